From an optimization exercise on the open Yosys and OpenROAD flow, aimed at small area and a short achievable clock period; shortcuts taken in it are not production practice.
At most, simulation tests tie the RTL to the original design; equivalence was not proved.
Order is by start time. A run may have started before the one above it ended, and the first run may already hold edits.
Some runs may be left out. An edit can pass the tests and still lose a function that they never use.
No functional check of the RTL was part of runs 2 to 5, 15, 17, 18 and 25.
Power is estimated from default activity; no workload was simulated.

==> design.v <==
`timescale 1ns/10ps
package squeeze_pkg;
	localparam int CHAN_AW = (8 > 1) ? $clog2(8) : 1;
	typedef logic signed [16-1:0]   pix_t;
	typedef logic signed [2*16-1:0] acc_t;
	typedef logic [CHAN_AW-1:0]             chan_addr_t;
	function automatic pix_t weight_of(input int lane, input int chan);
		int raw;
		logic signed [16-1:0] w;
		raw = ((lane * 7 + chan * 3 + 2) % 13) - 6;
		w = raw * 1024;
		weight_of = w;
	endfunction
	function automatic acc_t bias_of(input int lane);
		int raw;
		logic signed [2*16-1:0] b;
		raw = ((lane * 5 + 1) % 7) - 3;
		b = raw * 4 * (1 << 14);
		bias_of = b;
	endfunction
endpackage
`timescale 1ns/10ps
module coef_rom (
	input  logic                                  clk,
	input  logic                                  arst_n,
	input  squeeze_pkg::chan_addr_t               addr,
	output logic [4*16-1:0]      weights,
	output logic [4*2*16-1:0]    biases
);
	logic [16-1:0] w_tab [4*8];
	genvar l, c;
	generate
		for (l = 0; l < 4; l++) begin : g_lane
			for (c = 0; c < 8; c++) begin : g_chan
				assign w_tab[l*8 + c] = squeeze_pkg::weight_of(l, c);
			end
			assign biases[l*2*16 +: 2*16] = squeeze_pkg::bias_of(l);
		end
	endgenerate
	always_ff @(posedge clk or negedge arst_n) begin
		if (!arst_n) begin
			weights <= '0;
		end else begin
			for (int i = 0; i < 4; i++) begin
				weights[i*16 +: 16] <= w_tab[i*8 + addr];
			end
		end
	end
endmodule
`timescale 1ns/10ps
module mac_lane (
	input  logic              clk,
	input  logic              arst_n,
	input  logic              clr,
	input  logic              lane_en,
	input  squeeze_pkg::pix_t pix,
	input  squeeze_pkg::pix_t weight,
	output squeeze_pkg::acc_t sum
);
	squeeze_pkg::acc_t prod;
	assign prod = pix * weight;
	always_ff @(posedge clk or negedge arst_n) begin
		if (!arst_n) begin
			sum <= '0;
		end else if (clr) begin
			if (lane_en) begin
				sum <= prod;
			end else begin
				sum <= '0;
			end
		end else if (lane_en) begin
			sum <= sum + prod;
		end
	end
endmodule
`timescale 1ns/10ps
module requant (
	input  logic                               clk,
	input  logic                               arst_n,
	input  logic                               clr,
	input  logic [4*2*16-1:0] sums,
	input  logic [4*2*16-1:0] biases,
	output logic [4*16-1:0]   ofm,
	output logic                               sample
);
	logic [4*16-1:0] q;
	genvar i;
	generate
		for (i = 0; i < 4; i++) begin : g_rq
			logic [2*16-1:0] biased;
			assign biased = sums[i*2*16 +: 2*16]
				+ biases[i*2*16 +: 2*16];
			assign q[i*16 +: 16] = biased[2*16-1] ? '0 :
				{1'b0, biased[14+16-2:14]};
		end
	endgenerate
	always_ff @(posedge clk or negedge arst_n) begin
		if (!arst_n) begin
			ofm <= '0;
		end else if (clr) begin
			ofm <= q;
		end
	end
	always_ff @(posedge clk or negedge arst_n) begin
		if (!arst_n) begin
			sample <= 1'b0;
		end else begin
			sample <= clr;
		end
	end
endmodule
`timescale 1ns/10ps
module squeeze_ctrl (
	input  logic       clk,
	input  logic       arst_n,
	input  logic       en,
	input  squeeze_pkg::pix_t       ifm,
	input  logic       ram_feedback,
	output squeeze_pkg::pix_t       pix_d,
	output logic       lane_en,
	output squeeze_pkg::chan_addr_t addr,
	output logic       clr,
	output logic       finish
);
	localparam int NPIX   = 3 * 3;
	localparam int PIX_CW = $clog2(NPIX + 1);
	localparam squeeze_pkg::chan_addr_t LAST_CHAN = 8 - 1;
	logic en_d1;
	squeeze_pkg::pix_t pix_d1;
	logic wrap;
	logic last_chan;
	logic [PIX_CW-1:0] pix_cnt;
	logic              layer_end;
	logic              fb_seen;
	always_ff @(posedge clk or negedge arst_n) begin
		if (!arst_n) begin
			en_d1   <= 1'b0;
			lane_en <= 1'b0;
		end else begin
			en_d1   <= en;
			lane_en <= en_d1;
		end
	end
	always_ff @(posedge clk or negedge arst_n) begin
		if (!arst_n) begin
			pix_d1 <= '0;
			pix_d  <= '0;
		end else begin
			pix_d1 <= ifm;
			pix_d  <= pix_d1;
		end
	end
	assign last_chan = en_d1 && (addr == LAST_CHAN);
	always_ff @(posedge clk or negedge arst_n) begin
		if (!arst_n) begin
			addr <= '0;
		end else if (last_chan) begin
			addr <= '0;
		end else if (en_d1) begin
			addr <= addr + 1'b1;
		end
	end
	always_ff @(posedge clk or negedge arst_n) begin
		if (!arst_n) begin
			wrap <= 1'b0;
			clr  <= 1'b0;
		end else begin
			wrap <= last_chan;
			clr  <= wrap;
		end
	end
	always_ff @(posedge clk or negedge arst_n) begin
		if (!arst_n) begin
			pix_cnt   <= '0;
			layer_end <= 1'b0;
		end else if (clr && !layer_end) begin
			pix_cnt <= pix_cnt + 1'b1;
			if (pix_cnt == NPIX - 1) begin
				layer_end <= 1'b1;
			end
		end
	end
	always_ff @(posedge clk or negedge arst_n) begin
		if (!arst_n) begin
			fb_seen <= 1'b0;
		end else if (ram_feedback) begin
			fb_seen <= 1'b1;
		end
	end
	assign finish = layer_end && !fb_seen;
endmodule
`timescale 1ns/10ps
module squeeze_top (
	input  logic                             clk,
	input  logic                             arst_n,
	input  logic                             en,
	input  logic [16-1:0]            ifm,
	input  logic                             ram_feedback,
	output logic [4*16-1:0] ofm,
	output logic                             sample,
	output logic                             finish
);
	squeeze_pkg::pix_t       pix_d;
	logic                    lane_en;
	squeeze_pkg::chan_addr_t addr;
	logic                    clr;
	logic [4*16-1:0]   weights;
	logic [4*2*16-1:0] biases;
	logic [4*2*16-1:0] sums;
	squeeze_ctrl ctrl_i (
		.clk          (clk),
		.arst_n       (arst_n),
		.en           (en),
		.ifm          (ifm),
		.ram_feedback (ram_feedback),
		.pix_d        (pix_d),
		.lane_en      (lane_en),
		.addr         (addr),
		.clr          (clr),
		.finish       (finish)
	);
	coef_rom rom_i (
		.clk     (clk),
		.arst_n  (arst_n),
		.addr    (addr),
		.weights (weights),
		.biases  (biases)
	);
	genvar l;
	generate
		for (l = 0; l < 4; l++) begin : g_mac
			mac_lane mac_i (
				.clk     (clk),
				.arst_n  (arst_n),
				.clr     (clr),
				.lane_en (lane_en),
				.pix     (pix_d),
				.weight  (weights[l*16 +: 16]),
				.sum     (sums[l*2*16 +: 2*16])
			);
		end
	endgenerate
	requant rq_i (
		.clk    (clk),
		.arst_n (arst_n),
		.clr    (clr),
		.sums   (sums),
		.biases (biases),
		.ofm    (ofm),
		.sample (sample)
	);
endmodule
==> run.sh <==
#!/bin/bash
# synth_recipe.tcl (not shown) runs the flow's synth.tcl, then flattens the netlist and writes it again
# the make line also repeats each setting of config.mk as NAME=value (left out here)
make -C /OpenROAD-flow-scripts/flow DESIGN_CONFIG=/design/flow/config.mk WORK_HOME=/design/flow/orfs CLKGATE_MAP_FILE= SYNTH_SCRIPT=/design/flow/synth_recipe.tcl finish
==> config.mk <==
export PLATFORM = sky130hd
export DESIGN_NAME = squeeze_top
export DESIGN_NICKNAME = squeeze_top
export VERILOG_FILES = /design/flow/design.v
export SDC_FILE = /design/flow/constraint.sdc
export NUM_CORES = 4
export LEC_CHECK = 0
export CAP_MARGIN = 20
export CORE_MARGIN = 2
export CORE_UTILIZATION = 40
export SLEW_MARGIN = 20
==> constraint.sdc <==
create_clock -name core_clock -period 7.5 [get_ports {clk}]
set_input_delay 1.5000 -clock core_clock [delete_from_list [all_inputs] [get_ports {clk}]]
set_output_delay 1.5000 -clock core_clock [all_outputs]
set_load 0.01 [all_outputs]
==> notes.md, run 1 <==
The required time of the worst setup path came out at 8010 ps. The synthesized design contains 0 enable-type register cells. The worst setup path is launched from a register. The final cycle utilization of the critical path came out at 94.5%. The met2 wire length is 34,000 um.

The sum of routed wire segments on met1 came out at between 20,000 and 30,000 um. The quantity of I/O buffers inserted on ports came out at 81. The finished layout holds 3,796 standard cells, fillers aside. The post-synthesis to final-layout area growth is 11.3%.

The flow ran to the end and the layout has no timing, DRC or antenna violations. The aggregate global-route resource usage is between 20% and 30%. The final setup TNS came out at 0 ps. The routed length on met3 is between 1500 and 2000 um. Yosys mapped the design onto 82 distinct sky130hd cell types. The fraction of synthesized cell area taken by the top area cell type came out at around a fifth. The share of layout cells above drive strength 1 is 5.32%.

The worst pin sits at a relative slew slack of 26.0%. For this design, the CTS-stage hold fixing added 0 buffers. For this configuration, the core starts out at a cell density of 40.4%.

The detailed router placed 20,200 vias in this run. The number of buffers inserted during clock tree synthesis is 28. The final hold violation count is 0. The buffer type at the clock tree root is clkbuf_16. In this run the top signal layer used is met4.

The remaining global-route overflow is 0. The core area came out at 65,700 sq um. In this run the worst hold path is classified as register to register. At the end of routability-driven placement, the weighted congestion stood at roughly 0.94. The H-tree depth reported by CTS is 1. dfrtp_1 takes more of the synthesized area than any other cell. For this block, the initial DRC count from the detailed router was approximately 970. The post-synthesis area per instance came out at 9.28 sq um. The portion of the post-synthesis area used by sequential elements is between 10% and 20%. The final cell utilization of the core is 44.9%.

In the synthesized netlist, the number of instances is about 2,900. For the worst setup path, the data arrival time is 7600 ps. By count the netlist is led by 403 x ha_1, 304 x inv_1, 266 x and2_1. The number of top-level pins came out at 86. The CTS sink count came out at 210.

The slowest stage of the critical path is the fa_1 cell. The number of placement rows came out at 94. The floorplan step defined a die boundary enclosing approximately 68,000 sq um.

The worst-case clock buffer depth came out at 3. The first TritonRoute pass finished after 5 iterations. The horizontal die dimension is 262 um. The total of endpoints with negative setup slack in the final report came out at 0. The detailed-placement wirelength estimate came out at 52,800 um.

The maximum number of pins on one net before global-route repair is 82. After synthesis the cells add up to 26,500 sq um. By area the synthesized netlist is led by dfrtp_1 20%, ha_1 19%, fa_1 19%. The remaining design rule violation count came out at 0. The share of synthesized flip-flops with an asynchronous set or reset came out at between 90% and 100%. Yosys instantiated no cell more often than ha_1. TritonCTS built the clock tree. The tool flagged a number of max-cap violations equal to 0. The critical path in this run is classified as register to register. The routed wirelength normalized by instance count came out at 17.8 um. Yosys printed 5 warnings. The vertical die dimension came out at 262 um. The first-pass GRT wire length came out at between 100,000 and 150,000 um. The count of nets left with antenna violations once routing finished came out at 0. The largest stage delay on the critical path came out at 510 ps. The post-placement cell count came out at 3,742. The final layout contains routed wiring with a total length of between 60,000 and 70,000 um. The transition time at the pin with the least slew margin is 1110 ps. After detailed routing, the number of vias per cell comes to 5.32. The highest attainable clock frequency came out at 141 MHz. The primary flip-flop cell chosen by synthesis mapping is dfrtp_1. The largest fanout on the critical path came out at 11. The number of fill cells in the layout came out at 6,327.

Counting flops and latches in the post-synthesis netlist gives 210. The worst setup path is captured at a register. The final critical path time including I/O delays and setup is 7090 ps.

The number of nets in the final layout is 3,583. The clock reaches the later pin of the worst-skew pair after 580 ps. The number of antenna violations at the first check in global routing is 0. The max-slew violation count came out at 0. The clock transition time at the flip-flop clock pins of the worst setup and hold paths is 70 ps. The number of global-route vias before repair came out at 21,400.

The clock arrives with 16.7 ps of skew.
worst paths after layout:
check                                  from                endpoint  slack (ps)  cells after the start
max                         ctrl_i.pix_d[4]  g_mac[1].mac_i.sum[31]         410                     32
min reg2reg                ctrl_i.pix_d1[9]         ctrl_i.pix_d[9]         350                      0
max reg2reg                 ctrl_i.pix_d[4]  g_mac[1].mac_i.sum[31]         410                     32
min                        ctrl_i.pix_d1[9]         ctrl_i.pix_d[9]         350                      0
max in group asynchronous            arst_n  g_mac[1].mac_i.sum[23]        5210                      2
min in group asynchronous            arst_n            rq_i.ofm[58]         900                      1
critical path, delay by kind of cell, from the launching register on:
kind,cells,cell delay (ps)
flops,1,480
fa+ha+maj,9,3220
xor+xnor,1,180
mux,1,170
buf+inv,6,490
compound gates,8,1660
simple gates,7,810
repair_timing:
item	4_1_cts	5_1_grt
setup buffers	0	3
setup endpoints to repair	0	15
gates resized for setup	0	27
cells in the final DEF (no fill, tap or decap), drive strengths merged, types with 38 or more instances in the layout:
cell / n
xnor2: 132
nand2: 201
nand3: 40
buf: 54
a21oi: 136
clkdlybuf4s50: 80
ha: 403
dfrtp: 210
and2: 267
fa: 249
nor3: 43
nor2: 160
a21o: 53
clkbuf: 38
xor2: 66
o21ai: 141
inv: 305
o2bb2ai: 53
per-stage QoR:
step	cell area [sq um]	hold WS, ps	setup WS (ps)
3_3_place_gp	28400	336	349
2_1_floorplan	26500	331	745
4_1_cts	29400	349	173
3_5_place_dp	28400	336	125
6_report	29500	346	415
5_1_grt	29500	355	-13.9
layer usage:
metal / up-vias / global-route usage, %
li1: 9656 / -
met1: 10100 / 25.9
met2: 317 / 36.4
met3: 120 / 1.88
met4: 0 / 6.12
met5: - / 0
area by class of cell:
class / count / area [sq um] / area share [%]
clock buffers: 38 / 830 / 2.81
diodes: 1 / 2.50 / 0.00848
inverters: 304 / 1150 / 3.88
repair buffers: 134 / 1220 / 4.12
clock inverters: 12 / 183 / 0.619
multi-input cells: 2233 / 19800 / 67.1
well taps: 864 / 1080 / 3.66
flip-flops and latches: 210 / 5270 / 17.8
flip-flops by register name (all words and copies together) (netlist names):
name and flops:
ctrl_i.pix_cnt 4, rq_i.ofm 60, ctrl_i.addr 3, rq_i.sample 1
ctrl_i.lane_en 1, ctrl_i.layer_end 1, ctrl_i.wrap 1, ctrl_i.pix_d1 16
g_mac.mac_i.sum 88, ctrl_i.en_d1 1, ctrl_i.fb_seen 1, ctrl_i.clr 1
ctrl_i.pix_d 16, rom_i.weights 16
cells by family after synthesis:
logic type                 after synthesis  synth area share [%]
xor gates and xnor gates               198                  6.56
other                                    1                0.0141
buffers and inverters                  419                  5.99
AOI/OAI and AO/OA                      545                  13.6
adders and majority gates              652                  37.8
DFF                                    210                  19.8
muxes                                   16                 0.637
and+or+nand+nor                        818                  15.6
Power of run 1 is left out: the tool's default activity adds up to more than one toggle a clock period on the data nets, which glitch-free logic cannot reach.
==> inputs of run 2 (changes only) <==
==> design.v (replaced) <==
`timescale 1ns/10ps
package squeeze_pkg;
	function automatic int wk(input int lane, input int chan);
		wk = ((lane * 7 + chan * 3 + 2) % 13) - 6;
	endfunction
	function automatic int bk(input int lane);
		bk = (((lane * 5 + 1) % 7) - 3) * 64;
	endfunction
	function automatic int nneg(input int lane);
		nneg = ((wk(lane, 0) < 0) ? 1 : 0) + ((wk(lane, 1) < 0) ? 1 : 0) + ((wk(lane, 2) < 0) ? 1 : 0) + ((wk(lane, 3) < 0) ? 1 : 0)
		     + ((wk(lane, 4) < 0) ? 1 : 0) + ((wk(lane, 5) < 0) ? 1 : 0) + ((wk(lane, 6) < 0) ? 1 : 0) + ((wk(lane, 7) < 0) ? 1 : 0);
	endfunction
endpackage
`timescale 1ns/10ps
module coef_rom #(
	parameter int LANE = 0
) (
	input  logic                   vld,
	input  logic [2:0]             chan,
	input  logic [21-1:0]   m1,
	input  logic [21-1:0]   m3,
	input  logic [21-1:0]   m5,
	output logic [21-1:0]   op
);
	logic [21-1:0] term [8];
	genvar c;
	generate
		for (c = 0; c < 8; c++) begin : g_chan
			localparam int K = squeeze_pkg::wk(LANE, c);
			localparam int A = (K < 0) ? -K : K;
			localparam bit N = (K < 0);
			logic [21-1:0] mag;
			logic                 hit;
			assign mag = (A == 1) ? m1 :
			             (A == 2) ? (m1 << 1) :
			             (A == 3) ? m3 :
			             (A == 4) ? (m1 << 2) :
			             (A == 5) ? m5 :
			             (A == 6) ? (m3 << 1) : '0;
			assign hit = vld && (chan == c);
			assign term[c] = hit ? (mag ^ {21{N}}) : '0;
		end
	endgenerate
	always_comb begin
		op = '0;
		for (int i = 0; i < 8; i++) op = op | term[i];
	end
endmodule
`timescale 1ns/10ps
module mac_lane #(
	parameter int LANE = 0
) (
	input  logic                   clk,
	input  logic                   first,
	input  logic [21-1:0]   op,
	output logic [21-1:0]   acc
);
	localparam int PRE_I = squeeze_pkg::bk(LANE) + squeeze_pkg::nneg(LANE);
	logic [21-1:0] preload;
	assign preload = PRE_I;
	always_ff @(posedge clk) begin
		acc <= (first ? preload : acc) + op;
	end
endmodule
`timescale 1ns/10ps
module requant (
	input  logic [21-1:0] acc,
	output logic [16-1:0] q
);
	assign q = {1'b0, acc[18:4] & {15{~acc[21-1]}}};
endmodule
`timescale 1ns/10ps
module squeeze_ctrl (
	input  logic       clk,
	input  logic       arst_n,
	input  logic       en,
	input  logic       ram_feedback,
	output logic       vld,
	output logic [2:0] chan,
	output logic       sample,
	output logic       finish
);
	localparam int NPIX = 3 * 3;
	logic [3:0] pix_cnt;
	logic       layer_end;
	logic       fb_seen;
	logic       last;
	assign last = vld && (chan == 3'd7);
	always_ff @(posedge clk or negedge arst_n) begin
		if (!arst_n) begin
			vld    <= 1'b0;
			chan   <= 3'd0;
			sample <= 1'b0;
		end else begin
			vld    <= en;
			sample <= last;
			if (vld) chan <= chan + 3'd1;
		end
	end
	always_ff @(posedge clk or negedge arst_n) begin
		if (!arst_n) begin
			pix_cnt   <= '0;
			layer_end <= 1'b0;
		end else if (last && !layer_end) begin
			pix_cnt <= pix_cnt + 1'b1;
			if (pix_cnt == NPIX - 1) layer_end <= 1'b1;
		end
	end
	always_ff @(posedge clk or negedge arst_n) begin
		if (!arst_n) begin
			fb_seen <= 1'b0;
		end else if (ram_feedback) begin
			fb_seen <= 1'b1;
		end
	end
	assign finish = layer_end && !fb_seen;
endmodule
`timescale 1ns/10ps
module squeeze_top (
	input  logic                             clk,
	input  logic                             arst_n,
	input  logic                             en,
	input  logic [16-1:0]            ifm,
	input  logic                             ram_feedback,
	output logic [4*16-1:0] ofm,
	output logic                             sample,
	output logic                             finish
);
	logic                 vld;
	logic [2:0]           chan;
	logic [16-1:0] x;
	logic [21-1:0] m1, m3, m5;
	squeeze_ctrl ctrl_i (
		.clk          (clk),
		.arst_n       (arst_n),
		.en           (en),
		.ram_feedback (ram_feedback),
		.vld          (vld),
		.chan         (chan),
		.sample       (sample),
		.finish       (finish)
	);
	always_ff @(posedge clk) begin
		x <= ifm;
	end
	assign m1 = {{(21-16){x[16-1]}}, x};
	assign m3 = m1 + (m1 << 1);
	assign m5 = m1 + (m1 << 2);
	genvar l;
	generate
		for (l = 0; l < 4; l++) begin : g_lane
			logic [21-1:0] op;
			logic [21-1:0] acc;
			coef_rom #(.LANE(l)) sel_i (
				.vld  (vld),
				.chan (chan),
				.m1   (m1),
				.m3   (m3),
				.m5   (m5),
				.op   (op)
			);
			mac_lane #(.LANE(l)) mac_i (
				.clk   (clk),
				.first (chan == 3'd0),
				.op    (op),
				.acc   (acc)
			);
			requant rq_i (
				.acc (acc),
				.q   (ofm[l*16 +: 16])
			);
		end
	endgenerate
endmodule
==> notes.md, run 2 <==
The area of the multi-input gates is 8750 sq um. The quantity of I/O buffers inserted on ports is 81. The final layout contains 1,707 nets. The clock transition time at the flip-flop clock pins of the worst setup and hold paths is around 80 ps. The dominant combinational cell family by area after synthesis is compound AO/OA/AOI/OAI gates. The number of warning messages in the yosys log is 14.

The wire length reported by the detailed router came out at 37,300 um. The final cycle utilization of the critical path came out at roughly 73%. The number of max-cap violations is 0. The endpoint identified for the worst register-to-register timing path is g_lane[0].mac_i.acc[13]. The floorplan step set the die width to 174 um. The kind of end point of the critical path is a register. The count of hold-fix buffers inserted at cts is 0. The aggregate global-route resource usage is 24.3%. By startpoint and endpoint, the worst setup path is classified as register to register. The worst register-to-register path has a depth of 15. The critical path goes through inv_1 > ha_1 > nand3_1 > nand2_1 > o21ai_0 > nand3_1 > ha_1 > a21oi_1 > o21ai_1 > a2111oi_0 > o31ai_1 > o41a_1 > a21o_1 > a21oi_1 > xnor2_1.

The primary flip-flop cell chosen by synthesis mapping is dfxtp_1. In the detailed route, the total length drawn on met2 is 16,200 um. The share of synthesized flip-flops with an asynchronous set or reset is 9.91%. The remaining number of nets flagged by the antenna check after routing came out at 0. The commonest non-fill, non-tap cell in the layout is nand2_1. The core region is 28,600 sq um.

For this run, the slowest stage of the critical path takes 950 ps. The worst clock skew on the final layout came out at 7.02 ps. The clock reaches the later pin of the worst-skew pair after approximately 370 ps. The sum of routed wire segments on met1 is 16,300 um. The register with the most flip-flops in the layout has 84 of them.

The worst setup path startpoint is ctrl_i.chan[0]. Row generation in the floorplan step produced 62 rows. For this run, the top clock speed supported by timing is 184 MHz. The number of global-route vias before repair is between 10,000 and 15,000. The buffer type at the clock tree root is clkbuf_16. The synthesized netlist devotes between 20 and 25% of its cell area to simple gates. The number of buffers inserted during clock tree synthesis is 9. Setup repair after global routing left no endpoint under its margin. The synthesized netlist devotes 29.2% of its cell area to compound gates. The detailed router finished its first iteration with 1,128 violations. The post-synthesis to final-layout area growth is 12.4%.

The worst-case clock buffer depth is 2. The die is 174 um tall. The number of antenna violations at the first check in global routing is 0. The tightest hold path in the finished design has a slack of 474 ps. The storage element area is 2280 sq um. The max-slew violation count came out at 0. The most common cell in the synthesized netlist is nand2_1.

The capture point of the worst path is g_lane[0].mac_i.acc[13]. The share of layout cells above drive strength 1 came out at 6.89%. After detailed routing, the number of remaining DRC violations is 0. The clock net in this run drives a total of ~110 sinks. The initial standard-cell utilization of the core is 40.5%. The worst hold path belongs to the class register to register. The worst reg-to-reg setup slack came out at 2060 ps.

The fraction of the mapped netlist area in adder cells came out at 13.9%. The die area came out at ~30,000 sq um. The detailed router used layers up to and including met4. Setup violations remaining at the end of the flow were counted as 0. The remaining global-route overflow came out at 0. In this run the most critical hold path is launched from ctrl_i.pix_cnt[3]. TritonCTS built the clock tree. The multiplexer fraction of the synthesized cell area came out at roughly 1.2%.

The fraction of synthesized cell area taken by the top area cell type is 17.3%. By area the synthesized netlist is led by dfxtp_1 17%, ha_1 13%, nor2b_1 6.4%. The worst path in the final design needs a cycle of 5440 ps, including I/O delays and setup. Data on the critical path arrives at its endpoint at around 5700 ps. The H-tree depth reported by CTS is 3.

The routed wirelength normalized by instance count is 19.1 um. The final setup TNS came out at 0 ps. The required time of the worst setup path came out at 7790 ps. In this run, post-CTS repair resized a total of 0 instances. The launch instance of the worst register-to-register path is ctrl_i.chan[0]. The critical path's slowest cell is nand3_1.

The portion of the post-synthesis area used by sequential elements came out at 19.7%. The final hold violation count came out at 0. The routability-driven placement congestion ratio is 0.977. Counting flops per register, the top entry is g_lane.mac_i.acc. The area of the mapped netlist is 11,600 sq um. The post-synthesis cell type with the largest combined area is dfxtp_1. The number of distinct library cells after synthesis is 76. Summed over all nets, wire length on met3 after detailed routing comes to between 3000 and 4000 um. The total inserted antenna cells came out at 0. The first detailed-routing pass took 6 iterations. The maximum number of pins on one net before global-route repair is 37. Measured against its own limit, the worst slew margin works out to 21.8%. The routed layout has roughly 12,000 vias. The xor and xnor area share after synthesis came out at 7.78%. In the final layout, the registers with the most flip-flops are g_lane.mac_i.acc x84, x x16, ctrl_i.pix_cnt x4.

Counting instances in the post-synthesis netlist gives the leading cell types as 141 x nand2_1, 119 x ha_1, 118 x nor2b_1. The detailed-placement wirelength estimate is 26,400 um. 86 I/O pins were placed.

The first global-routing pass estimated 59,300 um of wire. The synthesized instance count came out at 1,534. The number of register bits inferred by synthesis is 111. The worst setup path is launched from a register. The flow ran to the end and the layout has no timing, DRC or antenna violations. The detail-routed via count per cell came out at about 6.0.

Along the worst path, the maximum fanout reaches 23. The transition time at the pin with the least slew margin is 1170 ps. Yosys mapped a number of flops with a built-in enable equal to 0. In the layout the commonest cells are 141 x nand2_1, 119 x ha_1, 117 x nor2b_1, 111 x a21oi_1, 100 x dfxtp_1.

The layout has 2,907 filler cells. In this run the post-CTS setup repair buffer count came out at 0. The post-synthesis area per instance is between 7 and 8 sq um.
run 2: cell count changes after synthesis, moves of 99 or more:
cell	delta
and2_1	-261
dfrtp_1	-199
dfxtp_1	+100
nor2b_1	+99
ha_1	-284
inv_1	-250
fa_1	-243
run 2: layer usage:
| metal | global-route usage (%) | vias up |
|---|---|---|
| met5 | 0 | - |
| met3 | 5.45 | 109 |
| met2 | 38.5 | 475 |
| met1 | 31.3 | 5407 |
| li1 | - | 5665 |
| met4 | 11.6 | 0 |
run 2: cell type report:
type	count	share of cell area [%]
Timing Repair Buffer	110	7.90
Clock buffer	9	1.73
Inverter	56	1.62
Clock inverter	7	0.346
Sequential cell	111	17.5
Tap cell	384	3.69
Multi-Input combinational cell	1274	67.2
run 2: logic make-up after synthesis:
family,count (synthesis)
simple gates,539
compound gates,490
buf+inv,152
fa+ha+maj,125
flops,111
xor+xnor,102
mux,14
other cells,1
run 2: through the flow:
stage                     setup slack [ps]  std cells  utilization [%]  area (sq um)
after floorplan                       3140       1537                -         11600
after global placement                2180       1935             44.5         12700
after detailed placement              2210       1935             44.5         12700
after CTS                             2180       1951             45.5         13000
after global routing                  1720       1951             45.5         13000
final                                 2060       1951             45.5         13000
run 2: worst min path at each step:
stage,endpoint,cells past startpoint,slack (ps)
3_5_place_dp,ctrl_i.fb_seen,1,460
4_1_cts,ctrl_i.fb_seen,1,480
6_report,ctrl_i.pix_cnt[3],1,470
5_1_grt,ctrl_i.pix_cnt[3],1,490
3_3_place_gp,ctrl_i.fb_seen,1,460
2_1_floorplan,ctrl_i.fb_seen,1,440
run 2: critical path: cells and delay by family, from the launching register on:
| kind | cells | cell delay (ps) |
|---|---|---|
| buf+inv | 1 | 100 |
| simple gates | 3 | 1570 |
| xor+xnor | 1 | 140 |
| flops | 1 | 420 |
| fa+ha+maj | 2 | 990 |
| compound gates | 8 | 2120 |
Power of run 2 is not shown: the default activity estimate is doubtful for this run.
==> inputs of run 3 (changes only) <==
--- a/design.v
+++ b/design.v
@@ -16,6 +16,5 @@
 	parameter int LANE = 0
 ) (
-	input  logic                   vld,
-	input  logic [2:0]             chan,
+	input  logic [8-1:0]   sel,
 	input  logic [21-1:0]   m1,
 	input  logic [21-1:0]   m3,
@@ -31,5 +30,4 @@
 			localparam bit N = (K < 0);
 			logic [21-1:0] mag;
-			logic                 hit;
 			assign mag = (A == 1) ? m1 :
 			             (A == 2) ? (m1 << 1) :
@@ -38,6 +36,5 @@
 			             (A == 5) ? m5 :
 			             (A == 6) ? (m3 << 1) : '0;
-			assign hit = vld && (chan == c);
-			assign term[c] = hit ? (mag ^ {21{N}}) : '0;
+			assign term[c] = sel[c] ? (mag ^ {21{N}}) : '0;
 		end
 	endgenerate
@@ -72,28 +69,26 @@
 `timescale 1ns/10ps
 module squeeze_ctrl (
-	input  logic       clk,
-	input  logic       arst_n,
-	input  logic       en,
-	input  logic       ram_feedback,
-	output logic       vld,
-	output logic [2:0] chan,
-	output logic       sample,
-	output logic       finish
+	input  logic                 clk,
+	input  logic                 arst_n,
+	input  logic                 en,
+	input  logic                 ram_feedback,
+	output logic [8-1:0] sel,
+	output logic                 sample,
+	output logic                 finish
 );
 	localparam int NPIX = 3 * 3;
-	logic [3:0] pix_cnt;
-	logic       layer_end;
-	logic       fb_seen;
-	logic       last;
-	assign last = vld && (chan == 3'd7);
+	logic [8-1:0] ring;
+	logic [3:0]           pix_cnt;
+	logic                 layer_end;
+	logic                 fb_seen;
 	always_ff @(posedge clk or negedge arst_n) begin
 		if (!arst_n) begin
-			vld    <= 1'b0;
-			chan   <= 3'd0;
+			ring   <= 8'd1;
+			sel    <= '0;
 			sample <= 1'b0;
 		end else begin
-			vld    <= en;
-			sample <= last;
-			if (vld) chan <= chan + 3'd1;
+			if (en) ring <= {ring[8-2:0], ring[8-1]};
+			sel    <= en ? ring : '0;
+			sample <= sel[8-1];
 		end
 	end
@@ -102,5 +97,5 @@
 			pix_cnt   <= '0;
 			layer_end <= 1'b0;
-		end else if (last && !layer_end) begin
+		end else if (sel[8-1] && !layer_end) begin
 			pix_cnt <= pix_cnt + 1'b1;
 			if (pix_cnt == NPIX - 1) layer_end <= 1'b1;
@@ -127,8 +122,11 @@
 	output logic                             finish
 );
-	logic                 vld;
-	logic [2:0]           chan;
+	logic [8-1:0]  sel;
+	logic [21-1:0]  m1, m3, m5;
+	logic [17:0]           i3;
+	logic [18:0]           i5;
 	logic [16-1:0] x;
-	logic [21-1:0] m1, m3, m5;
+	logic [17:1]           x3;
+	logic [18:2]           x5;
 	squeeze_ctrl ctrl_i (
 		.clk          (clk),
@@ -136,15 +134,18 @@
 		.en           (en),
 		.ram_feedback (ram_feedback),
-		.vld          (vld),
-		.chan         (chan),
+		.sel          (sel),
 		.sample       (sample),
 		.finish       (finish)
 	);
+	assign i3 = {{2{ifm[15]}}, ifm} + {ifm[15], ifm, 1'b0};
+	assign i5 = {{3{ifm[15]}}, ifm} + {ifm[15], ifm, 2'b0};
 	always_ff @(posedge clk) begin
-		x <= ifm;
+		x  <= ifm;
+		x3 <= i3[17:1];
+		x5 <= i5[18:2];
 	end
-	assign m1 = {{(21-16){x[16-1]}}, x};
-	assign m3 = m1 + (m1 << 1);
-	assign m5 = m1 + (m1 << 2);
+	assign m1 = {{(21-16){x[15]}}, x};
+	assign m3 = {{(21-18){x3[17]}}, x3, x[0]};
+	assign m5 = {{(21-19){x5[18]}}, x5, x[1:0]};
 	genvar l;
 	generate
@@ -153,6 +154,5 @@
 			logic [21-1:0] acc;
 			coef_rom #(.LANE(l)) sel_i (
-				.vld  (vld),
-				.chan (chan),
+				.sel  (sel),
 				.m1   (m1),
 				.m3   (m3),
@@ -162,5 +162,5 @@
 			mac_lane #(.LANE(l)) mac_i (
 				.clk   (clk),
-				.first (chan == 3'd0),
+				.first (sel[0]),
 				.op    (op),
 				.acc   (acc)
==> notes.md, run 3 <==
The fraction of the mapped netlist area in compound gates came out at 21.7%. The number of cells on the worst hold path is 1. The smallest clock period supported by the final layout is computed as 4050 ps.

The highest attainable clock frequency is around 250 MHz. The worst register-to-register path begins at ctrl_i.sel[2]. The wire length reported by the detailed router is 34,700 um. The final setup TNS came out at 0 ps. The flip-flop count of the largest register after layout is 84. The worst-case clock buffer depth came out at 2. A synthesized cell averages 8.29 sq um.

The number of nets in the final layout came out at 1,667. The final cycle utilization of the critical path is 54.0%. The final cell utilization of the core came out at 45.3%.

Dividing the detail-routed via count by the number of cells gives 5.76. Leaving out fill and tap cells, the most frequent cells in the layout are 132 x dfxtp_1, 114 x nor2b_1, 111 x ha_1, 102 x nand2_1, 93 x mux2i_1. In the post-synthesis netlist, the biggest area contributors are dfxtp_1 21%, ha_1 11%, mux2i_1 7.4%.

The remaining global-route overflow came out at 0. The largest fanout on the critical path is 50. The worst register-to-register path ends at g_lane[1].mac_i.acc[19]. The core area came out at 31,300 sq um. The number of top-level pins is 86.

The share of synthesized flip-flops with an asynchronous set or reset is 14.8%. By instance count, the cell type seen most on the critical path is a31oi_1. The post-synthesis to final-layout area growth came out at 12.4%. The top register by number of flip-flops is g_lane.mac_i.acc. The number of antenna violations at the first check in global routing came out at 0. The largest stage delay on the critical path is around 700 ps. Synthesis instantiated 87 different standard cells from the library.

The number of buffers inserted during clock tree synthesis came out at 17. The H-tree generated during clock tree synthesis spans 4 levels. The setup check on the worst reg-to-reg path leaves a slack of ~3400 ps. The remaining number of nets flagged by the antenna check after routing came out at 0.

Leaving out fill and tap cells, the most frequent cell in the layout is dfxtp_1. The number of global-route vias before repair was 10,500. The number of register bits inferred by synthesis is 155. The max-slew violation count is 0. The transition time at the pin with the least slew margin is 859 ps.

Setup repair after global routing left no endpoint under its margin. The total inserted antenna cells came out at 0. The routed layout has 11,200 vias. The run finished with no timing, DRC or antenna violations.

The initial standard-cell utilization of the core is roughly 40%. The CTS tree is built. For this run, design rule violations remaining after detail routing come to 0. The tool flagged a number of max-cap violations equal to 0.

The cell internal power dissipation is 0.00211 W. The total stage count of the critical path came out at 12. The detailed-placement wirelength estimate came out at 25,200 um. In this run, placement finished with an instance count of 1,913. Measured along the y axis, the die boundary spans 182 um. The critical path is of the register to register type. The post-cts resize count came out at 0. The number of placement rows came out at 65. The area of the mapped netlist came out at 12,600 sq um.

The fraction of synthesized cell area taken by the top area cell type came out at 20.9%. The post-synthesis share of cell area spent on and, or, nand and nor gates is 21.4%. The hold slack came out at 476 ps. The total setup buffers inserted after CTS came out at 0. Among all flip-flop cells after synthesis, the most frequent one is dfxtp_1. The clock transition time at the flip-flop clock pins of the worst setup and hold paths is around 70 ps. In this run, the combinational gates consume about a third of the power. After technology mapping, the gate count stands at 1,523. The first-iteration detailed-routing DRC count is 1,127. The cell area power density came out at 229 nW/um^2.

The number of fill cells in the layout came out at slightly above 3,000. The multiplexer fraction of the synthesized cell area is 8.09%. The worst-case reg-to-reg path depth is 12. The horizontal die dimension came out at 182 um. The portion of the post-synthesis area used by sequential elements came out at approximately 26%. The aggregate global-route resource usage is 21.2%. The share of layout cells above drive strength 1 came out at 7.19%.

The routability-driven placement congestion ratio is 0.876. Following the worst setup path forward leads to its endpoint at g_lane[1].mac_i.acc[19]. Summed over all cells, the static leakage comes to approximately 6.6 nW.

The xor and xnor area share after synthesis is 6.31%. The required time of the worst setup path is 7820 ps. The path category of the worst min-delay check is register to register.

The critical path goes through buf_4 > clkinv_1 > o22ai_1 > a221oi_1 > o2111ai_1 > ha_1 > a211o_1 > o311ai_0 > nand2_1 > a31oi_1 > a31oi_1 > xor2_1. The routed wirelength normalized by instance count came out at 17.8 um. The most used standard cell by instance count after synthesis is dfxtp_1. STA puts the critical path data arrival time at ~4400 ps.

The slowest stage of the critical path is the clkinv_1 cell. In this run the worst setup path begins at ctrl_i.sel[2]. The cell family contributing the most delay on the critical path is compound AO/OA/AOI/OAI gates. The worst clock skew on the final layout came out at 18.4 ps.

Hold repair after CTS inserted 0 buffers. By count the netlist is led by 132 x dfxtp_1, 114 x nor2b_1, 111 x ha_1. For the worst-skew pair, the clock arrives at the later sink with an insertion delay of 450 ps. Summed over all nets, the switching power comes to about 0.0011 W.

dfxtp_1 takes more of the synthesized area than any other cell. The final hold violation count is 0. STA classifies the critical path startpoint as a register. The total of endpoints with negative setup slack in the final report came out at 0. The maximum number of pins on one net before global-route repair is a little over 60. The maximum ir drop on the vdd rail is roughly 0.16 mV. The count of flip-flops with a built-in enable after synthesis is 0. By area, the combinational part of the netlist is dominated by compound AO/OA/AOI/OAI gates. Yosys printed 14 warnings. The first global-routing pass estimated 55,900 um of wire. The worst slew margin relative to its limit came out at a little over two fifths. The die area came out at about 33,000 sq um. The worst path buffer plus inverter count is 2. The first detailed-routing pass took 9 iterations.

The root buffer cell chosen for the clock tree is clkbuf_16. The finished layout holds 1,945 standard cells, fillers aside. The switching share of power is a little over a third.

The fraction of the mapped netlist area in adder cells is 12.0%. The quantity of I/O buffers inserted on ports is 81. The clock network burns 27.3% of the power. The clock drives between 150 and 200 sinks. The kind of end point of the critical path is a register.

The sequential share of power came out at 37.6%.
## run 3: cell types whose count changed in the layout (fill, tap and decap cells not counted), moves of 11 or more
cell	previous run	this run
a21oi_1	111	85
a22oi_1	20	9
buf_4	29	9
dfxtp_1	100	132
mux2i_1	14	93
nand2_1	141	102
nand3_1	58	30
nand4_1	11	34
nor2_1	99	84
o211ai_1	23	8
o21ai_0	79	63
o221ai_1	15	1
o22ai_1	38	16
## run 3: cells by family (layout without fill, tap and decap cells)
group / count (synthesis) / after routing
AND/OR/NAND/NOR: 508 / 508
AO/OA/AOI/OAI: 387 / 387
buffers and inverters: 164 / 181
flip-flops: 155 / 155
adder cells (fa/ha/maj): 117 / 117
multiplexers: 101 / 101
XOR/XNOR: 90 / 90
other: 1 / 4
## run 3: layer usage
metal  track usage (%)  share of wire [%]  vias to the layer above
met4              10.4                4.0                        0
met3              3.21                6.3                       62
met1              29.8                 47                     5243
li1                  -                  -                     5535
met5                 0                  0                        -
met2              31.7                 43                      357
## run 3: cell type report
class	instances	area (sq um)	area share (%)
Tap cell	402	503	3.54
Clock inverter	13	150	1.06
Inverter	59	221	1.56
Timing Repair Buffer	90	873	6.15
Clock buffer	19	443	3.12
Sequential cell	155	3220	22.7
Multi-Input combinational cell	1207	8780	61.8
## run 3: power groups by stage
stage / registers [W] / clock network [W] / logic (W)
2_1_floorplan: 0.00110 / 0 / 0.000915
3_3_place_gp: 0.00123 / 0 / 0.00112
3_5_place_dp: 0.00123 / 0 / 0.00114
4_1_cts: 0.00122 / 0.000910 / 0.00114
5_1_grt: 0.00125 / 0.000944 / 0.00128
6_report: 0.00122 / 0.000887 / 0.00114
## run 3: stage by stage
stage | instance area [sq um] | setup slack (ps) | power, W
after floorplan | 12600 | 4290 | 0.00201
after global placement | 13600 | 3470 | 0.00235
after detailed placement | 13600 | 3380 | 0.00237
after CTS | 14200 | 3530 | 0.00327
after global routing | 14200 | 3090 | 0.00347
final | 14200 | 3450 | 0.00325
## run 3: worst min-delay path by stage
stage,from,to,slack (ps)
after floorplan,ctrl_i.sel[7],ctrl_i.sample,350
after global placement,ctrl_i.fb_seen,ctrl_i.fb_seen,450
after detailed placement,ctrl_i.fb_seen,ctrl_i.fb_seen,470
after CTS,ctrl_i.pix_cnt[3],ctrl_i.pix_cnt[3],480
after global routing,ctrl_i.pix_cnt[3],ctrl_i.pix_cnt[3],490
final,ctrl_i.fb_seen,ctrl_i.fb_seen,480
==> inputs of run 4 (changes only) <==
--- a/design.v
+++ b/design.v
@@ -16,31 +16,49 @@
 	parameter int LANE = 0
 ) (
-	input  logic [8-1:0]   sel,
+	input  logic                   clk,
+	input  logic                   arst_n,
+	input  logic                   en,
+	input  logic [2:0]             chan,
 	input  logic [21-1:0]   m1,
 	input  logic [21-1:0]   m3,
 	input  logic [21-1:0]   m5,
+	output logic                   first,
 	output logic [21-1:0]   op
 );
-	logic [21-1:0] term [8];
-	genvar c;
-	generate
-		for (c = 0; c < 8; c++) begin : g_chan
-			localparam int K = squeeze_pkg::wk(LANE, c);
-			localparam int A = (K < 0) ? -K : K;
-			localparam bit N = (K < 0);
-			logic [21-1:0] mag;
-			assign mag = (A == 1) ? m1 :
-			             (A == 2) ? (m1 << 1) :
-			             (A == 3) ? m3 :
-			             (A == 4) ? (m1 << 2) :
-			             (A == 5) ? m5 :
-			             (A == 6) ? (m3 << 1) : '0;
-			assign term[c] = sel[c] ? (mag ^ {21{N}}) : '0;
+	logic [6:1] s_d, s_q;
+	logic       n_d, n_q;
+	logic       f_d;
+	always_comb begin
+		s_d = '0;
+		n_d = 1'b0;
+		for (int c = 0; c < 8; c++) begin
+			if (en && chan == c) begin
+				for (int a = 1; a <= 6; a++) begin
+					if (squeeze_pkg::wk(LANE, c) == a || squeeze_pkg::wk(LANE, c) == -a) s_d[a] = 1'b1;
+				end
+				if (squeeze_pkg::wk(LANE, c) < 0) n_d = 1'b1;
+			end
 		end
-	endgenerate
-	always_comb begin
-		op = '0;
-		for (int i = 0; i < 8; i++) op = op | term[i];
+		f_d = en && chan == 3'd0;
 	end
+	always_ff @(posedge clk or negedge arst_n) begin
+		if (!arst_n) begin
+			s_q   <= '0;
+			n_q   <= 1'b0;
+			first <= 1'b0;
+		end else begin
+			s_q   <= s_d;
+			n_q   <= n_d;
+			first <= f_d;
+		end
+	end
+	logic [21-1:0] mag;
+	assign mag = ({21{s_q[1]}} & m1)
+	           | ({21{s_q[2]}} & (m1 << 1))
+	           | ({21{s_q[3]}} & m3)
+	           | ({21{s_q[4]}} & (m1 << 2))
+	           | ({21{s_q[5]}} & m5)
+	           | ({21{s_q[6]}} & (m3 << 1));
+	assign op = mag ^ {21{n_q}};
 endmodule
 `timescale 1ns/10ps
@@ -69,26 +87,26 @@
 `timescale 1ns/10ps
 module squeeze_ctrl (
-	input  logic                 clk,
-	input  logic                 arst_n,
-	input  logic                 en,
-	input  logic                 ram_feedback,
-	output logic [8-1:0] sel,
-	output logic                 sample,
-	output logic                 finish
+	input  logic       clk,
+	input  logic       arst_n,
+	input  logic       en,
+	input  logic       ram_feedback,
+	output logic [2:0] chan,
+	output logic       sample,
+	output logic       finish
 );
 	localparam int NPIX = 3 * 3;
-	logic [8-1:0] ring;
-	logic [3:0]           pix_cnt;
-	logic                 layer_end;
-	logic                 fb_seen;
+	logic       last;
+	logic [3:0] pix_cnt;
+	logic       layer_end;
+	logic       fb_seen;
 	always_ff @(posedge clk or negedge arst_n) begin
 		if (!arst_n) begin
-			ring   <= 8'd1;
-			sel    <= '0;
+			chan   <= 3'd0;
+			last   <= 1'b0;
 			sample <= 1'b0;
 		end else begin
-			if (en) ring <= {ring[8-2:0], ring[8-1]};
-			sel    <= en ? ring : '0;
-			sample <= sel[8-1];
+			if (en) chan <= chan + 3'd1;
+			last   <= en && (chan == 3'd7);
+			sample <= last;
 		end
 	end
@@ -97,5 +115,5 @@
 			pix_cnt   <= '0;
 			layer_end <= 1'b0;
-		end else if (sel[8-1] && !layer_end) begin
+		end else if (last && !layer_end) begin
 			pix_cnt <= pix_cnt + 1'b1;
 			if (pix_cnt == NPIX - 1) layer_end <= 1'b1;
@@ -122,5 +140,5 @@
 	output logic                             finish
 );
-	logic [8-1:0]  sel;
+	logic [2:0]            chan;
 	logic [21-1:0]  m1, m3, m5;
 	logic [17:0]           i3;
@@ -134,5 +152,5 @@
 		.en           (en),
 		.ram_feedback (ram_feedback),
-		.sel          (sel),
+		.chan         (chan),
 		.sample       (sample),
 		.finish       (finish)
@@ -153,6 +171,11 @@
 			logic [21-1:0] op;
 			logic [21-1:0] acc;
+			logic                 first;
 			coef_rom #(.LANE(l)) sel_i (
-				.sel  (sel),
+				.clk    (clk),
+				.arst_n (arst_n),
+				.en     (en),
+				.chan   (chan),
+				.first  (first),
 				.m1   (m1),
 				.m3   (m3),
@@ -162,5 +185,5 @@
 			mac_lane #(.LANE(l)) mac_i (
 				.clk   (clk),
-				.first (sel[0]),
+				.first (first),
 				.op    (op),
 				.acc   (acc)
--- a/config.mk
+++ b/config.mk
@@ -9,3 +9,6 @@
 export CORE_MARGIN = 2
 export CORE_UTILIZATION = 40
+export CTS_BUF_LIST = sky130_fd_sc_hd__clkbuf_4 sky130_fd_sc_hd__clkbuf_8
+export PLACE_DENSITY = 0.4
+export SETUP_SLACK_MARGIN = 4.0
 export SLEW_MARGIN = 20
==> notes.md, run 4 <==
The required time of the worst setup path is 7930 ps. For the final routed database, the setup TNS stands at 0 ps. The area of the mapped netlist is 12,400 sq um. After synthesis, the cell types taking the most area are dfxtp_1 21%, ha_1 12%, xnor2_1 7.3%. The least setup slack across all paths after layout is 4080 ps. Clock tree synthesis found a total of 164 sinks. The commonest non-fill, non-tap cell in the layout is dfxtp_1. The number of antenna violations at the first check in global routing came out at 0.

The transition time at the pin with the least slew margin is 758 ps. The smallest clock period supported by the final layout is computed as 3420 ps. The floorplan step defined a core boundary enclosing 30,600 sq um. After synthesis, the most frequently instantiated cells are 132 x dfxtp_1, 122 x nor2b_1, 117 x ha_1.

The final cycle utilization of the critical path is 45.6%. For the worst-skew pair, the clock arrives at the later sink with an insertion delay of 500 ps. The flow ran to the end and the layout has no timing, DRC or antenna violations. Once layout is complete, the cells apart from fillers number between 1,500 and 2,000. The routed wirelength normalized by instance count is 18.6 um. The total of endpoints with negative setup slack in the final report came out at 0. Setup repair after global routing could not meet its margin everywhere. The hold slack is 486 ps. After detailed routing, the number of remaining DRC violations is 0.

The first-iteration detailed-routing DRC count is between 800 and 900. Headroom to the max-slew limit came out at 49.4%. The max-slew violation count came out at 0. The largest fanout on the critical path is 5. The number of fill cells in the layout came out at approximately 3,000. Port buffering added 81 buffers. The H-tree depth reported by CTS came out at 4. Based on the critical path, the design can be clocked at up to 292 MHz. Across the run, the number of max-cap violations was 0. The count of nets left with antenna violations once routing finished came out at 0. The share of synthesized flip-flops with an asynchronous set or reset came out at 19.5%. The kind of end point of the critical path is a register.

The horizontal die dimension came out at 180 um. The vertical die dimension came out at between 150 and 200 um. The number of nets in the final layout is roughly 1,600.

The number of distinct library cells after synthesis came out at 67. The top cell type by area accounts for 21.3% of the synthesized area. The startpoint type of the worst setup path is a primary input. The first global-routing pass estimated 56,300 um of wire. In the final layout, the registers with the most flip-flops are g_lane.mac_i.acc x84, g_lane.sel_i.s_q x18. The worst hold path belongs to the class register to register. The number of cells on the worst hold path is 1. In the global route stage, overall resource usage came out at 21.7%.

TritonCTS built the clock tree. The number of clock buffers added by TritonCTS is 17. The final hold violation count is 0.

The die covers around 32,000 sq um. The pre-CTS setup slack is 3030 ps. The clock arrives with 18.9 ps of skew. The number of global-route vias before repair is 10,200.

The number of placement rows came out at 64. The detailed-placement wirelength estimate is 25,300 um. The detail-routed via count per cell is 5.64. The worst-case reg-to-reg path depth is 12. The critical path is of the primary input to register type. The maximum number of pins on one net before global-route repair is between 50 and 60.

The number of warning messages in the yosys log came out at 10. The portion of the post-synthesis area used by sequential elements came out at between 20% and 30%. After synthesis the netlist holds a flip-flop and latch count of 164. The most used standard cell by instance count after synthesis is dfxtp_1. The count of flip-flops with a built-in enable after synthesis came out at 0. The clock transition time at the flip-flop clock pins of the worst setup and hold paths came out at 100 ps.

The synthesized instance count came out at ~1,500. The data arrival time of the critical path came out at 3850 ps. The initial standard-cell utilization of the core came out at approximately 41%. The routability-driven placement congestion ratio came out at between 0.8 and 0.9.

The number of top-level pins came out at 86. For this block, the via count after detailed routing is 10,700. The share of layout cells above drive strength 1 came out at 8.82%.

The primary flip-flop cell chosen by synthesis mapping is dfxtp_1. The flip-flop count of the largest register after layout is between 80 and 90. The post-synthesis cell type with the largest combined area is dfxtp_1.

The total inserted antenna cells is 0. The top cell types in the final layout, fill and taps aside, are 129 x dfxtp_1, 122 x nor2b_1, 115 x ha_1, 104 x xnor2_1, 91 x a22oi_1. The post-synthesis area per instance is about 8.6 sq um. The worst-case clock buffer depth came out at 2. The post-synthesis to final-layout area growth came out at 13.3%. The post-placement cell count is 1,854.

Ranked by flip-flop count, first place goes to g_lane.mac_i.acc. Summed over all layers, the routed wires come to 35,300 um. CTS placed an instance of clkbuf_8 at the clock tree root. Before antenna repair, the detailed router went through 5 iterations. The remaining global-route overflow is 0.
run 4: cell types whose count changed after synthesis, moves of 16 or more:
cell,previous run,this run
mux2i_1,93,7
a22oi_1,9,92
nand2_1,102,53
xor2_1,23,63
xnor2_1,66,104
a22o_1,0,29
nand4_1,34,8
nand3_1,30,53
buf_1,25,9
run 4: repair_timing:
| action | CTS | global route |
|---|---|---|
| hold buffers | 0 | 0 |
| setup buffers | 2 | 4 |
| setup endpoints to repair | 13 | 33 |
| pin swaps | 5 | 5 |
| gates cloned | 0 | 1 |
| gates resized for setup | 24 | 35 |
run 4: path summary, 6_finish.rpt:
path / end / slack [ps] / from
setup / recovery: x5[16] / 4080 / ifm[5]
hold / removal: ctrl_i.fb_seen / 490 / ctrl_i.fb_seen
setup reg to reg: g_lane[1].mac_i.acc[18] / 4160 / g_lane[1].sel_i.s_q[3]
hold reg to reg: ctrl_i.fb_seen / 490 / ctrl_i.fb_seen
max in group asynchronous: g_lane[1].sel_i.n_q / 5750 / arst_n
min in group asynchronous: ctrl_i.pix_cnt[0] / 1390 / arst_n
run 4: area by class of cell:
type | count | area, sq um | area share, %
Clock inverter | 15 | 161 | 1.15
Sequential cell | 164 | 3470 | 24.6
Multi-Input combinational cell | 1159 | 8600 | 61.1
Clock buffer | 17 | 234 | 1.66
Tap cell | 396 | 495 | 3.52
Inverter | 48 | 180 | 1.28
Timing Repair Buffer | 94 | 937 | 6.66
run 4: logic make-up after synthesis:
| logic type | Yosys count | share of synthesized area, % |
|---|---|---|
| simple gates | 419 | 18.1 |
| xor+xnor | 167 | 11.8 |
| other cells | 1 | 0.0302 |
| flops | 164 | 27.7 |
| compound gates | 439 | 24.9 |
| mux | 7 | 0.564 |
| buf+inv | 133 | 4.14 |
| fa+ha+maj | 123 | 12.8 |
run 4: worst max-delay path, cell delays in order:
cell and delay, ps:
clkdlybuf4s50_1 570, ha_1 410, o21a_1 170, o21ai_1 100
a21oi_2 240, a311oi_4 130, or4b_2 640, nand3_1 80
run 4: stage by stage:
stage	util, %	cell area [sq um]
floorplan	-	12400
global placement	44.0	13500
detailed placement	44.0	13500
CTS	45.6	13900
global route	46.0	14100
finish	46.0	14100
run 4: layer usage:
| metal | wire (um) | part of all wire (%) | track usage, % | vias up |
|---|---|---|---|---|
| met5 | 0 | 0 | 0 | - |
| met4 | 788 | 2.2 | 6.87 | 0 |
| met3 | 1260 | 3.6 | 3.23 | 38 |
| met2 | 16200 | 46 | 34.8 | 236 |
| met1 | 17100 | 48 | 29.9 | 5048 |
| li1 | - | - | - | 5351 |
Power of run 4 is not shown: the default activity estimate is doubtful for this run.
==> inputs of run 5 (changes only) <==
==> flow/run.sh (new file) <==
#!/bin/bash
# Standard layout, with every input and output port buffered by a plain
# buf_2 instead of the delay buffer the port buffering step picks by default.
set -euo pipefail
bash standard.sh "BUFFER_PORTS_ARGS=-buffer_cell sky130_fd_sc_hd__buf_2" finish > make_finish.log 2>&1
==> standard.sh (new file) <==
#!/bin/bash
# synth_recipe.tcl (not shown) runs the flow's synth.tcl, then flattens the netlist and writes it again
# the make line also repeats each setting of config.mk as NAME=value (left out here)
make -C /OpenROAD-flow-scripts/flow DESIGN_CONFIG=/design/flow/config.mk WORK_HOME=/design/flow/orfs CLKGATE_MAP_FILE= SYNTH_SCRIPT=/design/flow/synth_recipe.tcl "${@:-finish}"
removed: run.sh
==> notes.md, run 5 <==
The run finished with no timing, DRC or antenna violations. The floorplan step set the die width to approximately 180 um. The final critical path time including I/O delays and setup is roughly 3400 ps.

The share of layout cells above drive strength 1 is ~14%. The data arrival time of the critical path is 3830 ps. After the last flow step, the layout net total stands at 1,620. The core area is 30,600 sq um. The post-synthesis cell type with the largest combined area is dfxtp_1. The flip-flop count of the largest register after layout came out at 84. Measured along the y axis, the die boundary spans 180 um. The largest fanout on the critical path came out at 6. Setup repair after global routing could not meet its margin everywhere.

In the synthesized netlist, the cells that appear most often are 132 x dfxtp_1, 122 x nor2b_1, 117 x ha_1. The detail-routed via count per cell is ~5.7. The H-tree depth reported by CTS is 4. The initial standard-cell utilization of the core came out at between 40% and 50%. The tree built by TritonCTS fans out to 164 sinks.

Compared with the post-synthesis result, the final layout area differs by 9.61%. The first routing iteration left 962 violations. The repair_antennas step left the layout with diodes totalling 0. Leaving out fill and tap cells, the most frequent cells in the layout are 127 x dfxtp_1, 122 x nor2b_1, 116 x ha_1, 104 x xnor2_1, 91 x a22oi_1. The type of the worst setup path is primary input to register. In the post-synthesis netlist, the cell with the most instances is dfxtp_1. The number of global-route vias before repair is 10,300. The wire length reported by the detailed router is 36,100 um. The portion of the post-synthesis area used by sequential elements came out at 27.7%. TritonCTS built the clock tree. The largest registers in the layout are g_lane.mac_i.acc x84, g_lane.sel_i.s_q x18. For the worst setup path, the data required time is 7950 ps. The commonest non-fill, non-tap cell in the layout is dfxtp_1. The final setup TNS is 0 ps. The aggregate global-route resource usage is 22.1%. The clock transition time at the flip-flop clock pins of the worst setup and hold paths is 110 ps. The total via count after detailed routing came out at about 11,000. The routability-driven placement congestion ratio is 0.844. The fraction of synthesized cell area taken by the top area cell type is between 20% and 30%. The number of buffers inserted during clock tree synthesis is 17.

Timing would allow up to 295 MHz. The first global-routing pass estimated about 57,000 um of wire. The clock latency reported for the late side of the worst-skew pair is approximately 510 ps. The worst-case clock buffer depth came out at 2.

In this run the core area contains 64 standard-cell rows. The max-slew violation count is 0. The worst clock skew on the final layout is about 18 ps. The area of the mapped netlist is about 12,000 sq um. The count of flip-flops with a built-in enable after synthesis came out at 0. The share of synthesized flip-flops with an asynchronous set or reset is 19.5%. The path category of the worst min-delay check is register to register. The primary flip-flop cell chosen by synthesis mapping is dfxtp_1.

The worst setup path is captured at a register. After synthesis, the cell types taking the most area are dfxtp_1 21%, ha_1 12%, xnor2_1 7.3%. The synthesized instance count came out at 1,453.

The startpoint type of the worst setup path is a primary input. The number of antenna violations at the first check in global routing is 0. The number of distinct library cells after synthesis came out at 67.

The remaining number of nets flagged by the antenna check after routing came out at 0. The number of register bits inferred by synthesis is 164. Input and output buffers added on the ports amount to slightly above 80. The die area came out at 32,500 sq um. The final cycle utilization of the critical path is 45.1%. More flip-flops sit in one register than any other, and that register is g_lane.mac_i.acc. The transition time at the pin with the least slew margin is 770 ps. In this run the tightest slew margin relative to its limit is 48.6%.

The routed wirelength normalized by instance count came out at 19.1 um. The tree is rooted in a clkbuf_8. Across the run, the number of max-cap violations was 0.

The remaining design rule violation count came out at 0. The total of endpoints with negative setup slack in the final report is 0. Before antenna repair, the detailed router went through 6 iterations. A synthesized cell averages 8.55 sq um.

During synthesis, Yosys emitted a total of 10 warnings. The maximum number of pins on one net before global-route repair is between 50 and 60. The remaining global-route overflow came out at 0. The final hold violation count is 0.

The detailed-placement wirelength estimate came out at 26,100 um. The number of top-level pins is 86.
run 5: stage by stage:
stage | instance area (sq um) | std cells | setup slack, ps | hold slack (ps) | utilization, %
2_1_floorplan | 12400 | 1456 | 4000 | 381 | -
3_3_place_gp | 13000 | 1852 | 3540 | 456 | 42.6
3_5_place_dp | 13000 | 1852 | 3550 | 459 | 42.6
4_1_cts | 13500 | 1885 | 3980 | 486 | 44.1
5_1_grt | 13600 | 1886 | 3950 | 494 | 44.5
6_report | 13600 | 1886 | 4120 | 479 | 44.5
run 5: path summary, 6_finish.rpt:
kind	from	endpoint	slack, ps	cells past startpoint
max	ifm[2]	x5[16]	4120	11
min	ctrl_i.fb_seen	ctrl_i.fb_seen	480	1
max reg2reg	g_lane[1].sel_i.s_q[3]	g_lane[1].mac_i.acc[18]	4160	12
min reg2reg	ctrl_i.fb_seen	ctrl_i.fb_seen	480	1
max in group asynchronous	arst_n	g_lane[1].sel_i.n_q	5890	1
min in group asynchronous	arst_n	ctrl_i.fb_seen	1050	1
run 5: timing repair:
| action | in CTS | in global routing |
|---|---|---|
| setup buffers | 1 | 1 |
| gates cloned | 0 | 0 |
| hold buffers | 0 | 0 |
| setup endpoints to repair | 10 | 28 |
| pin swaps | 0 | 3 |
| gates resized for setup | 13 | 33 |
run 5: routing by layer:
metal,GRT usage (%),wire [um],vias to the layer above
li1,-,-,5345
met1,30.1,17100,5018
met2,35.8,16500,262
met3,3.92,1920,35
met4,6.52,675,0
met5,0,0,-
run 5: final cells by class:
type	instances	area, sq um
Clock buffer	18	248
Clock inverter	14	156
Fill cell	3124	17000
Inverter	48	180
Multi-Input combinational cell	1159	8600
Sequential cell	164	3470
Tap cell	396	495
Timing Repair Buffer	87	467
run 5: critical path, cell delays in order:
cell and delay (ps):
buf_2 140, ha_1 180, inv_1 50, fa_1 400
nor2b_1 130, o21a_1 150, o21ai_1 100, a21oi_2 260
a311oi_4 160, or4b_2 660, nand3_1 90
run 5: kinds of logic after synthesis:
group | Yosys count | synth area share [%]
muxes | 7 | 0.564
AOI/OAI and AO/OA | 439 | 24.9
adders and majority gates | 123 | 12.8
buffers and inverters | 133 | 4.14
other | 1 | 0.0302
DFF | 164 | 27.7
xor gates and xnor gates | 167 | 11.8
and+or+nand+nor | 419 | 18.1
Power of run 5 is not shown: the default activity estimate is doubtful for this run.
==> inputs of run 6 (changes only) <==
==> design.v (replaced) <==
`timescale 1ns/10ps
package squeeze_pkg;
	function automatic int wk(input int lane, input int chan);
		wk = ((lane * 7 + chan * 3 + 2) % 13) - 6;
	endfunction
	function automatic int bk(input int lane);
		bk = (((lane * 5 + 1) % 7) - 3) * 64;
	endfunction
	function automatic int term_off(input int lane, input int chan);
		int k, a, sneg, lneg;
		k    = wk(lane, chan);
		a    = (k < 0) ? -k : k;
		sneg = (wk(0, chan) < 0) ? 1 : 0;
		lneg = (k < 0) ? 1 : 0;
		if (k == 0)
			term_off = 0;
		else if (lneg == sneg)
			term_off = -a * sneg;
		else
			term_off = a * sneg - 1;
	endfunction
	function automatic int preload(input int lane);
		int p;
		p = bk(lane);
		for (int c = 0; c < 8; c++) p = p - term_off(lane, c);
		preload = p;
	endfunction
endpackage
`timescale 1ns/10ps
module coef_rom #(
	parameter int LANE = 0
) (
	input  logic          clk,
	input  logic          arst_n,
	input  logic          en,
	input  logic [2:0]    chan,
	input  logic [18:0]   m1,
	input  logic [18:0]   m3,
	input  logic [18:0]   m5,
	output logic [18:0]   op
);
	logic [6:1] s_p_d, s_p_q, s_n_d, s_n_q;
	always_comb begin
		s_p_d = '0;
		s_n_d = '0;
		for (int c = 0; c < 8; c++) begin
			if (en && chan == c) begin
				for (int a = 1; a <= 6; a++) begin
					if (squeeze_pkg::wk(LANE, c) == a || squeeze_pkg::wk(LANE, c) == -a) begin
						if ((squeeze_pkg::wk(LANE, c) < 0) == (squeeze_pkg::wk(0, c) < 0))
							s_p_d[a] = 1'b1;
						else
							s_n_d[a] = 1'b1;
					end
				end
			end
		end
	end
	always_ff @(posedge clk or negedge arst_n) begin
		if (!arst_n) begin
			s_p_q <= '0;
			s_n_q <= '0;
		end else begin
			s_p_q <= s_p_d;
			s_n_q <= s_n_d;
		end
	end
	logic [18:0] mul [6:1];
	logic [18:0] t;
	assign mul[1] = m1;
	assign mul[2] = m1 << 1;
	assign mul[3] = m3;
	assign mul[4] = m1 << 2;
	assign mul[5] = m5;
	assign mul[6] = m3 << 1;
	always_comb begin
		t = '0;
		for (int a = 1; a <= 6; a++) begin
			t = t | ({19{s_p_q[a]}} & mul[a])
			      | ({19{s_n_q[a]}} & ~mul[a]);
		end
	end
	always_ff @(posedge clk) begin
		op <= t;
	end
endmodule
`timescale 1ns/10ps
module mac_lane #(
	parameter int LANE = 0
) (
	input  logic                   clk,
	input  logic                   first,
	input  logic [21-1:0]   op,
	output logic [21-1:0]   acc
);
	localparam int PRE_I = squeeze_pkg::preload(LANE);
	logic [21-1:0] preload;
	assign preload = PRE_I;
	always_ff @(posedge clk) begin
		acc <= (first ? preload : acc) + op;
	end
endmodule
`timescale 1ns/10ps
module requant (
	input  logic [21-1:0] acc,
	output logic [16-1:0] q
);
	assign q = {1'b0, acc[18:4] & {15{~acc[21-1]}}};
endmodule
`timescale 1ns/10ps
module squeeze_ctrl (
	input  logic       clk,
	input  logic       arst_n,
	input  logic       en,
	input  logic       ram_feedback,
	output logic [2:0] chan,
	output logic       first,
	output logic       sample,
	output logic       finish
);
	localparam int NPIX = 3 * 3;
	logic       first1;
	logic       last1, last2;
	logic [3:0] pix_cnt;
	logic       layer_end;
	logic       fb_seen;
	always_ff @(posedge clk or negedge arst_n) begin
		if (!arst_n) begin
			chan   <= 3'd0;
			first1 <= 1'b0;
			first  <= 1'b0;
			last1  <= 1'b0;
			last2  <= 1'b0;
			sample <= 1'b0;
		end else begin
			if (en) chan <= chan + 3'd1;
			first1 <= en && (chan == 3'd0);
			first  <= first1;
			last1  <= en && (chan == 3'd7);
			last2  <= last1;
			sample <= last2;
		end
	end
	always_ff @(posedge clk or negedge arst_n) begin
		if (!arst_n) begin
			pix_cnt   <= '0;
			layer_end <= 1'b0;
		end else if (last2 && !layer_end) begin
			pix_cnt <= pix_cnt + 1'b1;
			if (pix_cnt == NPIX - 1) layer_end <= 1'b1;
		end
	end
	always_ff @(posedge clk or negedge arst_n) begin
		if (!arst_n) begin
			fb_seen <= 1'b0;
		end else if (ram_feedback) begin
			fb_seen <= 1'b1;
		end
	end
	assign finish = layer_end && !fb_seen;
endmodule
`timescale 1ns/10ps
module squeeze_top (
	input  logic                             clk,
	input  logic                             arst_n,
	input  logic                             en,
	input  logic [16-1:0]            ifm,
	input  logic                             ram_feedback,
	output logic [4*16-1:0] ofm,
	output logic                             sample,
	output logic                             finish
);
	logic [2:0]            chan;
	logic                  first;
	logic [16-1:0] x;
	logic [18:0]           m1, m3, m5;
	squeeze_ctrl ctrl_i (
		.clk          (clk),
		.arst_n       (arst_n),
		.en           (en),
		.ram_feedback (ram_feedback),
		.chan         (chan),
		.first        (first),
		.sample       (sample),
		.finish       (finish)
	);
	always_ff @(posedge clk) begin
		x <= ifm ^ {16{~chan[1]}};
	end
	assign m1 = {{3{x[15]}}, x};
	assign m3 = m1 + (m1 << 1);
	assign m5 = m1 + (m1 << 2);
	genvar l;
	generate
		for (l = 0; l < 4; l++) begin : g_lane
			logic [18:0]          op;
			logic [21-1:0] acc;
			coef_rom #(.LANE(l)) sel_i (
				.clk    (clk),
				.arst_n (arst_n),
				.en     (en),
				.chan   (chan),
				.m1     (m1),
				.m3     (m3),
				.m5     (m5),
				.op     (op)
			);
			mac_lane #(.LANE(l)) mac_i (
				.clk   (clk),
				.first (first),
				.op    ({{(21-19){op[18]}}, op}),
				.acc   (acc)
			);
			requant rq_i (
				.acc (acc),
				.q   (ofm[l*16 +: 16])
			);
		end
	endgenerate
endmodule
--- a/config.mk
+++ b/config.mk
@@ -11,4 +11,4 @@
 export CTS_BUF_LIST = sky130_fd_sc_hd__clkbuf_4 sky130_fd_sc_hd__clkbuf_8
 export PLACE_DENSITY = 0.4
-export SETUP_SLACK_MARGIN = 4.0
+export SETUP_SLACK_MARGIN = 4.2
 export SLEW_MARGIN = 20
==> notes.md, run 6 <==
The vertical die dimension came out at 183 um. During placement, the flow inserted port buffers numbering around 80. In the synthesized netlist the dominant register cell turns out to be dfxtp_1.

The remaining number of nets flagged by the antenna check after routing came out at 0. The highest attainable clock frequency is 312 MHz. The worst setup path is captured at a register. For this run, the total global-route usage over all layers was measured as between 20% and 30%. The run finished with no timing, DRC or antenna violations.

The top register by number of flip-flops is g_lane.mac_i.acc. The fraction of synthesized cell area taken by the top area cell type came out at 27.4%. The area of the mapped netlist is 12,900 sq um. The number of distinct library cells after synthesis came out at 77. The number of buffers inserted during clock tree synthesis is 40.

The number of max-cap violations is 0. The routability-driven placement congestion ratio is 0.886. The CTS sink count is 205. The largest fanout on the critical path is 11. The tightest min-delay check is of the register to register type. The first-iteration detailed-routing DRC count is 1,097. The synthesized instance count came out at 1,469. TritonCTS built the clock tree. The first detailed-routing pass took 7 iterations.

After routing, the total negative slack on setup checks comes to 0 ps. The remaining design rule violation count came out at 0. For this run, the number of Yosys warnings is 14. The total via count after detailed routing is 11,000. The number of placement rows came out at 65. The required time of the worst setup path is 7910 ps. Summed over all nets, the half-perimeter wirelength after detailed placement is 27,000 um. Setup repair after global routing could not meet its margin everywhere.

Entering global routing, the biggest net connects between 40 and 50 pins. The type of the worst setup path is register to register. The storage element area is 4260 sq um. STA classifies the critical path startpoint as a register. Across the routed clock network, the largest skew measured is roughly 24 ps.

Yosys mapped a number of flops with a built-in enable equal to 0. The register with the most flip-flops in the layout has 84 of them. By instance count, the leading cell after synthesis is dfxtp_1.

The horizontal die dimension came out at 183 um. At the later pin of the worst-skew pair, clock insertion delay measures ~550 ps. The clock transition time at the flip-flop clock pins of the worst setup and hold paths came out at 60 ps.

Leaving out fill and tap cells, the most frequent cell in the layout is dfxtp_1. The final layout contains routed wiring with a total length of 37,200 um. The number of top-level pins came out at 86. The pre-CTS setup slack is 3840 ps. The largest stage delay on the critical path came out at 710 ps.

Data arrives at the worst endpoint at between 3000 and 4000 ps. The H-tree depth reported by CTS is 2. The number of antenna violations at the first check in global routing is 3.

The post-synthesis cell type with the largest combined area is dfxtp_1. The count of hold-fix buffers inserted at cts is 0. The post-synthesis area per instance came out at a little under 9 sq um. The share of synthesized flip-flops with an asynchronous set or reset is 14.1%. The total of endpoints with negative setup slack in the final report came out at 0. The floorplan step defined a die boundary enclosing around 34,000 sq um. The multi-input combinational cells in the finished layout cover a total of just over 8000 sq um. The signal on the critical path passes through ha_1 > a2111oi_4 > o21ai_2 > a31o_2 > a21oi_1 > xnor2_1 > inv_1 > a221o_1.

The first-pass GRT wire length is 58,500 um. The worst path buffer plus inverter count is 1. The core area is 31,600 sq um. The final critical path time including I/O delays and setup is 3200 ps. The final cycle utilization of the critical path is approximately 43%.

The buffer type at the clock tree root is clkbuf_8. The worst slew margin relative to its limit came out at 43.6%. The least setup slack across all paths after layout is 4300 ps.

The number of fill cells in the layout came out at 3,138. The post-synthesis to final-layout area growth is 12.7%. The clock passes through at most 3 buffers.

The critical path's slowest cell is dfxtp_1. Using the TritonRoute via totals, the vias-per-cell ratio works out to 5.60. The library cells used most frequently in the layout, excluding fill and tap cells, are 172 x dfxtp_1, 117 x ha_1, 114 x nor2b_1, 106 x nand2_1, 87 x nor2_1. The final hold violation count is 0. The remaining global-route overflow came out at 0.

The kind of cell adding the most delay to the critical path is compound AO/OA/AOI/OAI gates. In the final layout, the registers with the most flip-flops are g_lane.mac_i.acc x84, g_lane.sel_i.op x76, x x16. Dividing the detail-routed wire length by the instance count gives 18.9 um. For this configuration, the core starts out at a cell density of 40.7%.

The synthesized design contains 205 register bits. The number of global-route vias before repair is 10,500. The share of layout cells above drive strength 1 is 15.6%.

At the pin with the least slew margin, the transition time is 846 ps. The number of nets in the final layout is 1,678. After synthesis, the cell types taking the most area are dfxtp_1 27%, ha_1 11%, dfrtp_1 5.6%.

The portion of the post-synthesis area used by sequential elements is about a third. By count the netlist is led by 176 x dfxtp_1, 117 x ha_1, 114 x nor2b_1. The max-slew violation count is 0.
## run 6: metal layers
| metal | routed length (um) | vias to the layer above | GRT usage [%] |
|---|---|---|---|
| met3 | 2500 | 58 | 4.07 |
| li1 | - | 5481 | - |
| met5 | 0 | - | 0 |
| met4 | 789 | 0 | 6.46 |
| met1 | 17600 | 5106 | 31.2 |
| met2 | 16300 | 386 | 33.6 |
## run 6: stage by stage
stage                     utilization (%)  std cells  area (sq um)  hold slack (ps)
after floorplan                         -       1472         12900              352
after global placement               42.8       1891         13600              406
after detailed placement             42.8       1891         13600              378
after CTS                            45.6       1964         14400              399
after global routing                 45.9       1968         14500              412
final                                45.9       1969         14500              388
## run 6: repair_timing
action,in CTS,in global routing
gates resized for setup,6,13
pin swaps,0,3
setup endpoints to repair,6,19
setup buffers,0,3
gates cloned,0,1
## run 6: worst paths after layout
| kind | startpoint | end | slack, ps | cells after the start |
|---|---|---|---|---|
| worst min-delay path | g_lane[2].sel_i.s_p_q[5] | ctrl_i.last2 | 390 | 0 |
| min in group asynchronous | arst_n | ctrl_i.first | 1010 | 1 |
| worst max register to register | x[6] | g_lane[1].sel_i.op[12] | 4300 | 8 |
| max in group asynchronous | arst_n | ctrl_i.first | 6010 | 1 |
| worst min register to register | g_lane[2].sel_i.s_p_q[5] | ctrl_i.last2 | 390 | 0 |
| worst max-delay path | x[6] | g_lane[1].sel_i.op[12] | 4300 | 8 |
## run 6: final cells by class
class / count / share of cell area (%)
Clock inverter: 11 / 0.405
Tap cell: 402 / 3.47
Clock buffer: 62 / 5.41
Timing Repair Buffer: 92 / 3.60
Sequential cell: 205 / 29.3
Multi-Input combinational cell: 1129 / 56.1
Antenna cell: 1 / 0.0172
Inverter: 67 / 1.73
## run 6: worst register-to-register path, cell delays in order (launching register included)
cell and delay (ps):
dfxtp_1 710, ha_1 470, a2111oi_4 400, o21ai_2 140
a31o_2 260, a21oi_1 160, xnor2_1 350, inv_1 160
a221o_1 420
## run 6: kinds of logic after synthesis
family                     Yosys count  synth area share, %
muxes                               11                0.855
xor gates and xnor gates           110                 7.60
AOI/OAI and AO/OA                  439                 24.4
and+or+nand+nor                    442                 17.6
buffers and inverters              138                 4.24
DFF                                205                 33.0
other                                1               0.0291
adders and majority gates          123                 12.3
Power of run 6 is left out: the tool's default activity adds up to more than one toggle a clock period on the data nets, which glitch-free logic cannot reach.
==> inputs of run 7 (changes only) <==
--- a/design.v
+++ b/design.v
@@ -31,14 +31,16 @@
 	parameter int LANE = 0
 ) (
-	input  logic          clk,
-	input  logic          arst_n,
-	input  logic          en,
-	input  logic [2:0]    chan,
-	input  logic [18:0]   m1,
-	input  logic [18:0]   m3,
-	input  logic [18:0]   m5,
-	output logic [18:0]   op
+	input  logic                   clk,
+	input  logic                   arst_n,
+	input  logic                   en,
+	input  logic [2:0]             chan,
+	input  logic [21-1:0]   m1,
+	input  logic [21-1:0]   m3,
+	input  logic [21-1:0]   m5,
+	output logic                   first,
+	output logic [21-1:0]   op
 );
 	logic [6:1] s_p_d, s_p_q, s_n_d, s_n_q;
+	logic       f_d;
 	always_comb begin
 		s_p_d = '0;
@@ -56,4 +58,5 @@
 			end
 		end
+		f_d = en && chan == 3'd0;
 	end
 	always_ff @(posedge clk or negedge arst_n) begin
@@ -61,11 +64,12 @@
 			s_p_q <= '0;
 			s_n_q <= '0;
+			first <= 1'b0;
 		end else begin
 			s_p_q <= s_p_d;
 			s_n_q <= s_n_d;
-		end
-	end
-	logic [18:0] mul [6:1];
-	logic [18:0] t;
+			first <= f_d;
+		end
+	end
+	logic [21-1:0] mul [6:1];
 	assign mul[1] = m1;
 	assign mul[2] = m1 << 1;
@@ -75,12 +79,9 @@
 	assign mul[6] = m3 << 1;
 	always_comb begin
-		t = '0;
+		op = '0;
 		for (int a = 1; a <= 6; a++) begin
-			t = t | ({19{s_p_q[a]}} & mul[a])
-			      | ({19{s_n_q[a]}} & ~mul[a]);
-		end
-	end
-	always_ff @(posedge clk) begin
-		op <= t;
+			op = op | ({21{s_p_q[a]}} & mul[a])
+			        | ({21{s_n_q[a]}} & ~mul[a]);
+		end
 	end
 endmodule
@@ -115,11 +116,9 @@
 	input  logic       ram_feedback,
 	output logic [2:0] chan,
-	output logic       first,
 	output logic       sample,
 	output logic       finish
 );
 	localparam int NPIX = 3 * 3;
-	logic       first1;
-	logic       last1, last2;
+	logic       last;
 	logic [3:0] pix_cnt;
 	logic       layer_end;
@@ -128,16 +127,10 @@
 		if (!arst_n) begin
 			chan   <= 3'd0;
-			first1 <= 1'b0;
-			first  <= 1'b0;
-			last1  <= 1'b0;
-			last2  <= 1'b0;
+			last   <= 1'b0;
 			sample <= 1'b0;
 		end else begin
 			if (en) chan <= chan + 3'd1;
-			first1 <= en && (chan == 3'd0);
-			first  <= first1;
-			last1  <= en && (chan == 3'd7);
-			last2  <= last1;
-			sample <= last2;
+			last   <= en && (chan == 3'd7);
+			sample <= last;
 		end
 	end
@@ -146,5 +139,5 @@
 			pix_cnt   <= '0;
 			layer_end <= 1'b0;
-		end else if (last2 && !layer_end) begin
+		end else if (last && !layer_end) begin
 			pix_cnt <= pix_cnt + 1'b1;
 			if (pix_cnt == NPIX - 1) layer_end <= 1'b1;
@@ -172,7 +165,10 @@
 );
 	logic [2:0]            chan;
-	logic                  first;
+	logic [21-1:0]  m1, m3, m5;
+	logic [17:0]           i3;
+	logic [18:0]           i5;
 	logic [16-1:0] x;
-	logic [18:0]           m1, m3, m5;
+	logic [17:1]           x3;
+	logic [18:2]           x5;
 	squeeze_ctrl ctrl_i (
 		.clk          (clk),
@@ -181,19 +177,25 @@
 		.ram_feedback (ram_feedback),
 		.chan         (chan),
-		.first        (first),
 		.sample       (sample),
 		.finish       (finish)
 	);
+	logic [15:0] xi;
+	assign xi = ifm ^ {16{~chan[1]}};
+	assign i3 = {{2{xi[15]}}, xi} + {xi[15], xi, 1'b0};
+	assign i5 = {{3{xi[15]}}, xi} + {xi[15], xi, 2'b0};
 	always_ff @(posedge clk) begin
-		x <= ifm ^ {16{~chan[1]}};
-	end
-	assign m1 = {{3{x[15]}}, x};
-	assign m3 = m1 + (m1 << 1);
-	assign m5 = m1 + (m1 << 2);
+		x  <= xi;
+		x3 <= i3[17:1];
+		x5 <= i5[18:2];
+	end
+	assign m1 = {{(21-16){x[15]}}, x};
+	assign m3 = {{(21-18){x3[17]}}, x3, x[0]};
+	assign m5 = {{(21-19){x5[18]}}, x5, x[1:0]};
 	genvar l;
 	generate
 		for (l = 0; l < 4; l++) begin : g_lane
-			logic [18:0]          op;
+			logic [21-1:0] op;
 			logic [21-1:0] acc;
+			logic                 first;
 			coef_rom #(.LANE(l)) sel_i (
 				.clk    (clk),
@@ -201,13 +203,14 @@
 				.en     (en),
 				.chan   (chan),
-				.m1     (m1),
-				.m3     (m3),
-				.m5     (m5),
-				.op     (op)
+				.first  (first),
+				.m1   (m1),
+				.m3   (m3),
+				.m5   (m5),
+				.op   (op)
 			);
 			mac_lane #(.LANE(l)) mac_i (
 				.clk   (clk),
 				.first (first),
-				.op    ({{(21-19){op[18]}}, op}),
+				.op    (op),
 				.acc   (acc)
 			);
==> flow/run.sh (replaced) <==
#!/bin/bash
# Standard layout with three changes to how it is made:
#  - every input and output port is buffered by a plain buf_2 instead of the
#    delay buffer the port buffering step picks by default;
#  - the resizer may change a cell's footprint (e.g. upsize a flip-flop);
#  - clock tree synthesis inserts no dummy loads.
set -euo pipefail
bash standard.sh \
  "BUFFER_PORTS_ARGS=-buffer_cell sky130_fd_sc_hd__buf_2" \
  "MATCH_CELL_FOOTPRINT=0" \
  "CTS_ARGS=-sink_clustering_enable -repair_clock_nets -dont_use_dummy_load -buf_list {sky130_fd_sc_hd__clkbuf_4 sky130_fd_sc_hd__clkbuf_8}" \
  finish > make_finish.log 2>&1
--- a/config.mk
+++ b/config.mk
@@ -10,5 +10,5 @@
 export CORE_UTILIZATION = 40
 export CTS_BUF_LIST = sky130_fd_sc_hd__clkbuf_4 sky130_fd_sc_hd__clkbuf_8
-export PLACE_DENSITY = 0.4
-export SETUP_SLACK_MARGIN = 4.2
+export PLACE_DENSITY = 0.45
+export SETUP_SLACK_MARGIN = 4.3
 export SLEW_MARGIN = 20
==> notes.md, run 7 <==
The run finished with no timing, DRC or antenna violations. Counting every sink on the clock net gives 159. In the final layout, the multi-input gates occupy 8430 sq um. In this run the critical register-to-register path is captured at g_lane[3].mac_i.acc[13]. The area of the mapped netlist came out at roughly 12,000 sq um. The number of warning messages in the yosys log is 14. The max-slew violation count was 0. The register with the most flip-flops in the final layout is g_lane.mac_i.acc.

The register with the most flip-flops in the layout has 84 of them. The data arrival time of the critical path came out at ~3700 ps. The buffer type at the clock tree root is clkbuf_8.

The met2 track utilization from global routing came out at between 30% and 40%. The synthesized instance count is 1,393. The first-pass GRT wire length is around 57,000 um. The first-iteration detailed-routing DRC count is 1,038. The min-delay analysis places its worst path in the category register to register.

Sorting the synthesized cells by area gives the leading types as dfxtp_1 23%, ha_1 13%, xnor2_1 6.3%. Ranked by instance count, the synthesized netlist is headed by 132 x dfxtp_1, 117 x ha_1, 112 x nor2b_1. Summed over all failing endpoints, the final setup total negative slack is 0 ps. The final hold violation count is 0.

The critical path contains buffers and inverters numbering 2 combined. The remaining number of nets flagged by the antenna check after routing came out at 0. The final cycle utilization of the critical path came out at 43.4%.

The fraction of synthesized cell area taken by the top area cell type is 22.8%. The total iterations of the first detailed-routing run is 6. In this run the worst setup path begins at ifm[2]. The number of distinct library cells after synthesis came out at 74. The layer flagged by global routing as most heavily used is met2. The remaining global-route overflow is 0. In the routed layout, each cell is associated on average with a via count of 5.64. Counting the buffers created by CTS gives 17. The post-synthesis to final-layout area growth came out at 20.7%. The number of nets in the final layout is approximately 1,700.

The number of fill cells in the layout is 2,816. The horizontal die dimension is between 150 and 200 um. Setup repair after global routing could not meet its margin everywhere. The required time of the worst setup path is 7910 ps.

The worst reg-to-reg setup slack came out at 4340 ps. The worst slew margin relative to its limit came out at 58.0%. The number of max-cap violations is 0.

The detailed-placement wirelength estimate came out at between 20,000 and 30,000 um. Walking the worst path, the cells encountered are buf_8 > xnor2_4 > ha_4 > inv_2 > fa_2 > nor2b_1 > o21a_1 > o21ai_2 > a21oi_2 > o21ai_2 > a21o_1 > o31a_1 > xnor2_1. The total of endpoints with negative setup slack in the final report is 0. The critical path crosses 13 cells after its start point.

The transition time at the pin with the least slew margin came out at 615 ps. The quantity of I/O buffers inserted on ports came out at 81. STA classifies the critical path startpoint as a primary input. The capture point of the worst path is x5[16]. Derived from the worst setup path, the maximum achievable clock frequency is 307 MHz.

86 I/O pins were placed. In the final layout, the share of cells above drive strength 1 is 25.6%. In this run, synthesis produced a sequential element count of 159. The total inserted antenna cells is 0. The number of antenna violations at the first check in global routing is 0.

The final critical path time including I/O delays and setup came out at 3250 ps. The number of global-route vias before repair is 10,100. The biggest area contributor in the post-synthesis netlist is dfxtp_1. After synthesis, flip-flops and latches occupy 28.6% of the total area. STA classifies the critical path endpoint as a register. The H-tree depth reported by CTS is 4.

The remaining design rule violation count is 0. The synthesized design contains 0 enable-type register cells. Among all stages on the critical path, the largest delay is contributed by fa_2. The routed wirelength normalized by instance count came out at between 15 and 20 um. The kind of cell with the highest combined delay along the critical path is compound AO/OA/AOI/OAI gates.

Counting cells, the worst reg-to-reg path comes to 13. Of all nets on the critical path, the largest fanout is 6. The library cell used most frequently in the layout, excluding fill and tap cells, is dfxtp_1.

The library cells used most frequently in the layout, excluding fill and tap cells, are 118 x dfxtp_1, 110 x nor2b_1, 100 x ha_1, 81 x buf_4. In this run, post-CTS hold repair placed 0 buffers. The wire length reported by the detailed router is 37,000 um. The clock reaches the later pin of the worst-skew pair after 490 ps.

The critical path is of the primary input to register type. The share of synthesized flip-flops with an asynchronous set or reset came out at between 15 and 20%. The met1 demand-to-capacity share in global routing is between 30% and 40%. The die area came out at 30,400 sq um. The CTS tree is built. The aggregate global-route resource usage is 24.1%. Clock skew on the completed layout was measured at 47.8 ps. The maximum number of pins on one net before global-route repair came out at 28.

After floorplanning, the core was sized to cover 28,600 sq um. The launch instance of the worst register-to-register path is g_lane[2].sel_i.s_p_q[5]. In the post-synthesis netlist, the cell with the most instances is dfxtp_1.

The average instance in the mapped netlist occupies 8.34 sq um. At the end of routability-driven placement, the weighted congestion stood at 0.897. The worst-case clock buffer depth is 2. The routing usage on met3 came out at 4.68%.

The die is between 150 and 200 um tall. The most numerous cell type found on the critical path is o21ai_2. Registers take 3360 sq um. The primary flip-flop cell chosen by synthesis mapping is dfxtp_1. The total via count after detailed routing came out at roughly 11,000.

The number of placement rows is 62. Clock-pin slew was measured on the worst setup and hold paths at 110 ps. The initial standard-cell utilization of the core is 40.6%. The largest stage delay on the critical path is 340 ps.
==> run 7: cell count changes in the layout (fill, tap and decap cells not counted), moves of 15 or more <==
cell | previous run | this run
buf_4 | 8 | 81
a22oi_1 | 13 | 72
dfxtp_1 | 172 | 118
o22ai_1 | 10 | 59
a222oi_1 | 39 | 1
clkbuf_8 | 51 | 17
nand2_1 | 106 | 80
o21ai_0 | 80 | 57
nor2_1 | 87 | 68
ha_1 | 117 | 100
nand3_1 | 16 | 31
==> run 7: worst min-delay path by stage <==
| stage | cells past startpoint | slack (ps) | endpoint | from |
|---|---|---|---|---|
| finish | 1 | 470 | ctrl_i.fb_seen | ctrl_i.fb_seen |
| global route | 1 | 510 | ctrl_i.fb_seen | ctrl_i.fb_seen |
| CTS | 1 | 470 | ctrl_i.fb_seen | ctrl_i.fb_seen |
| detailed placement | 1 | 460 | ctrl_i.fb_seen | ctrl_i.fb_seen |
| global placement | 1 | 450 | ctrl_i.fb_seen | ctrl_i.fb_seen |
| floorplan | 1 | 440 | ctrl_i.fb_seen | ctrl_i.fb_seen |
==> run 7: layout make-up <==
type	count	area share, %
timing repair inverter	1	0.0357
inverter	65	2.03
tap	384	3.43
clock buffer	17	1.67
multi-input combinational	1099	60.2
sequential	159	24.0
timing repair buffer	174	8.69
==> run 7: kinds of logic (layout without fill, tap and decap cells) <==
family	Yosys count	in the layout	share of synthesized area, %
buf+inv	138	257	4.65
other cells	1	4	0.0323
simple gates	418	418	18.9
compound gates	439	439	25.4
xor+xnor	114	114	8.66
mux	1	1	0.0862
flops	159	159	28.6
fa+ha+maj	123	123	13.6
==> run 7: what timing repair did <==
| item | 4_1_cts | 5_1_grt |
|---|---|---|
| pin swaps | 20 | 44 |
| setup buffers | 58 | 30 |
| endpoints found under the setup margin | 59 | 42 |
| gates resized for setup | 63 | 103 |
| gates cloned | 1 | 1 |
==> run 7: per-layer routing <==
layer / vias to the layer above / wire [um]
li1: 5219 / -
met1: 5060 / 17100
met2: 368 / 16600
met3: 63 / 2370
met4: 0 / 915
met5: - / 0
==> run 7: per-stage QoR <==
| stage | instance area (sq um) | cells | util [%] | hold slack [ps] | setup slack [ps] |
|---|---|---|---|---|---|
| floorplan | 11700 | 1396 | - | 440 | 4030 |
| global placement | 12300 | 1792 | 43.1 | 452 | 3380 |
| detailed placement | 12300 | 1792 | 43.1 | 457 | 3320 |
| CTS | 13300 | 1868 | 46.5 | 474 | 4200 |
| global route | 14000 | 1899 | 49.0 | 505 | 4150 |
| finish | 14000 | 1899 | 49.0 | 471 | 4250 |
Power of run 7 is left out for the same reason.
==> inputs of run 8 (changes only) <==
==> flow/run.sh (replaced) <==
#!/bin/bash
# Standard layout, with every input and output port buffered by a plain
# buf_2 instead of the delay buffer the port buffering step picks by default.
set -euo pipefail
bash standard.sh "BUFFER_PORTS_ARGS=-buffer_cell sky130_fd_sc_hd__buf_2" finish > make_finish.log 2>&1
--- a/config.mk
+++ b/config.mk
@@ -10,5 +10,5 @@
 export CORE_UTILIZATION = 40
 export CTS_BUF_LIST = sky130_fd_sc_hd__clkbuf_4 sky130_fd_sc_hd__clkbuf_8
-export PLACE_DENSITY = 0.45
+export PLACE_DENSITY = 0.4
 export SETUP_SLACK_MARGIN = 4.3
 export SLEW_MARGIN = 20
==> notes.md, run 8 <==
The count of non-filler cells in the finished layout came out at 1,922. The post-synthesis to final-layout area growth is 22.9%. In this run the worst hold path is classified as register to register.

STA classifies the critical path startpoint as a primary input. The clock period could shrink to 3230 ps. Using the TritonRoute via totals, the vias-per-cell ratio works out to roughly 5.6. The share of layout cells above drive strength 1 came out at between 20 and 30%. In the post-synthesis netlist, the cell with the most instances is dfxtp_1. The synthesized design contains 0 enable-type register cells.

The routability-driven placement congestion ratio came out at ~0.90. During synthesis, Yosys emitted a total of 14 warnings. The register with the most flip-flops in the layout has 84 of them.

The launch instance of the worst register-to-register path is g_lane[2].sel_i.s_p_q[1]. The remaining global-route overflow came out at 0. In this run the register-to-register setup slack is 4380 ps. Sequential elements use 28.6% of the synthesized area.

The H-tree depth reported by CTS is 4. The HPWL after detailed placement is 25,700 um. The number of global-route vias before repair came out at 10,000. Synthesis produced a netlist whose cell count is 1,393. The clock transition time at the flip-flop clock pins of the worst setup and hold paths came out at approximately 110 ps. 0 antenna diodes ended up in the layout. The biggest area contributor in the post-synthesis netlist is dfxtp_1. The terminus of the critical flop-to-flop path is g_lane[3].mac_i.acc[20]. The horizontal die dimension is 174 um. For this run, asynchronously set or reset flops after synthesis account for 17.0%. The aggregate global-route resource usage is 23.9%.

The type of the worst setup path is primary input to register. The total of endpoints with negative setup slack in the final report is 0. The total iterations of the first detailed-routing run is 6. The number of placement rows is 62. Along the worst path, the maximum fanout reaches 5. The kind of end point of the critical path is a register.

The worst hold path begins at ctrl_i.fb_seen. The number of fill cells in the layout came out at ~2,800. The worst-case clock buffer depth is 2. The flow ran to the end and the layout has no timing, DRC or antenna violations. The clock arrives with 22.5 ps of skew.

The detail route stage leaves a number of antenna-violating nets equal to 0. The number of nets in the final layout came out at between 1,500 and 2,000. Setup repair after global routing could not meet its margin everywhere. The core area is 28,600 sq um. The buffer type at the clock tree root is clkbuf_8. The vertical die dimension is between 150 and 200 um. The required time of the worst setup path is 7910 ps. The final hold violation count is 0. g_lane.mac_i.acc holds more flip-flops than any other register. Among all flip-flop cells after synthesis, the most frequent one is dfxtp_1.

Summed over its instances, the top area cell type makes up 22.8% of the synthesized netlist area. After detailed routing, the average wire length per cell comes to 19.4 um. The slowest stage of the critical path is the fa_2 cell. The final cycle utilization of the critical path is 43.1%. In the post-synthesis netlist, the biggest area contributors are dfxtp_1 23%, ha_1 13%, xnor2_1 6.3%.

The tool flagged a number of max-cap violations equal to 0. Buffers placed on the I/O ports in this run total a little over 80. The data arrival time of the critical path is 3640 ps. TritonCTS built the clock tree. For this run, design rule violations remaining after detail routing come to 0. The initial standard-cell utilization of the core came out at 40.6%. The CTS sink count came out at between 150 and 200. The die area came out at 30,400 sq um. The post-synthesis area per instance came out at between 8 and 9 sq um. The first-iteration detailed-routing DRC count came out at 963. The number of register bits inferred by synthesis is 159. The post-placement cell count came out at roughly 1,800. By count the netlist is led by 132 x dfxtp_1, 117 x ha_1, 112 x nor2b_1. The transition time at the pin with the least slew margin is 659 ps. The area of the mapped netlist came out at 11,600 sq um. The final setup TNS is 0 ps. Walking the worst path, the cells encountered are buf_8 > xnor2_4 > ha_4 > inv_2 > fa_2 > nor2b_1 > o21a_1 > o21ai_2 > a21oi_2 > o21ai_2 > a21o_1 > o31a_1 > xnor2_1. The worst path buffer plus inverter count came out at 2. The number of antenna violations at the first check in global routing was 0. In the layout the commonest cells are 120 x dfxtp_1, 109 x nor2b_1, 100 x ha_1, 88 x buf_4, 80 x nand2_1.

The wire length reported by the detailed router is 37,300 um. The max-slew violation count is 0. Entering global routing, the biggest net connects 37 pins.

The number of distinct library cells after synthesis is 74. The largest stage delay on the critical path came out at 330 ps. The number of buffers inserted during clock tree synthesis came out at 17. The final cell utilization of the core came out at 49.8%. Pin placement for this block handled 86 I/O pins.

The library cell used most frequently in the layout, excluding fill and tap cells, is dfxtp_1. Counting cells, the worst reg-to-reg path comes to 14. The number of cells on the worst hold path is 1. The clock latency reported for the late side of the worst-skew pair came out at 490 ps. The worst pin sits at a relative slew slack of between 50 and 60%. The first-pass GRT wire length is 56,600 um. The most repeated library cell on the critical path is o21ai_2.

For hold timing, the worst endpoint is ctrl_i.fb_seen. The kind of cell adding the most delay to the critical path is compound AO/OA/AOI/OAI gates. The routed layout has around 11,000 vias. The highest attainable clock frequency came out at slightly above 300 MHz.
-- run 8: changes by cell type in the layout (fill, tap and decap cells not counted), sizes merged --
cell and delta:
inv +9, buf +9, clkinvlp -2, clkinv +5, clkbuf +2
-- run 8: logic make-up (layout without fill, tap and decap cells) --
family / after synthesis / after routing / synth area share [%]
compound gates: 439 / 439 / 25.4
simple gates: 418 / 418 / 18.9
flops: 159 / 159 / 28.6
buf+inv: 138 / 280 / 4.65
fa+ha+maj: 123 / 123 / 13.6
xor+xnor: 114 / 114 / 8.66
other cells: 1 / 4 / 0.0323
mux: 1 / 1 / 0.0862
-- run 8: final cells by class --
type | count | area [sq um] | area share (%)
clock buffer | 19 | 262 | 1.83
clock inverter | 13 | 143 | 1.00
inverter | 65 | 297 | 2.08
multi-input combinational | 1099 | 8410 | 58.9
sequential | 159 | 3360 | 23.6
tap | 384 | 480 | 3.37
timing repair buffer | 183 | 1320 | 9.24
-- run 8: worst max-delay path by stage --
stage                             startpoint                 endpoint  slack (ps)  cells past startpoint
global route                          ifm[2]                   x3[15]        4140                     13
CTS                 g_lane[1].sel_i.s_n_q[3]  g_lane[1].mac_i.acc[20]        4230                     12
detailed placement  g_lane[1].sel_i.s_n_q[3]  g_lane[1].mac_i.acc[19]        3320                     12
floorplan                             ifm[2]                   x5[16]        4030                     12
global placement    g_lane[1].sel_i.s_n_q[3]  g_lane[1].mac_i.acc[14]        3380                     14
finish                                ifm[2]                   x5[16]        4270                     13
-- run 8: repair_timing --
action,4_1_cts,5_1_grt
gates resized for setup,70,107
hold buffers,0,0
endpoints found under the setup margin,58,39
gates cloned,0,1
pin swaps,22,57
setup buffers,47,50
-- run 8: metal layers --
metal  vias up  share of wire [%]  GRT usage (%)
met5         -                  0              0
met4         0                2.9           8.23
met3        56                6.2           4.42
met2       356                 45           37.3
met1      5083                 46           33.1
li1       5268                  -              -
-- run 8: through the flow --
stage / hold slack, ps / worst slack [ps] / cell area, sq um
2_1_floorplan: 440 / 4030 / 11700
3_3_place_gp: 452 / 3380 / 12300
3_5_place_dp: 457 / 3320 / 12300
4_1_cts: 480 / 4230 / 13400
5_1_grt: 511 / 4140 / 14300
6_report: 475 / 4270 / 14300
Power of run 8 is left out for the same reason.
==> inputs of run 9 (changes only) <==
==> flow/run.sh (replaced) <==
#!/bin/bash
# Standard layout with three changes to how it is made:
#  - every input and output port is buffered by a plain buf_2 instead of the
#    delay buffer the port buffering step picks by default;
#  - the resizer may change a cell's footprint (e.g. upsize a flip-flop);
#  - clock tree synthesis inserts no dummy loads.
set -euo pipefail
bash standard.sh \
  "BUFFER_PORTS_ARGS=-buffer_cell sky130_fd_sc_hd__buf_2" \
  "MATCH_CELL_FOOTPRINT=0" \
  "CTS_ARGS=-sink_clustering_enable -repair_clock_nets -dont_use_dummy_load -buf_list {sky130_fd_sc_hd__clkbuf_4 sky130_fd_sc_hd__clkbuf_8}" \
  finish > make_finish.log 2>&1
--- a/config.mk
+++ b/config.mk
@@ -6,9 +6,10 @@
 export NUM_CORES = 4
 export LEC_CHECK = 0
+export ABC_AREA = 1
 export CAP_MARGIN = 20
 export CORE_MARGIN = 2
 export CORE_UTILIZATION = 40
 export CTS_BUF_LIST = sky130_fd_sc_hd__clkbuf_4 sky130_fd_sc_hd__clkbuf_8
-export PLACE_DENSITY = 0.4
-export SETUP_SLACK_MARGIN = 4.3
+export PLACE_DENSITY = 0.45
+export SETUP_SLACK_MARGIN = 4.5
 export SLEW_MARGIN = 20
==> notes.md, run 9 <==
The Yosys step of the flow raised 14 warnings. The share of layout cells above drive strength 1 is 8.87%. Timing would allow up to 349 MHz. The first-iteration detailed-routing DRC count is 1,145.

The total via count after detailed routing came out at 14,000. Of the total synthesized cell area, the portion taken by AND, OR, NAND and NOR gates is 32.9%. The remaining number of nets flagged by the antenna check after routing came out at 0. The worst-case reg-to-reg path depth came out at 13. The type of the worst setup path is primary input to register. Counting flops per register, the top entry is g_lane.mac_i.acc.

The routability-driven placement congestion ratio came out at 1.02. The fraction of the mapped netlist area in compound gates came out at 14.6%. The horizontal die dimension is 188 um. The worst register-to-register path begins at g_lane[0].sel_i.s_p_q[1]. The flow ran to the end and the layout has no timing, DRC or antenna violations. Summed over all instances, the cell type with the most area after synthesis is dfxtp_1. Of all flip-flops after synthesis, the portion carrying an async set or reset was 17.0%. The cell sitting at the root of the clock tree is a clkbuf_8. By area the synthesized netlist is led by dfxtp_1 20%, nand2_1 18%, ha_1 11%. The average instance in the mapped netlist occupies 6.20 sq um. The worst clock skew on the final layout came out at between 30 and 40 ps. The cell area that synthesis handed to floorplanning was approximately 14,000 sq um. Tracing the worst setup path back leads to its startpoint at ifm[2]. The pre-CTS setup slack came out at 4000 ps. The primary flip-flop cell chosen by synthesis mapping is dfxtp_1. In the layout the commonest cells are 630 x nand2_1, 350 x inv_1, 246 x nor2_1, 149 x a21oi_1, 127 x dfxtp_1. The longest clock path from root to sink contains 2 buffers. The post-synthesis to final-layout area growth is 9.78%. The portion of the post-synthesis area used by sequential elements came out at 24.5%. The clock latency reported for the late side of the worst-skew pair came out at 500 ps. 86 I/O pins were placed. The total inserted antenna cells is 0. The number of nets in the final layout came out at 2,400.

The multiplexer fraction of the synthesized cell area is 0%. The path class of the tightest hold or removal check is register to register. The remaining design rule violation count is 0. Entering global routing, the biggest net connects 57 pins. The number of antenna violations at the first check in global routing was 0. Measured against its own limit, the worst slew margin works out to 53.9%. For this configuration, the core starts out at a cell density of 40.5%. The number of buffers inserted during clock tree synthesis came out at 17. The wire length reported by the detailed router came out at 48,000 um. The detail-routed via count per cell came out at 5.19.

The required time of the worst setup path came out at 7910 ps. The commonest non-fill, non-tap cell in the layout is nand2_1. The H-tree depth reported by CTS is 4. The final hold violation count was 0.

The dominant combinational cell family by area after synthesis is simple AND/OR/NAND/NOR gates. The aggregate global-route resource usage is between 20% and 30%. Of the total synthesized cell area, the portion taken by XOR and XNOR cells is 4.46%. The final cycle utilization of the critical path is 38.2%. The core area came out at between 30,000 and 40,000 sq um. The critical path ends at x5[16]. Setup repair after global routing could not meet its margin everywhere. The clock net in this run drives a total of 159 sinks. The first-pass GRT wire length is 72,800 um. Counting instances in the post-synthesis netlist gives the leading cell types as 632 x nand2_1, 357 x inv_1, 246 x nor2_1. Counting flops with a built-in enable in the synthesized netlist gives 0. Summed over all layers, the global routing overflow is 0. The most used standard cell by instance count after synthesis is nand2_1.

At the pin with the least slew margin, the transition time is 691 ps. The number of global-route vias before repair is about 13,000. The kind of end point of the critical path is a register. In this run the tool buffered the top-level ports with between 80 and 90 buffer cells. The placed instance area came out at 14,300 sq um. The largest fanout on the critical path is 5. The worst reg-to-reg setup slack came out at 4660 ps. The final setup TNS came out at 0 ps.

The final non-filler cell area came out at 14,900 sq um. The routed wirelength normalized by instance count is 17.8 um. The data arrival time of the critical path is 3280 ps.

TritonCTS built the clock tree. Subtracting the final worst setup slack from the clock period gives 2870 ps. The total of endpoints with negative setup slack in the final report came out at 0. The number of max-cap violations is 0.

The terminus of the critical flop-to-flop path is g_lane[0].mac_i.acc[16]. The max-slew violation count came to 0. After Yosys synthesis, full adders, half adders and majority gates account for 11.7% of the synthesized area. The flip-flop count of the largest register after layout came out at 84. The fraction of synthesized cell area taken by the top area cell type came out at between 10% and 20%. Before antenna repair, the detailed router went through 6 iterations. The die area came out at approximately 35,000 sq um. The wire-length estimate of the detail-placed layout is 36,900 um. The number of placement rows is between 60 and 70. The count of hold-fix buffers inserted at cts is 0.

STA classifies the critical path startpoint as a primary input. Once layout is complete, the utilization of the core stands at ~44%. The clock transition time at the flip-flop clock pins of the worst setup and hold paths came out at roughly 100 ps. Yosys mapped the design onto 45 distinct sky130hd cell types. The synthesized instance count came out at between 2,000 and 2,500. The worst path meets setup with 4630 ps of slack. From bottom edge to top edge, the die measures about 190 um.

The number of register bits inferred by synthesis came out at 159.
[run 9: final cells by class]
type	instances	area (sq um)
clock buffer	17	234
fill	3669	18600
inverter	362	1390
multi-input combinational	1616	8710
sequential	159	3340
tap	448	561
timing repair buffer	100	629
timing repair inverter	1	7.51
[run 9: cell families after synthesis]
logic type               count (synthesis)
flip-flops                             159
adder cells (fa/ha/maj)                123
buffers and inverters                  414
other                                    1
XOR/XNOR                                69
AO/OA/AOI/OAI                          331
AND/OR/NAND/NOR                       1089
[run 9: worst min-delay path by stage]
stage	start	cells past startpoint	slack [ps]	to
2_1_floorplan	g_lane[2].sel_i.s_p_q[5]	0	350	ctrl_i.sample
3_3_place_gp	ctrl_i.fb_seen	1	450	ctrl_i.fb_seen
3_5_place_dp	ctrl_i.fb_seen	1	470	ctrl_i.fb_seen
4_1_cts	ctrl_i.fb_seen	1	490	ctrl_i.fb_seen
5_1_grt	ctrl_i.pix_cnt[3]	1	530	ctrl_i.pix_cnt[3]
6_report	ctrl_i.fb_seen	1	480	ctrl_i.fb_seen
[run 9: metal layers]
| layer | share of wire (%) | vias up | GRT usage (%) | routed length, um |
|---|---|---|---|---|
| met5 | 0 | - | 0 | 0 |
| met4 | 4.1 | 0 | 11.2 | 1990 |
| met2 | 41 | 466 | 39.9 | 19800 |
| met1 | 48 | 6342 | 37.6 | 23200 |
| li1 | - | 7115 | - | - |
| met3 | 6.1 | 117 | 4.19 | 2910 |
[run 9: what timing repair did]
action                                  in CTS  in global routing
cloned                                       1                  3
endpoints found under the setup margin     109                 51
pin swaps                                    0                  0
resized for setup                           20                 20
hold endpoints to repair                     0                  0
setup buffers                                0                 14
[run 9: critical path, stage by stage]
cell     delay (ps)
buf_2           100
xor2_1          150
inv_1           190
ha_2            240
inv_2            60
fa_2            360
o21ai_2         250
nand2_1         100
nand2_2         100
nand2_1          80
nand3_1          80
nand2_1          60
[run 9: through the flow]
| stage | std cells | hold WS (ps) |
|---|---|---|
| 3_3_place_gp | 2668 | 454 |
| 5_1_grt | 2703 | 526 |
| 6_report | 2703 | 484 |
| 4_1_cts | 2686 | 486 |
| 3_5_place_dp | 2668 | 465 |
| 2_1_floorplan | 2189 | 349 |
Power of run 9 is left out for the same reason.
==> inputs of run 10 (changes only) <==
--- a/config.mk
+++ b/config.mk
@@ -12,4 +12,4 @@
 export CTS_BUF_LIST = sky130_fd_sc_hd__clkbuf_4 sky130_fd_sc_hd__clkbuf_8
 export PLACE_DENSITY = 0.45
-export SETUP_SLACK_MARGIN = 4.5
+export SETUP_SLACK_MARGIN = 4.8
 export SLEW_MARGIN = 20
==> notes.md, run 10 <==
The final cycle utilization of the critical path is 37.1%. The largest fanout on the critical path is 4. The core area is 33,400 sq um. Global routing used 27.0% of the available tracks across all layers.

The type of the worst setup path is primary input to register. The share of layout cells above drive strength 1 is 15.3%. The number of global-route vias before repair came out at 13,100. The clock latency reported for the late side of the worst-skew pair came out at roughly 500 ps. The routability-driven placement congestion ratio is 0.985. The total via count after detailed routing came out at 14,300.

The die area came out at between 30,000 and 40,000 sq um. Leaving out fill and tap cells, the most frequent cell in the layout is nand2_1. The flow ran to the end and the layout has no timing, DRC or antenna violations. The quantity of I/O buffers inserted on ports came out at 81. The commonest cells after synthesis are 632 x nand2_1, 357 x inv_1, 246 x nor2_1. The final critical path time including I/O delays and setup came out at 2790 ps. The max-slew violation count came out at 0. The data arrival time of the critical path came out at 3210 ps. Entering global routing, the biggest net connects 56 pins. The transition time at the pin with the least slew margin came out at 789 ps. The most used standard cell by instance count after synthesis is nand2_1.

The total of endpoints with negative setup slack in the final report came out at 0. The area of the mapped netlist came out at 13,500 sq um. The required time of the worst setup path is roughly 7900 ps. The tightest min-delay check is of the register to register type.

Dividing the synthesized area by the synthesized cell count gives 6.20 sq um. The number of max-cap violations came out at 0. The number of antenna violations at the first check in global routing came to 1. The H-tree depth reported by CTS is 4. The worst path buffer plus inverter count is 3. The top cell types in the final layout, fill and taps aside, are 618 x nand2_1, 338 x inv_1, 242 x nor2_1, 139 x a21oi_1, 116 x dfxtp_1. The remaining global-route overflow came out at 0.

The vertical die dimension is 188 um. The total iterations of the first detailed-routing run is 6. The worst setup path is captured at a register.

Headroom to the max-slew limit came out at between 40% and 50%. For this run, the slowest stage of the critical path takes 390 ps. The final layout contains routed wiring with a total length of 48,300 um. The register with the most flip-flops in the final layout is g_lane.mac_i.acc. The detailed-placement wirelength estimate is 37,200 um. The horizontal die dimension is 188 um. Across the routed clock network, the largest skew measured is 26.8 ps. In this run the remaining antenna-violating nets after routing total 0. Sequential elements use 24.5% of the synthesized area. Walking the worst path, the cells encountered are buf_8 > xnor2_4 > ha_4 > inv_2 > fa_2 > o21ai_4 > nand2_2 > nand2_4 > buf_6 > xor2_1.

Yosys attributes the largest share of cell area to dfxtp_1 20%, nand2_1 18%, ha_1 11%. In the synthesized netlist the dominant register cell turns out to be dfxtp_1. The number of warning messages in the yosys log came out at 14. Summed over all instances, the cell type with the most area after synthesis is dfxtp_1. STA classifies the critical path startpoint as a primary input.

The number of register bits inferred by synthesis came out at 159. For this block, the initial DRC count from the detailed router was approximately 1,300. The number of distinct library cells after synthesis is 45.

The final hold violation count was 0. Derived from the worst setup path, the maximum achievable clock frequency is 359 MHz. The buffer type at the clock tree root is clkbuf_8. The share of synthesized flip-flops with an asynchronous set or reset came out at 17.0%.

After detailed routing, the number of remaining DRC violations is 0. The final layout contains 2,444 nets. The critical path's slowest cell is fa_2. The area growth from synthesis to layout is 17.5%.

The final setup TNS is 0 ps. The CTS sink count is ~160. The fraction of synthesized cell area taken by the top area cell type came out at 19.5%. The routed wirelength normalized by instance count came out at approximately 18 um. The total inserted antenna cells is 0.

The clock passes through at most 2 buffers. The flip-flop count of the largest register after layout came out at 84. The detail-routed via count per cell came out at 5.20. The count of flip-flops with a built-in enable after synthesis came out at 0.

The number of top-level pins is 86. Setup repair after global routing could not meet its margin everywhere. Buffers inserted to repair hold after CTS numbered 0. After technology mapping, the gate count stands at between 2,000 and 2,500.

The kind of cell adding the most delay to the critical path is adder cells. TritonCTS built the clock tree. The number of buffers inserted during clock tree synthesis came out at 17.

The floorplan has 67 rows. The first-pass GRT wire length is 74,100 um. The initial utilization of the core area, before any placement, comes to 40.5%. After clock tree synthesis, the clock-pin slew on the worst setup and hold paths is 90 ps.
[run 10: cell counts after synthesis]
No cell type changed its count.
[run 10: cells by family (layout without fill, tap and decap cells)]
group | Yosys count | after routing | synth area share, %
XOR/XNOR | 69 | 69 | 4.46
flip-flops | 159 | 159 | 24.5
AO/OA/AOI/OAI | 331 | 331 | 14.6
other | 1 | 4 | 0.0277
buffers and inverters | 414 | 524 | 11.8
adder cells (fa/ha/maj) | 123 | 123 | 11.7
AND/OR/NAND/NOR | 1089 | 1089 | 32.9
[run 10: path summary, 6_finish.rpt]
path	startpoint	to	slack [ps]	cells after the start
setup / recovery	ifm[0]	x3[7]	4710	10
hold / removal	ctrl_i.fb_seen	ctrl_i.fb_seen	470	1
setup reg to reg	ctrl_i.chan[1]	x3[7]	4880	11
hold reg to reg	ctrl_i.fb_seen	ctrl_i.fb_seen	470	1
max in group asynchronous	arst_n	g_lane[1].sel_i.s_n_q[6]	6020	1
min in group asynchronous	arst_n	ctrl_i.layer_end	1010	1
[run 10: cell type report]
cell class	count	area, sq um
multi-input cells	1616	9270
clock buffers	17	234
fillers	3624	17500
inverters	362	1440
well taps	448	561
repair buffers	138	993
repair inverters	7	52.6
flip-flops and latches	159	3380
[run 10: through the flow]
step	utilization (%)	hold WS [ps]	setup slack, ps	cells	area, sq um
final	47.6	473	4710	2747	15900
after global routing	47.6	494	4700	2747	15900
after CTS	44.8	460	4750	2700	15000
after detailed placement	43.3	437	4030	2670	14500
after global placement	43.3	446	4130	2670	14500
after floorplan	-	349	4600	2189	13700
[run 10: repair_timing]
action                     CTS  global route
setup endpoints to repair  131           139
pin swaps                    3            32
gates resized for setup     38           139
setup buffers               11            41
gates cloned                 2             6
[run 10: layer usage]
| metal | routed length (um) | global-route usage [%] | up-vias |
|---|---|---|---|
| li1 | - | - | 7206 |
| met1 | 22800 | 37.7 | 6458 |
| met2 | 20400 | 41.3 | 499 |
| met3 | 3220 | 4.79 | 117 |
| met4 | 1840 | 10.2 | 2 |
| met5 | 13 | 0 | - |
Power of run 10 is left out for the same reason.
==> inputs of run 11 (changes only) <==
--- a/config.mk
+++ b/config.mk
@@ -12,4 +12,4 @@
 export CTS_BUF_LIST = sky130_fd_sc_hd__clkbuf_4 sky130_fd_sc_hd__clkbuf_8
 export PLACE_DENSITY = 0.45
-export SETUP_SLACK_MARGIN = 4.8
+export SETUP_SLACK_MARGIN = 4.2
 export SLEW_MARGIN = 20
==> notes.md, run 11 <==
The run finished with no timing, DRC or antenna violations. The register with the most flip-flops in the layout has 84 of them. Summed over all layers, the global routing overflow is 0. The first-iteration detailed-routing DRC count came out at between 1,000 and 1,500. The area of the mapped netlist came out at 13,500 sq um. The fraction of synthesized cell area taken by the top area cell type is 19.5%. Static timing analysis puts the maximum clock frequency at between 300 and 400 MHz. The final cell utilization of the core came out at 43.7%. The aggregate global-route resource usage is 26.6%. In this run the vertical extent of the chip is 188 um.

The transition time at the pin with the least slew margin came out at 957 ps. The library cells used most frequently in the layout, excluding fill and tap cells, are 632 x nand2_1, 356 x inv_1, 246 x nor2_1, 149 x a21oi_1, 131 x dfxtp_1. In the final design database the tool counted ~2,400 nets. The total iterations of the first detailed-routing run is 6. The detailed-placement wirelength estimate came out at 37,100 um. The post-synthesis cell type with the largest combined area is dfxtp_1. The post-synthesis area per instance came out at 6.20 sq um. The number of distinct library cells after synthesis came out at 45. The horizontal die dimension came out at 188 um. The required time of the worst setup path is 7900 ps. The worst slew margin relative to its limit is 36.2%. STA classifies the critical path startpoint as a register. The pre-CTS setup slack is 3960 ps. The synthesized instance count is between 2,000 and 2,500. The initial standard-cell utilization of the core came out at ~41%. The share of synthesized flip-flops with an asynchronous set or reset came out at 17.0%. In the synthesized netlist the dominant register cell turns out to be dfxtp_1. The number of warning messages in the yosys log came out at 14.

The final cycle utilization of the critical path came out at 41.9%. In this run the post-CTS setup repair buffer count came out at 0. The least setup slack across all paths after layout is 4350 ps. The final setup TNS is 0 ps. After clock tree synthesis, the clock-pin slew on the worst setup and hold paths is around 80 ps. The final hold violation count came out at 0. nand2_1 is the most common cell in the netlist. The number of buffers inserted during clock tree synthesis is 17. The top register by number of flip-flops is g_lane.mac_i.acc. The quantity of I/O buffers inserted on ports came out at 81. The clock tree synthesis step divided the H-tree into 4 levels. The min-delay analysis places its worst path in the category register to register. The floorplan step defined a die boundary enclosing 35,400 sq um.

The total inserted antenna cells came out at 0. The wire length reported by the detailed router came out at 47,000 um. The clock latency reported for the late side of the worst-skew pair came out at 510 ps. The worst setup path is captured at a register. The worst-case clock buffer depth came out at 2. Setup violations remaining at the end of the flow were counted as 0.

The core area came out at around 33,000 sq um. The data arrival time of the critical path came out at between 3000 and 4000 ps. The tree is rooted in a clkbuf_8. The commonest cells after synthesis are 632 x nand2_1, 357 x inv_1, 246 x nor2_1. The remaining design rule violation count is 0. Setup repair after global routing left no endpoint under its margin. The initialized floorplan defines 67 standard-cell rows. The worst path needs 3150 ps of the cycle, external delays included. The first-pass GRT wire length came out at 73,000 um.

The library cell used most frequently in the layout, excluding fill and tap cells, is nand2_1. The total via count after detailed routing came out at about 14,000. Hold is met by 475 ps. Of the cells placed in the final design, the portion with a size suffix greater than 1 is 7.06%. The detail-routed via count per cell came out at 5.19. Clock skew on the completed layout was measured at 40.5 ps. The detail route stage leaves a number of antenna-violating nets equal to 0. The number of register bits inferred by synthesis is 159. The number of global-route vias before repair came out at 12,900. The worst setup path is of the register to register kind. The largest fanout on the critical path came out at 34. The portion of the post-synthesis area used by sequential elements came out at around 24%. In the post-synthesis netlist, the biggest area contributors are dfxtp_1 20%, nand2_1 18%, ha_1 11%. The count of hold-fix buffers inserted at cts came out at 0. TritonCTS built the clock tree. The maximum number of pins on one net before global-route repair came out at 57. After detailed routing, the average wire length per cell comes to 17.5 um. The number of max-cap violations came out at 0. The number of fill cells in the layout came out at 3,665.

The routability-driven placement congestion ratio came out at ~1.0. The max-slew violation count came out at 0. The number of top-level pins came out at 86. The CTS sink count is 159. The number of antenna violations at the first check in global routing was 0.

The post-synthesis to final-layout area growth is 7.79%. Counting flops with a built-in enable in the synthesized netlist gives 0.
[run 11: worst paths after layout]
| path | cells after the start | from | slack, ps | end |
|---|---|---|---|---|
| setup / recovery | 11 | g_lane[2].sel_i.s_p_q[1] | 4350 | g_lane[2].mac_i.acc[14] |
| hold / removal | 1 | ctrl_i.pix_cnt[3] | 480 | ctrl_i.pix_cnt[3] |
| setup reg to reg | 11 | g_lane[2].sel_i.s_p_q[1] | 4350 | g_lane[2].mac_i.acc[14] |
| hold reg to reg | 1 | ctrl_i.pix_cnt[3] | 480 | ctrl_i.pix_cnt[3] |
| max in group asynchronous | 1 | arst_n | 6060 | g_lane[1].sel_i.s_n_q[1] |
| min in group asynchronous | 1 | arst_n | 990 | ctrl_i.pix_cnt[3] |
[run 11: logic make-up (layout without fill, tap and decap cells)]
family / Yosys count / count (layout) / synth area share, %
buffers and inverters: 414 / 463 / 11.8
adder cells (fa/ha/maj): 123 / 123 / 11.7
XOR/XNOR: 69 / 69 / 4.46
other: 1 / 4 / 0.0277
AO/OA/AOI/OAI: 331 / 331 / 14.6
flip-flops: 159 / 159 / 24.5
AND/OR/NAND/NOR: 1089 / 1089 / 32.9
[run 11: critical path: stages (launching register included)]
cell	delay, ps
dfrtp_1	510
clkinvlp_4	590
a31oi_1	580
ha_1	310
fa_1	300
nand3_1	100
nand3_1	160
nand2_1	70
nand2_1	100
nand3b_1	170
nand3_1	120
nand2_1	50
[run 11: stage by stage]
step / cell area (sq um) / instances
after global routing: 14600 / 2686
final: 14600 / 2686
after floorplan: 13600 / 2189
after detailed placement: 14300 / 2668
after global placement: 14300 / 2668
after CTS: 14500 / 2685
[run 11: layout make-up]
class                      count  area (sq um)  share of cell area (%)
inverter                     362          1370                    9.39
tap                          448           561                    3.84
timing repair buffer          84           470                    3.22
sequential                   159          3330                    22.8
multi-input combinational   1616          8640                    59.2
clock buffer                  17           234                    1.60
[run 11: repair_timing]
item                                    in CTS  in global routing
resized for setup                            4                 14
endpoints found under the setup margin      22                 36
gates cloned                                 0                  1
pin swaps                                    0                  0
[run 11: metal layers]
layer	share of wire (%)	up-vias	track usage [%]
met5	0	-	0
met4	3.5	0	9.54
met3	6.3	93	4.59
met2	42	452	40.4
met1	49	6302	37.5
li1	-	7083	-
Power of run 11 is left out for the same reason.
==> inputs of run 12 (changes only) <==
==> design.v: back to that of run 6 <==
--- a/config.mk
+++ b/config.mk
@@ -9,7 +9,7 @@
 export CAP_MARGIN = 20
 export CORE_MARGIN = 2
-export CORE_UTILIZATION = 40
+export CORE_UTILIZATION = 35
 export CTS_BUF_LIST = sky130_fd_sc_hd__clkbuf_4 sky130_fd_sc_hd__clkbuf_8
-export PLACE_DENSITY = 0.45
-export SETUP_SLACK_MARGIN = 4.2
+export PLACE_DENSITY = 0.4
+export SETUP_SLACK_MARGIN = 4.7
 export SLEW_MARGIN = 20
==> notes.md, run 12 <==
The portion of the post-synthesis area used by sequential elements is 30.6%. The final non-filler cell area is about 15,000 sq um. The core area came out at 38,900 sq um. The synthesized instance count is about 2,000. The top register by number of flip-flops is g_lane.mac_i.acc. Summed over its instances, the top area cell type makes up 25.4% of the synthesized netlist area.

The endpoint identified for the worst register-to-register timing path is g_lane[0].mac_i.acc[12]. The first global-routing pass estimated between 70,000 and 80,000 um of wire. The aggregate global-route resource usage is 25.0%.

The detail-routed via count per cell came out at slightly above 5. The count of non-filler cells in the finished layout came out at 2,633. Among all stages on the critical path, the largest delay is contributed by dfxtp_4. The initial utilization of the core area, before any placement, comes to between 30% and 40%. The worst-case clock buffer depth is 3. In the detailed route, the total length drawn on met2 is about 23,000 um. Detailed placement ended at an HPWL of 40,200 um. In the layout the commonest cells are 497 x nand2_1, 264 x inv_1, 220 x nor2_1, 171 x dfxtp_1, 140 x a21oi_1.

Setup repair after global routing could not meet its margin everywhere. The required time of the worst setup path came out at 6000 ps. The critical path goes through nor2_1 > buf_2. The first-iteration detailed-routing DRC count is 1,065. The remaining design rule violation count is 0.

The number of nets in the final layout is 2,260. Detailed routing placed a total of 2650 um of wire on met3. The startpoint type of the worst setup path is a register. The worst reg-to-reg setup slack is between 4000 and 5000 ps. The flip-flop count of the largest register after layout came out at between 80 and 90. The CTS tree is built. The number of buffers inserted during clock tree synthesis is 40.

The largest total area in the synthesized netlist belongs to dfxtp_1. The sum of routed wire segments on met1 came out at 24,600 um. The clock reaches the later pin of the worst-skew pair after 580 ps. Ranked by instance count, the synthesized netlist is headed by 497 x nand2_1, 265 x inv_1, 227 x nor2_1.

The highest metal layer with signal wires is met4. The final cell utilization of the core came out at 39.5%. The total inserted antenna cells came out at 0. The largest stage delay on the critical path came out at around 470 ps.

In the final layout, the registers with the most flip-flops are g_lane.mac_i.acc x84, g_lane.sel_i.op x76, x x16. The wire length reported by the detailed router came out at 51,400 um. The remaining number of nets flagged by the antenna check after routing came out at 0. The count of flip-flops with a built-in enable after synthesis is 0. The remaining global-route overflow is 0.

For this run, the number of Yosys warnings is 14. The number of global-route vias before repair is 13,200. The number of max-cap violations came out at 0.

The share of synthesized flip-flops with an asynchronous set or reset is between 10% and 20%. The worst hold path terminates at ctrl_i.sample. The number of top-level pins is 86. The number of antenna violations at the first check in global routing is 1. The CTS sink count is 205. The type of the worst setup path is register to output pin. The root buffer cell chosen for the clock tree is clkbuf_8. The final cycle utilization of the critical path is 37.0%. The area growth from synthesis to layout is 10.8%.

The share of layout cells above drive strength 1 came out at 8.70%. STA classifies the critical path endpoint as an output pin. Setup violations remaining at the end of the flow were counted as 0. The most used standard cell by instance count after synthesis is nand2_1.

By area the synthesized netlist is led by dfxtp_1 25%, nand2_1 13%, ha_1 11%. The routability-driven placement congestion ratio came out at 0.905. The total iterations of the first detailed-routing run came out at 6. The most used flip-flop cell after synthesis is dfxtp_1. The final critical path time including I/O delays and setup came out at 2780 ps.

The H-tree depth reported by CTS came out at 2. The number of cells on the worst reg-to-reg path is 8. The number of placement rows is 72. The library cell used most frequently in the layout, excluding fill and tap cells, is nand2_1. The max-slew violation count was 0.

The placed instances occupy a cell area of 14,700 sq um. In this run the tightest slew margin relative to its limit is about 36%. The worst clock skew on the final layout is about 33 ps. From bottom edge to top edge, the die measures 203 um.

The die area is between 40,000 and 50,000 sq um. At the worst endpoint, the arrival time is 1280 ps. The total via count after detailed routing came out at 13,700. The clock transition time at the flip-flop clock pins of the worst setup and hold paths is 50 ps.

The number of register bits inferred by synthesis is 205. The startpoint identified for the worst hold timing path is ctrl_i.last2. Setup total negative slack on the finished layout was measured at 0 ps. The min-delay analysis places its worst path in the category register to register. Hold repair after CTS inserted 0 buffers. The largest fanout on the critical path is 16.

The horizontal die dimension is around 200 um. After synthesis, the mean cell area works out to 6.80 sq um. The transition time at the pin with the least slew margin is 958 ps.

The launch instance of the worst register-to-register path is ctrl_i.first. The synthesized netlist occupies a cell area of 13,900 sq um. The routed wirelength normalized by instance count came out at 19.5 um. The run finished with no timing, DRC or antenna violations. The final hold violation count came out at 0.

During placement, the flow inserted port buffers numbering 81. The maximum number of pins on one net before global-route repair came out at 53. In this run, distinct cell masters in the synthesized netlist total 49.

The post-placement cell count is 2,591. The number of cells on the worst hold path came out at 0. The highest attainable clock frequency is 360 MHz.
==> run 12: changes by cell type after synthesis, moves of 16 or more <==
cell      change
o22ai_1      -34
o221ai_1     -21
buf_2        -21
o21ai_0      +22
inv_1        -92
dfxtp_1      +44
nand2_1     -135
nor2_1       -19
nand4_1      +33
nand3_1      +16
clkbuf_1     +28
==> run 12: layout make-up <==
class,count,area [sq um]
clock buffer,40,551
fill,4317,23500
inverter,270,1020
multi-input combinational,1511,8410
sequential,205,4270
tap,518,648
timing repair buffer,89,475
==> run 12: worst max path at each step <==
| stage | endpoint | slack (ps) | from | cells after the start |
|---|---|---|---|---|
| after CTS | ofm[34] | 4660 | g_lane[2].mac_i.acc[20] | 2 |
| after floorplan | ofm[10] | 5110 | g_lane[0].mac_i.acc[20] | 3 |
| final | ofm[7] | 4720 | g_lane[0].mac_i.acc[20] | 2 |
| after detailed placement | g_lane[0].sel_i.op[17] | 4700 | x[4] | 7 |
| after global routing | ofm[4] | 4660 | g_lane[0].mac_i.acc[20] | 2 |
| after global placement | g_lane[1].sel_i.op[17] | 4690 | x[4] | 8 |
==> run 12: logic make-up after synthesis <==
kind of cell	Yosys count	share of synthesized area, %
flip-flops	205	30.6
buffers and inverters	328	9.03
XOR/XNOR	97	6.23
AND/OR/NAND/NOR	960	29.0
adder cells (fa/ha/maj)	123	11.4
AO/OA/AOI/OAI	327	13.7
other	1	0.0270
==> run 12: routing by layer <==
layer	vias up	GRT usage, %
met5	-	0
met4	0	8.52
met3	94	3.98
met2	438	39.0
met1	6341	35.1
li1	6804	-
==> run 12: stage by stage <==
step / hold WS [ps] / worst slack (ps)
finish: 382 / 4720
global route: 398 / 4660
CTS: 385 / 4660
detailed placement: 372 / 4700
global placement: 384 / 4690
floorplan: 352 / 5110
==> run 12: timing repair <==
item	in CTS	in global routing
cloned	0	0
gates resized for setup	12	12
endpoints found under the setup margin	60	75
pin swaps	0	1
setup buffers	0	2
==> run 12: worst max-delay path, delay by kind of cell, from the launching register on <==
family	cells	cell delay (ps)
flops	1	470
buf+inv	1	140
simple gates	1	90
Power of run 12 is not shown: the default activity estimate is doubtful for this run.
==> inputs of run 13 (changes only) <==
==> flow/run.sh (replaced) <==
#!/bin/bash
set -euo pipefail
bash standard.sh \
  "BUFFER_PORTS_ARGS=-buffer_cell sky130_fd_sc_hd__buf_2" \
  "MATCH_CELL_FOOTPRINT=0" \
  "CTS_ARGS=-sink_clustering_enable -repair_clock_nets -dont_use_dummy_load -sink_clustering_size 25 -sink_clustering_max_diameter 80 -buf_list {sky130_fd_sc_hd__clkbuf_8 sky130_fd_sc_hd__clkbuf_16}" \
  finish > make_finish.log 2>&1
--- a/config.mk
+++ b/config.mk
@@ -9,7 +9,9 @@
 export CAP_MARGIN = 20
 export CORE_MARGIN = 2
-export CORE_UTILIZATION = 35
-export CTS_BUF_LIST = sky130_fd_sc_hd__clkbuf_4 sky130_fd_sc_hd__clkbuf_8
-export PLACE_DENSITY = 0.4
+export CORE_UTILIZATION = 40
+export CTS_BUF_LIST = sky130_fd_sc_hd__clkbuf_8 sky130_fd_sc_hd__clkbuf_16
+export CTS_CLUSTER_DIAMETER = 80
+export CTS_CLUSTER_SIZE = 25
+export PLACE_DENSITY = 0.45
 export SETUP_SLACK_MARGIN = 4.7
 export SLEW_MARGIN = 20
==> notes.md, run 13 <==
The flow ran to the end and the layout has no timing, DRC or antenna violations. The kind of cell adding the most delay to the critical path is adder cells. In this run the number of H-tree levels came out at 1. The post-synthesis cell type with the largest combined area is dfxtp_1. Along the worst hold path, the cell count comes to 0. The number of buffers inserted during clock tree synthesis is 17.

The area of the multi-input gates is 8410 sq um. The detail route stage leaves a number of antenna-violating nets equal to 0. The worst reg-to-reg setup slack is 4790 ps.

Pin placement for this block handled 86 I/O pins. The number of antenna violations at the first check in global routing is 1. Along the worst path, the maximum fanout reaches 8.

The wire length reported by the detailed router came out at 46,700 um. The aggregate global-route resource usage came out at about a quarter. Summing the sequential cell areas from Yosys gives 30.6% of the chip area. The max-slew violation count came out at 0. The quantity of I/O buffers inserted on ports came out at 81.

The total overflow left after global routing is 0. The total of endpoints with negative setup slack in the final report came out at 0. After detailed routing, the number of vias per cell comes to 5.28. The critical path's slowest cell is xnor2_1. The horizontal die dimension came out at between 150 and 200 um.

The filler cells instantiated in the layout total about 3,800. The vertical die dimension came out at 190 um. The number of distinct library cells after synthesis came out at 49.

In the final design database the tool counted 2,239 nets. In this run the critical register-to-register path is captured at g_lane[2].sel_i.op[3]. In the routed design, unresolved DRC markers number 0.

Measured in cells, the most critical reg-to-reg path has a length of 6. The worst hold path terminates at ctrl_i.sample. In this run the mean area of a mapped cell was around 6.8 sq um.

Counting every instance in the synthesized netlist gives 2,041. The number of placement rows is 68. The worst setup path is captured at a register. The root buffer cell chosen for the clock tree is clkbuf_16. The initial standard-cell utilization of the core is 40.4%. The total setup buffers inserted after CTS came out at 0. The required time of the worst setup path is 7850 ps. The die area came out at 36,200 sq um. Yosys mapped a number of flops with a built-in enable equal to 0.

Leaving out fill and tap cells, the most frequent cell in the layout is nand2_1. The total inserted antenna cells is 0. The transition time at the pin with the least slew margin came out at 889 ps. The final cycle utilization of the critical path came out at 36.1%. The post-synthesis to final-layout area growth came out at 9.64%. Entering global routing, the biggest net connects 54 pins. The number of register bits inferred by synthesis came out at 205. The clock latency reported for the late side of the worst-skew pair is 500 ps. The number of max-cap violations is 0. After clock tree synthesis, the clock-pin slew on the worst setup and hold paths is 70 ps.

The critical path is of the register to register type. The flip-flop count of the largest register after layout is between 80 and 90. The share of layout cells above drive strength 1 came out at 7.59%. The Yosys step of the flow raised 14 warnings. The first global-routing pass estimated 71,900 um of wire.

Static timing analysis puts the maximum clock frequency at 370 MHz. Setup repair after global routing could not meet its margin everywhere. The startpoint identified for the worst hold timing path is ctrl_i.last2.

The final setup TNS came out at 0 ps. By area the synthesized netlist is led by dfxtp_1 25%, nand2_1 13%, ha_1 11%. The share of synthesized flip-flops with an asynchronous set or reset is between 10% and 20%. The final hold violation count came to 0. Ranked by instance count, the synthesized netlist is headed by 497 x nand2_1, 265 x inv_1, 227 x nor2_1. The data arrival time of the critical path came out at ~3100 ps. The worst path buffer plus inverter count came out at 0.

The routed wirelength normalized by instance count came out at 18.3 um. The total iterations of the first detailed-routing run came out at 5. Counting every sink on the clock net gives just over 200. The path category of the worst min-delay check is register to register. The worst setup path is launched from a register. After layout, the minimum clock period comes to 2710 ps.

The first-iteration detailed-routing DRC count came out at ~1,100. The core area is 34,400 sq um. The worst slew margin relative to its limit is 40.7%.

Leaving out fill and tap cells, the most frequent cells in the layout are 497 x nand2_1, 264 x inv_1, 226 x nor2_1, 169 x dfxtp_1, 142 x a21oi_1. The worst clock skew on the final layout is roughly 35 ps. The launch instance of the worst register-to-register path is x[0]. The largest stage delay on the critical path is 740 ps. The area of the mapped netlist is 13,900 sq um. The detailed-placement wirelength estimate is 36,100 um. g_lane.mac_i.acc holds more flip-flops than any other register. The count of hold-fix buffers inserted at cts came out at 0. In the final layout, flip-flops and latches occupy 4270 sq um. Among all flip-flop cells after synthesis, the most frequent one is dfxtp_1.

The number of global-route vias before repair is 12,700. Walking the worst path, the cells encountered are ha_1 > fa_1 > xnor2_1 > o221ai_1 > a21oi_1 > o211ai_1. The CTS tree is built. At the end of routability-driven placement, the weighted congestion stood at 0.968. In the final layout, the registers with the most flip-flops are g_lane.mac_i.acc x84, g_lane.sel_i.op x76, x x16. No sink is reached through more buffers than the 3 on the longest clock path. The fraction of synthesized cell area taken by the top area cell type is 25.4%. Detailed routing inserted a total of ~13,000 vias. The most used standard cell by instance count after synthesis is nand2_1.
[run 13: worst max-delay path by stage]
stage	from	endpoint	slack, ps	depth (start not counted)
6_report	x[0]	g_lane[2].sel_i.op[3]	4790	6
2_1_floorplan	g_lane[0].mac_i.acc[20]	ofm[10]	5110	3
4_1_cts	ctrl_i.first	g_lane[3].mac_i.acc[18]	4710	12
3_5_place_dp	ctrl_i.first	g_lane[3].mac_i.acc[18]	4520	12
3_3_place_gp	ctrl_i.first	g_lane[3].mac_i.acc[18]	4520	12
5_1_grt	ctrl_i.first	g_lane[3].mac_i.acc[18]	4670	12
[run 13: final cells by class]
cell class / count / area share, %
Clock buffer: 17 / 2.80
Multi-Input combinational cell: 1511 / 55.3
Sequential cell: 205 / 28.0
Tap cell: 455 / 3.74
Inverter: 270 / 6.69
Timing Repair Buffer: 91 / 3.44
[run 13: what timing repair did]
action,4_1_cts,5_1_grt
setup endpoints to repair,81,55
resized for setup,7,16
cloned,0,1
[run 13: metal layers]
metal,wire length (um),vias to the layer above,global-route usage (%)
met4,1360,2,7.07
li1,-,6770,-
met5,18,-,0
met3,2030,87,2.48
met2,20600,387,41.3
met1,22700,6207,36.3
[run 13: metrics by stage]
step | hold slack [ps] | util [%] | setup slack (ps) | cell area, sq um | instances
final | 384 | 44.3 | 4790 | 15200 | 2549
after global routing | 410 | 44.3 | 4670 | 15200 | 2549
after CTS | 388 | 44.0 | 4710 | 15100 | 2548
after detailed placement | 381 | 42.7 | 4520 | 14700 | 2531
after global placement | 369 | 42.7 | 4520 | 14700 | 2531
after floorplan | 352 | - | 5110 | 13900 | 2044
[run 13: cells by family after synthesis]
logic type	share of synthesized area [%]
AO/OA/AOI/OAI	13.7
adder cells (fa/ha/maj)	11.4
flip-flops	30.6
XOR/XNOR	6.23
buffers and inverters	9.03
other	0.0270
AND/OR/NAND/NOR	29.0
Power of run 13 is not shown: the default activity estimate is doubtful for this run.
==> inputs of run 14 (changes only) <==
--- a/config.mk
+++ b/config.mk
@@ -10,8 +10,5 @@
 export CORE_MARGIN = 2
 export CORE_UTILIZATION = 40
-export CTS_BUF_LIST = sky130_fd_sc_hd__clkbuf_8 sky130_fd_sc_hd__clkbuf_16
-export CTS_CLUSTER_DIAMETER = 80
-export CTS_CLUSTER_SIZE = 25
 export PLACE_DENSITY = 0.45
-export SETUP_SLACK_MARGIN = 4.7
+export SETUP_SLACK_MARGIN = 5.0
 export SLEW_MARGIN = 20
==> notes.md, run 14 <==
The run finished with no timing, DRC or antenna violations. The number of nets in the final layout came out at 2,249. The vertical die dimension came out at 190 um. The number of antenna violations at the first check in global routing came out at 2.

Across all register-to-register paths, the minimum setup slack is approximately 5100 ps. The longest clock path from root to sink contains 3 buffers. The worst clock skew on the final layout is around 36 ps. The routed layout has 13,500 vias. The remaining global-route overflow is 0. The buffer type at the clock tree root is clkbuf_16. The number of register bits inferred by synthesis is around 210. The routability-driven placement congestion ratio came out at between 0.9 and 1.

The signal on the critical path passes through nor2_1 > buf_2. The quantity of I/O buffers inserted on ports is a little over 80. The share of synthesized flip-flops with an asynchronous set or reset is 14.1%. The post-synthesis to final-layout area growth came out at 14.1%. The final layout contains routed wiring with a total length of 47,900 um. The total iterations of the first detailed-routing run came out at 7.

STA classifies the critical path startpoint as a register. At the pin with the least slew margin, the transition time is 876 ps. The share of synthesized area in the top cell type comes to 25.4%. The largest fanout on the critical path came out at 16. The worst-case reg-to-reg path depth came out at 11. The routed design could run at a clock period as short as 2670 ps.

After synthesis, flip-flops and latches occupy a little under a third of the total area. The synthesized design spends more area on one cell type than any other, namely dfxtp_1. The top cell types in the final layout, fill and taps aside, are 484 x nand2_1, 262 x inv_1, 215 x nor2_1, 162 x dfxtp_1, 133 x nand3_1. The share of layout cells above drive strength 1 came out at 12.4%.

TritonCTS built the clock tree. The path with the worst hold slack has its endpoint at ctrl_i.sample. The total inserted antenna cells is 0. The detailed router finished its first iteration with roughly 1,200 violations.

The largest registers in the layout are g_lane.mac_i.acc x84, g_lane.sel_i.op x76, x x16. In this design, the largest share of critical-path delay is due to flip-flops. The least setup slack across all paths after layout is 4830 ps. The critical path's slowest cell is dfxtp_4. The type of the worst setup path is register to output pin. The data arrival time of the critical path came out at 1170 ps. In the post-synthesis netlist, the cell with the most instances is nand2_1.

The launch instance of the worst register-to-register path is ctrl_i.first. Row generation in the floorplan step produced 68 rows. The core area is 34,400 sq um. The top register by number of flip-flops is g_lane.mac_i.acc.

Synthesis instantiated 49 different standard cells from the library. The remaining number of nets flagged by the antenna check after routing is 0. Setup repair after global routing could not meet its margin everywhere.

The commonest non-fill, non-tap cell in the layout is nand2_1. Adding up every negative setup slack in the final design gives 0 ps. The die is 190 um wide. In this run the worst hold path is classified as register to register. Pin placement for this block handled 86 I/O pins. The pre-CTS setup slack is between 4000 and 5000 ps. The final hold violation count is 0. The detailed-placement wirelength estimate came out at 36,100 um. The number of cells on the worst hold path is 0. The kind of end point of the critical path is an output pin. The aggregate global-route resource usage is between 20% and 30%. In the post-synthesis netlist, the biggest area contributors are dfxtp_1 25%, nand2_1 13%, ha_1 11%. The startpoint identified for the worst hold timing path is ctrl_i.last2. The terminus of the critical flop-to-flop path is g_lane[0].mac_i.acc[15]. The count of hold-fix buffers inserted at cts came out at 0. The flip-flop count of the largest register after layout came out at 84. The first-pass GRT wire length came out at 73,300 um.

The maximum number of pins on one net before global-route repair is 32. Yosys printed 14 warnings. The CTS sink count is 205. The area of the mapped netlist came out at between 10,000 and 15,000 sq um. Ranked by instance count, the synthesized netlist is headed by 497 x nand2_1, 265 x inv_1, 227 x nor2_1. The final cycle utilization of the critical path came out at 35.6%. The count of flip-flops with a built-in enable after synthesis came out at 0.

The number of max-cap violations is 0. The total of endpoints with negative setup slack in the final report came out at 0. For this run, the leading register cell type out of synthesis is dfxtp_1. The die area is 36,200 sq um. The number of buffers inserted during clock tree synthesis came out at 17.

The H-tree depth reported by CTS came out at 1. The clock latency reported for the late side of the worst-skew pair is around 500 ps. The initial standard-cell utilization of the core is 40.4%.

The worst slew margin relative to its limit came out at 41.6%. The remaining design rule violation count is 0. The synthesized instance count is roughly 2,000. The routed wirelength normalized by instance count came out at 18.7 um. The max-slew violation count is 0. The post-synthesis area per instance is about 7 sq um. The largest stage delay on the critical path is 410 ps. The number of global-route vias before repair is roughly 13,000. Based on the critical path, the design can be clocked at up to about 370 MHz.

The detail-routed via count per cell is 5.29. STA puts the critical path data required time at 6000 ps. The worst path buffer plus inverter count came out at 1.

The clock transition time at the flip-flop clock pins of the worst setup and hold paths came out at 70 ps.
==> run 14: cell counts after synthesis <==
Identical to the previous run, type by type.
==> run 14: repair_timing <==
action | CTS | global route
hold endpoints to repair | 0 | 0
setup buffers | 4 | 4
gates cloned | 3 | 0
pin swaps | 1 | 8
gates resized for setup | 29 | 113
endpoints found under the setup margin | 150 | 124
==> run 14: layout make-up <==
type	count	area, sq um
fillers	3707	18500
multi-input cells	1511	8860
flip-flops and latches	205	4280
inverters	270	1020
repair buffers	101	676
well taps	455	569
clock buffers	17	425
==> run 14: per-layer routing <==
metal / GRT usage (%) / part of all wire (%)
met3: 2.28 / 4.7
met1: 37.1 / 48
met5: 0 / 0.038
met4: 7.04 / 2.7
met2: 42.8 / 45
==> run 14: worst max path at each step <==
stage                              endpoint  slack (ps)                     from  cells after the start
finish                              ofm[24]        4830  g_lane[1].mac_i.acc[20]                      2
global route                        ofm[11]        4760  g_lane[0].mac_i.acc[20]                      2
CTS                                 ofm[26]        4780  g_lane[1].mac_i.acc[20]                      2
detailed placement  g_lane[3].mac_i.acc[18]        4520             ctrl_i.first                     12
global placement    g_lane[3].mac_i.acc[18]        4520             ctrl_i.first                     12
floorplan                           ofm[10]        5110  g_lane[0].mac_i.acc[20]                      3
==> run 14: logic make-up (layout without fill, tap and decap cells) <==
kind of cell	count (synthesis)	in the layout	synth area share (%)
compound gates	327	327	13.7
buf+inv	328	388	9.03
other cells	1	4	0.0270
xor+xnor	97	97	6.23
flops	205	205	30.6
fa+ha+maj	123	123	11.4
simple gates	960	960	29.0
==> run 14: stage by stage <==
| stage | hold WS [ps] | area [sq um] | cells | util [%] |
|---|---|---|---|---|
| 3_5_place_dp | 381 | 14700 | 2531 | 42.7 |
| 6_report | 384 | 15800 | 2559 | 46.1 |
| 3_3_place_gp | 369 | 14700 | 2531 | 42.7 |
| 5_1_grt | 410 | 15800 | 2559 | 46.1 |
| 4_1_cts | 388 | 15300 | 2555 | 44.5 |
| 2_1_floorplan | 352 | 13900 | 2044 | - |
Power of run 14 is not shown: the default activity estimate is doubtful for this run.
==> inputs of run 15 (changes only) <==
--- a/design.v
+++ b/design.v
@@ -103,8 +103,13 @@
 `timescale 1ns/10ps
 module requant (
-	input  logic [21-1:0] acc,
+	input  logic                  clk,
+	input  logic [21-1:0]  acc,
 	output logic [16-1:0] q
 );
-	assign q = {1'b0, acc[18:4] & {15{~acc[21-1]}}};
+	logic [14:0] r;
+	always_ff @(posedge clk) begin
+		r <= acc[18:4] & {15{~acc[21-1]}};
+	end
+	assign q = {1'b0, r};
 endmodule
 `timescale 1ns/10ps
@@ -121,5 +126,5 @@
 	localparam int NPIX = 3 * 3;
 	logic       first1;
-	logic       last1, last2;
+	logic       last1, last2, last3;
 	logic [3:0] pix_cnt;
 	logic       layer_end;
@@ -132,4 +137,5 @@
 			last1  <= 1'b0;
 			last2  <= 1'b0;
+			last3  <= 1'b0;
 			sample <= 1'b0;
 		end else begin
@@ -139,5 +145,6 @@
 			last1  <= en && (chan == 3'd7);
 			last2  <= last1;
-			sample <= last2;
+			last3  <= last2;
+			sample <= last3;
 		end
 	end
@@ -146,5 +153,5 @@
 			pix_cnt   <= '0;
 			layer_end <= 1'b0;
-		end else if (last2 && !layer_end) begin
+		end else if (last3 && !layer_end) begin
 			pix_cnt <= pix_cnt + 1'b1;
 			if (pix_cnt == NPIX - 1) layer_end <= 1'b1;
@@ -213,4 +220,5 @@
 			);
 			requant rq_i (
+				.clk (clk),
 				.acc (acc),
 				.q   (ofm[l*16 +: 16])
==> notes.md, run 15 <==
The wire length reported by the detailed router is 50,000 um. Summing the areas of all and, or, nand and nor instances in the mapped netlist gives 26.4% of the synthesized area. The aggregate global-route resource usage came out at between 20% and 30%.

The remaining number of nets flagged by the antenna check after routing came out at 0. The floorplan step defined a die boundary enclosing 39,400 sq um. Yosys mapped the design onto 52 distinct sky130hd cell types. The detail-routed via count per cell is 5.19. The count of flip-flops with a built-in enable after synthesis is 0. In this run the number of H-tree levels came out at 1. The xor and xnor area share after synthesis is between 5 and 6%. The CTS tree is built. The worst slew margin relative to its limit is 29.9%. The total inserted antenna cells is 0. After routing the design area is 17,600 sq um. Summed over all failing endpoints, the final setup total negative slack is 0 ps. After layout, the worst path uses 35.0% of the clock period. The worst setup path is captured at an output pin. The number of antenna violations at the first check in global routing came out at 1.

The total of endpoints with negative setup slack in the final report came out at 0. After clock tree synthesis, the flow added hold-fix buffers numbering 0. For this design the top-level I/O count stands at 86. The cell sitting at the root of the clock tree is a clkbuf_16.

The commonest non-fill, non-tap cell in the layout is nand2_1. The tightest min-delay check is of the register to register type. In this run the horizontal extent of the chip is 199 um. The multiplexer fraction of the synthesized cell area came out at 0%. The worst clock skew on the final layout is about 36 ps. The fraction of the mapped netlist area in adder cells is 10.5%. STA puts the critical path data required time at about 6000 ps. The first-iteration detailed-routing DRC count came out at 1,264.

Summing the areas of all compound-gate instances in the mapped netlist gives around an eighth of the synthesized area. Cells with a size suffix above 1 make up between 10% and 20% of the layout. By area the synthesized netlist is led by dfxtp_1 31%, nand2_1 12%, ha_1 9.7%. The maximum number of pins on one net before global-route repair came out at 31. The fraction of synthesized cell area taken by the top area cell type is 31.2%. The cell area that synthesis handed to floorplanning was between 15,000 and 20,000 sq um. The primary flip-flop cell chosen by synthesis mapping is dfxtp_1. By area, the combinational part of the netlist is dominated by simple AND/OR/NAND/NOR gates. In this run the critical register-to-register path is launched from x[4]. The number of buffers inserted during clock tree synthesis is 20. The floorplan step set the die height to just under 200 um. The CTS sink count came out at 266. The startpoint type of the worst setup path is a register.

The detailed-placement wirelength estimate came out at 36,800 um. The remaining design rule violation count is 0. The critical path starts at ctrl_i.layer_end. The total area inside the core boundary comes to 37,500 sq um. The first-pass GRT wire length came out at 75,500 um. The commonest cells after synthesis are 477 x nand2_1, 264 x inv_1, 236 x dfxtp_1. Cells fill around 47% of the core in the end. The placed instance area came out at 16,000 sq um. The portion of the post-synthesis area used by sequential elements came out at 36.2%. The post-synthesis cell type with the largest combined area is dfxtp_1. The clock reaches the later pin of the worst-skew pair after 540 ps. The synthesized instance count is 2,092. Across all layers, the routed design uses 13,900 vias. The synthesized design contains 266 register bits.

The flip-flop count of the largest register after layout came out at 84. The number of warning messages in the yosys log came out at 15. The post-synthesis to final-layout area growth is 16.2%. After detailed routing, the average wire length per cell comes to about 19 um. The max-slew violation count came out at 0. The routability-driven placement congestion ratio is 0.941.

The initial standard-cell utilization of the core came out at 40.4%. After clock tree synthesis, the clock-pin slew on the worst setup and hold paths is 60 ps. Input and output buffers added on the ports amount to 81. The remaining global-route overflow came out at 0. For the pin with the worst max-slew slack, the measured transition is 1050 ps. Among all cell types in the netlist, the one instantiated most often is nand2_1. The launch instance of the worst min-delay path is ctrl_i.last2. The number of fill cells in the layout is 3,862.

More flip-flops sit in one register than any other, and that register is g_lane.mac_i.acc. The floorplan has 71 rows. For this run, the top clock speed supported by timing is 381 MHz. The final critical path time including I/O delays and setup is 2620 ps. The number of nets in the final layout is 2,310. Data on the critical path arrives at its endpoint at 1120 ps. The flow ran to the end and the layout has no timing, DRC or antenna violations. The number of global-route vias before repair came out at between 10,000 and 15,000. The final hold violation count came to 0.

The type of the worst setup path is register to output pin. Setup repair after global routing could not meet its margin everywhere. Max-cap violations in this run came to 0.

The largest fanout on the critical path came out at 2. The share of synthesized flip-flops with an asynchronous set or reset came out at 11.3%. The post-synthesis area per instance is just over 7 sq um.

Leaving out fill and tap cells, the most frequent cells in the layout are 455 x nand2_1, 261 x inv_1, 208 x dfxtp_1, 203 x nor2_1, 128 x nand3_1. In the final layout, the registers with the most flip-flops are g_lane.mac_i.acc x84, g_lane.sel_i.op x76, g_lane.rq_i.r x60. The worst-case clock buffer depth came out at 3.

The first detailed-routing pass took 6 iterations.
run 15: changes by cell type in the layout (fill, tap and decap cells not counted), sizes merged, moves of 4 or more:
| cell | delta |
|---|---|
| a21oi | +4 |
| dfxtp | +60 |
| buf | +5 |
| nand2 | -14 |
| o2111ai | -4 |
| clkbuf | +4 |
| o21ai | +4 |
run 15: worst max-delay path, cell delays in order, from the launching register on:
cell and delay [ps]:
dfrtp_1 360, inv_2 40, nor2_2 80, buf_2 120
run 15: final timing paths:
kind	end	slack, ps	depth (start not counted)
worst max register to register	g_lane[2].sel_i.op[7]	5060	8
worst min register to register	ctrl_i.last3	360	0
min in group asynchronous	g_lane[2].sel_i.s_p_q[4]	980	1
worst min-delay path	ctrl_i.last3	360	0
worst max-delay path	finish	4880	3
max in group asynchronous	ctrl_i.first	6060	1
run 15: metal layers:
layer	part of all wire (%)	up-vias	track usage [%]	wire, um
li1	-	6967	-	-
met1	47	6361	35.3	23600
met2	43	452	39.2	21700
met3	6.1	99	3.34	3030
met4	3.4	2	8.35	1690
met5	0.026	-	0	13
run 15: final cells by class:
| type | count | area [sq um] | share of cell area, % |
|---|---|---|---|
| sequential | 266 | 5520 | 31.4 |
| clock buffer | 20 | 500 | 2.85 |
| inverter | 269 | 1020 | 5.78 |
| timing repair buffer | 107 | 826 | 4.70 |
| tap | 511 | 639 | 3.64 |
| multi-input combinational | 1503 | 9080 | 51.6 |
run 15: stage by stage:
| stage | hold WS (ps) | std cells | setup slack (ps) |
|---|---|---|---|
| after floorplan | 331 | 2095 | 5200 |
| after global placement | 338 | 2634 | 4570 |
| after detailed placement | 344 | 2634 | 4550 |
| after CTS | 365 | 2660 | 4850 |
| after global routing | 376 | 2676 | 4800 |
| final | 357 | 2676 | 4880 |
run 15: cell families (layout without fill, tap and decap cells):
group | count (synthesis) | after routing
AOI/OAI and AO/OA | 338 | 338
xor gates and xnor gates | 96 | 96
adders and majority gates | 123 | 123
buffers and inverters | 326 | 396
DFF | 266 | 266
other | 1 | 4
and+or+nand+nor | 942 | 942
run 15: timing repair:
action | in CTS | in global routing
pin swaps | 1 | 21
cloned | 3 | 2
gates resized for setup | 41 | 168
endpoints found under the setup margin | 101 | 98
setup buffers | 3 | 14
Power of run 15 is not shown: the default activity estimate is doubtful for this run.
==> inputs of run 16 (changes only) <==
--- a/design.v
+++ b/design.v
@@ -103,13 +103,8 @@
 `timescale 1ns/10ps
 module requant (
-	input  logic                  clk,
-	input  logic [21-1:0]  acc,
+	input  logic [21-1:0] acc,
 	output logic [16-1:0] q
 );
-	logic [14:0] r;
-	always_ff @(posedge clk) begin
-		r <= acc[18:4] & {15{~acc[21-1]}};
-	end
-	assign q = {1'b0, r};
+	assign q = {1'b0, acc[18:4] & {15{~acc[21-1]}}};
 endmodule
 `timescale 1ns/10ps
@@ -126,5 +121,5 @@
 	localparam int NPIX = 3 * 3;
 	logic       first1;
-	logic       last1, last2, last3;
+	logic       last1, last2;
 	logic [3:0] pix_cnt;
 	logic       layer_end;
@@ -137,5 +132,4 @@
 			last1  <= 1'b0;
 			last2  <= 1'b0;
-			last3  <= 1'b0;
 			sample <= 1'b0;
 		end else begin
@@ -145,6 +139,5 @@
 			last1  <= en && (chan == 3'd7);
 			last2  <= last1;
-			last3  <= last2;
-			sample <= last3;
+			sample <= last2;
 		end
 	end
@@ -153,5 +146,5 @@
 			pix_cnt   <= '0;
 			layer_end <= 1'b0;
-		end else if (last3 && !layer_end) begin
+		end else if (last2 && !layer_end) begin
 			pix_cnt <= pix_cnt + 1'b1;
 			if (pix_cnt == NPIX - 1) layer_end <= 1'b1;
@@ -220,5 +213,4 @@
 			);
 			requant rq_i (
-				.clk (clk),
 				.acc (acc),
 				.q   (ofm[l*16 +: 16])
--- a/config.mk
+++ b/config.mk
@@ -10,5 +10,8 @@
 export CORE_MARGIN = 2
 export CORE_UTILIZATION = 40
+export CTS_BUF_LIST = sky130_fd_sc_hd__clkbuf_8 sky130_fd_sc_hd__clkbuf_16
+export CTS_CLUSTER_DIAMETER = 80
+export CTS_CLUSTER_SIZE = 25
 export PLACE_DENSITY = 0.45
-export SETUP_SLACK_MARGIN = 5.0
+export SETUP_SLACK_MARGIN = 4.9
 export SLEW_MARGIN = 20
==> notes.md, run 16 <==
The remaining number of nets flagged by the antenna check after routing came out at 0. By instance count, the leading cell after synthesis is nand2_1. After detailed routing, the average wire length per cell comes to 18.6 um.

The commonest cells after synthesis are 497 x nand2_1, 265 x inv_1, 227 x nor2_1. In this run the number of H-tree levels came out at 1. The die area came out at roughly 36,000 sq um. The first global-routing pass estimated 71,900 um of wire. In this run the horizontal extent of the chip is between 150 and 200 um. The cell sitting at the root of the clock tree is a clkbuf_16.

The final setup TNS came out at 0 ps. The final cycle utilization of the critical path came out at 35.6%. The fraction of synthesized cell area taken by the top area cell type came out at 25.4%.

After clock tree synthesis, the clock-pin slew on the worst setup and hold paths is 70 ps. After floorplanning, the core was divided into between 60 and 70 placement rows. The post-synthesis share of cell area spent on and, or, nand and nor gates came out at between 20% and 30%. The area of the mapped netlist came out at about 14,000 sq um.

The data arrival time of the critical path is 1170 ps. In the final layout, the registers with the most flip-flops are g_lane.mac_i.acc x84, g_lane.sel_i.op x76, x x16. Setup violations remaining at the end of the flow were counted as 0. The synthesized instance count came out at about 2,000. The initial standard-cell utilization of the core came out at 40.4%. The detailed router finished its first iteration with roughly 1,200 violations.

In this run the tightest slew margin relative to its limit is 40.4%. Synthesis inferred 205 register bits. The total iterations of the first detailed-routing run came out at 6. The number of global-route vias before repair is 12,700. The quantity of I/O buffers inserted on ports came out at 81. In the synthesized netlist the dominant register cell turns out to be dfxtp_1. The startpoint type of the worst setup path is a register. The share of synthesized flip-flops with an asynchronous set or reset came out at 14.1%.

The number of antenna violations at the first check in global routing came to 1. The max-slew violation count is 0. Summed over all layers, the global routing overflow is 0. The number of max-cap violations is 0. The multiplexer fraction of the synthesized cell area is 0%. The register with the most flip-flops in the layout has 84 of them. The number of buffers inserted during clock tree synthesis came out at 17. The clock latency reported for the late side of the worst-skew pair is 500 ps. The post-synthesis to final-layout area growth is 12.0%. Yosys printed 14 warnings.

Measured along the y axis, the die boundary spans 190 um. The aggregate global-route resource usage is 25.6%. In this run, post-CTS hold repair placed 0 buffers. After synthesis, the largest family of logic cells by area is simple AND/OR/NAND/NOR gates.

Ranked by flip-flop count, first place goes to g_lane.mac_i.acc. The fraction of the mapped netlist area in adder cells came out at 11.4%. The total inserted antenna cells is 0. The largest total area in the synthesized netlist belongs to dfxtp_1. The finished layout holds 2,560 standard cells, fillers aside. The xor and xnor area share after synthesis is 6.23%.

In this run the worst path has a maximum fanout of 16. Before CTS, the worst setup slack after placement is 4520 ps. The worst setup path is captured at an output pin. Yosys mapped the design onto 49 distinct sky130hd cell types. The worst-case clock buffer depth came out at 3. The portion of the post-synthesis area used by sequential elements came out at 30.6%. The total via count after detailed routing is 13,500. The fraction of the mapped netlist area in compound gates came out at 13.7%.

The worst setup path is of the register to output pin kind. TritonCTS built the clock tree. The final hold violation count is 0. The routability-driven placement congestion ratio came out at 0.968. The detail-routed via count per cell is 5.27.

The run finished with no timing, DRC or antenna violations. The count of flip-flops with a built-in enable after synthesis is 0. The number of top-level pins came out at 86.

The worst path needs 2670 ps of the cycle, external delays included. The number of nets in the final layout came out at 2,250. The remaining design rule violation count is 0. Clock skew on the completed layout was measured at 34.3 ps. The core area came out at ~34,000 sq um. The post-placement cell count is about 2,500.

Ranked by total cell area, the synthesized netlist is headed by dfxtp_1 25%, nand2_1 13%, ha_1 11%. Entering global routing, the biggest net connects 54 pins. Setup repair after global routing could not meet its margin everywhere.

The highest attainable clock frequency came out at 374 MHz. The post-synthesis area per instance is 6.80 sq um. The CTS sink count came out at 205. Setup slack on the critical path of the routed design comes to around 4800 ps. The detailed-placement wirelength estimate came out at approximately 36,000 um. The share of layout cells above drive strength 1 is 10.0%. The commonest non-fill, non-tap cell in the layout is nand2_1. The transition time at the pin with the least slew margin is 894 ps.

The required time of the worst setup path is 6000 ps. In the layout the commonest cells are 495 x nand2_1, 263 x inv_1, 221 x nor2_1, 163 x dfxtp_1, 133 x nand3_1. The wire length reported by the detailed router is 47,600 um. The path category of the worst min-delay check is register to register.
-- run 16: cell types whose count changed after synthesis, moves of 5 or more --
cell	change
buf_2	-8
nor2_1	+8
dfxtp_1	-60
nand2_1	+20
nand2_2	-6
clkbuf_1	+5
-- run 16: through the flow --
| stage | util (%) | instance area (sq um) | hold slack [ps] |
|---|---|---|---|
| after floorplan | - | 13900 | 352 |
| after global placement | 42.7 | 14700 | 369 |
| after detailed placement | 42.7 | 14700 | 381 |
| after CTS | 44.2 | 15200 | 388 |
| after global routing | 45.2 | 15500 | 410 |
| final | 45.2 | 15500 | 384 |
-- run 16: worst paths after layout --
check | start | endpoint | slack, ps | cells past startpoint
max reg2reg | ctrl_i.first | g_lane[2].mac_i.acc[15] | 4960 | 11
min | ctrl_i.last2 | ctrl_i.sample | 380 | 0
max | g_lane[1].mac_i.acc[20] | ofm[24] | 4830 | 2
max in group asynchronous | arst_n | ctrl_i.first | 6000 | 1
min in group asynchronous | arst_n | ctrl_i.pix_cnt[3] | 1030 | 1
min reg2reg | ctrl_i.last2 | ctrl_i.sample | 380 | 0
-- run 16: repair_timing --
action	CTS	global route
hold endpoints to repair	0	0
gates cloned	0	3
setup buffers	1	8
setup endpoints to repair	118	107
gates resized for setup	23	50
pin swaps	1	2
-- run 16: final cells by class --
class	instances	area, sq um
Clock buffer	17	425
Fill cell	3740	18800
Inverter	270	1020
Multi-Input combinational cell	1511	8570
Sequential cell	205	4280
Tap cell	455	569
Timing Repair Buffer	102	672
-- run 16: logic make-up after synthesis --
group,after synthesis
adder cells (fa/ha/maj),123
AO/OA/AOI/OAI,327
AND/OR/NAND/NOR,960
flip-flops,205
other,1
buffers and inverters,328
XOR/XNOR,97
-- run 16: layer usage --
| layer | vias to the layer above | GRT usage [%] | part of all wire, % |
|---|---|---|---|
| li1 | 6783 | - | - |
| met1 | 6247 | 36.3 | 48 |
| met2 | 387 | 41.4 | 44 |
| met3 | 81 | 2.48 | 4.9 |
| met4 | 2 | 7.07 | 3.0 |
| met5 | - | 0 | 0.038 |
-- run 16: worst max-delay path, stage by stage, from the launching register on --
cell and delay (ps):
dfxtp_4 410, nor2_1 120, buf_2 150
Power of run 16 is not shown: the default activity estimate is doubtful for this run.
==> inputs of run 17 (changes only) <==
--- a/design.v
+++ b/design.v
@@ -92,19 +92,24 @@
 	input  logic                   first,
 	input  logic [21-1:0]   op,
-	output logic [21-1:0]   acc
+	output logic [21-1:0]   acc,
+	output logic                   pos
 );
 	localparam int PRE_I = squeeze_pkg::preload(LANE);
 	logic [21-1:0] preload;
+	logic [21-1:0] sum;
 	assign preload = PRE_I;
+	assign sum     = (first ? preload : acc) + op;
 	always_ff @(posedge clk) begin
-		acc <= (first ? preload : acc) + op;
+		acc <= sum;
+		pos <= ~sum[21-1];
 	end
 endmodule
 `timescale 1ns/10ps
 module requant (
-	input  logic [21-1:0] acc,
+	input  logic [21-1:0]  acc,
+	input  logic                  pos,
 	output logic [16-1:0] q
 );
-	assign q = {1'b0, acc[18:4] & {15{~acc[21-1]}}};
+	assign q = {1'b0, acc[18:4] & {15{pos}}};
 endmodule
 `timescale 1ns/10ps
@@ -196,4 +201,5 @@
 			logic [18:0]          op;
 			logic [21-1:0] acc;
+			logic                 pos;
 			coef_rom #(.LANE(l)) sel_i (
 				.clk    (clk),
@@ -210,8 +216,10 @@
 				.first (first),
 				.op    ({{(21-19){op[18]}}, op}),
-				.acc   (acc)
+				.acc   (acc),
+				.pos   (pos)
 			);
 			requant rq_i (
 				.acc (acc),
+				.pos (pos),
 				.q   (ofm[l*16 +: 16])
 			);
==> flow/run.sh (replaced) <==
#!/bin/bash
set -euo pipefail
bash standard.sh \
  "BUFFER_PORTS_ARGS=-buffer_cell sky130_fd_sc_hd__buf_2" \
  "MATCH_CELL_FOOTPRINT=0" \
  "CTS_ARGS=-repair_clock_nets -dont_use_dummy_load -buf_list {sky130_fd_sc_hd__clkbuf_16}" \
  finish > make_finish.log 2>&1
--- a/config.mk
+++ b/config.mk
@@ -10,7 +10,4 @@
 export CORE_MARGIN = 2
 export CORE_UTILIZATION = 40
-export CTS_BUF_LIST = sky130_fd_sc_hd__clkbuf_8 sky130_fd_sc_hd__clkbuf_16
-export CTS_CLUSTER_DIAMETER = 80
-export CTS_CLUSTER_SIZE = 25
 export PLACE_DENSITY = 0.45
 export SETUP_SLACK_MARGIN = 4.9
==> notes.md, run 17 <==
The final critical path time including I/O delays and setup is roughly 2700 ps. The share of synthesized flip-flops with an asynchronous set or reset came out at between 10% and 20%. The horizontal die dimension came out at 192 um. The most used standard cell by instance count after synthesis is nand2_1.

The number of warning messages in the yosys log is 14. The CTS sink count is 209. The final hold violation count was 0.

The worst-case clock buffer depth came out at 2. The data arrival time of the critical path came out at roughly 1200 ps. The tightest min-delay check is of the register to register type.

Among all stages on the critical path, the largest delay is contributed by dfxtp_4. The total via count after detailed routing came out at 13,700. In this run, the number of DRC markers left after iteration 0 of detailed routing was about 1,100. The commonest non-fill, non-tap cell in the layout is nand2_1.

The highest attainable clock frequency came out at about 370 MHz. The max-slew violation count came to 0. Across every metal layer, demand over resource in global routing totals 25.8%. The number of distinct library cells after synthesis is between 40 and 50. By count the netlist is led by 532 x nand2_1, 298 x inv_1, 180 x dfxtp_1. Port buffering added 81 buffers. The remaining number of nets flagged by the antenna check after routing is 0. Setup violations remaining at the end of the flow were counted as 0. The number of placement rows is between 60 and 70. The wire length reported by the detailed router is 47,800 um. The startpoint type of the worst setup path is a register. The CTS tree is built. The clock transition time at the flip-flop clock pins of the worst setup and hold paths came out at 70 ps. The count of non-filler cells in the finished layout came out at between 2,000 and 3,000.

Yosys attributes the largest share of cell area to dfxtp_1 25%, nand2_1 14%, ha_1 10%. Cells with a size suffix above 1 make up 15.2% of the layout. The fraction of synthesized cell area taken by the top area cell type came out at 25.5%. The flip-flop count of the largest register after layout came out at 84. The largest stage delay on the critical path is approximately 370 ps. The post-synthesis area per instance came out at 6.82 sq um. The library cells used most frequently in the layout, excluding fill and tap cells, are 492 x nand2_1, 270 x inv_1, 165 x dfxtp_1, 152 x nor2_1, 130 x a21oi_1.

The remaining global-route overflow came out at 0. The worst slew margin relative to its limit came out at 40.1%. The required time of the worst setup path came out at 6000 ps. Among all flip-flop cells after synthesis, the most frequent one is dfxtp_1. The core area is approximately 35,000 sq um. The hold slack came out at 431 ps. The maximum number of pins on one net before global-route repair is 53. The total iterations of the first detailed-routing run is 7. The number of buffers inserted during clock tree synthesis came out at 17. The routability-driven placement congestion ratio is 0.943. The final cycle utilization of the critical path came out at 35.6%. The count of hold-fix buffers inserted at cts came out at 0. The number of antenna violations at the first check in global routing came out at 0. The flow ran to the end and the layout has no timing, DRC or antenna violations.

The register with the most flip-flops in the final layout is g_lane.mac_i.acc. The number of fill cells in the layout came out at 3,692. The H-tree depth reported by CTS is 4.

The post-placement cell count came out at 2,567. The final setup TNS came out at 0 ps. CTS placed an instance of clkbuf_16 at the clock tree root.

The die area is 36,900 sq um. The first-pass GRT wire length came out at 72,400 um. The die is around 190 um tall. The type of the worst setup path is register to output pin. The number of global-route vias before repair came out at between 10,000 and 15,000. Setup repair after global routing could not meet its margin everywhere. The clock latency reported for the late side of the worst-skew pair came out at approximately 450 ps. The number of max-cap violations is 0.

In this run the count of I/O pins placed on the die edge is 86. The largest fanout on the critical path came out at 7. The portion of the post-synthesis area used by sequential elements is 30.6%. The largest registers in the layout are g_lane.mac_i.acc x84, g_lane.sel_i.op x76, x x16. The total inserted antenna cells came out at 0. The initial standard-cell utilization of the core came out at 40.7%. Yosys mapped a number of flops with a built-in enable equal to 0.

STA classifies the critical path endpoint as an output pin. The post-synthesis cell type with the largest combined area is dfxtp_1. The net count of the finished layout is 2,296. Walking the worst path, the cells encountered are buf_6 > nand2_1 > inv_1 > buf_2. The remaining design rule violation count came out at 0.

On the final layout, the worst clock skew is 23.6 ps. The routed wirelength normalized by instance count is 18.4 um. Synthesis inferred 209 register bits. The transition time at the pin with the least slew margin came out at 899 ps.

The synthesized instance count came out at 2,072. The post-synthesis to final-layout area growth came out at 15.3%. Dividing the detail-routed via count by the number of cells gives between 5 and 6. The mapped netlist covers 14,100 sq um. The detailed-placement wirelength estimate is 36,000 um.
run 17: cell types whose count changed after synthesis, sizes merged, moves of 3 or more:
cell    change
inv        +33
or2        +30
a21oi       +3
o21a        -3
o21ai       +6
dfxtp       +4
xor2        +3
nand3       -5
nor3        +3
clkbuf      -8
nand2      +31
nor2       -66
run 17: per-layer routing:
| metal | vias up | track usage (%) | share of wire [%] |
|---|---|---|---|
| li1 | 6872 | - | - |
| met5 | - | 0 | 0 |
| met1 | 6329 | 34.1 | 45 |
| met3 | 84 | 4.37 | 5.9 |
| met2 | 462 | 42.3 | 46 |
| met4 | 0 | 9.45 | 3.4 |
run 17: final cells by class:
class                           count  area, sq um  share of cell area [%]
Timing Repair Buffer              110          927                    5.69
Clock buffer                       17          425                    2.61
Sequential cell                   209         4360                    26.8
Multi-Input combinational cell   1512         8870                    54.4
Inverter                          303         1140                    6.98
Tap cell                          455          569                    3.49
run 17: critical path, delay by kind of cell (launching register included):
kind                   cells  cell delay [ps]
AND/OR/NAND/NOR            1               60
buffers and inverters      3              310
flip-flops                 1              370
run 17: worst paths after layout:
check,start,to,slack [ps],cells after the start
min,ctrl_i.last2,ctrl_i.sample,430,0
max in group asynchronous,arst_n,ctrl_i.first,5910,1
max reg2reg,ctrl_i.first,g_lane[0].mac_i.acc[18],4950,15
min in group asynchronous,arst_n,ctrl_i.first,1090,1
min reg2reg,ctrl_i.last2,ctrl_i.sample,430,0
max,g_lane[0].mac_i.pos,ofm[12],4830,4
run 17: cell families after synthesis:
logic type                 Yosys count  synth area share, %
xor gates and xnor gates           102                 6.37
DFF                                209                 30.6
AOI/OAI and AO/OA                  331                 13.5
adders and majority gates          123                 11.2
and+or+nand+nor                    952                 28.7
buffers and inverters              354                 9.57
other                                1               0.0265
run 17: what timing repair did:
item	in CTS	in global routing
endpoints found under the setup margin	140	107
cloned	0	3
pin swaps	1	16
gates resized for setup	34	179
setup buffers	6	13
run 17: stage by stage:
stage               worst slack (ps)  instance area (sq um)  utilization (%)
finish                          4830                  16300             46.9
global route                    4760                  16300             46.9
CTS                             4810                  15500             44.7
detailed placement              4380                  15000             43.1
global placement                4400                  15000             43.1
floorplan                       5110                  14100                -
Power of run 17 is not shown: default switching activity piles up to over one toggle a cycle in this logic, so the estimate is an artifact.
==> inputs of run 18 (changes only) <==
--- a/config.mk
+++ b/config.mk
@@ -11,4 +11,4 @@
 export CORE_UTILIZATION = 40
 export PLACE_DENSITY = 0.45
-export SETUP_SLACK_MARGIN = 4.9
+export SETUP_SLACK_MARGIN = 5.0
 export SLEW_MARGIN = 20
==> notes.md, run 18 <==
In the routed design, unresolved DRC markers number 0. The aggregate global-route resource usage came out at 25.8%. The post-synthesis to final-layout area growth came out at 19.3%.

The detailed-placement wirelength estimate is 36,000 um. The buffer type at the clock tree root is clkbuf_16. The number of placement rows came out at 68.

The post-synthesis share of cell area spent on and, or, nand and nor gates came out at 28.7%. The quantity of I/O buffers inserted on ports is 81. The number of buffers inserted during clock tree synthesis came out at 17. The share of layout cells above drive strength 1 is between 15 and 20%. In the synthesized netlist, the cells that appear most often are 532 x nand2_1, 298 x inv_1, 180 x dfxtp_1.

The wire length reported by the detailed router is 48,100 um. The share of synthesized flip-flops with an asynchronous set or reset is approximately 14%. The required time of the worst setup path came out at around 6000 ps. The number of antenna violations at the first check in global routing was 0.

The CTS sink count is 209. Each instance of the synthesized netlist takes up on average 6.82 sq um. The kind of end point of the critical path is an output pin. The clock tree synthesis step divided the H-tree into 4 levels. By area the synthesized netlist is led by dfxtp_1 25%, nand2_1 14%, ha_1 10%. Once layout is complete, the utilization of the core stands at between 40% and 50%. The hold-critical path endpoint is ctrl_i.sample. The library cells used most frequently in the layout, excluding fill and tap cells, are 471 x nand2_1, 269 x inv_1, 163 x dfxtp_1, 142 x nor2_1, 122 x nand3_1. The synthesized instance count is 2,072.

The maximum number of pins on one net before global-route repair came out at 53. Leaving out fill and tap cells, the most frequent cell in the layout is nand2_1. The final cycle utilization of the critical path came out at approximately 36%. The critical path is of the register to output pin type.

The flip-flop count of the largest register after layout is 84. The hold slack is 432 ps. The worst-case clock buffer depth is 2. The highest attainable clock frequency is 373 MHz.

The total via count after detailed routing is 13,800. The max-slew violation count came out at 0. The most used standard cell by instance count after synthesis is nand2_1. The routability-driven placement congestion ratio came out at 0.943.

The number of max-cap violations is 0. After detailed routing, the average wire length per cell comes to 18.4 um. The number of top-level pins came out at 86. Setup violations remaining at the end of the flow were counted as 0. The clock transition time at the flip-flop clock pins of the worst setup and hold paths is about 70 ps. The horizontal die dimension is 192 um. The final layout contains 2,303 nets. The die covers 36,900 sq um.

The area of the mapped netlist is 14,100 sq um. The dominant combinational cell family by area after synthesis is simple AND/OR/NAND/NOR gates. TritonCTS built the clock tree. The number of warning messages in the yosys log is 14. The final hold violation count is 0. The total iterations of the first detailed-routing run is 5. The final critical path time including I/O delays and setup came out at 2680 ps. After synthesis the netlist holds a flip-flop and latch count of 209. The first-iteration detailed-routing DRC count came out at between 1,000 and 1,500. The largest registers in the layout are g_lane.mac_i.acc x84, g_lane.sel_i.op x76, x x16.

The fraction of synthesized cell area taken by the top area cell type is around a quarter. The number of global-route vias before repair came out at 13,300. The count of flip-flops with a built-in enable after synthesis came out at 0.

The remaining number of nets flagged by the antenna check after routing is 0. The worst reg-to-reg setup slack is 4940 ps. Along the worst path, the maximum fanout reaches 7. The detail-routed via count per cell came out at 5.30. The number of cells on the worst hold path is 0. The vertical die dimension is 192 um. The data arrival time of the critical path is between 1000 and 1500 ps. The initial standard-cell utilization of the core is 40.7%. The terminus of the critical flop-to-flop path is g_lane[0].mac_i.acc[18]. The clock latency reported for the late side of the worst-skew pair is 460 ps. The count of hold-fix buffers inserted at cts is 0. The total inserted antenna cells is 0. The number of distinct library cells after synthesis came out at between 40 and 50. Summing the areas of all compound-gate instances in the mapped netlist gives 13.5% of the synthesized area.

The fraction of the mapped netlist area in adder cells is around 11%. The transition time at the pin with the least slew margin is 903 ps. The path class of the tightest hold or removal check is register to register. The first global-routing pass estimated 72,400 um of wire. The flow ran to the end and the layout has no timing, DRC or antenna violations. The worst-case reg-to-reg path depth is 11. Among all flip-flop cells after synthesis, the most frequent one is dfxtp_1.

The core region is 34,700 sq um. The startpoint type of the worst setup path is a register. The top register by number of flip-flops is g_lane.mac_i.acc.

Headroom to the max-slew limit came out at roughly two fifths. In this run the critical register-to-register path is launched from ctrl_i.first. The total overflow left after global routing is 0. The final setup TNS is 0 ps. The portion of the post-synthesis area used by sequential elements is 30.6%. The multiplexer fraction of the synthesized cell area came out at 0%.

For the final database, setup skew stands at 23.1 ps. Setup repair after global routing could not meet its margin everywhere. The biggest area contributor in the post-synthesis netlist is dfxtp_1.

The xor and xnor area share after synthesis is 6.37%. The startpoint identified for the worst hold timing path is ctrl_i.last2.
run 18: cell count changes in the layout (fill, tap and decap cells not counted), moves of 9 or more:
cell and change:
a21oi_2 +9, a21oi_1 -12, nand2_1 -21, nand2_2 +17
ha_4 +13, nor2_1 -10, ha_1 -13
run 18: per-stage QoR:
step                      std cells  worst slack [ps]  instance area [sq um]
after floorplan                2075              5110                  14100
after global placement         2567              4400                  15000
after detailed placement       2567              4380                  15000
after CTS                      2592              4810                  15600
after global routing           2613              4750                  16900
final                          2613              4820                  16900
run 18: cell type report:
class	instances	area, sq um
fill	3624	17800
clock buffer	17	425
sequential	209	4370
tap	455	569
inverter	303	1140
timing repair buffer	117	1000
multi-input combinational	1512	9360
run 18: worst max-delay path by stage:
stage / start / endpoint / depth (start not counted)
CTS: g_lane[3].mac_i.pos / ofm[49] / 4
global placement: ctrl_i.first / g_lane[0].mac_i.acc[18] / 14
finish: g_lane[1].mac_i.pos / ofm[17] / 4
detailed placement: ctrl_i.first / g_lane[0].mac_i.acc[18] / 14
floorplan: ctrl_i.first / g_lane[3].mac_i.acc[16] / 12
global route: g_lane[1].mac_i.pos / ofm[17] / 4
run 18: worst max-delay path, stage by stage (launching register included):
cell,delay (ps)
dfxtp_4,360
buf_8,130
nand2_1,60
inv_1,30
buf_2,130
run 18: routing by layer:
| metal | share of wire [%] | vias up | wire (um) | global-route usage, % |
|---|---|---|---|---|
| li1 | - | 6900 | - | - |
| met1 | 45 | 6425 | 21600 | 34.1 |
| met2 | 46 | 439 | 22200 | 42.3 |
| met3 | 5.6 | 82 | 2700 | 4.37 |
| met4 | 3.3 | 0 | 1570 | 9.45 |
| met5 | 0 | - | 0 | 0 |
run 18: kinds of logic (layout without fill, tap and decap cells):
kind of cell	after synthesis	in the layout
adders and majority gates	123	123
xor gates and xnor gates	102	102
other	1	4
AOI/OAI and AO/OA	331	331
and+or+nand+nor	952	952
DFF	209	209
buffers and inverters	354	437
run 18: what timing repair did:
item	in CTS	in global routing
pin swaps	1	47
setup buffers	8	18
endpoints found under the setup margin	159	129
cloned	0	3
resized for setup	41	290
Power of run 18 is left out for the same reason.
==> inputs of run 19 (changes only) <==
--- a/design.v
+++ b/design.v
@@ -92,24 +92,19 @@
 	input  logic                   first,
 	input  logic [21-1:0]   op,
-	output logic [21-1:0]   acc,
-	output logic                   pos
+	output logic [21-1:0]   acc
 );
 	localparam int PRE_I = squeeze_pkg::preload(LANE);
 	logic [21-1:0] preload;
-	logic [21-1:0] sum;
 	assign preload = PRE_I;
-	assign sum     = (first ? preload : acc) + op;
 	always_ff @(posedge clk) begin
-		acc <= sum;
-		pos <= ~sum[21-1];
+		acc <= (first ? preload : acc) + op;
 	end
 endmodule
 `timescale 1ns/10ps
 module requant (
-	input  logic [21-1:0]  acc,
-	input  logic                  pos,
+	input  logic [21-1:0] acc,
 	output logic [16-1:0] q
 );
-	assign q = {1'b0, acc[18:4] & {15{pos}}};
+	assign q = {1'b0, acc[18:4] & {15{~acc[21-1]}}};
 endmodule
 `timescale 1ns/10ps
@@ -201,5 +196,4 @@
 			logic [18:0]          op;
 			logic [21-1:0] acc;
-			logic                 pos;
 			coef_rom #(.LANE(l)) sel_i (
 				.clk    (clk),
@@ -216,10 +210,8 @@
 				.first (first),
 				.op    ({{(21-19){op[18]}}, op}),
-				.acc   (acc),
-				.pos   (pos)
+				.acc   (acc)
 			);
 			requant rq_i (
 				.acc (acc),
-				.pos (pos),
 				.q   (ofm[l*16 +: 16])
 			);
--- a/config.mk
+++ b/config.mk
@@ -11,4 +11,4 @@
 export CORE_UTILIZATION = 40
 export PLACE_DENSITY = 0.45
-export SETUP_SLACK_MARGIN = 5.0
+export SETUP_SLACK_MARGIN = 4.9
 export SLEW_MARGIN = 20
==> notes.md, run 19 <==
Setup repair after global routing could not meet its margin everywhere. The global routing stage identified its most utilized layer as met2. The highest attainable clock frequency came out at 381 MHz. The number of fill cells in the layout came out at 3,744. The library cells used most frequently in the layout, excluding fill and tap cells, are 494 x nand2_1, 263 x inv_1, 222 x nor2_1, 163 x dfxtp_1. STA classifies the critical path endpoint as an output pin.

The total via count after detailed routing is 13,400. The horizontal die dimension came out at around 190 um. The post-synthesis to final-layout area growth came out at 11.1%. The remaining design rule violation count came out at 0. After layout, the worst path uses 35.0% of the clock period. The portion of the post-synthesis area used by sequential elements is 30.6%. The H-tree depth reported by CTS came out at 4. The share of synthesized flip-flops with an asynchronous set or reset came out at between 10% and 20%. Counting flops with a built-in enable in the synthesized netlist gives 0. After detailed routing, the average wire length per cell comes to 18.5 um. Yosys instantiated no cell more often than nand2_1.

The path category of the worst min-delay check is register to register. The data arrival time of the critical path came out at 1130 ps. The flow ran to the end and the layout has no timing, DRC or antenna violations. The worst slew margin relative to its limit came out at between 40 and 50%. The required time of the worst setup path came out at roughly 6000 ps. The type of the worst setup path is register to output pin. Clock latency on the worst-skew pair, taken at its later pin, is 450 ps. By area the synthesized netlist is led by dfxtp_1 25%, nand2_1 13%, ha_1 11%.

The wire length reported by the detailed router came out at roughly 47,000 um. The number of register bits inferred by synthesis is 205. The number of distinct library cells after synthesis is 49. The number of max-cap violations came out at 0.

The remaining global-route overflow came out at 0. The flip-flop count of the largest register after layout came out at 84. The largest registers in the layout are g_lane.mac_i.acc x84, g_lane.sel_i.op x76, x x16. The detailed-placement wirelength estimate is 36,100 um.

The first detailed-routing pass took 6 iterations. The share of layout cells above drive strength 1 is a little under a tenth. The die area is around 36,000 sq um. The worst clock skew on the final layout is 21.9 ps. The count of hold-fix buffers inserted at cts came out at 0. The initial utilization of the core area, before any placement, comes to ~40%.

The fraction of synthesized cell area taken by the top area cell type came out at 25.4%. At the pin with the least slew margin, the transition time is ~900 ps. The routability-driven placement congestion ratio is roughly 0.97. The remaining number of nets flagged by the antenna check after routing is 0. The area of the mapped netlist came out at approximately 14,000 sq um. Global routing consumed, on the met1 layer, 35.9% of the routing resources. The largest fanout on the critical path came out at 16. The total inserted antenna cells came out at 0. The number of antenna violations at the first check in global routing came out at 4. The routing usage on met3 came out at 4.01%.

The total of endpoints with negative setup slack in the final report is 0. The synthesized instance count is between 2,000 and 2,500. After the last flow step, the layout net total stands at 2,244. TritonCTS built the clock tree.

The maximum number of pins on one net before global-route repair came out at 54. The buffer type at the clock tree root is clkbuf_16. The first-pass GRT wire length came out at ~72,000 um. The detail-routed via count per cell came out at 5.26.

The worst setup path is launched from a register. For the final routed database, the setup TNS stands at 0 ps. Of all cell types, the one taking the most synthesized area is dfxtp_1. The count of buffers added on input and output ports is 81. The clock transition time at the flip-flop clock pins of the worst setup and hold paths came out at roughly 70 ps. The number of buffers inserted during clock tree synthesis is 17.

The number of warning messages in the yosys log came out at 14. The met2 track utilization from global routing came out at between 40% and 50%. The final hold violation count came out at 0. The number of global-route vias before repair came out at 12,600. In the synthesized netlist the dominant register cell turns out to be dfxtp_1. The worst-case clock buffer depth is 2. The vertical die dimension came out at 190 um. Averaged over all synthesized cells, the footprint is slightly below 7 sq um. The aggregate global-route resource usage is 25.9%.

Ranked by instance count, the synthesized netlist is headed by 497 x nand2_1, 265 x inv_1, 227 x nor2_1. The top register by number of flip-flops is g_lane.mac_i.acc. The commonest non-fill, non-tap cell in the layout is nand2_1. The number of top-level pins is 86. The first-iteration detailed-routing DRC count came out at 1,115.

The max-slew violation count came out at 0. The tree built by TritonCTS fans out to 205 sinks. The number of placement rows came out at between 60 and 70. The final critical path time including I/O delays and setup came out at 2630 ps. In this run the standard cell core region covers 34,400 sq um.
## run 19: worst paths after layout
path,from,endpoint,slack [ps],depth (start not counted)
setup / recovery,g_lane[1].mac_i.acc[20],ofm[24],4870,2
hold / removal,ctrl_i.last2,ctrl_i.sample,380,0
setup reg to reg,ctrl_i.first,g_lane[3].mac_i.acc[15],5000,11
hold reg to reg,ctrl_i.last2,ctrl_i.sample,380,0
max in group asynchronous,arst_n,ctrl_i.first,5930,1
min in group asynchronous,arst_n,ctrl_i.pix_cnt[0],1090,1
## run 19: cell families after synthesis
family	synth area share [%]
buf+inv	9.03
compound gates	13.7
flops	30.6
fa+ha+maj	11.4
simple gates	29.0
other cells	0.0270
xor+xnor	6.23
## run 19: per-stage QoR
stage	util (%)	std cells	cell area [sq um]	setup WS (ps)	hold slack [ps]
after detailed placement	42.7	2531	14700	4520	381
after floorplan	-	2044	13900	5110	352
after CTS	44.1	2548	15200	4820	383
after global placement	42.7	2531	14700	4520	369
final	44.8	2554	15400	4870	379
after global routing	44.8	2554	15400	4800	404
## run 19: per-layer routing
metal	share of wire (%)	vias up
met4	2.6	6
met3	4.9	73
met1	48	6178
met2	44	387
li1	-	6785
met5	0.097	-
## run 19: repair_timing
| item | CTS | global route |
|---|---|---|
| cloned | 0 | 3 |
| gates resized for setup | 23 | 37 |
| hold endpoints to repair | 0 | 0 |
| pin swaps | 0 | 3 |
| setup buffers | 0 | 3 |
| setup endpoints to repair | 119 | 101 |
## run 19: worst max-delay path, stage by stage, from the launching register on
cell and delay (ps):
dfxtp_4 410, nor2_1 120, buf_2 150
## run 19: final cells by class
type	instances	area (sq um)	share of cell area, %
clock buffer	17	425	2.76
inverter	270	1020	6.62
multi-input combinational	1511	8500	55.2
sequential	205	4280	27.7
tap	455	569	3.69
timing repair buffer	96	618	4.01
Power of run 19 is not shown: the default activity estimate is doubtful for this run.
==> inputs of run 20 (changes only) <==
==> flow/run.sh (replaced) <==
#!/bin/bash
set -euo pipefail
bash standard.sh \
  "BUFFER_PORTS_ARGS=-buffer_cell sky130_fd_sc_hd__buf_2" \
  "MATCH_CELL_FOOTPRINT=0" \
  "CTS_ARGS=-repair_clock_nets -dont_use_dummy_load -root_buf sky130_fd_sc_hd__clkbuf_16 -buf_list {sky130_fd_sc_hd__clkbuf_8}" \
  finish > make_finish.log 2>&1
==> notes.md, run 20 <==
The flow ran to the end and the layout has no timing, DRC or antenna violations. The total overflow left after global routing is 0. The data arrival time of the critical path came out at 1130 ps. The aggregate global-route resource usage is 25.9%.

Setup repair after global routing could not meet its margin everywhere. At the end of routability-driven placement, the weighted congestion stood at 0.968. The top register by number of flip-flops is g_lane.mac_i.acc. Of all nets on the critical path, the largest fanout is 16. The horizontal die dimension came out at about 190 um. The final hold violation count was 0. The max-slew violation count is 0. The remaining design rule violation count is 0. The path category of the worst min-delay check is register to register. The area of the multi-input gates is 8490 sq um.

The clock tree synthesis step divided the H-tree into 4 levels. The post-synthesis to final-layout area growth came out at 9.78%. The total iterations of the first detailed-routing run is 6. The number of warning messages in the yosys log is 14. The largest stage delay on the critical path is 420 ps.

For the final database, setup skew stands at approximately 38 ps. The critical path is of the register to output pin type. At the later pin of the worst-skew pair, clock insertion delay measures 420 ps.

The required time of the worst setup path came out at 6000 ps. Leaving out fill and tap cells, the most frequent cell in the layout is nand2_1. CTS saw 205 sinks. The initial standard-cell utilization of the core is 40.4%. In the global route stage, met3 resource usage came out at 3.99%.

In the routed layout, each cell is associated on average with a via count of 5.26. The highest attainable clock frequency is ~380 MHz. The transition time at the pin with the least slew margin is 887 ps.

STA classifies the critical path startpoint as a register. The post-synthesis area per instance came out at 6.80 sq um. The storage element area is about 4300 sq um.

The number of antenna violations at the first check in global routing was 3. The final cell utilization of the core is 44.3%. The final cycle utilization of the critical path is 35.0%.

Grouping stages by cell kind, the critical path spends the most delay in flip-flops. The post-synthesis cell type with the largest combined area is dfxtp_1. The worst reg-to-reg setup slack came out at 4980 ps. The number of placement rows came out at 68. The share of layout cells above drive strength 1 is a little under a tenth. The total of endpoints with negative setup slack in the final report came out at 0. The fraction of synthesized cell area taken by the top area cell type came out at 25.4%. The largest registers in the layout are g_lane.mac_i.acc x84, g_lane.sel_i.op x76, x x16. The worst slew margin relative to its limit came out at between 40% and 50%.

The vertical die dimension came out at 190 um. For the final routed database, the setup TNS stands at 0 ps. The total inserted antenna cells is 0.

The count of flip-flops with a built-in enable after synthesis is 0. After filler insertion, the fill cell instance count of the layout stands at 3,766. The met1 demand-to-capacity share in global routing is 35.9%. Together, buffers and inverters on the worst path number 1. The maximum number of pins on one net before global-route repair is 54. The flip-flop count of the largest register after layout is 84.

TritonCTS built the clock tree. The top cell types in the final layout, fill and taps aside, are 496 x nand2_1, 263 x inv_1, 223 x nor2_1, 165 x dfxtp_1, 135 x a21oi_1. The worst-case clock buffer depth came out at 2. The critical path goes through nor2_1 > buf_2. The number of distinct library cells after synthesis came out at 49. For this design, the CTS-stage hold fixing added 0 buffers. The number of max-cap violations is 0. STA classifies the critical path endpoint as an output pin.

The hold slack came out at 383 ps. The wire length reported by the detailed router came out at 47,300 um. After the first detailed-routing iteration, the DRC count stood at 1,093. After synthesis, the most frequently instantiated cells are 497 x nand2_1, 265 x inv_1, 227 x nor2_1. The least setup slack across all paths after layout is around 5000 ps. The total via count after detailed routing came out at between 10,000 and 15,000. The die area is 36,200 sq um. The share of synthesized flip-flops with an asynchronous set or reset came out at 14.1%. For this run, the post-layout net count is 2,246. The busiest metal layer after global routing is met2.

The primary flip-flop cell chosen by synthesis mapping is dfxtp_1. The number of register bits inferred by synthesis came out at 205. The number of buffers inserted during clock tree synthesis is 17. After clock tree synthesis, the clock-pin slew on the worst setup and hold paths is 100 ps. The number of global-route vias before repair came out at about 13,000.

The quantity of I/O buffers inserted on ports is 81. The core area is 34,400 sq um. The remaining number of nets flagged by the antenna check after routing is 0. The critical path's slowest cell is dfxtp_4. The met2 track utilization from global routing came out at between 40 and 50%.

In the post-synthesis netlist, the biggest area contributors are dfxtp_1 25%, nand2_1 13%, ha_1 11%. After detailed routing, the average wire length per cell comes to between 15 and 20 um. The most common cell in the synthesized netlist is nand2_1. The tree is rooted in a clkbuf_16.

Synthesis produced between 2,000 and 2,500 cells. The pre-CTS setup slack came out at ~4500 ps. The portion of the post-synthesis area used by sequential elements is 30.6%. The detailed-placement wirelength estimate is around 36,000 um. The first global-routing pass estimated just over 70,000 um of wire. The number of top-level pins came out at 86. The smallest clock period supported by the final layout is computed as 2630 ps.

The area of the mapped netlist came out at 13,900 sq um.
[run 20: logic make-up after synthesis]
logic type	share of synthesized area (%)
XOR/XNOR	6.23
AO/OA/AOI/OAI	13.7
buffers and inverters	9.03
AND/OR/NAND/NOR	29.0
adder cells (fa/ha/maj)	11.4
flip-flops	30.6
other	0.0270
[run 20: path summary, 6_finish.rpt]
kind	start	to	cells past startpoint
hold reg to reg	ctrl_i.last2	ctrl_i.sample	0
setup reg to reg	x[11]	g_lane[2].sel_i.op[17]	7
min in group asynchronous	arst_n	ctrl_i.pix_cnt[1]	1
hold / removal	ctrl_i.last2	ctrl_i.sample	0
max in group asynchronous	arst_n	ctrl_i.first	1
setup / recovery	g_lane[1].mac_i.acc[20]	ofm[26]	2
[run 20: final cells by class]
| class | instances | area share, % |
|---|---|---|
| Sequential cell | 205 | 28.1 |
| Timing Repair Buffer | 98 | 4.16 |
| Tap cell | 455 | 3.74 |
| Inverter | 270 | 6.70 |
| Multi-Input combinational cell | 1511 | 55.7 |
| Clock buffer | 17 | 1.61 |
[run 20: per-stage QoR]
step | area (sq um) | std cells
after floorplan | 13900 | 2044
after global placement | 14700 | 2531
after detailed placement | 14700 | 2531
after CTS | 15000 | 2548
after global routing | 15200 | 2556
final | 15200 | 2556
[run 20: layer usage]
metal | vias up | routed length, um
met1 | 6198 | 22700
met2 | 386 | 21000
li1 | 6779 | -
met4 | 6 | 1250
met5 | - | 41
met3 | 67 | 2350
[run 20: timing repair]
item	4_1_cts	5_1_grt
pin swaps	0	4
cloned	0	3
endpoints found under the setup margin	120	101
resized for setup	23	30
setup buffers	0	5
[run 20: worst reg2reg max path, cell delays in order (launching register included)]
cell and delay (ps):
dfxtp_1 720, ha_1 420, nand2_1 150, nor2_1 60, nor2_1 150, nand3_1 130, a21oi_1 580, o21ai_1 180
Power of run 20 is not shown: the default activity estimate is doubtful for this run.
==> inputs of run 21 (changes only) <==
==> flow/run.sh (replaced) <==
#!/bin/bash
set -euo pipefail
bash standard.sh \
  "BUFFER_PORTS_ARGS=-buffer_cell sky130_fd_sc_hd__buf_2" \
  "MATCH_CELL_FOOTPRINT=0" \
  "CTS_ARGS=-repair_clock_nets -dont_use_dummy_load -buf_list {sky130_fd_sc_hd__clkbuf_16}" \
  finish > make_finish.log 2>&1
--- a/config.mk
+++ b/config.mk
@@ -9,6 +9,6 @@
 export CAP_MARGIN = 20
 export CORE_MARGIN = 2
-export CORE_UTILIZATION = 40
-export PLACE_DENSITY = 0.45
+export CORE_UTILIZATION = 45
+export PLACE_DENSITY = 0.55
 export SETUP_SLACK_MARGIN = 4.9
 export SLEW_MARGIN = 20
==> notes.md, run 21 <==
The flow ran to the end and the layout has no timing, DRC or antenna violations. The remaining global-route overflow came out at 0. The vertical die dimension came out at 180 um. The total iterations of the first detailed-routing run is 6. TritonCTS built the clock tree. The path category of the worst min-delay check is register to register. In the final layout, the registers with the most flip-flops are g_lane.mac_i.acc x84, g_lane.sel_i.op x76, x x16. Dividing the detail-routed wire length by the instance count gives 18.0 um. The initialized floorplan defines 64 standard-cell rows. The clock latency reported for the late side of the worst-skew pair came out at 440 ps.

The path with the worst hold slack has its endpoint at ctrl_i.sample. The post-synthesis to final-layout area growth came out at 10.0%. The clock net in this run drives a total of between 200 and 250 sinks. The library cells used most frequently in the layout, excluding fill and tap cells, are 494 x nand2_1, 263 x inv_1, 219 x nor2_1, 161 x dfxtp_1, 141 x a21oi_1. The top register by number of flip-flops is g_lane.mac_i.acc. The fraction of synthesized cell area taken by the top area cell type is ~25%. Entering global routing, the biggest net connects between 50 and 60 pins. For this configuration, the core starts out at a cell density of a little under half. The worst path buffer plus inverter count is 1. The register with the most flip-flops in the layout has 84 of them.

The core area is a little over 30,000 sq um. The launch instance of the worst min-delay path is ctrl_i.last2. Once routing completed, OpenROAD measured the worst setup slack at slightly below 5000 ps. The die area is 32,300 sq um. Sorting the synthesized cells by area gives the leading types as dfxtp_1 25%, nand2_1 13%, ha_1 11%. In the post-synthesis netlist, the cell with the most instances is nand2_1.

The total via count after detailed routing came out at around 14,000. By count the netlist is led by 497 x nand2_1, 265 x inv_1, 227 x nor2_1. Leaving out fill and tap cells, the most frequent cell in the layout is nand2_1. The number of warning messages in the yosys log came out at 14. The post-route netlist has ~9% of its cells at a drive strength greater than 1. The largest stage delay on the critical path came out at ~420 ps. The final setup TNS came out at 0 ps. The area of the mapped netlist came out at 13,900 sq um. The horizontal die dimension came out at 180 um. The placed instance area came out at between 10,000 and 15,000 sq um. The startpoint type of the worst setup path is a register.

The data arrival time of the critical path came out at ~1200 ps. The clock transition time at the flip-flop clock pins of the worst setup and hold paths is ~70 ps. Setup violations remaining at the end of the flow were counted as 0. The routability-driven placement congestion ratio came out at 0.935. The number of antenna violations at the first check in global routing is 0.

In this run the worst setup path begins at g_lane[0].mac_i.acc[20]. The largest fanout on the critical path came out at 16. The max-slew violation count came out at 0. The count of hold-fix buffers inserted at cts is 0. The worst-case clock buffer depth came out at 2.

The number of buffers inserted during clock tree synthesis came out at 17. The pre-CTS setup slack is 4190 ps. In this run the tool buffered the top-level ports with 81 buffer cells. The H-tree generated during clock tree synthesis spans 4 levels.

The number of distinct library cells after synthesis came out at 49. After detailed routing, the total wire length is 44,900 um. The endpoint identified for the worst register-to-register timing path is g_lane[3].mac_i.acc[16].

The worst slew margin relative to its limit is 41.5%. The final hold violation count is 0. The number of register bits inferred by synthesis is just over 200. Once detail routing completed, the nets flagged for antenna violations numbered 0. The portion of the post-synthesis area used by sequential elements is just over 30%.

Averaged over all synthesized cells, the footprint is 6.80 sq um. The highest attainable clock frequency is 375 MHz. The share of synthesized flip-flops with an asynchronous set or reset is 14.1%. Of the available clock period, the critical path in the final layout requires 35.5%. The root buffer cell chosen for the clock tree is clkbuf_16. The required time of the worst setup path is 6000 ps. The synthesized instance count came out at just over 2,000.

STA classifies the critical path endpoint as an output pin. The transition time at the pin with the least slew margin came out at 877 ps. The type of the worst setup path is register to output pin. The first-iteration detailed-routing DRC count is 1,246.

Walking the worst path, the cells encountered are nor2_1 > buf_2. The number of global-route vias before repair came out at 12,800. In the routed layout, each cell is associated on average with a via count of about 5.4.

For this design, the slowest cell found on the critical path is dfxtp_4. The number of cells on the worst hold path is 0. The total inserted antenna cells is 0. The count of flip-flops with a built-in enable after synthesis came out at 0. The remaining design rule violation count is 0. The first global-routing pass estimated around 70,000 um of wire.

The number of max-cap violations is 0. The number of fill cells in the layout came out at 3,189. For this run, the total global-route usage over all layers was measured as 27.4%. Across the routed clock network, the largest skew measured is 28.3 ps. The final non-filler cell area came out at 15,300 sq um. The worst register-to-register path has a depth of 11.

The routed design could run at a clock period as short as ~2700 ps. Detailed placement finished with a half-perimeter wire length of 34,700 um. In the synthesized netlist the dominant register cell turns out to be dfxtp_1.

The number of top-level pins came out at 86. The cell family contributing the most delay on the critical path is flip-flops. Setup repair after global routing could not meet its margin everywhere. The number of nets in the final layout came out at 2,241. The startpoint identified for the worst register-to-register timing path is ctrl_i.first. The worst reg-to-reg setup slack is 4900 ps.

Summed over all instances, the cell type with the most area after synthesis is dfxtp_1.
[run 21: cell counts after synthesis]
No cell type changed its count.
[run 21: final cells by class]
type | instances | area [sq um] | area share, %
Clock buffer | 17 | 425 | 2.79
Sequential cell | 205 | 4290 | 28.1
Inverter | 270 | 1020 | 6.69
Tap cell | 396 | 495 | 3.25
Timing Repair Buffer | 93 | 579 | 3.80
Multi-Input combinational cell | 1511 | 8460 | 55.4
[run 21: what timing repair did]
item,CTS,global route
setup buffers,2,2
hold endpoints to repair,0,0
endpoints found under the setup margin,148,97
gates resized for setup,28,30
pin swaps,0,2
cloned,0,2
[run 21: per-layer routing]
layer	part of all wire, %	wire length [um]	track usage [%]
met2	43	19400	42.7
met3	6.3	2830	4.68
met1	47	21200	38.3
met4	3.1	1410	9.46
met5	0	0	0
[run 21: per-stage QoR]
| step | std cells | hold slack, ps | utilization, % |
|---|---|---|---|
| 2_1_floorplan | 2044 | 352 | - |
| 3_3_place_gp | 2468 | 371 | 47.8 |
| 3_5_place_dp | 2469 | 371 | 47.9 |
| 4_1_cts | 2488 | 388 | 49.6 |
| 5_1_grt | 2492 | 408 | 50.0 |
| 6_report | 2492 | 379 | 50.0 |
[run 21: worst max-delay path by stage]
stage / to / slack, ps / cells past startpoint
after floorplan: ofm[10] / 5110 / 3
after global placement: g_lane[3].mac_i.acc[14] / 4190 / 8
after detailed placement: g_lane[3].mac_i.acc[16] / 4190 / 12
after CTS: ofm[8] / 4820 / 2
after global routing: ofm[10] / 4780 / 2
final: ofm[8] / 4830 / 2
[run 21: cells by family (layout without fill, tap and decap cells)]
group | count (synthesis) | in the layout | share of synthesized area, %
AOI/OAI and AO/OA | 327 | 327 | 13.7
xor gates and xnor gates | 97 | 97 | 6.23
adders and majority gates | 123 | 123 | 11.4
buffers and inverters | 328 | 380 | 9.03
DFF | 205 | 205 | 30.6
other | 1 | 4 | 0.0270
and+or+nand+nor | 960 | 960 | 29.0
Power of run 21 is not shown: default switching activity piles up to over one toggle a cycle in this logic, so the estimate is an artifact.
==> inputs of run 22 (changes only) <==
--- a/config.mk
+++ b/config.mk
@@ -6,9 +6,8 @@
 export NUM_CORES = 4
 export LEC_CHECK = 0
-export ABC_AREA = 1
 export CAP_MARGIN = 20
 export CORE_MARGIN = 2
-export CORE_UTILIZATION = 45
-export PLACE_DENSITY = 0.55
+export CORE_UTILIZATION = 40
+export PLACE_DENSITY = 0.45
 export SETUP_SLACK_MARGIN = 4.9
 export SLEW_MARGIN = 20
==> notes.md, run 22 <==
The pre-CTS setup slack came out at approximately 3800 ps. The commonest non-fill, non-tap cell in the layout is dfxtp_1. The number of placement rows is 65.

dfxtp_1 takes more of the synthesized area than any other cell. Clock tree synthesis selected as its root buffer the cell clkbuf_16. The remaining global-route overflow is 0. The number of global-route vias before repair came to 10,900.

For this block, the routed nets add up to 41,100 um of wire. The worst setup path is captured at a register. g_lane.mac_i.acc holds more flip-flops than any other register.

The number of nets in the final layout is 1,749. The CTS sink count is 205. The die area came out at roughly 34,000 sq um. The fraction of synthesized cell area taken by the top area cell type came out at 27.4%. Setup repair after global routing could not meet its margin everywhere. The largest registers in the layout are g_lane.mac_i.acc x84, g_lane.sel_i.op x76, x x16. The quantity of I/O buffers inserted on ports came out at 81. The area of the multi-input gates is 9520 sq um.

The detail-routed via count per cell came out at 5.72. The required time of the worst setup path is 7870 ps. The count of non-filler cells in the finished layout is approximately 2,000. The storage element area came out at around 4300 sq um. The area of the mapped netlist came out at 12,900 sq um. The transition time at the pin with the least slew margin is 880 ps. The worst slew margin relative to its limit came out at 41.3%. The clock transition time at the flip-flop clock pins of the worst setup and hold paths is 80 ps.

For this run, the leading register cell type out of synthesis is dfxtp_1. The final cell utilization of the core is 52.4%. The final hold violation count is 0. After synthesis, the most frequently instantiated cells are 176 x dfxtp_1, 117 x ha_1, 114 x nor2b_1. The synthesized instance count came out at 1,469.

The initial standard-cell utilization of the core came out at 40.7%. The maximum number of pins on one net before global-route repair came out at 37. The post-placement cell count came out at 1,888. TritonCTS built the clock tree. The startpoint type of the worst setup path is a register. Yosys attributes the largest share of cell area to dfxtp_1 27%, ha_1 11%, dfrtp_1 5.6%. Of all flip-flops after synthesis, the portion carrying an async set or reset was 14.1%. The number of antenna violations at the first check in global routing came out at 1. The type of the worst setup path is register to register. The flow ran to the end and the layout has no timing, DRC or antenna violations. The vertical die dimension is around 180 um.

Among all cell types in the netlist, the one instantiated most often is dfxtp_1. The number of max-cap violations came out at 0. The aggregate global-route resource usage came out at 24.2%. The final setup TNS came out at 0 ps. The post-synthesis to final-layout area growth is 28.7%. The first-pass GRT wire length is 62,800 um. The number of buffers inserted during clock tree synthesis came out at 17.

The tightest min-delay check is of the register to register type. STA puts the critical path data arrival time at 3250 ps. The portion of the post-synthesis area used by sequential elements came out at about 33%. The worst-case clock buffer depth is 2.

The clock latency reported for the late side of the worst-skew pair came out at 450 ps. The total via count after detailed routing came out at approximately 11,000. The worst path needs approximately 2900 ps of the cycle, external delays included.

The first-iteration detailed-routing DRC count is 1,072. The total of endpoints with negative setup slack in the final report is 0. Counting the fill cells in the layout gives 2,969. Dividing the detail-routed wire length by the instance count gives around 20 um.

The max-slew violation count came out at 0. The core area came out at 31,600 sq um. Setup slack closes at 4620 ps. The first detailed-routing pass took 7 iterations.

Yosys mapped a number of flops with a built-in enable equal to 0. The number of distinct library cells after synthesis came out at between 70 and 80. From left edge to right edge, the die measures 183 um. The post-synthesis area per instance came out at 8.76 sq um. The register with the most flip-flops in the layout has 84 of them. The clock arrives with 20.5 ps of skew. In the finished design, the share of the clock period the worst path needs comes to 38.4%.

In the final layout, the share of cells above drive strength 1 is roughly 30%. Routability-driven placement finished with a final weighted congestion of about 0.91. The remaining design rule violation count came out at 0. The remaining number of nets flagged by the antenna check after routing came out at 0.

The number of register bits inferred by synthesis came out at 205. The number of top-level pins is 86. In this run the worst path has a maximum fanout of 6. In the layout the commonest cells are 156 x dfxtp_1, 106 x nand2_1, 91 x nor2b_1, 82 x nor2_1, 78 x ha_1.

The H-tree was split into 4 levels. The number of warning messages in the yosys log came out at 14. The highest attainable clock frequency came out at around 350 MHz. The detailed-placement wirelength estimate came out at 27,100 um.
==> run 22: changes by cell type after synthesis, sizes merged, moves of 38 or more <==
cell and change:
nand2 -403, nor2 -139, inv -201, nand4 -42, a21oi -62, a222oi +39, nor2b +114, or2 +38
nand3 -118
==> run 22: layer usage <==
| layer | vias up | share of wire [%] | track usage, % |
|---|---|---|---|
| met5 | - | 0.032 | 0 |
| met4 | 2 | 2.0 | 7.04 |
| met3 | 56 | 4.9 | 3.77 |
| met2 | 340 | 45 | 37.4 |
| met1 | 5483 | 48 | 34.8 |
| li1 | 5594 | - | - |
==> run 22: worst max-delay path, stage by stage, from the launching register on <==
cell and delay [ps]:
dfrtp_4 570, buf_6 170, clkbuf_16 160, or2_2 330, ha_4 230, o21a_1 140
a2111oi_4 390, o21a_1 230, buf_4 150, o211ai_1 80, a31oi_1 210, xnor2_1 130
==> run 22: path summary, 6_finish.rpt <==
| path | from | to | slack (ps) | cells after the start |
|---|---|---|---|---|
| max | ctrl_i.first | g_lane[1].mac_i.acc[18] | 4620 | 11 |
| min | ctrl_i.last2 | ctrl_i.sample | 420 | 0 |
| max reg2reg | ctrl_i.first | g_lane[1].mac_i.acc[18] | 4620 | 11 |
| min reg2reg | ctrl_i.last2 | ctrl_i.sample | 420 | 0 |
| max in group asynchronous | arst_n | ctrl_i.first | 5900 | 1 |
| min in group asynchronous | arst_n | ctrl_i.sample | 1080 | 1 |
==> run 22: what timing repair did <==
action	CTS	global route
setup endpoints to repair	164	143
setup buffers	71	24
pin swaps	71	76
hold buffers	0	0
resized for setup	207	138
gates cloned	5	1
==> run 22: area by class of cell <==
cell class                 count  share of cell area [%]
inverter                      67                    1.54
antenna                        1                  0.0151
clock buffer                  17                    2.57
sequential                   205                    26.0
timing repair buffer         186                    9.36
tap                          402                    3.04
multi-input combinational   1129                    57.5
==> run 22: cell families after synthesis <==
group	share of synthesized area (%)
AND/OR/NAND/NOR	17.6
AO/OA/AOI/OAI	24.4
flip-flops	33.0
buffers and inverters	4.24
adder cells (fa/ha/maj)	12.3
XOR/XNOR	7.60
multiplexers	0.855
other	0.0291
==> run 22: metrics by stage <==
| stage | cell area (sq um) | hold WS (ps) |
|---|---|---|
| 6_report | 16600 | 423 |
| 4_1_cts | 15700 | 423 |
| 2_1_floorplan | 13000 | 352 |
| 3_3_place_gp | 13600 | 435 |
| 5_1_grt | 16600 | 444 |
| 3_5_place_dp | 13600 | 402 |
Power of run 22 is left out for the same reason.
==> inputs of run 23 (changes only) <==
--- a/design.v
+++ b/design.v
@@ -32,7 +32,6 @@
 ) (
 	input  logic          clk,
-	input  logic          arst_n,
-	input  logic          en,
-	input  logic [2:0]    chan,
+	input  logic          xval,
+	input  logic [2:0]    xchan,
 	input  logic [18:0]   m1,
 	input  logic [18:0]   m3,
@@ -40,28 +39,19 @@
 	output logic [18:0]   op
 );
-	logic [6:1] s_p_d, s_p_q, s_n_d, s_n_q;
+	logic [6:1] s_p_q, s_n_q;
 	always_comb begin
-		s_p_d = '0;
-		s_n_d = '0;
+		s_p_q = '0;
+		s_n_q = '0;
 		for (int c = 0; c < 8; c++) begin
-			if (en && chan == c) begin
+			if (xval && xchan == c) begin
 				for (int a = 1; a <= 6; a++) begin
 					if (squeeze_pkg::wk(LANE, c) == a || squeeze_pkg::wk(LANE, c) == -a) begin
 						if ((squeeze_pkg::wk(LANE, c) < 0) == (squeeze_pkg::wk(0, c) < 0))
-							s_p_d[a] = 1'b1;
+							s_p_q[a] = 1'b1;
 						else
-							s_n_d[a] = 1'b1;
+							s_n_q[a] = 1'b1;
 					end
 				end
 			end
-		end
-	end
-	always_ff @(posedge clk or negedge arst_n) begin
-		if (!arst_n) begin
-			s_p_q <= '0;
-			s_n_q <= '0;
-		end else begin
-			s_p_q <= s_p_d;
-			s_n_q <= s_n_d;
 		end
 	end
@@ -115,4 +105,6 @@
 	input  logic       ram_feedback,
 	output logic [2:0] chan,
+	output logic       xval,
+	output logic [2:0] xchan,
 	output logic       first,
 	output logic       sample,
@@ -120,6 +112,5 @@
 );
 	localparam int NPIX = 3 * 3;
-	logic       first1;
-	logic       last1, last2;
+	logic       last2;
 	logic [3:0] pix_cnt;
 	logic       layer_end;
@@ -128,15 +119,15 @@
 		if (!arst_n) begin
 			chan   <= 3'd0;
-			first1 <= 1'b0;
+			xval   <= 1'b0;
+			xchan  <= 3'd0;
 			first  <= 1'b0;
-			last1  <= 1'b0;
 			last2  <= 1'b0;
 			sample <= 1'b0;
 		end else begin
 			if (en) chan <= chan + 3'd1;
-			first1 <= en && (chan == 3'd0);
-			first  <= first1;
-			last1  <= en && (chan == 3'd7);
-			last2  <= last1;
+			xval   <= en;
+			xchan  <= chan;
+			first  <= xval && (xchan == 3'd0);
+			last2  <= xval && (xchan == 3'd7);
 			sample <= last2;
 		end
@@ -172,4 +163,6 @@
 );
 	logic [2:0]            chan;
+	logic                  xval;
+	logic [2:0]            xchan;
 	logic                  first;
 	logic [16-1:0] x;
@@ -181,4 +174,6 @@
 		.ram_feedback (ram_feedback),
 		.chan         (chan),
+		.xval         (xval),
+		.xchan        (xchan),
 		.first        (first),
 		.sample       (sample),
@@ -198,7 +193,6 @@
 			coef_rom #(.LANE(l)) sel_i (
 				.clk    (clk),
-				.arst_n (arst_n),
-				.en     (en),
-				.chan   (chan),
+				.xval   (xval),
+				.xchan  (xchan),
 				.m1     (m1),
 				.m3     (m3),
--- a/config.mk
+++ b/config.mk
@@ -6,4 +6,5 @@
 export NUM_CORES = 4
 export LEC_CHECK = 0
+export ABC_AREA = 1
 export CAP_MARGIN = 20
 export CORE_MARGIN = 2
==> notes.md, run 23 <==
The wire length reported by the detailed router is 46,700 um. The portion of the post-synthesis area used by sequential elements is around 29%. Routability-driven placement finished with a final weighted congestion of 0.921. The post-synthesis area per instance is 6.82 sq um. More flip-flops sit in one register than any other, and that register is g_lane.mac_i.acc.

Buffers inserted during clock tree synthesis total 17. 86 I/O pins were placed. The path category of the worst min-delay check is register to register. The total of endpoints with negative setup slack in the final report came out at 0.

The area of the multi-input gates is 8550 sq um. The remaining number of nets flagged by the antenna check after routing came out at 0. The max-slew violation count came to 0. The horizontal die dimension came out at 189 um. Yosys instantiated no cell more often than nand2_1.

The detailed-placement wirelength estimate came out at 36,600 um. In this run the standard cell core region covers 33,600 sq um. Setup repair after global routing could not meet its margin everywhere. The detail-routed via count per cell is roughly 5.3. The filler cells instantiated in the layout total about 3,600. The number of register bits inferred by synthesis came out at 192. The post-synthesis share of cell area spent on and, or, nand and nor gates is 30.0%.

The share of synthesized flip-flops with an asynchronous set or reset is 8.33%. The CTS tree is built. Among all flip-flop cells after synthesis, the most frequent one is dfxtp_1.

The data arrival time of the critical path is 1160 ps. The final critical path time including I/O delays and setup came out at 2660 ps. STA puts the critical path data required time at 6000 ps.

The post-placement cell count came out at 2,491. The post-synthesis to final-layout area growth is 10.3%. The number of antenna violations at the first check in global routing is 2.

The aggregate global-route resource usage came out at 26.7%. The die area came out at 35,700 sq um. The number of max-cap violations is 0. The register with the most flip-flops in the layout has 84 of them.

The synthesized instance count is 2,004. The maximum number of pins on one net before global-route repair came out at 27. The worst slew margin relative to its limit is between 30% and 40%. The total overflow left after global routing is 0. The total iterations of the first detailed-routing run came out at 5. The number of warning messages in the yosys log is 14. The final cell utilization of the core is between 40% and 50%.

By area, the combinational part of the netlist is dominated by simple AND/OR/NAND/NOR gates. The storage element area is 3960 sq um. The H-tree depth reported by CTS is 4.

The initial standard-cell utilization of the core came out at 40.6%. The xor and xnor area share after synthesis is roughly 6.5%. The routed wirelength normalized by instance count is around 19 um. Counting every sink on the clock net gives 192. Summed over its instances, the top area cell type makes up 25.8% of the synthesized netlist area. The share of layout cells above drive strength 1 is 10.5%. The first global-routing pass estimated 73,300 um of wire.

The final setup TNS came out at 0 ps. The multiplexer fraction of the synthesized cell area came out at less than 1%. The number of distinct library cells after synthesis came out at 56.

The worst-case clock buffer depth came out at 2. After synthesis, the cell types taking the most area are dfxtp_1 26%, nand2_1 13%, ha_1 10%. The detailed router finished its first iteration with 1,075 violations. STA classifies the critical path endpoint as an output pin. The clock latency reported for the late side of the worst-skew pair is between 400 and 500 ps.

The startpoint type of the worst setup path is a register. Summing the areas of all fa, ha and maj instances in the mapped netlist gives 11.1% of the synthesized area. The flow ran to the end and the layout has no timing, DRC or antenna violations.

The count of flip-flops with a built-in enable after synthesis came out at 0. Of the available clock period, the critical path in the final layout requires 35.5%. Summed over all instances, the cell type with the most area after synthesis is dfxtp_1. The vertical die dimension came out at 189 um. The number of global-route vias before repair came to 12,800. Leaving out fill and tap cells, the most frequent cell in the layout is nand2_1. By startpoint and endpoint, the worst setup path is classified as register to output pin.

The initialized floorplan defines 67 standard-cell rows. Clock-pin slew was measured on the worst setup and hold paths at 70 ps. For this run, the top clock speed supported by timing is between 300 and 400 MHz. The largest registers in the layout are g_lane.mac_i.acc x84, g_lane.sel_i.op x76, x x16. After the last flow step, the layout net total stands at 2,210. CTS placed an instance of clkbuf_16 at the clock tree root. Summing the areas of all compound-gate instances in the mapped netlist gives 14.1% of the synthesized area.

The total via count after detailed routing came out at 13,300. The transition time at the pin with the least slew margin is between 900 and 1000 ps. The largest fanout on the critical path is 16. In the layout the commonest cells are 483 x nand2_1, 241 x inv_1, 224 x nor2_1, 157 x dfxtp_1, 139 x a21oi_1. The area of the mapped netlist is 13,700 sq um. The worst clock skew on the final layout came out at 20.3 ps.

The final hold violation count is 0. For this run, the number of standard cells in the final layout without fillers is 2,520. The remaining design rule violation count is 0. The quantity of I/O buffers inserted on ports came out at 81. After synthesis, the most frequently instantiated cells are 485 x nand2_1, 243 x inv_1, 225 x nor2_1.
[run 23: cell count changes in the layout (fill, tap and decap cells not counted), sizes merged, moves of 28 or more]
cell    before  now
a21oi       85  146
or2         49   10
nor2        88  240
a21o        39    7
nand2      106  497
nor2b      114    0
xnor2       73   36
a222oi      39    0
nand3       17  130
buf        182   94
inv         64  260
nand4        5   42
xor2        37   65
[run 23: worst max-delay path: stages, from the launching register on]
cell	delay, ps
dfxtp_4	410
nor2_2	160
buf_2	150
[run 23: path summary, 6_finish.rpt]
path / to / start / cells past startpoint / slack [ps]
min in group asynchronous: ctrl_i.pix_cnt[0] / arst_n / 1 / 1010
worst max register to register: g_lane[2].sel_i.op[16] / x[4] / 11 / 4930
worst min-delay path: ctrl_i.sample / ctrl_i.last2 / 0 / 390
worst max-delay path: ofm[46] / g_lane[2].mac_i.acc[20] / 2 / 4840
max in group asynchronous: ctrl_i.first / arst_n / 1 / 6110
worst min register to register: ctrl_i.sample / ctrl_i.last2 / 0 / 390
[run 23: timing repair]
action / CTS / global route
resized for setup: 25 / 38
hold buffers: 0 / 0
setup endpoints to repair: 111 / 122
pin swaps: 0 / 3
gates cloned: 1 / 0
setup buffers: 5 / 4
[run 23: per-layer routing]
metal,up-vias,share of wire (%),track usage [%]
met4,0,3.4,10.5
met1,6080,47,37.7
met5,-,0,0
li1,6675,-,-
met3,60,6.6,4.23
met2,509,43,40.5
[run 23: kinds of logic (layout without fill, tap and decap cells)]
logic type / count (synthesis) / after routing
other cells: 1 / 6
mux: 1 / 1
xor+xnor: 101 / 101
compound gates: 331 / 331
buf+inv: 313 / 376
flops: 192 / 192
fa+ha+maj: 118 / 118
simple gates: 947 / 947
[run 23: layout make-up]
class,count,share of cell area (%)
tap,448,3.72
timing repair buffer,95,3.70
antenna,2,0.0332
sequential,192,26.3
clock buffer,17,2.82
multi-input combinational,1502,56.7
inverter,264,6.73
[run 23: through the flow]
| stage | setup WS [ps] | hold WS (ps) | instance area [sq um] |
|---|---|---|---|
| 6_report | 4840 | 395 | 15100 |
| 5_1_grt | 4780 | 418 | 15100 |
| 4_1_cts | 4810 | 401 | 14900 |
| 3_5_place_dp | 4430 | 386 | 14400 |
| 3_3_place_gp | 4510 | 367 | 14400 |
| 2_1_floorplan | 5070 | 354 | 13700 |
Power of run 23 is left out for the same reason.
==> inputs of run 24 (changes only) <==
==> flow/run.sh (replaced) <==
#!/bin/bash
set -euo pipefail
bash standard.sh \
  "BUFFER_PORTS_ARGS=-buffer_cell sky130_fd_sc_hd__buf_2" \
  "MATCH_CELL_FOOTPRINT=0" \
  "CTS_ARGS=-repair_clock_nets -dont_use_dummy_load -root_buf sky130_fd_sc_hd__clkbuf_16 -buf_list {sky130_fd_sc_hd__clkbuf_8}" \
  finish > make_finish.log 2>&1
==> notes.md, run 24 <==
The worst path buffer plus inverter count is 1. The number of placement rows is 67. The H-tree depth reported by CTS is 4. The total inserted antenna cells is 0. The post-synthesis to final-layout area growth is 8.92%. The share of synthesized flip-flops with an asynchronous set or reset came out at 8.33%. The first-iteration detailed-routing DRC count came out at 1,080. The total iterations of the first detailed-routing run is 6. The kind of cell adding the most delay to the critical path is flip-flops. The startpoint identified for the worst register-to-register timing path is ctrl_i.xval.

The required time of the worst setup path is approximately 6000 ps. The number of nets in the final layout came out at approximately 2,200. The CTS tree is built.

Setup repair after global routing could not meet its margin everywhere. The commonest non-fill, non-tap cell in the layout is nand2_1. The remaining global-route overflow came out at 0. The slowest stage of the critical path belongs to the cell dfxtp_4.

The flip-flop count of the largest register after layout is 84. The die area came out at roughly 36,000 sq um. The dominant combinational cell family by area after synthesis is simple AND/OR/NAND/NOR gates. The final hold violation count was 0.

Yosys mapped a number of flops with a built-in enable equal to 0. For the final routed database, the setup TNS stands at 0 ps. The worst hold path begins at ctrl_i.last2. The first-pass GRT wire length is ~73,000 um. The remaining design rule violation count came out at 0. The maximum number of pins on one net before global-route repair came out at 27. The wire length reported by the detailed router came out at 46,900 um. The biggest area contributor in the post-synthesis netlist is dfxtp_1. The routed wirelength normalized by instance count is 18.6 um. The die is between 150 and 200 um tall. Global routing consumed, over all layers together, between 20% and 30% of the routing resources. The number of distinct library cells after synthesis came out at 56. The tree built by TritonCTS fans out to 192 sinks. The later pin in the worst-skew pair is clocked with a latency of 420 ps. The transition time at the pin with the least slew margin came out at between 900 and 1000 ps.

The total of endpoints with negative setup slack in the final report is 0. The detailed-placement wirelength estimate is 36,600 um. The post-synthesis area per instance came out at 6.82 sq um. The portion of the post-synthesis area used by sequential elements came out at 28.7%.

The portion of synthesized area spent on multiplexers is 0.0824%. The final critical path time including I/O delays and setup is 2630 ps. In the layout the commonest cells are 483 x nand2_1, 241 x inv_1, 222 x nor2_1, 157 x dfxtp_1, 139 x a21oi_1. The fraction of synthesized cell area taken by the top area cell type is 25.8%.

The number of warning messages in the yosys log came out at 14. The routability-driven placement congestion ratio came out at 0.921. The share of layout cells above drive strength 1 came out at 10.5%. The largest fanout on the critical path is 16. The xor and xnor area share after synthesis came out at ~6.5%. Sorting the synthesized cells by area gives the leading types as dfxtp_1 26%, nand2_1 13%, ha_1 10%.

The commonest cells after synthesis are 485 x nand2_1, 243 x inv_1, 225 x nor2_1. The detail route stage leaves a number of antenna-violating nets equal to 0. The largest registers in the layout are g_lane.mac_i.acc x84, g_lane.sel_i.op x76, x x16. The number of antenna violations at the first check in global routing came to 0. Summing the areas of all fa, ha and maj instances in the mapped netlist gives ~11% of the synthesized area. Counting flops and latches in the post-synthesis netlist gives around 190.

Among all cell types in the netlist, the one instantiated most often is nand2_1. The multi-input combinational cells in the finished layout cover a total of 8550 sq um. STA puts the critical path data arrival time at 1130 ps. Across the run, the number of max-cap violations was 0.

The synthesized instance count came out at 2,004. The critical path goes through nor2_2 > buf_2. In this run the deepest clock path goes through 2 buffers.

The final cycle utilization of the critical path came out at 35.1%. The top register by number of flip-flops is g_lane.mac_i.acc. In this run the horizontal extent of the chip is around 190 um. The clock transition time at the flip-flop clock pins of the worst setup and hold paths is about 100 ps. The core area came out at 33,600 sq um. The max-slew violation count came out at 0. The number of global-route vias before repair is 12,800. The initial standard-cell utilization of the core came out at 40.6%.

The largest single stage delay on the critical path is 420 ps. In the synthesized netlist the dominant register cell turns out to be dfxtp_1. In this run the clock root is driven by a clkbuf_16. STA classifies the critical path startpoint as a register. The critical path starts at g_lane[2].mac_i.acc[20].

The number of fill cells in the layout is 3,604. After synthesis the cells add up to 13,700 sq um. The fraction of the mapped netlist area in compound gates is 14.1%. The worst setup path is of the register to output pin kind. The highest attainable clock frequency came out at 380 MHz. The storage element area is 3960 sq um. The number of top-level pins is 86. Headroom to the max-slew limit came out at 35.4%. The flow ran to the end and the layout has no timing, DRC or antenna violations.

The clock arrives with about 33 ps of skew. The number of buffers inserted during clock tree synthesis is 17. The detail-routed via count per cell came out at 5.29. The total via count after detailed routing came out at between 10,000 and 15,000.

In this run the worst hold path is classified as register to register. The quantity of I/O buffers inserted on ports is 81. For this run, the share of the core covered by cells in the final layout is 44.3%. The post-synthesis share of cell area spent on and, or, nand and nor gates is 30.0%. The worst setup path is captured at an output pin.
[run 24: cell counts after synthesis]
No cell type changed its count.
[run 24: logic make-up after synthesis]
family / count (synthesis)
and+or+nand+nor: 947
AOI/OAI and AO/OA: 331
buffers and inverters: 313
DFF: 192
adders and majority gates: 118
xor gates and xnor gates: 101
other: 1
muxes: 1
[run 24: metrics by stage]
| stage | std cells | setup slack (ps) | cell area, sq um | hold slack [ps] |
|---|---|---|---|---|
| 2_1_floorplan | 2007 | 5070 | 13700 | 354 |
| 3_3_place_gp | 2491 | 4510 | 14400 | 367 |
| 3_5_place_dp | 2491 | 4430 | 14400 | 386 |
| 4_1_cts | 2513 | 4840 | 14800 | 408 |
| 5_1_grt | 2517 | 4810 | 14900 | 426 |
| 6_report | 2517 | 4870 | 14900 | 401 |
[run 24: worst paths after layout]
kind	end	slack (ps)	cells past startpoint
max	ofm[46]	4870	2
min	ctrl_i.sample	400	0
max reg2reg	g_lane[0].sel_i.op[13]	4960	8
min reg2reg	ctrl_i.sample	400	0
max in group asynchronous	ctrl_i.xchan[0]	6100	1
min in group asynchronous	ctrl_i.pix_cnt[0]	1030	1
[run 24: cell type report]
cell class | count | share of cell area (%)
Multi-Input combinational cell | 1502 | 57.5
Clock buffer | 17 | 1.65
Sequential cell | 192 | 26.6
Inverter | 264 | 6.81
Timing Repair Buffer | 94 | 3.72
Tap cell | 448 | 3.77
[run 24: repair_timing]
action	4_1_cts	5_1_grt
hold endpoints to repair	0	0
setup buffers	4	4
gates resized for setup	26	39
endpoints found under the setup margin	112	120
pin swaps	0	3
cloned	1	0
hold buffers	0	0
[run 24: layer usage]
metal | routed length (um) | part of all wire [%] | vias to the layer above | global-route usage (%)
met5 | 0 | 0 | - | 0
met1 | 22400 | 48 | 6150 | 38.1
met3 | 2770 | 5.9 | 56 | 3.54
li1 | - | - | 6671 | -
met2 | 20400 | 44 | 435 | 41.5
met4 | 1220 | 2.6 | 0 | 8.44
Power of run 24 is left out for the same reason.
==> inputs of run 25 (changes only) <==
--- a/design.v
+++ b/design.v
@@ -33,5 +33,5 @@
 	input  logic          clk,
 	input  logic          xval,
-	input  logic [2:0]    xchan,
+	input  logic [2:0]    chan,
 	input  logic [18:0]   m1,
 	input  logic [18:0]   m3,
@@ -44,5 +44,5 @@
 		s_n_q = '0;
 		for (int c = 0; c < 8; c++) begin
-			if (xval && xchan == c) begin
+			if (xval && chan == (c + 1) % 8) begin
 				for (int a = 1; a <= 6; a++) begin
 					if (squeeze_pkg::wk(LANE, c) == a || squeeze_pkg::wk(LANE, c) == -a) begin
@@ -106,5 +106,4 @@
 	output logic [2:0] chan,
 	output logic       xval,
-	output logic [2:0] xchan,
 	output logic       first,
 	output logic       sample,
@@ -120,5 +119,4 @@
 			chan   <= 3'd0;
 			xval   <= 1'b0;
-			xchan  <= 3'd0;
 			first  <= 1'b0;
 			last2  <= 1'b0;
@@ -127,7 +125,6 @@
 			if (en) chan <= chan + 3'd1;
 			xval   <= en;
-			xchan  <= chan;
-			first  <= xval && (xchan == 3'd0);
-			last2  <= xval && (xchan == 3'd7);
+			first  <= xval && (chan == 3'd1);
+			last2  <= xval && (chan == 3'd0);
 			sample <= last2;
 		end
@@ -164,5 +161,4 @@
 	logic [2:0]            chan;
 	logic                  xval;
-	logic [2:0]            xchan;
 	logic                  first;
 	logic [16-1:0] x;
@@ -175,5 +171,4 @@
 		.chan         (chan),
 		.xval         (xval),
-		.xchan        (xchan),
 		.first        (first),
 		.sample       (sample),
@@ -194,5 +189,5 @@
 				.clk    (clk),
 				.xval   (xval),
-				.xchan  (xchan),
+				.chan   (chan),
 				.m1     (m1),
 				.m3     (m3),
==> notes.md, run 25 <==
The total via count after detailed routing is approximately 14,000. The number of nets in the final layout came out at 2,251. The cell sitting at the root of the clock tree is a clkbuf_16. For this design, the CTS-stage hold fixing added 0 buffers. Clock-pin slew was measured on the worst setup and hold paths at roughly 90 ps. The number of register bits inferred by synthesis is 189. The final critical path time including I/O delays and setup came out at about 2600 ps. The max-slew violation count is 0.

The number of distinct library cells after synthesis came out at 53. The commonest cells after synthesis are 481 x nand2_1, 262 x inv_1, 224 x nor2_1. The startpoint identified for the worst register-to-register timing path is ctrl_i.first. The number of warning messages in the yosys log is 14. The largest fanout on the critical path is 16. The critical path is of the register to output pin type. The transition time at the pin with the least slew margin is about 820 ps.

The tool flagged a number of max-cap violations equal to 0. The number of top-level pins is 86. The number of cells on the worst hold path is 0.

After technology mapping, the gate count stands at 2,033. The number of antenna violations at the first check in global routing is 0. In this run the vertical extent of the chip is between 150 and 200 um. The run finished with no timing, DRC or antenna violations.

The top cell types in the final layout, fill and taps aside, are 478 x nand2_1, 260 x inv_1, 219 x nor2_1, 161 x dfxtp_1, 154 x nand3_1. The worst hold path begins at ctrl_i.last2. By area the synthesized netlist is led by dfxtp_1 26%, nand2_1 13%, ha_1 11%. The share of synthesized flip-flops with an asynchronous set or reset is under 10%. The share of layout cells above drive strength 1 came out at between 10% and 20%. The primary flip-flop cell chosen by synthesis mapping is dfxtp_1. Entering global routing, the biggest net connects 39 pins. The area of the mapped netlist is between 10,000 and 15,000 sq um. The CTS sink count came out at around 190. The quantity of I/O buffers inserted on ports is 81. The clock latency reported for the late side of the worst-skew pair came out at 430 ps. The remaining global-route overflow came out at 0. STA classifies the critical path startpoint as a register. The share of synthesized area in the top cell type comes to 25.9%.

Setup repair after global routing could not meet its margin everywhere. The kind of end point of the critical path is an output pin. The aggregate global-route resource usage came out at between 20% and 30%. The core area came out at 33,500 sq um. After detailed placement, the total cell area comes to 14,300 sq um. TritonCTS built the clock tree. The count of flip-flops with a built-in enable after synthesis is 0. The final non-filler cell area is 15,000 sq um.

The post-synthesis cell type with the largest combined area is dfxtp_1. STA puts the critical path data arrival time at 1090 ps. The portion of the post-synthesis area used by sequential elements came out at 28.3%. The final hold violation count was 0. After detailed routing, the number of remaining DRC violations is 0.

The first-iteration detailed-routing DRC count came out at 1,342. The required time of the worst setup path came out at 6000 ps. The path category of the worst min-delay check is register to register.

The largest registers in the layout are g_lane.mac_i.acc x84, g_lane.sel_i.op x76, x x16. The H-tree depth reported by CTS is 4. The final cycle utilization of the critical path came out at between 30% and 40%. For this run, the top clock speed supported by timing is 386 MHz. The initialized floorplan defines 67 standard-cell rows.

The area of the multi-input gates came out at 8650 sq um. By instance count, the leading cell after synthesis is nand2_1. The routed wirelength normalized by instance count is 19.3 um. The horizontal die dimension is 188 um. The post-synthesis to final-layout area growth came out at 10.7%. Routability-driven placement finished with a final weighted congestion of 0.978.

The number of fill cells in the layout came out at 3,613. The commonest non-fill, non-tap cell in the layout is nand2_1. The final setup TNS is 0 ps. The post-synthesis area per instance is around 6.7 sq um. The number of global-route vias before repair is 12,900. Once detail routing completed, the nets flagged for antenna violations numbered 0. The total of endpoints with negative setup slack in the final report came out at 0. Once detailed placement completed, the half-perimeter wirelength came to roughly 38,000 um. The wire length reported by the detailed router came out at slightly below 50,000 um. The top register by number of flip-flops is g_lane.mac_i.acc. No sink is reached through more buffers than the 2 on the longest clock path.

Using the TritonRoute via totals, the vias-per-cell ratio works out to 5.38. The critical path starts at g_lane[2].mac_i.acc[20]. The register with the most flip-flops in the layout has 84 of them. For this configuration, the core starts out at a cell density of 40.5%. The total iterations of the first detailed-routing run is 6. Measured against its own limit, the worst slew margin works out to 45.5%. The worst-case reg-to-reg path depth came out at 11.

The die area is 35,500 sq um. The first-pass GRT wire length is 74,600 um. The worst clock skew on the final layout came out at 44.1 ps.

The number of antenna diodes in the final layout is 0. Buffers inserted during clock tree synthesis total 17. The storage element area is 3890 sq um.
run 25: changes by cell type in the layout (fill, tap and decap cells not counted), sizes merged, moves of 4 or more:
cell	before	now
a21o	7	3
buf	93	100
ha	112	117
inv	260	267
nand2	497	491
nand3	130	158
nor2	240	229
o21a	10	5
o21ai	77	92
xnor2	36	45
xor2	65	49
run 25: worst max-delay path, stage by stage, from the launching register on:
cell	delay, ps
dfxtp_4	410
nor2_1	140
buf_2	140
run 25: kinds of logic after synthesis:
group | share of synthesized area [%]
XOR/XNOR | 6.28
AO/OA/AOI/OAI | 14.5
adder cells (fa/ha/maj) | 11.7
other | 0.0276
buffers and inverters | 9.28
AND/OR/NAND/NOR | 30.0
flip-flops | 28.3
run 25: layout make-up:
cell class / count / area share [%]
Tap cell: 448 / 3.73
Timing Repair Buffer: 103 / 4.39
Multi-Input combinational cell: 1527 / 57.6
Sequential cell: 189 / 25.9
Clock buffer: 17 / 1.63
Inverter: 270 / 6.81
run 25: worst paths after layout:
kind                                                 to  slack, ps
max in group asynchronous                ctrl_i.chan[1]       6150
worst min-delay path                      ctrl_i.sample        390
worst max register to register  g_lane[2].mac_i.acc[15]       4940
worst max-delay path                            ofm[44]       4910
worst min register to register            ctrl_i.sample        390
min in group asynchronous             ctrl_i.pix_cnt[2]       1020
run 25: routing by layer:
layer,share of wire (%),GRT usage (%),vias up
met5,0,0,-
met2,41,40.3,510
li1,-,-,6830
met1,49,39.6,6311
met4,3.9,11.6,0
met3,6.1,4.12,100
run 25: through the flow:
stage | util (%) | cells | setup WS [ps] | hold WS [ps]
4_1_cts | 43.9 | 2539 | 4870 | 393
6_report | 44.8 | 2554 | 4910 | 391
5_1_grt | 44.8 | 2554 | 4820 | 422
3_5_place_dp | 42.8 | 2517 | 4040 | 364
2_1_floorplan | - | 2036 | 5000 | 354
3_3_place_gp | 42.8 | 2517 | 4080 | 370
run 25: what timing repair did:
item / 4_1_cts / 5_1_grt
gates resized for setup: 42 / 48
setup buffers: 5 / 12
gates cloned: 0 / 2
pin swaps: 0 / 4
endpoints found under the setup margin: 164 / 110
Power of run 25 is left out for the same reason.
==> inputs of run 26 (changes only) <==
--- a/design.v
+++ b/design.v
@@ -33,5 +33,5 @@
 	input  logic          clk,
 	input  logic          xval,
-	input  logic [2:0]    chan,
+	input  logic [2:0]    xchan,
 	input  logic [18:0]   m1,
 	input  logic [18:0]   m3,
@@ -44,5 +44,5 @@
 		s_n_q = '0;
 		for (int c = 0; c < 8; c++) begin
-			if (xval && chan == (c + 1) % 8) begin
+			if (xval && xchan == c) begin
 				for (int a = 1; a <= 6; a++) begin
 					if (squeeze_pkg::wk(LANE, c) == a || squeeze_pkg::wk(LANE, c) == -a) begin
@@ -106,4 +106,5 @@
 	output logic [2:0] chan,
 	output logic       xval,
+	output logic [2:0] xchan,
 	output logic       first,
 	output logic       sample,
@@ -119,4 +120,5 @@
 			chan   <= 3'd0;
 			xval   <= 1'b0;
+			xchan  <= 3'd0;
 			first  <= 1'b0;
 			last2  <= 1'b0;
@@ -125,6 +127,7 @@
 			if (en) chan <= chan + 3'd1;
 			xval   <= en;
-			first  <= xval && (chan == 3'd1);
-			last2  <= xval && (chan == 3'd0);
+			xchan  <= chan;
+			first  <= xval && (xchan == 3'd0);
+			last2  <= xval && (xchan == 3'd7);
 			sample <= last2;
 		end
@@ -161,4 +164,5 @@
 	logic [2:0]            chan;
 	logic                  xval;
+	logic [2:0]            xchan;
 	logic                  first;
 	logic [16-1:0] x;
@@ -171,4 +175,5 @@
 		.chan         (chan),
 		.xval         (xval),
+		.xchan        (xchan),
 		.first        (first),
 		.sample       (sample),
@@ -189,5 +194,5 @@
 				.clk    (clk),
 				.xval   (xval),
-				.chan   (chan),
+				.xchan  (xchan),
 				.m1     (m1),
 				.m3     (m3),
--- a/flow/run.sh
+++ b/flow/run.sh
@@ -1,3 +1,12 @@
 #!/bin/bash
+# The standard layout (standard.sh: standard synthesis and ORFS flow),
+# with three changes to how the layout is made:
+#  - every input and output port is buffered by a plain buf_2 instead of the
+#    delay buffer the port buffering step picks by default;
+#  - the resizer may change a cell's footprint (e.g. upsize a flip-flop);
+#  - clock tree synthesis builds its tree from a clkbuf_16 root and clkbuf_8
+#    buffers, without sink clustering and without dummy loads.
+# The full output of the run is kept in make_finish.log; ORFS's own per-step
+# logs are under orfs/logs/.
 set -euo pipefail
 bash standard.sh \
--- a/config.mk
+++ b/config.mk
@@ -11,4 +11,4 @@
 export CORE_UTILIZATION = 40
 export PLACE_DENSITY = 0.45
-export SETUP_SLACK_MARGIN = 4.9
+export SETUP_SLACK_MARGIN = 4.7
 export SLEW_MARGIN = 20
==> notes.md, run 26 <==
The signal on the critical path passes through nor2_1 > buf_2. The portion of the post-synthesis area used by sequential elements is 28.7%. The horizontal die dimension is 189 um.

Counting flops per register, the top entry is g_lane.mac_i.acc. The number of max-cap violations is 0. The number of buffers inserted during clock tree synthesis came out at 17. The number of register bits inferred by synthesis is 192.

The number of nets in the final layout is 2,205. The final hold violation count is 0. The routability-driven placement congestion ratio is 0.921. The data arrival time of the critical path is 1220 ps. The post-synthesis to final-layout area growth came out at 8.09%. Timing would allow up to 368 MHz. After layout, the worst path uses 36.3% of the clock period. The total via count after detailed routing came out at around 13,000.

Including well taps, the total number of placed cells is 2,491. The kind of cell adding the most delay to the critical path is flip-flops. Prior to clock tree synthesis, the placed netlist has a worst setup slack of 4430 ps. The die is about 190 um tall.

By area the synthesized netlist is led by dfxtp_1 26%, nand2_1 13%, ha_1 10%. Leaving out fill and tap cells, the most frequent cell in the layout is nand2_1. The least setup slack across all paths after layout came out at between 4000 and 5000 ps. The number of global-route vias before repair came out at between 10,000 and 15,000. For this run, the slowest stage of the critical path takes roughly 410 ps. The fraction of the mapped netlist area in adder cells came out at 11.1%. The first-pass GRT wire length came out at 72,800 um. After synthesis, the largest area contributor takes up about 26% of total cell area. The startpoint type of the worst setup path is a register. Entering global routing, the biggest net connects between 50 and 60 pins. The max-slew violation count came out at 0.

The number of fill cells in the layout came out at roughly 3,600. By instance count, the leading cell after synthesis is nand2_1. The critical path is of the register to output pin type. The count of buffers added on input and output ports is 81. The core area came out at 33,600 sq um. In the final layout, the registers with the most flip-flops are g_lane.mac_i.acc x84, g_lane.sel_i.op x76, x x16. The mapped netlist covers about 14,000 sq um.

The post-synthesis share of cell area spent on and, or, nand and nor gates is approximately 30%. The wire length reported by the detailed router is 46,700 um. The detail-routed via count per cell came out at ~5.3. The remaining design rule violation count came out at 0. The register with the most flip-flops in the layout has 84 of them. The critical path's slowest cell is dfxtp_4. The required time of the worst setup path came out at 6000 ps.

The fraction of the mapped netlist area in compound gates is around 14%. Of all nets on the critical path, the largest fanout is 16. The CTS sink count is 192. The count of flip-flops with a built-in enable after synthesis came out at 0. The post-synthesis cell type with the largest combined area is dfxtp_1. The total overflow left after global routing is 0.

The detailed-placement wirelength estimate came out at 36,600 um. The first-iteration detailed-routing DRC count is around 1,100. At the pin with the least slew margin, the transition time is 974 ps.

Setup repair after global routing could not meet its margin everywhere. The run finished with no timing, DRC or antenna violations. The path category of the worst min-delay check is register to register. The count of hold-fix buffers inserted at cts is 0.

For the worst-skew pair, the clock arrives at the later sink with an insertion delay of 410 ps. The buffer type at the clock tree root is clkbuf_16. The number of distinct library cells after synthesis is 56. The share of layout cells above drive strength 1 is 9.25%. The synthesized instance count is 2,004. The post-synthesis area per instance is between 6 and 7 sq um.

The first detailed-routing pass ran for 8 iterations. The initial standard-cell utilization of the core is between 40% and 50%. The worst slew margin relative to its limit came out at about a third.

Dividing the detail-routed wire length by the instance count gives 18.6 um. The die area is 35,700 sq um. The final critical path time including I/O delays and setup came out at approximately 2700 ps. After synthesis, the largest family of logic cells by area is simple AND/OR/NAND/NOR gates. The share of synthesized flip-flops with an asynchronous set or reset is 8.33%. The total of endpoints with negative setup slack in the final report came out at 0. STA classifies the critical path endpoint as an output pin. The aggregate global-route resource usage came out at 26.5%. The number of antenna violations at the first check in global routing came to 2. The CTS tree is built.

In this run the remaining antenna-violating nets after routing total 0. Summing the areas of all xor and xnor instances in the mapped netlist gives 6.53% of the synthesized area. The H-tree generated during clock tree synthesis spans 4 levels. In the layout the commonest cells are 485 x nand2_1, 242 x inv_1, 225 x nor2_1, 160 x dfxtp_1, 144 x a21oi_1. After the flow finishes, the layout carries non-filler instances totaling 2,516. Together, buffers and inverters on the worst path number 1. Adding up every negative setup slack in the final design gives 0 ps. By count the netlist is led by 485 x nand2_1, 243 x inv_1, 225 x nor2_1. For this run, the share of the core covered by cells in the final layout is 43.9%. The worst clock skew on the final layout came out at 31.6 ps. The multiplexer fraction of the synthesized cell area came out at 0.0824%. The number of placement rows came out at between 60 and 70. In the synthesized netlist the dominant register cell turns out to be dfxtp_1. 86 I/O pins were placed. The clock transition time at the flip-flop clock pins of the worst setup and hold paths is 100 ps. The longest clock path from root to sink contains 2 buffers. The number of warning messages in the yosys log is 14.
run 26: cell types whose count changed after synthesis, sizes merged, moves of 4 or more:
cell    change
a21o        +4
buf         +4
clkbuf      -5
ha          -5
inv         -6
nand2       +6
nand3      -28
nor2       +11
o21a        +5
o21ai      -15
xnor2       -9
xor2       +16
run 26: cell type report:
type                       count  area, sq um  area share [%]
antenna                        3         7.51          0.0508
clock buffer                  17          245            1.66
inverter                     264         1010            6.86
multi-input combinational   1502         8480            57.4
sequential                   192         3950            26.7
tap                          448          561            3.80
timing repair buffer          90          515            3.49
run 26: worst paths after layout:
check	slack, ps	depth (start not counted)	from	endpoint
max	4780	2	g_lane[2].mac_i.acc[20]	ofm[46]
min	400	0	ctrl_i.last2	ctrl_i.sample
max reg2reg	4830	12	ctrl_i.first	g_lane[3].mac_i.acc[18]
min reg2reg	400	0	ctrl_i.last2	ctrl_i.sample
max in group asynchronous	6080	1	arst_n	ctrl_i.xchan[0]
min in group asynchronous	1040	1	arst_n	ctrl_i.pix_cnt[0]
run 26: logic make-up (layout without fill, tap and decap cells):
family,count (synthesis),count (layout)
AO/OA/AOI/OAI,331,331
XOR/XNOR,101,101
adder cells (fa/ha/maj),118,118
buffers and inverters,313,371
flip-flops,192,192
multiplexers,1,1
other,1,7
AND/OR/NAND/NOR,947,947
run 26: per-layer routing:
layer / share of wire [%] / GRT usage, % / up-vias / wire, um
li1: - / - / 6677 / -
met1: 48 / 37.7 / 6049 / 22200
met2: 42 / 39.5 / 500 / 19800
met3: 6.8 / 4.43 / 71 / 3180
met4: 3.3 / 10.6 / 0 / 1560
met5: 0 / 0 / - / 0
run 26: repair_timing:
action,in CTS,in global routing
gates resized for setup,10,19
gates cloned,0,1
hold endpoints to repair,0,0
setup buffers,0,4
setup endpoints to repair,88,33
pin swaps,0,0
run 26: through the flow:
step / hold WS [ps] / cell area, sq um
floorplan: 354 / 13700
global placement: 367 / 14400
detailed placement: 386 / 14400
CTS: 408 / 14700
global route: 426 / 14800
finish: 401 / 14800
run 26: worst reg2reg max path, cell delays in order, from the launching register on:
cell and delay [ps]:
dfrtp_2 450, buf_12 150, clkinvlp_4 70, buf_4 200
nand2_1 80, ha_1 380, nand2_1 110, nor2_1 200
nand4_1 90, o21ai_0 520, nand2_1 160, nand3_1 110
nand2_1 50
Power of run 26 is left out for the same reason.
==> inputs of run 27 (changes only) <==
--- a/config.mk
+++ b/config.mk
@@ -11,4 +11,4 @@
 export CORE_UTILIZATION = 40
 export PLACE_DENSITY = 0.45
-export SETUP_SLACK_MARGIN = 4.7
+export SETUP_SLACK_MARGIN = 4.8
 export SLEW_MARGIN = 20
==> notes.md, run 27 <==
The clock latency reported for the late side of the worst-skew pair came out at around 420 ps. The largest fanout on the critical path is 8. The worst slew margin relative to its limit came out at 35.1%. By instance count, the leading cell after synthesis is nand2_1. The total of endpoints with negative setup slack in the final report is 0. The critical path is of the register to register type.

In this run the critical register-to-register path is launched from x[11]. The worst reg-to-reg setup slack came out at between 4000 and 5000 ps. The number of distinct library cells after synthesis came out at 56. The horizontal die dimension is 189 um.

After synthesis the netlist holds a flip-flop and latch count of approximately 190. In the layout the commonest cells are 482 x nand2_1, 242 x inv_1, 224 x nor2_1, 161 x dfxtp_1, 142 x a21oi_1. The final route contains 13,400 vias. Summed over all failing endpoints, the final setup total negative slack is 0 ps. The routability-driven placement congestion ratio came out at 0.921.

The number of cells on the worst hold path came out at 0. The final critical path time including I/O delays and setup came out at roughly 2800 ps. The final hold violation count came to 0. The maximum number of pins on one net before global-route repair is 53. In this run the core area contains 67 standard-cell rows. The floorplan step defined a die boundary enclosing 35,700 sq um. For the worst setup path, the data required time is 7750 ps. The portion of the post-synthesis area used by sequential elements came out at 28.7%. The CTS sink count is approximately 190.

The total iterations of the first detailed-routing run is 5. The number of global-route vias before repair came to 12,800. The routed wirelength normalized by instance count is roughly 19 um. After layout, the worst path uses a little under two fifths of the clock period. The flow ran to the end and the layout has no timing, DRC or antenna violations. The number of warning messages in the yosys log is 14. The max-slew violation count is 0. The share of layout cells above drive strength 1 is 9.99%.

The number of top-level pins is 86. The library cell used most frequently in the layout, excluding fill and tap cells, is nand2_1. The number of buffers inserted during clock tree synthesis is 17. The wire length reported by the detailed router is around 47,000 um. The initial standard-cell utilization of the core is 40.6%. The most used flip-flop cell after synthesis is dfxtp_1.

The clock transition time at the flip-flop clock pins of the worst setup and hold paths is ~100 ps. The worst-case clock buffer depth is 2. The top register by number of flip-flops is g_lane.mac_i.acc. The net count of the finished layout is 2,212. dfxtp_1 takes more of the synthesized area than any other cell. In the final layout, the registers with the most flip-flops are g_lane.mac_i.acc x84, g_lane.sel_i.op x76, x x16. The path class of the tightest hold or removal check is register to register. The flip-flop count of the largest register after layout came out at 84.

TritonCTS built the clock tree. The share of synthesized flip-flops with an asynchronous set or reset is ~8.3%. The startpoint type of the worst setup path is a register. Setup repair after global routing could not meet its margin everywhere.

The post-synthesis to final-layout area growth came out at 9.06%. The launch instance of the worst min-delay path is ctrl_i.last2. The vertical die dimension is 189 um. The most critical setup path has its endpoint at g_lane[2].sel_i.op[16]. The first-pass GRT wire length is 72,900 um. The remaining design rule violation count is 0. The detail-routed via count per cell is between 5 and 6. In this run the worst setup path begins at x[11].

After the first detailed-routing iteration, the DRC count stood at 1,141. In this run the critical register-to-register path is captured at g_lane[2].sel_i.op[16]. The kind of end point of the critical path is a register. The core area is 33,600 sq um. The number of max-cap violations came out at 0. Counting instances in the post-synthesis netlist gives the leading cell types as 485 x nand2_1, 243 x inv_1, 225 x nor2_1.

The area of the mapped netlist came out at between 10,000 and 15,000 sq um. The count of nets left with antenna violations once routing finished came out at 0. The worst-case reg-to-reg path depth is 8.

The synthesized instance count is 2,004. The data arrival time of the critical path is 3010 ps. The number of antenna violations at the first check in global routing is 2. Yosys mapped a number of flops with a built-in enable equal to 0. The H-tree depth reported by CTS came out at 4. Port buffering added 81 buffers. The worst clock skew on the final layout is 31.8 ps.

The root buffer cell chosen for the clock tree is clkbuf_16. For this run, the top clock speed supported by timing is 363 MHz. The post-synthesis area per instance came out at 6.82 sq um. By area the synthesized netlist is led by dfxtp_1 26%, nand2_1 13%, ha_1 10%. For the pin with the worst max-slew slack, the measured transition is 973 ps. The aggregate global-route resource usage came out at 26.5%. The detailed-placement wirelength estimate came out at 36,600 um. For this run the aggregate overflow at the end of global routing stands at 0. The fraction of synthesized cell area taken by the top area cell type came out at ~26%.
[run 27: worst min-delay path by stage]
stage / endpoint
floorplan: ctrl_i.sample
global placement: ctrl_i.sample
detailed placement: ctrl_i.sample
CTS: ctrl_i.sample
global route: ctrl_i.sample
finish: ctrl_i.sample
[run 27: per-layer routing]
layer / global-route usage [%] / wire length (um) / vias up
li1: - / - / 6687
met1: 37.7 / 22500 / 6140
met2: 39.6 / 20000 / 467
met3: 4.43 / 3040 / 73
met4: 10.6 / 1680 / 0
met5: 0 / 0 / -
[run 27: stage by stage]
step / hold slack, ps / worst slack [ps] / utilization, % / cells / area [sq um]
5_1_grt: 426 / 4640 / 44.3 / 2520 / 14900
4_1_cts: 408 / 4800 / 43.7 / 2508 / 14700
6_report: 401 / 4750 / 44.3 / 2521 / 14900
3_5_place_dp: 386 / 4430 / 42.8 / 2491 / 14400
3_3_place_gp: 367 / 4510 / 42.8 / 2491 / 14400
2_1_floorplan: 354 / 5070 / - / 2007 / 13700
[run 27: final cells by class]
class	count	area, sq um
clock buffers	17	245
inverters	264	1010
flip-flops and latches	192	3950
fillers	3608	18700
multi-input cells	1502	8520
diodes	1	2.50
repair buffers	97	607
well taps	448	561
[run 27: repair_timing]
item,CTS,global route
endpoints found under the setup margin,97,55
hold buffers,0,0
cloned,0,3
pin swaps,0,2
setup buffers,0,9
resized for setup,21,29
[run 27: logic make-up (layout without fill, tap and decap cells)]
logic type | after synthesis | in the layout | synth area share, %
simple gates | 947 | 947 | 30.0
xor+xnor | 101 | 101 | 6.53
other cells | 1 | 5 | 0.0274
mux | 1 | 1 | 0.0824
flops | 192 | 192 | 28.7
buf+inv | 313 | 378 | 9.42
fa+ha+maj | 118 | 118 | 11.1
compound gates | 331 | 331 | 14.1
[run 27: worst max-delay path: stages, from the launching register on]
cell and delay [ps]:
dfxtp_1 610, ha_1 400, nand2_1 90, nand2_1 80
o21bai_1 160, a21oi_1 410, nand2_1 260, a21oi_1 440
nand3_1 160
Power of run 27 is left out for the same reason.
==> inputs of run 28 (changes only) <==
--- a/config.mk
+++ b/config.mk
@@ -10,5 +10,5 @@
 export CORE_MARGIN = 2
 export CORE_UTILIZATION = 40
-export PLACE_DENSITY = 0.45
-export SETUP_SLACK_MARGIN = 4.8
+export PLACE_DENSITY = 0.5
+export SETUP_SLACK_MARGIN = 4.9
 export SLEW_MARGIN = 20
==> notes.md, run 28 <==
The flow ran to the end and the layout has no timing, DRC or antenna violations. Yosys attributes the largest share of cell area to dfxtp_1 26%, nand2_1 13%, ha_1 10%. Data on the critical path is required at its endpoint by 7800 ps. The CTS sink count is 192. In this run the clock root is driven by a clkbuf_16. The post-synthesis to final-layout area growth is 10.4%. The top cell types in the final layout, fill and taps aside, are 477 x nand2_1, 242 x inv_1, 220 x nor2_1, 157 x dfxtp_1, 134 x a21oi_1. Global routing used between 30% and 40% of the available met2 tracks. The final critical path time including I/O delays and setup is 2620 ps.

The number of top-level pins came out at 86. The transition time at the pin with the least slew margin came out at about 1100 ps. The die area came out at between 30,000 and 40,000 sq um. For this run, the detailed router's first-pass iteration total came to 6. The synthesized design contains 192 register bits. The slowest stage of the critical path is the xnor2_1 cell. The highest attainable clock frequency came out at roughly 380 MHz. The H-tree depth reported by CTS is 4. STA classifies the critical path endpoint as a register. The worst-case clock buffer depth came out at 2. The area of the mapped netlist is 13,700 sq um.

From bottom edge to top edge, the die measures 189 um. Across the routed clock network, the largest skew measured is 37.4 ps. Dividing the detail-routed wire length by the instance count gives 18.5 um. The final hold violation count is 0. The path class of the tightest hold or removal check is register to register. 0 antenna diodes ended up in the layout.

The largest stage delay on the critical path is 500 ps. The biggest area contributor in the post-synthesis netlist is dfxtp_1. The routing usage on met3 is under 10%.

Traced cell by cell, the critical path runs through ha_1 > fa_1 > nand3_1 > nand3_1 > nand2_1 > nand2_2 > xnor2_1 > nand2_1 > nand4_1. Once the floorplan was initialized, standard cells occupied 40.6% of the core. After global routing, the most crowded layer is met2. The number of max-cap violations is 0. The type of the worst setup path is register to register.

The number of nets in the final layout is around 2,200. Across every metal layer, demand over resource in global routing totals 25.8%. The remaining number of nets flagged by the antenna check after routing came out at 0. The final critical path takes up 34.9% of the cycle.

The worst setup path is launched from a register. The share of synthesized flip-flops with an asynchronous set or reset is 8.33%. The post-synthesis area per instance is approximately 6.8 sq um. After filler insertion, the fill cell instance count of the layout stands at around 3,600.

The maximum number of pins on one net before global-route repair came out at 30. The Yosys step of the flow raised 14 warnings. Setup violations remaining at the end of the flow were counted as 0. The data arrival time of the critical path came out at between 2000 and 3000 ps. The most common cell in the synthesized netlist is nand2_1.

Setup repair after global routing could not meet its margin everywhere. For this run, the leading register cell type out of synthesis is dfxtp_1. The largest fanout on the critical path came out at 7. The portion of the post-synthesis area used by sequential elements came out at between 20% and 30%. The number of buffers inserted during clock tree synthesis is 17.

The synthesized instance count came out at 2,004. Summed over all layers, the global routing overflow is 0. The CTS tree is built. The wire length reported by the detailed router is 46,600 um. The max-slew violation count came out at 0. The count of hold-fix buffers inserted at cts is 0. The quantity of I/O buffers inserted on ports came out at 81. The register with the most flip-flops in the layout has 84 of them. Yosys mapped a number of flops with a built-in enable equal to 0. The first-iteration detailed-routing DRC count came out at 1,297. The number of global-route vias before repair was 12,500.

At the end of routability-driven placement, the weighted congestion stood at 1.01. Measured along the x axis, the die boundary spans 189 um. The HPWL after detailed placement is 35,500 um. g_lane.mac_i.acc holds more flip-flops than any other register. Leaving out fill and tap cells, the most frequent cell in the layout is nand2_1. In the final layout, the share of cells above drive strength 1 is 11.9%. Global routing consumed, on the met1 layer, 36.0% of the routing resources. The final setup TNS is 0 ps.

The detail-routed via count per cell came out at around 5.4. Counting instances in the post-synthesis netlist gives the leading cell types as 485 x nand2_1, 243 x inv_1, 225 x nor2_1. The first-pass GRT wire length came out at a little over 70,000 um. Counting distinct cell types in the post-synthesis netlist gives 56. The clock reaches the later pin of the worst-skew pair after 420 ps. Summed over its instances, the top area cell type makes up roughly a quarter of the synthesized netlist area. The core area came out at 33,600 sq um. After detailed routing, the number of remaining DRC violations is 0. In the final layout, the registers with the most flip-flops are g_lane.mac_i.acc x84, g_lane.sel_i.op x76, x x16. The final route contains ~14,000 vias.

The clock transition time at the flip-flop clock pins of the worst setup and hold paths is ~90 ps. The number of antenna violations at the first check in global routing came out at 1. The worst pin sits at a relative slew slack of 29.6%. The initialized floorplan defines 67 standard-cell rows.
==> run 28: cell counts after synthesis <==
No cell type changed its count.
==> run 28: final cells by class <==
type / count / area, sq um / area share, %
clock buffer: 17 / 245 / 1.63
inverter: 264 / 1010 / 6.72
timing repair buffer: 100 / 621 / 4.12
tap: 448 / 561 / 3.72
sequential: 192 / 3970 / 26.3
multi-input combinational: 1503 / 8670 / 57.5
==> run 28: worst paths after layout <==
kind,from,end,slack [ps],cells after the start
max,x[0],g_lane[1].sel_i.op[9],4880,9
min,ctrl_i.last2,ctrl_i.sample,400,0
max reg2reg,x[0],g_lane[1].sel_i.op[9],4880,9
min reg2reg,ctrl_i.last2,ctrl_i.sample,400,0
max in group asynchronous,arst_n,ctrl_i.first,6170,1
min in group asynchronous,arst_n,ctrl_i.sample,1010,1
==> run 28: cells by family (layout without fill, tap and decap cells) <==
logic type	Yosys count	in the layout	synth area share, %
other	1	4	0.0274
flip-flops	192	192	28.7
AO/OA/AOI/OAI	331	331	14.1
multiplexers	1	1	0.0824
XOR/XNOR	101	101	6.53
adder cells (fa/ha/maj)	118	118	11.1
AND/OR/NAND/NOR	947	948	30.0
buffers and inverters	313	381	9.42
==> run 28: repair_timing <==
action | in CTS | in global routing
endpoints found under the setup margin | 132 | 132
gates cloned | 2 | 1
pin swaps | 0 | 5
gates resized for setup | 43 | 53
setup buffers | 3 | 11
==> run 28: worst max-delay path: cells and delay by family, from the launching register on <==
family	cells	cell delay [ps]
and+or+nand+nor	6	880
xor gates and xnor gates	1	500
DFF	1	400
adders and majority gates	2	730
==> run 28: stage by stage <==
step	hold slack (ps)	area, sq um	util (%)	instances	setup WS [ps]
5_1_grt	417	15100	44.9	2524	4800
4_1_cts	409	14800	44.0	2512	4830
6_report	396	15100	44.9	2524	4880
3_3_place_gp	376	14400	42.8	2490	4310
3_5_place_dp	369	14400	42.8	2490	4270
2_1_floorplan	354	13700	-	2007	5070
==> run 28: per-layer routing <==
metal / vias to the layer above / share of wire [%]
li1: 6689 / -
met1: 6182 / 47
met2: 553 / 43
met3: 98 / 7.7
met4: 2 / 2.7
met5: - / 0.034
Power of run 28 is left out for the same reason.
==> inputs of run 29 (changes only) <==
--- a/config.mk
+++ b/config.mk
@@ -10,5 +10,6 @@
 export CORE_MARGIN = 2
 export CORE_UTILIZATION = 40
-export PLACE_DENSITY = 0.5
+export PLACE_DENSITY = 0.45
 export SETUP_SLACK_MARGIN = 4.9
 export SLEW_MARGIN = 20
+export TNS_END_PERCENT = 50
==> notes.md, run 29 <==
The flow ran to the end and the layout has no timing, DRC or antenna violations. The share of layout cells above drive strength 1 came out at 10.3%. The worst pin sits at a relative slew slack of a little over a third.

For this run, the total global-route usage over all layers was measured as 26.7%. The largest registers in the layout are g_lane.mac_i.acc x84, g_lane.sel_i.op x76, x x16. The post-synthesis to final-layout area growth is 8.79%. The number of distinct library cells after synthesis is 56. The first-iteration detailed-routing DRC count is about 1,100.

The number of nets in the final layout is between 2,000 and 2,500. The max-slew violation count is 0. The final critical path time including I/O delays and setup came out at roughly 2600 ps. The highest attainable clock frequency is 380 MHz.

The die area is 35,700 sq um. Counting flops and latches in the post-synthesis netlist gives 192. The total inserted antenna cells is 0. The pre-CTS setup slack came out at 4430 ps.

The detailed-placement wirelength estimate came out at 36,600 um. Summing over every cut layer, the via total after detailed routing is 13,300. Setup violations remaining at the end of the flow were counted as 0. In this run the mean area of a mapped cell was 6.82 sq um.

The remaining global-route overflow came out at 0. Summing the sequential cell areas from Yosys gives 28.7% of the chip area. The type of the worst setup path is register to output pin. At the pin with the least slew margin, the transition time is 968 ps.

Along the worst path, the maximum fanout reaches 16. The total iterations of the first detailed-routing run is 7. The number of buffers inserted during clock tree synthesis came out at 17. The required time of the worst setup path came out at ~6000 ps.

After detailed routing, the total wire length is 46,800 um. Yosys attributes the largest share of cell area to dfxtp_1 26%, nand2_1 13%, ha_1 10%. Setup repair after global routing could not meet its margin everywhere. The clock net in this run drives a total of 192 sinks. Leaving out fill and tap cells, the most frequent cell in the layout is nand2_1. The worst reg-to-reg setup slack came out at 4940 ps.

The worst-case clock buffer depth came out at 2. The area of the mapped netlist is 13,700 sq um. For this design, the CTS-stage hold fixing added 0 buffers. The number of global-route vias before repair came out at ~13,000. The clock transition time at the flip-flop clock pins of the worst setup and hold paths came out at 100 ps. TritonCTS built the clock tree. The horizontal die dimension is 189 um.

The first-pass GRT wire length came out at 73,300 um. Entering global routing, the biggest net connects 27 pins. The fraction of synthesized cell area taken by the top area cell type is about a quarter. The number of warning messages in the yosys log came out at 14.

The tree is rooted in a clkbuf_16. For the worst-skew pair, the clock arrives at the later sink with an insertion delay of 410 ps. The worst hold path belongs to the class register to register. The number of fill cells in the layout came out at 3,607. The final hold violation count was 0. The remaining design rule violation count came out at 0.

The synthesized design contains 0 enable-type register cells. The quantity of I/O buffers inserted on ports is 81. Ranked by flip-flop count, first place goes to g_lane.mac_i.acc.

The number of top-level pins came out at 86. The storage element area is 3960 sq um. The flip-flop count of the largest register after layout came out at 84. Once the floorplan was initialized, standard cells occupied between 40% and 50% of the core. Across the run, the number of max-cap violations was 0. The worst setup path is captured at an output pin.

The vertical die dimension is 189 um. The number of antenna violations at the first check in global routing is 0. The final cycle utilization of the critical path came out at between 30% and 40%.

In this run the remaining antenna-violating nets after routing total 0. Ranked by instance count, the synthesized netlist is headed by 485 x nand2_1, 243 x inv_1, 225 x nor2_1. The top cell types in the final layout, fill and taps aside, are 483 x nand2_1, 242 x inv_1, 222 x nor2_1, 157 x dfxtp_1, 140 x a21oi_1.

The routed wirelength normalized by instance count came out at 18.6 um. The synthesized instance count is 2,004. The detail-routed via count per cell is approximately 5.3.

For this run, the leading register cell type out of synthesis is dfxtp_1. After layout, the worst setup slack is between 4000 and 5000 ps. The startpoint type of the worst setup path is a register. The clock tree synthesis step divided the H-tree into 4 levels. After floorplanning, the core was sized to cover 33,600 sq um.

The routability-driven placement congestion ratio is 0.921. The post-synthesis cell type with the largest combined area is dfxtp_1. The most used standard cell by instance count after synthesis is nand2_1. The data arrival time of the critical path is about 1100 ps.

In the final timing run, aggregate negative setup slack is 0 ps. The initialized floorplan defines 67 standard-cell rows. The share of synthesized flip-flops with an asynchronous set or reset is 8.33%. The multi-input combinational cells in the finished layout cover a total of around 8500 sq um. The worst clock skew on the final layout is about 31 ps.
## run 29: cell families after synthesis
kind of cell / count (synthesis) / synth area share, %
other: 1 / 0.0274
and+or+nand+nor: 947 / 30.0
muxes: 1 / 0.0824
buffers and inverters: 313 / 9.42
adders and majority gates: 118 / 11.1
DFF: 192 / 28.7
xor gates and xnor gates: 101 / 6.53
AOI/OAI and AO/OA: 331 / 14.1
## run 29: stage by stage
step / hold WS, ps / area, sq um / instances / util (%)
after detailed placement: 386 / 14400 / 2491 / 42.8
after global routing: 426 / 14900 / 2517 / 44.2
final: 401 / 14900 / 2517 / 44.2
after global placement: 367 / 14400 / 2491 / 42.8
after floorplan: 354 / 13700 / 2007 / -
after CTS: 408 / 14700 / 2513 / 43.9
## run 29: path summary, 6_finish.rpt
check | from | endpoint | depth (start not counted)
worst max register to register | x[1] | g_lane[2].sel_i.op[5] | 7
worst min-delay path | ctrl_i.last2 | ctrl_i.sample | 0
worst max-delay path | g_lane[2].mac_i.acc[20] | ofm[46] | 2
worst min register to register | ctrl_i.last2 | ctrl_i.sample | 0
max in group asynchronous | arst_n | ctrl_i.xchan[0] | 1
min in group asynchronous | arst_n | ctrl_i.pix_cnt[0] | 1
## run 29: metal layers
layer | share of wire [%] | vias up | track usage, %
met5 | 0 | - | 0
met4 | 2.9 | 0 | 8.44
met3 | 5.8 | 51 | 3.54
met2 | 43 | 442 | 41.5
met1 | 48 | 6153 | 38.1
li1 | - | 6673 | -
## run 29: final cells by class
class	instances	area share, %
Tap cell	448	3.77
Inverter	264	6.82
Timing Repair Buffer	94	3.72
Clock buffer	17	1.65
Sequential cell	192	26.6
Multi-Input combinational cell	1502	57.4
## run 29: what timing repair did
| action | 4_1_cts | 5_1_grt |
|---|---|---|
| pin swaps | 0 | 3 |
| setup buffers | 4 | 4 |
| gates resized for setup | 21 | 40 |
| gates cloned | 1 | 0 |
| setup endpoints to repair | 112 | 125 |
## run 29: critical path: stages, from the launching register on
cell	delay (ps)
dfxtp_4	420
nor2_2	160
buf_2	150
Power of run 29 is left out for the same reason.
==> inputs of run 30 (changes only) <==
--- a/config.mk
+++ b/config.mk
@@ -13,3 +13,2 @@
 export SETUP_SLACK_MARGIN = 4.9
 export SLEW_MARGIN = 20
-export TNS_END_PERCENT = 50
==> notes.md, run 30 <==
The run finished with no timing, DRC or antenna violations. The clock latency reported for the late side of the worst-skew pair is approximately 420 ps. The number of global-route vias before repair came out at 12,800. The aggregate global-route resource usage is between 20% and 30%. The detail route stage leaves a number of antenna-violating nets equal to 0.

The core area came out at around 34,000 sq um. The first-pass GRT wire length is 73,400 um. STA classifies the critical path endpoint as an output pin. The data arrival time of the critical path is between 1000 and 1500 ps. Walking the worst path, the cells encountered are nor2_2 > buf_2. The flip-flop count of the largest register after layout is 84.

The routability-driven placement congestion ratio is 0.921. The maximum number of pins on one net before global-route repair came out at 27. The share of synthesized area in the top cell type comes to between 20% and 30%.

The fraction of the mapped netlist area in adder cells came out at 11.1%. The final setup TNS is 0 ps. The highest attainable clock frequency is ~380 MHz. The synthesized design spends more area on one cell type than any other, namely dfxtp_1. The startpoint type of the worst setup path is a register. The worst setup path is of the register to output pin kind.

The detail-routed via count per cell came out at 5.29. The fraction of the mapped netlist area in compound gates is between 10% and 20%. The share of synthesized flip-flops with an asynchronous set or reset is 8.33%. The number of antenna violations at the first check in global routing came out at 0.

The synthesized instance count is about 2,000. The worst path uses 35.1% of the clock period. The worst clock skew on the final layout is roughly 33 ps. The number of placement rows came out at 67. The initial utilization of the core area, before any placement, comes to 40.6%. On the critical path the largest part of the delay comes from flip-flops. Leaving out fill and tap cells, the most frequent cells in the layout are 483 x nand2_1, 241 x inv_1, 222 x nor2_1, 157 x dfxtp_1, 139 x a21oi_1. The die covers 35,700 sq um. Measured against its own limit, the worst slew margin works out to 35.4%. Global routing finished with a remaining overflow of 0. The number of cells on the worst hold path came out at 0.

The remaining design rule violation count is 0. The post-synthesis area per instance came out at 6.82 sq um. The detailed-placement wirelength estimate came out at about 37,000 um.

The net count of the finished layout is 2,209. The wire length reported by the detailed router is approximately 47,000 um. The commonest cells after synthesis are 485 x nand2_1, 243 x inv_1, 225 x nor2_1. The number of register bits inferred by synthesis is 192. The buffer type at the clock tree root is clkbuf_16. The total of endpoints with negative setup slack in the final report came out at 0. The multiplexer fraction of the synthesized cell area is less than 1%.

The horizontal die dimension is 189 um. The final route contains roughly 13,000 vias. Summing the sequential cell areas from Yosys gives 28.7% of the chip area. The primary flip-flop cell chosen by synthesis mapping is dfxtp_1. The clock transition time at the flip-flop clock pins of the worst setup and hold paths is roughly 100 ps. The worst path buffer plus inverter count came out at 1.

The total stage count of the critical path is 2. The required time of the worst setup path is about 6000 ps. The final critical path time including I/O delays and setup came out at 2630 ps. After synthesis, the netlist uses 56 different library cells. Setup repair after global routing could not meet its margin everywhere. During synthesis, Yosys emitted a total of 14 warnings.

The post-placement cell count came out at approximately 2,500. The total iterations of the first detailed-routing run came out at 6. The post-synthesis to final-layout area growth is 8.92%.

The die is 189 um tall. Clock tree synthesis found a total of between 150 and 200 sinks. The library cell used most frequently in the layout, excluding fill and tap cells, is nand2_1. The largest stage delay on the critical path came out at 420 ps. Among all cell types in the netlist, the one instantiated most often is nand2_1. The largest registers in the layout are g_lane.mac_i.acc x84, g_lane.sel_i.op x76, x x16. The max-slew violation count is 0. The first-iteration detailed-routing DRC count is around 1,100.

The number of max-cap violations came out at 0. The number of buffers inserted during clock tree synthesis is 17. The count of non-filler cells in the finished layout came out at 2,517. The final hold violation count is 0. 0 antenna diodes ended up in the layout. Summing every instance area after synthesis gives 13,700 sq um. The register with the most flip-flops in the final layout is g_lane.mac_i.acc. The min-delay analysis places its worst path in the category register to register.

Yosys attributes the largest share of cell area to dfxtp_1 26%, nand2_1 13%, ha_1 10%. The H-tree was split into 4 levels. The share of layout cells above drive strength 1 is 10.5%. Along the worst path, the maximum fanout reaches 16.

The worst-case clock buffer depth came out at 2. The slowest stage of the critical path is the dfxtp_4 cell. The routed wirelength normalized by instance count is approximately 19 um. TritonCTS built the clock tree. The xor and xnor area share after synthesis came out at 6.53%.

The count of flip-flops with a built-in enable after synthesis is 0. Of the total synthesized cell area, the portion taken by AND, OR, NAND and NOR gates is ~30%. In this run the count of I/O pins placed on the die edge is 86. The worst-case reg-to-reg path depth is 8.

By area, the combinational part of the netlist is dominated by simple AND/OR/NAND/NOR gates. The quantity of I/O buffers inserted on ports is 81. For the pin with the worst max-slew slack, the measured transition is 969 ps.
==> run 30: cell count changes in the layout (fill, tap and decap cells not counted) <==
cell | before | now
inv_2 | 15 | 16
a31oi_2 | 0 | 1
xor2_1 | 63 | 62
xor2_2 | 2 | 3
a21oi_2 | 6 | 7
inv_1 | 242 | 241
a31oi_1 | 3 | 2
a21oi_1 | 140 | 139
==> run 30: cells by family (layout without fill, tap and decap cells) <==
| kind of cell | count (synthesis) | count (layout) |
|---|---|---|
| and+or+nand+nor | 947 | 947 |
| AOI/OAI and AO/OA | 331 | 331 |
| buffers and inverters | 313 | 375 |
| DFF | 192 | 192 |
| adders and majority gates | 118 | 118 |
| xor gates and xnor gates | 101 | 101 |
| other | 1 | 4 |
| muxes | 1 | 1 |
==> run 30: worst paths after layout <==
check                                        start                     end  slack, ps
max                        g_lane[2].mac_i.acc[20]                 ofm[46]       4870
min                                   ctrl_i.last2           ctrl_i.sample        400
max reg2reg                            ctrl_i.xval  g_lane[0].sel_i.op[13]       4960
min reg2reg                           ctrl_i.last2           ctrl_i.sample        400
max in group asynchronous                   arst_n         ctrl_i.xchan[0]       6100
min in group asynchronous                   arst_n       ctrl_i.pix_cnt[0]       1030
==> run 30: metal layers <==
metal / vias to the layer above / routed length [um] / GRT usage (%)
li1: 6671 / - / -
met1: 6150 / 22400 / 38.1
met2: 435 / 20400 / 41.5
met3: 56 / 2770 / 3.54
met4: 0 / 1220 / 8.44
met5: - / 0 / 0
==> run 30: worst register-to-register path, cell delays in order (launching register included) <==
cell     delay [ps]
dfrtp_1         580
nand2_4         210
inv_2            90
nand2_4         220
inv_4           190
nor2_2          440
inv_1           200
a21oi_1         310
o21ai_1         160
==> run 30: area by class of cell <==
cell class | instances | area, sq um
repair buffers | 94 | 553
flip-flops and latches | 192 | 3960
inverters | 264 | 1010
well taps | 448 | 561
clock buffers | 17 | 245
multi-input cells | 1502 | 8550
fillers | 3604 | 18700
==> run 30: stage by stage <==
step	hold WS [ps]	util, %	cell area, sq um	setup WS [ps]
6_report	401	44.3	14900	4870
3_5_place_dp	386	42.8	14400	4430
3_3_place_gp	367	42.8	14400	4510
5_1_grt	426	44.3	14900	4810
2_1_floorplan	354	-	13700	5070
4_1_cts	408	43.9	14800	4840
==> run 30: timing repair <==
item	CTS	global route
hold buffers	0	0
endpoints found under the setup margin	112	120
pin swaps	0	3
resized for setup	26	39
setup buffers	4	4
gates cloned	1	0
Power of run 30 is left out for the same reason.
==> inputs of run 31 (changes only) <==
--- a/config.mk
+++ b/config.mk
@@ -7,8 +7,8 @@
 export LEC_CHECK = 0
 export ABC_AREA = 1
-export CAP_MARGIN = 20
+export CAP_MARGIN = 5
 export CORE_MARGIN = 2
 export CORE_UTILIZATION = 40
 export PLACE_DENSITY = 0.45
 export SETUP_SLACK_MARGIN = 4.9
-export SLEW_MARGIN = 20
+export SLEW_MARGIN = 5
==> notes.md, run 31 <==
The run finished with no timing, DRC or antenna violations. The fraction of the mapped netlist area in compound gates came out at 14.1%. The highest attainable clock frequency came out at around 380 MHz.

The total iterations of the first detailed-routing run is 6. The post-placement cell count is about 2,500. Clock skew on the completed layout was measured at between 30 and 40 ps. The count of flip-flops with a built-in enable after synthesis is 0. The global routing stage identified its most utilized layer as met2. The detailed-placement wirelength estimate is 36,600 um.

The data arrival time of the critical path is 1130 ps. Global routing used 26.7% of the available tracks across all layers. The remaining number of nets flagged by the antenna check after routing is 0. After synthesis, the largest family of logic cells by area is simple AND/OR/NAND/NOR gates.

The library cell used most frequently in the layout, excluding fill and tap cells, is nand2_1. The H-tree depth reported by CTS is 4. The routed wirelength normalized by instance count came out at 18.6 um. The post-synthesis area per instance is 6.82 sq um. The transition time at the pin with the least slew margin came out at ~970 ps.

The largest single stage delay on the critical path is 420 ps. The path category of the worst min-delay check is register to register. Ranked by instance count, the synthesized netlist is headed by 485 x nand2_1, 243 x inv_1, 225 x nor2_1.

The maximum number of pins on one net before global-route repair is 27. The total inserted antenna cells is 0. In the layout the commonest cells are 483 x nand2_1, 241 x inv_1, 222 x nor2_1, 157 x dfxtp_1, 139 x a21oi_1. For this run, the number of standard cells in the final layout without fillers is ~2,500. The number of fill cells in the layout came out at around 3,600. Among all cell types in the netlist, the one instantiated most often is nand2_1. The initial standard-cell utilization of the core is 40.6%.

The die covers approximately 36,000 sq um. The synthesized netlist devotes 6.53% of its cell area to XOR and XNOR gates. The worst setup path is captured at an output pin. After layout, the worst setup slack is 4870 ps.

The post-synthesis to final-layout area growth is 8.92%. Port buffering added 81 buffers. The number of global-route vias before repair was 12,800. The number of antenna violations at the first check in global routing came out at 0. The final hold violation count came to 0.

The first-iteration detailed-routing DRC count is between 1,000 and 1,500. The required time of the worst setup path came out at roughly 6000 ps. The fraction of the mapped netlist area in adder cells came out at 11.1%.

The launch instance of the worst register-to-register path is ctrl_i.xval. The number of placement rows is 67. The setup check on the worst reg-to-reg path leaves a slack of between 4000 and 5000 ps.

The buffer type at the clock tree root is clkbuf_16. After synthesis, the largest area contributor takes up 25.8% of total cell area. In the synthesized netlist the dominant register cell turns out to be dfxtp_1. The launch instance of the worst min-delay path is ctrl_i.last2. Summed over all failing endpoints, the final setup total negative slack is 0 ps. Of all nets on the critical path, the largest fanout is 16. The met2 track utilization from global routing is 41.5%. The worst path buffer plus inverter count is 1. The final critical path time including I/O delays and setup came out at 2630 ps. The met1 demand-to-capacity share in global routing came out at 38.1%. The critical path is of the register to output pin type. Routability-driven placement finished with a final weighted congestion of ~0.92. The first global-routing pass estimated 73,400 um of wire.

The flip-flop count of the largest register after layout came out at 84. The CTS tree is built. The multiplexer fraction of the synthesized cell area came out at less than 1%.

Prior to clock tree synthesis, the placed netlist has a worst setup slack of 4430 ps. The number of buffers inserted during clock tree synthesis is 17. Measured in cells, the most critical reg-to-reg path has a length of 8. The die is between 150 and 200 um tall. The worst slew margin relative to its limit is 35.4%. The portion of the post-synthesis area used by sequential elements came out at 28.7%. The count of hold-fix buffers inserted at cts came out at 0. The largest registers in the layout are g_lane.mac_i.acc x84, g_lane.sel_i.op x76, x x16. The remaining design rule violation count came out at 0. The area of the mapped netlist is 13,700 sq um.

The share of synthesized flip-flops with an asynchronous set or reset came out at 8.33%. Yosys attributes the largest share of cell area to dfxtp_1 26%, nand2_1 13%, ha_1 10%. The core region is roughly 34,000 sq um. The number of register bits inferred by synthesis is between 150 and 200. The remaining global-route overflow came out at 0. The horizontal die dimension came out at 189 um. The share of layout cells above drive strength 1 is about a tenth. The path with the worst hold slack has its endpoint at ctrl_i.sample. The max-slew violation count came out at 0.

On the critical path, the stage with the largest delay is an instance of dfxtp_4. After detailed routing, the number of vias per cell comes to between 5 and 6. STA classifies the critical path startpoint as a register.

The endpoint identified for the worst register-to-register timing path is g_lane[0].sel_i.op[13]. The CTS sink count is roughly 190. The wire length reported by the detailed router is 46,900 um. The number of max-cap violations is 0. The kind of cell with the highest combined delay along the critical path is flip-flops.

In this run the cell area measured after placement is about 14,000 sq um. The routing usage on met3 came out at 3.54%. The number of distinct library cells after synthesis came out at 56. Traced cell by cell, the critical path runs through nor2_2 > buf_2. The synthesized instance count is 2,004. Across all layers, the routed design uses 13,300 vias. The number of top-level pins came out at 86. The worst-case clock buffer depth came out at 2. Clock latency on the worst-skew pair, taken at its later pin, is 420 ps. Setup repair after global routing could not meet its margin everywhere. During synthesis, Yosys emitted a total of 14 warnings.

The clock transition time at the flip-flop clock pins of the worst setup and hold paths is roughly 100 ps. The finished cells cover 14,900 sq um. The largest total area in the synthesized netlist belongs to dfxtp_1.

The final cycle utilization of the critical path is 35.1%. The total of endpoints with negative setup slack in the final report is 0. The number of cells on the worst hold path is 0. The number of nets in the final layout is 2,209.

The post-synthesis share of cell area spent on and, or, nand and nor gates is about 30%. The top register by number of flip-flops is g_lane.mac_i.acc.
==> run 31: area by class of cell <==
cell class | instances | area, sq um | share of cell area, %
multi-input combinational | 1502 | 8550 | 57.5
sequential | 192 | 3960 | 26.6
inverter | 264 | 1010 | 6.81
tap | 448 | 561 | 3.77
timing repair buffer | 94 | 553 | 3.72
clock buffer | 17 | 245 | 1.65
==> run 31: cell families after synthesis <==
| logic type | after synthesis |
|---|---|
| other | 1 |
| muxes | 1 |
| adders and majority gates | 118 |
| and+or+nand+nor | 947 |
| DFF | 192 |
| xor gates and xnor gates | 101 |
| AOI/OAI and AO/OA | 331 |
| buffers and inverters | 313 |
==> run 31: worst max path at each step <==
stage	endpoint	startpoint	cells after the start	slack [ps]
6_report	ofm[46]	g_lane[2].mac_i.acc[20]	2	4870
5_1_grt	ofm[52]	g_lane[3].mac_i.acc[20]	2	4810
4_1_cts	ofm[46]	g_lane[2].mac_i.acc[20]	2	4840
3_5_place_dp	g_lane[2].mac_i.acc[17]	ctrl_i.first	11	4430
3_3_place_gp	g_lane[2].mac_i.acc[17]	ctrl_i.first	11	4510
2_1_floorplan	g_lane[3].mac_i.acc[16]	ctrl_i.first	12	5070
==> run 31: routing by layer <==
| metal | part of all wire (%) | wire [um] |
|---|---|---|
| met5 | 0 | 0 |
| met4 | 2.6 | 1220 |
| met3 | 5.9 | 2770 |
| met2 | 44 | 20400 |
| met1 | 48 | 22400 |
==> run 31: repair_timing <==
item,4_1_cts,5_1_grt
resized for setup,26,39
hold endpoints to repair,0,0
pin swaps,0,3
gates cloned,1,0
endpoints found under the setup margin,112,120
setup buffers,4,4
==> run 31: through the flow <==
stage	utilization, %	hold slack (ps)
3_5_place_dp	42.8	386
5_1_grt	44.3	426
3_3_place_gp	42.8	367
2_1_floorplan	-	354
6_report	44.3	401
4_1_cts	43.9	408
Power of run 31 is left out for the same reason.

-- separate check: timing with driven ports --
How much do the figures lean on ideal ports? The routed layouts below were timed once more, with nothing changed but the port constraints.
Step 1, drivers: a clkbuf_16 drives clk and a buf_2 each remaining input, both assumed.
Step 2 times the ports against the registers' clock, not the clock port: input delays grow and output delays shrink by t, the midpoint of the rising clock arrivals with the driver on.
Slacks: ideal ports / drivers / drivers and shift; pairs: ideal ports / drivers.
run	t, ns	slack for setup (ns)	worst setup path at the end	cell pins on the clock port's net
run 1	0.636	0.415 / 0.415 / 0.415	register to register	1
run 2	0.416	2.058 / 2.058 / 2.058	register to register	1
run 3	0.491	3.450 / 3.450 / 3.367	input to register	1
run 4	0.536	4.081 / 4.108 / 3.573	input to register	1
run 5	0.544	4.116 / 4.144 / 3.600	input to register	1
run 6	0.585	4.295 / 4.295 / 4.295	register to register	1
run 7	0.510	4.245 / 4.251 / 3.741	input to register	1
run 8	0.526	4.270 / 4.279 / 3.753	input to register	1
run 9	0.535	4.632 / 4.644 / 4.129	input to register	1
run 10	0.536	4.714 / 4.726 / 4.191	input to register	1
run 11	0.538	4.354 / 4.351 / 3.975	input to register	1
run 12	0.615	4.722 / 4.671 / 4.731	register to register	1
run 13	0.533	4.795 / 4.753 / 4.795	register to register	1
run 14	0.532	4.828 / 4.775 / 5.085	register to register	1
run 15	0.579	4.877 / 4.824 / 5.061	register to register	1
run 16	0.535	4.827 / 4.774 / 4.958	register to register	1
run 17	0.497	4.827 / 4.773 / 4.953	register to register	1
run 18	0.502	4.818 / 4.765 / 4.945	register to register	1
run 19	0.491	4.873 / 4.818 / 5.004	register to register	1
run 20	0.457	4.874 / 4.818 / 4.982	register to register	1
run 21	0.482	4.834 / 4.782 / 4.905	register to register	1
run 22	0.494	4.619 / 4.619 / 4.619	register to register	1
run 23	0.497	4.840 / 4.784 / 4.929	register to register	1
run 24	0.460	4.867 / 4.810 / 4.957	register to register	1
run 25	0.458	4.911 / 4.858 / 4.943	register to register	1
run 26	0.455	4.780 / 4.724 / 4.830	register to register	1
run 27	0.456	4.747 / 4.747 / 4.747	register to register	1
run 28	0.459	4.879 / 4.846 / 4.879	register to register	1
run 29	0.456	4.868 / 4.811 / 4.944	register to register	1
run 30	0.460	4.867 / 4.810 / 4.957	register to register	1
run 31	0.460	4.867 / 4.810 / 4.957	register to register	1
After both steps every run listed still meets setup and hold. The setup slack of run 10, which loses most, moves by +0.012 ns with the drivers and by -0.523 ns with both steps.
